Background: an optimization exercise with open tools, aiming at small area. Do not read the settings as production practice.
Function was checked by simulation only, so behaviour that the tests miss may differ from the original.
The runs stand in the order in which they began. Some may have run side by side, so a run need not build on the results above it, and the first need not be the original design.
The series may have gaps, and a smaller design here may also do less where the tests do not look.
No activity file was given, so power comes from the tool's default toggle rates.

==> flow/design.v <==
module column_pool_writer #(
    parameter int IMG_ROW = 54,
    parameter int SHIFT   = 4,
    parameter int ADDR_W  = 12
) (
    input  logic                    clk,
    input  logic                    reset,
    input  logic                    frame_start,
    input  logic [ADDR_W-1:0]       base_addr,
    input  logic                    pool_en,
    input  logic [IMG_ROW-1:0]      in_done,
    input  logic [IMG_ROW*16-1:0]   in_value,
    output logic                    wr_en,
    output logic [ADDR_W-1:0]       wr_addr,
    output logic [IMG_ROW*8-1:0]    wr_data,
    output logic                    busy,
    output logic                    overrun
);
    logic [IMG_ROW-1:0]        mask;
    logic [IMG_ROW-1:0][7:0]   acc;        
    logic [IMG_ROW-1:0][7:0]   acc_nxt;
    logic                      phase;
    logic                      pool_q;
    logic [ADDR_W-1:0]         addr_cnt;
    logic                      col_done;
    logic                      do_write;
    function automatic logic [7:0] quantize(input logic [15:0] v);
        logic signed [15:0] s;
        s = $signed(v) >>> SHIFT;
        if (s > 16'sd127)
            quantize = 8'h7F;
        else if (s < -16'sd128)
            quantize = 8'h80;
        else
            quantize = s[7:0];
    endfunction
    assign col_done = &(mask | in_done);
    assign do_write = !frame_start && col_done && !(pool_q && !phase);
    assign busy     = (mask != '0) | phase;
    always_comb begin
        for (int i = 0; i < IMG_ROW; i++) begin
            logic [7:0] q;
            q = quantize(in_value[i*16 +: 16]);
            acc_nxt[i] = acc[i];
            if (in_done[i] && !mask[i] && (!phase || ($signed(q) > $signed(acc[i]))))
                acc_nxt[i] = q;
        end
    end
    always_ff @(posedge clk) begin
        acc <= acc_nxt;
    end
    always_ff @(posedge clk or posedge reset) begin
        if (reset) begin
            mask    <= '0;
            overrun <= 1'b0;
        end else if (frame_start) begin
            mask    <= '0;
            overrun <= 1'b0;
        end else begin
            if ((in_done & mask) != '0)
                overrun <= 1'b1;
            mask <= col_done ? '0 : (mask | in_done);
        end
    end
    always_ff @(posedge clk or posedge reset) begin
        if (reset) begin
            phase    <= 1'b0;
            pool_q   <= 1'b0;
            addr_cnt <= '0;
            wr_en    <= 1'b0;
            wr_addr  <= '0;
            wr_data  <= '0;
        end else begin
            wr_en <= do_write;
            if (frame_start) begin
                phase    <= 1'b0;
                pool_q   <= pool_en;
                addr_cnt <= base_addr;
            end else if (col_done) begin
                phase <= pool_q && !phase;
            end
            if (do_write) begin
                wr_addr  <= addr_cnt;
                addr_cnt <= addr_cnt + ADDR_W'(1);
                wr_data  <= acc_nxt;
            end
        end
    end
endmodule
==> flow/run.sh <==
#!/bin/bash
# synth_recipe.tcl (not shown) runs the flow's synth.tcl, then flattens the netlist and writes it again
# the make line also repeats each setting of config.mk as NAME=value (left out here)
make -C /OpenROAD-flow-scripts/flow DESIGN_CONFIG=/design/flow/config.mk WORK_HOME=/design/flow/orfs CLKGATE_MAP_FILE= SYNTH_SCRIPT=/design/flow/synth_recipe.tcl finish
==> flow/config.mk <==
export PLATFORM = sky130hd
export DESIGN_NAME = column_pool_writer
export DESIGN_NICKNAME = column_pool_writer
export VERILOG_FILES = /design/flow/design.v
export SDC_FILE = /design/flow/constraint.sdc
export NUM_CORES = 4
export LEC_CHECK = 0
export CAP_MARGIN = 20
export CORE_MARGIN = 2
export CORE_UTILIZATION = 40
export SLEW_MARGIN = 20
==> flow/constraint.sdc <==
create_clock -name core_clock -period 6.0 [get_ports {clk}]
set_input_delay 1.2000 -clock core_clock [delete_from_list [all_inputs] [get_ports {clk}]]
set_output_delay 1.2000 -clock core_clock [all_outputs]
set_load 0.01 [all_outputs]
==> results_dict.tcl, run 1 <==
set metrics [dict create \
    netlist.area_leader.share_pct 25.3 \
    synth.area.top_cells "sky130_fd_sc_hd__dfrtp_1 25%, sky130_fd_sc_hd__dfxtp_1 17%, sky130_fd_sc_hd__mux2_2 12%, sky130_fd_sc_hd__ha_1 11%, sky130_fd_sc_hd__mux2_4 8.9%" \
    mappedNetlistNets 5927 \
    synth-edff-count 0 \
    share_of_synthesized_cell_area_in_and_or_nand_and_nor_gates_pct 8.69 \
    rows 130 \
    ys.flop_type "sky130_fd_sc_hd__dfrtp_1" \
    synth.distinct_cells 59 \
    run_status "did not finish" \
    yosysTopAreaCell "sky130_fd_sc_hd__dfrtp_1" \
    dieWidth_um 360 \
    syn_area_per_cell_sq_um 11.1 \
    flow.stopped_at "3_2_place_iop" \
    synthArstFlopShare_pct 54.3 \
    synth_mux_area_share_pct 21.6 \
    synthesis.instances 4560 \
    tool.error "[ERROR PPL-0024] Number of IO pins (1381) exceeds maximum number of available positions (1302). Increase the die perimeter from 1440.78um to 1878.16um." \
    synth_comb_area_leader "multiplexers" \
    post_synth_fa_ha_maj_area_fraction_pct 10.7 \
    synth_xor_xnor_area_share_pct 0.0173 \
    compound_gate_portion_of_the_synthesized_area_pct 10.4 \
    post_synth_instance_area_sq_um 50700 \
    yosysMostFrequentCell "sky130_fd_sc_hd__inv_1" \
    dieHeight_um 360 \
    synth_commonest_cells "555 x sky130_fd_sc_hd__inv_1, 523 x sky130_fd_sc_hd__mux2_2, 514 x sky130_fd_sc_hd__dfrtp_1" \
    floorplan.initialDensity_pct 40.4 \
    number_of_synthesized_register_bits 946 \
    fraction_of_the_yosys_area_taken_by_sequential_cells_pct 42.4 \
    ys.warnings.count 1 \
]
logic make-up after synthesis:
group | count (synthesis)
xor gates and xnor gates | 1
muxes | 880
DFF | 946
buffers and inverters | 685
adders and majority gates | 433
and+or+nand+nor | 852
AOI/OAI and AO/OA | 763
==> inputs of run 2 (changes only) <==
--- a/flow/config.mk
+++ b/flow/config.mk
@@ -8,4 +8,4 @@
 export CAP_MARGIN = 20
-export CORE_MARGIN = 2
-export CORE_UTILIZATION = 40
+export CORE_AREA = 5 5 485 485
+export DIE_AREA = 0 0 490 490
 export SLEW_MARGIN = 20
==> results_dict.tcl, run 2 <==
set metrics [dict create \
    run_status "no timing/DRC/antenna violations" \
    pwr_density_cell_nw_per_um2 259 \
    ys.warnings.count 1 \
    worst-path-buf-inv 1 \
    mostFrequentLayoutCell "sky130_fd_sc_hd__clkdlybuf4s50_1" \
    clock_latency_ns 0.75 \
    core-area_sq_um 230000 \
    synthesis.instances 4560 \
    timing.critical_path.required_ns 4.80 \
    clockRootBuffer "sky130_fd_sc_hd__clkbuf_16" \
    timing.critical_path.from "mask[24]" \
    final_cell_mix "1164 x sky130_fd_sc_hd__clkdlybuf4s50_1, 554 x sky130_fd_sc_hd__inv_1, 523 x sky130_fd_sc_hd__mux2_2" \
    clkSlewWorstSetupHoldPaths_ns 0.06 \
    tightest_slew_ns 0.988 \
    cp-endpoint "busy" \
    peakVddDrop_uv 210 \
    reg2reg_to "wr_data[387]" \
    grt_max_degree 127 \
    cts_tree "built" \
    finalSetupViolations 0 \
    synth.area.top_cells "sky130_fd_sc_hd__dfrtp_1 25%, sky130_fd_sc_hd__dfxtp_1 17%, sky130_fd_sc_hd__mux2_2 12%, sky130_fd_sc_hd__ha_1 11%, sky130_fd_sc_hd__mux2_4 8.9%" \
    cp_max_fo 6 \
    buffer_ports.inserted 1164 \
    dieWidth_um 490 \
    postCtsSetupRepairBufs 0 \
    yosysTopAreaCell "sky130_fd_sc_hd__dfrtp_1" \
    cts-buffers-inserted 115 \
    top_flop_regs "acc: 432 flops, wr_data: 432 flops, mask: 54 flops" \
    antenna_left 0 \
    clock-sinks 946 \
    switching_share_pct 28.4 \
    crit_type "reg -> out" \
    netlist.area_leader.share_pct 25.3 \
    postCtsResizedCells 0 \
    ctsHoldBuffers 0 \
    power_frac_clock_pct 41.1 \
    htree_num_levels 3 \
    synth-edff-count 0 \
    cts.path.max_buffers 3 \
    crit_end_category "output pin" \
    place.gp.congestion 0.962 \
    finalClockSkew_ns 0.0495 \
    ys.flop_type "sky130_fd_sc_hd__dfrtp_1" \
    worst_r2r_startpoint "mask[0]" \
    drive_gt1_share_pct 19.0 \
    power_switching_w 0.00514 \
    yosysMostFrequentCell "sky130_fd_sc_hd__inv_1" \
    timing.final.hold_violations 0 \
    mappedNetlistNets 5927 \
    cp_num_cells 4 \
    crit_arrival_ns 3.57 \
    slew_headroom_pct 33.9 \
    drcViolationCount 0 \
    floorplan.die_area_sq_um 240000 \
    post_synth_instance_area_sq_um 50700 \
    vias_per_cell 4.47 \
    fin_crit_ns 4.77 \
    clock.fmax_mhz 209 \
    drv.max_cap_violation_count 0 \
    antenna_violations_before_repair 75 \
    min-delay-path-class "reg -> reg" \
    p_int_w 0.0130 \
    num-nets-final 7138 \
    globalRoute.totalOverflow 0 \
    drc_violation_total_after_the_first_tritonroute_iteration 1903 \
    startpoint_type "flop" \
    grt_total_usage_pct 18.2 \
    period_share_pct 79.6 \
    ios 1381 \
    syn_area_per_cell_sq_um 11.1 \
    routed-via-count 39900 \
    synth_commonest_cells "555 x sky130_fd_sc_hd__inv_1, 523 x sky130_fd_sc_hd__mux2_2, 514 x sky130_fd_sc_hd__dfrtp_1" \
    rsz0062_at_grt "false" \
    power.total_w 0.0181 \
    place_inst 8680 \
    reg2reg_depth 7 \
    timing_max_transition_violations_final 0 \
    drtPass1Iterations 5 \
    finish.cell_count_without_fillers 8929 \
    dp.final_hpwl_um 190000 \
    number_of_synthesized_register_bits 946 \
    seqPwrFrac_pct 39.7 \
    rows 176 \
    critical_path.top_delay_family "simple AND/OR/NAND/NOR gates" \
    worstHoldStart "acc[144]" \
    dieHeight_um 490 \
    syn_to_layout_area_delta_pct 37.5 \
    crit_path_max_incr_delay_ns 0.70 \
    synthArstFlopShare_pct 54.3 \
    preCtsSetupSlack_ns 0.884 \
    grt_first_pass_wirelength_um 314000 \
    nFillCells 23500 \
    leak_pwr_nw 31.4 \
    floorplan.initialDensity_pct 22.1 \
    share_comb_of_total_power_pct 19.2 \
    reg2reg_setup_slack_ns 2.08 \
    avgRoutedWirePerCell_um 25.3 \
    fraction_of_the_yosys_area_taken_by_sequential_cells_pct 42.4 \
    synth.distinct_cells 59 \
    first_global_vias 41300 \
    crit_chain "nor4_1 -> nand4_1 -> or4_1 -> clkdlybuf4s50_1" \
    timing.critical_path.slowest_stage_cell "sky130_fd_sc_hd__or4_1" \
    fin_ws_ns 1.23 \
    postRouteWirelength_um 226000 \
    finalSetupTns_ns 0 \
]
-- run 2: layout make-up --
| type | instances | area, sq um | share of cell area (%) |
|---|---|---|---|
| diodes | 30 | 75.1 | 0.108 |
| clock buffers | 161 | 3280 | 4.69 |
| repair buffers | 1224 | 12200 | 17.5 |
| clock inverters | 58 | 771 | 1.10 |
| inverters | 555 | 2090 | 2.99 |
| well taps | 3026 | 3790 | 5.42 |
| flip-flops and latches | 946 | 21500 | 30.8 |
| multi-input cells | 2929 | 26100 | 37.4 |
-- run 2: how the worst min path moves through the flow --
stage	end	depth (start not counted)
2_1_floorplan	acc[168]	2
3_3_place_gp	acc[184]	2
3_5_place_dp	acc[168]	2
4_1_cts	acc[144]	2
5_1_grt	acc[158]	1
6_report	acc[144]	2
-- run 2: metrics by stage --
stage	area (sq um)	utilization, %	hold slack, ns
2_1_floorplan	50800	-	0.448
3_3_place_gp	65700	28.6	0.465
3_5_place_dp	65700	28.6	0.475
4_1_cts	69700	30.4	0.488
5_1_grt	69800	30.4	0.507
6_report	69800	30.4	0.485
-- run 2: kinds of logic (layout without fill, tap and decap cells) --
logic type	after synthesis	in the layout	synth area share, %
AO/OA/AOI/OAI	763	763	10.4
XOR/XNOR	1	1	0.0173
adder cells (fa/ha/maj)	433	433	10.7
buffers and inverters	685	1998	6.23
flip-flops	946	946	42.4
multiplexers	880	880	21.6
other	0	30	0
AND/OR/NAND/NOR	852	852	8.69
-- run 2: tightest hold or removal path: cells and delay by family, from the launching register on --
| family | cells | cell delay, ns |
|---|---|---|
| buf+inv | 1 | 0.05 |
| flops | 1 | 0.31 |
| mux | 1 | 0.07 |
-- run 2: metal layers --
| metal | global-route usage, % | share of wire, % | vias to the layer above |
|---|---|---|---|
| met3 | 8.06 | 11 | 320 |
| li1 | - | - | 18800 |
| met5 | 0 | 0.070 | - |
| met2 | 30.6 | 47 | 1367 |
| met4 | 6.62 | 3.5 | 22 |
| met1 | 20.3 | 39 | 19400 |
-- run 2: power groups by stage --
stage	Sequential [W]	Combinational, W	Clock [W]
5_1_grt	0.00726	0.00393	0.00794
6_report	0.00719	0.00348	0.00744
3_3_place_gp	0.00729	0.00342	0
2_1_floorplan	0.00720	0.00217	0
3_5_place_dp	0.00732	0.00349	0
4_1_cts	0.00719	0.00352	0.00769
==> inputs of run 3 (changes only) <==
--- a/flow/design.v
+++ b/flow/design.v
@@ -27,10 +27,12 @@
     function automatic logic [7:0] quantize(input logic [15:0] v);
-        logic signed [15:0] s;
-        s = $signed(v) >>> SHIFT;
-        if (s > 16'sd127)
-            quantize = 8'h7F;
-        else if (s < -16'sd128)
-            quantize = 8'h80;
-        else
-            quantize = s[7:0];
+        logic fits;
+        fits = (v[15:11] == 5'b11111) || (v[15:11] == 5'b00000);
+        quantize = fits ? v[11:4] : {v[15], {7{!v[15]}}};
+    endfunction
+    function automatic logic sgt8(input logic [7:0] a, input logic [7:0] b);
+        logic g;
+        g = 1'b0;
+        for (int k = 0; k < 7; k++)
+            g = (a[k] & !b[k]) | (!(a[k] ^ b[k]) & g);
+        sgt8 = (!a[7] & b[7]) | (!(a[7] ^ b[7]) & g);
     endfunction
@@ -44,3 +46,3 @@
             acc_nxt[i] = acc[i];
-            if (in_done[i] && !mask[i] && (!phase || ($signed(q) > $signed(acc[i]))))
+            if (in_done[i] && !mask[i] && (!phase || sgt8(q, acc[i])))
                 acc_nxt[i] = q;
==> results_dict.tcl, run 3 <==
set metrics [dict create \
    placed_cell_area_sq_um 66000 \
    finalSetupViolations 0 \
    fraction_of_the_yosys_area_taken_by_sequential_cells_pct 42.8 \
    crit_arrival_ns 5.56 \
    synth.area.top_cells "sky130_fd_sc_hd__dfrtp_1 26%, sky130_fd_sc_hd__dfxtp_1 17%, sky130_fd_sc_hd__mux2_2 11%, sky130_fd_sc_hd__ha_1 9.4%, sky130_fd_sc_hd__mux2_1 8.3%" \
    slew_headroom_pct 39.8 \
    worst_hold_path.num_cells 2 \
    synth_mux_area_share_pct 19.6 \
    dieWidth_um 490 \
    htree_num_levels 3 \
    drtPass1Iterations 5 \
    worst_r2r_startpoint "mask[26]" \
    drive_gt1_share_pct 13.8 \
    reg2reg_setup_slack_ns 2.20 \
    leak_pwr_nw 32.4 \
    reg2reg_depth 8 \
    dp.final_hpwl_um 200000 \
    synthArstFlopShare_pct 54.3 \
    crit_type "in -> reg" \
    mappedNetlistNets 6003 \
    antenna_violations_before_repair 72 \
    synth_xor_xnor_area_share_pct 0.0174 \
    synth_commonest_cells "514 x sky130_fd_sc_hd__dfrtp_1, 486 x sky130_fd_sc_hd__inv_1, 478 x sky130_fd_sc_hd__mux2_2" \
    grt_first_pass_wirelength_um 328000 \
    run_status "no timing/DRC/antenna violations" \
    floorplan.initialDensity_pct 21.9 \
    path_common_cell "sky130_fd_sc_hd__or4_1" \
    timing.critical_path.slowest_stage_cell "sky130_fd_sc_hd__o21bai_1" \
    worst-path-buf-inv 1 \
    syn_area_per_cell_sq_um 10.7 \
    dieHeight_um 490 \
    post_synth_fa_ha_maj_area_fraction_pct 9.45 \
    ys.warnings.count 1 \
    synth_comb_area_leader "multiplexers" \
    top_flop_regs "acc: 432 flops, wr_data: 432 flops, mask: 54 flops" \
    cts.path.max_buffers 3 \
    rsz0062_at_grt "false" \
    synth-edff-count 0 \
    ctsHoldBuffers 0 \
    timing_max_transition_violations_final 0 \
    cts-buffers-inserted 113 \
    peakVddDrop_uv 221 \
    antenna_left 0 \
    post_synth_instance_area_sq_um 50200 \
    globalRoute.totalOverflow 0 \
    clock.fmax_mhz 203 \
    number_of_synthesized_register_bits 946 \
    first_global_vias 43600 \
    drcViolationCount 0 \
    place.gp.congestion 0.972 \
    routed-via-count 42300 \
    syn_to_layout_area_delta_pct 39.5 \
    postCtsSetupRepairBufs 0 \
    period_share_pct 82.1 \
    netlist.area_leader.share_pct 25.6 \
    vias_per_cell 4.63 \
    crit_end_category "flop" \
    timing.critical_path.required_ns 6.64 \
    fin_area_sq_um 70000 \
    clock-sinks 946 \
    avgRoutedWirePerCell_um 25.7 \
    pwr_density_cell_nw_per_um2 263 \
    cts_tree "built" \
    finalClockSkew_ns 0.0704 \
    whs_ns 0.481 \
    yosysMostFrequentCell "sky130_fd_sc_hd__dfrtp_1" \
    grt_max_degree 117 \
    postCtsResizedCells 0 \
    fin_crit_ns 4.92 \
    crit_path_max_incr_delay_ns 0.70 \
    timing.final.hold_violations 0 \
    buffer_ports.inserted 1164 \
    whs_endpoint "acc[424]" \
    yosysTopAreaCell "sky130_fd_sc_hd__dfrtp_1" \
    ios 1381 \
    clock_latency_ns 0.77 \
    reg2reg_to "wr_data[236]" \
    clkSlewWorstSetupHoldPaths_ns 0.05 \
    final_cell_mix "1164 x sky130_fd_sc_hd__clkdlybuf4s50_1, 513 x sky130_fd_sc_hd__dfrtp_1, 485 x sky130_fd_sc_hd__inv_1" \
    critical_path.top_delay_family "simple AND/OR/NAND/NOR gates" \
    crit_chain "clkdlybuf4s50_1 -> or4_1 -> o22ai_1 -> nor2_1 -> a21o_1 -> ha_1 -> nand4b_1 -> or4_1 -> o21bai_1 -> mux2_2 -> mux2_1" \
    rows 176 \
    drc_violation_total_after_the_first_tritonroute_iteration 2005 \
    startpoint_type "primary input" \
    synthesis.instances 4690 \
    cp_max_fo 8 \
    drv.max_cap_violation_count 0 \
    floorplan.die_area_sq_um 240000 \
    ys.flop_type "sky130_fd_sc_hd__dfrtp_1" \
    compound_gate_portion_of_the_synthesized_area_pct 12.6 \
    fin_util_pct 30.5 \
    grt_total_usage_pct 18.9 \
    power.total_w 0.0184 \
    postRouteWirelength_um 235000 \
    nFillCells 23500 \
    mostFrequentLayoutCell "sky130_fd_sc_hd__clkdlybuf4s50_1" \
    worstHoldStart "acc[424]" \
    min-delay-path-class "reg -> reg" \
    clockRootBuffer "sky130_fd_sc_hd__clkbuf_16" \
    share_of_synthesized_cell_area_in_and_or_nand_and_nor_gates_pct 10.1 \
    tightest_slew_ns 0.903 \
    core-area_sq_um 230000 \
    num-nets-final 7296 \
    synth.distinct_cells 63 \
]
==> run 3: cells by family (layout without fill, tap and decap cells) <==
logic type                 after synthesis  count (layout)
AOI/OAI and AO/OA                      895             895
xor gates and xnor gates                 1               1
adders and majority gates              379             379
buffers and inverters                  625            2018
DFF                                    946             946
muxes                                  877             877
other                                    0              29
and+or+nand+nor                        967             967
==> run 3: worst max-delay path by stage <==
stage             startpoint            to  slack [ns]  cells after the start
3_3_place_gp   in_value[287]  wr_data[140]        0.48                     11
6_report       in_value[287]  wr_data[139]        1.08                     11
4_1_cts        in_value[287]  wr_data[139]        1.19                     11
3_5_place_dp   in_value[287]  wr_data[141]        0.34                     11
2_1_floorplan          reset   addr_cnt[0]       -2.18                      1
5_1_grt        in_value[287]  wr_data[139]        0.91                     11
==> run 3: final cells by class <==
class                   instances  area [sq um]  area share [%]
inverters                     500          1880            2.68
repair buffers               1303         12900            18.4
clock buffers                 168          3370            4.81
clock inverters                47           561           0.800
flip-flops and latches        946         21500            30.7
multi-input cells            3119         26000            37.1
well taps                    3026          3790            5.41
diodes                         29          72.6           0.104
==> run 3: stage by stage <==
step                      setup TNS (ns)  cells  worst slack, ns
after floorplan                 -1120.67   4690            -2.18
after global placement                 0   8894            0.482
after detailed placement               0   8894            0.341
after CTS                              0   9109             1.19
after global routing                   0   9125            0.913
final                                  0   9138             1.08
==> run 3: routing by layer <==
| metal | routed length (um) | GRT usage (%) | vias to the layer above |
|---|---|---|---|
| met4 | 8670 | 6.41 | 20 |
| met3 | 21500 | 7.27 | 353 |
| met5 | 145 | 0 | - |
| li1 | - | - | 19800 |
| met1 | 97700 | 22.6 | 20700 |
| met2 | 107000 | 31.0 | 1479 |
==> run 3: worst register-to-register path, delay by kind of cell (launching register included) <==
family,cells,cell delay [ns]
buffers and inverters,2,0.59
flip-flops,1,0.75
multiplexers,1,0.35
AND/OR/NAND/NOR,5,1.92
==> run 3: where the power goes <==
group | internal (W) | leakage (nW) | total, W | switching (W)
logic | 0.00186 | 19.8 | 0.00384 | 0.00199
clock network | 0.00421 | 1.92 | 0.00721 | 0.00300
registers | 0.00700 | 10.7 | 0.00735 | 0.000354
total | 0.0131 | 32.4 | 0.0184 | 0.00534
==> inputs of run 4 (changes only) <==
--- a/flow/design.v
+++ b/flow/design.v
@@ -26,8 +26,9 @@
     logic                      do_write;
+    function automatic logic fits(input logic [15:0] v);
+        fits = (v[15:11] == 5'b11111) || (v[15:11] == 5'b00000);
+    endfunction
     function automatic logic [7:0] quantize(input logic [15:0] v);
-        logic fits;
-        fits = (v[15:11] == 5'b11111) || (v[15:11] == 5'b00000);
-        quantize = fits ? v[11:4] : {v[15], {7{!v[15]}}};
+        quantize = fits(v) ? v[11:4] : {v[15], {7{!v[15]}}};
     endfunction
-    function automatic logic sgt8(input logic [7:0] a, input logic [7:0] b);
+    function automatic logic qgt(input logic [15:0] v, input logic [7:0] b);
         logic g;
@@ -35,4 +36,5 @@
         for (int k = 0; k < 7; k++)
-            g = (a[k] & !b[k]) | (!(a[k] ^ b[k]) & g);
-        sgt8 = (!a[7] & b[7]) | (!(a[7] ^ b[7]) & g);
+            g = (v[k+4] & !b[k]) | ((v[k+4] | !b[k]) & g);
+        g = (!v[11] & b[7]) | ((!v[11] | b[7]) & g);
+        qgt = fits(v) ? g : !v[15];
     endfunction
@@ -43,7 +45,5 @@
         for (int i = 0; i < IMG_ROW; i++) begin
-            logic [7:0] q;
-            q = quantize(in_value[i*16 +: 16]);
             acc_nxt[i] = acc[i];
-            if (in_done[i] && !mask[i] && (!phase || sgt8(q, acc[i])))
-                acc_nxt[i] = q;
+            if (in_done[i] && !mask[i] && (!phase || qgt(in_value[i*16 +: 16], acc[i])))
+                acc_nxt[i] = quantize(in_value[i*16 +: 16]);
         end
==> results_dict.tcl, run 4 <==
set metrics [dict create \
    clock.fmax_mhz 228 \
    synth.area.top_cells "sky130_fd_sc_hd__dfrtp_1 29%, sky130_fd_sc_hd__dfxtp_1 19%, sky130_fd_sc_hd__mux2_2 14%, sky130_fd_sc_hd__mux2i_1 5.6%, sky130_fd_sc_hd__maj3_1 4.4%" \
    fin_util_pct 28.0 \
    globalRoute.totalOverflow 0 \
    timing.critical_path.slowest_stage_cell "sky130_fd_sc_hd__or4_1" \
    cts-buffers-inserted 112 \
    crit_type "reg -> out" \
    rsz0062_at_grt "false" \
    synth.distinct_cells 73 \
    whs_ns 0.475 \
    startpoint_type "flop" \
    antenna_left 0 \
    timing.critical_path.required_ns 4.80 \
    cp_max_fo 5 \
    timing_max_transition_violations_final 0 \
    placed_cell_area_sq_um 60600 \
    synth_comb_area_leader "multiplexers" \
    dieHeight_um 490 \
    final_cell_mix "1164 x sky130_fd_sc_hd__clkdlybuf4s50_1, 573 x sky130_fd_sc_hd__mux2_2, 513 x sky130_fd_sc_hd__dfrtp_1" \
    finish.cell_count_without_fillers 8553 \
    antenna_violations_before_repair 74 \
    number_of_synthesized_register_bits 946 \
    avgRoutedWirePerCell_um 26.6 \
    grt_first_pass_wirelength_um 313000 \
    fin_area_sq_um 64400 \
    syn_to_layout_area_delta_pct 43.7 \
    crit_arrival_ns 3.19 \
    post_synth_instance_area_sq_um 44800 \
    postCtsSetupRepairBufs 0 \
    drtPass1Iterations 6 \
    core-area_sq_um 230000 \
    nFillCells 24000 \
    cts_tree "built" \
    post_synth_fa_ha_maj_area_fraction_pct 4.39 \
    buffer_ports.inserted 1164 \
    place_inst 8310 \
    synth_commonest_cells "573 x sky130_fd_sc_hd__mux2_2, 514 x sky130_fd_sc_hd__dfrtp_1, 432 x sky130_fd_sc_hd__dfxtp_1" \
    mappedNetlistNets 5066 \
    area_of_the_multi_input_gates_sq_um 21400 \
    leak_pwr_nw 28.1 \
    routed-via-count 37900 \
    compound_gate_portion_of_the_synthesized_area_pct 13.2 \
    dp.final_hpwl_um 191000 \
    postCtsResizedCells 0 \
    mostFrequentLayoutCell "sky130_fd_sc_hd__clkdlybuf4s50_1" \
    clockRootBuffer "sky130_fd_sc_hd__clkbuf_16" \
    netlist.area_leader.share_pct 28.7 \
    synth_mux_area_share_pct 20.2 \
    ys.flop_type "sky130_fd_sc_hd__dfrtp_1" \
    min-delay-path-class "reg -> reg" \
    crit_chain "nor4_1 -> nand4_1 -> or4_1 -> clkdlybuf4s50_1" \
    crit_end_category "output pin" \
    drive_gt1_share_pct 16.2 \
    postRouteWirelength_um 228000 \
    vias_per_cell 4.43 \
    share_of_synthesized_cell_area_in_and_or_nand_and_nor_gates_pct 9.51 \
    clkSlewWorstSetupHoldPaths_ns 0.06 \
    dieWidth_um 490 \
    place.gp.congestion 0.948 \
    ys.warnings.count 1 \
    timing.final.hold_violations 0 \
    htree_num_levels 3 \
    ios 1381 \
    drcViolationCount 0 \
    grt_max_degree 86 \
    synth_xor_xnor_area_share_pct 0.215 \
    grt_total_usage_pct 18.3 \
    slew_headroom_pct 35.7 \
    rows 176 \
    power.total_w 0.0170 \
    fin_crit_ns 4.39 \
    yosysTopAreaCell "sky130_fd_sc_hd__dfrtp_1" \
    first_global_vias 39000 \
    synthesis.instances 4131 \
    clock_latency_ns 0.76 \
    yosysMostFrequentCell "sky130_fd_sc_hd__mux2_2" \
    clock-sinks 946 \
    floorplan.die_area_sq_um 240000 \
    num-nets-final 6333 \
    tightest_slew_ns 0.962 \
    ff_latch_area_sq_um 21500 \
    finalClockSkew_ns 0.0343 \
    peakVddDrop_uv 234 \
    floorplan.initialDensity_pct 19.5 \
    syn_area_per_cell_sq_um 10.8 \
    cts.path.max_buffers 3 \
    synth-edff-count 0 \
    period_share_pct 73.2 \
    finalSetupViolations 0 \
    drc_violation_total_after_the_first_tritonroute_iteration 2059 \
    run_status "no timing/DRC/antenna violations" \
    ctsHoldBuffers 0 \
    fraction_of_the_yosys_area_taken_by_sequential_cells_pct 48.0 \
    crit_path_max_incr_delay_ns 0.65 \
    pwr_density_cell_nw_per_um2 264 \
    synthArstFlopShare_pct 54.3 \
    top_flop_regs "acc: 432 flops, wr_data: 432 flops, mask: 54 flops" \
    drv.max_cap_violation_count 0 \
]
run 4: cell types whose count changed after synthesis, moves of 40 or more:
cell,change
sky130_fd_sc_hd__nor4_1,-66
sky130_fd_sc_hd__nor2b_1,+95
sky130_fd_sc_hd__buf_2,+40
sky130_fd_sc_hd__nor3_1,-178
sky130_fd_sc_hd__maj3_1,+195
sky130_fd_sc_hd__mux2_2,+95
sky130_fd_sc_hd__a21o_1,-177
sky130_fd_sc_hd__a21oi_1,+150
sky130_fd_sc_hd__nand2b_1,+114
sky130_fd_sc_hd__mux2i_1,+220
sky130_fd_sc_hd__inv_1,-63
sky130_fd_sc_hd__mux2_1,-369
sky130_fd_sc_hd__a211oi_1,-75
sky130_fd_sc_hd__ha_1,-378
run 4: final cells by class:
type | count | share of cell area (%)
clock inverter | 46 | 0.853
tap | 3026 | 5.88
multi-input combinational | 2687 | 33.2
clock buffer | 166 | 4.90
inverter | 424 | 2.49
sequential | 946 | 33.4
timing repair buffer | 1227 | 19.1
antenna | 31 | 0.121
run 4: final timing paths:
kind	startpoint	endpoint	slack [ns]	cells past startpoint
max in group asynchronous	reset	wr_data[353]	3.80	4
worst min register to register	acc[48]	acc[48]	0.47	2
min in group asynchronous	reset	wr_data[209]	0.91	2
worst max-delay path	mask[3]	busy	1.61	4
worst min-delay path	acc[48]	acc[48]	0.47	2
worst max register to register	mask[36]	wr_data[122]	2.25	9
run 4: worst max-delay path, delay by kind of cell (launching register included):
| kind | cells | cell delay (ns) |
|---|---|---|
| AND/OR/NAND/NOR | 3 | 1.35 |
| buffers and inverters | 1 | 0.62 |
| flip-flops | 1 | 0.48 |
run 4: routing by layer:
layer	part of all wire, %	wire length (um)	GRT usage, %
met1	39	89900	20.8
met2	47	108000	30.9
met3	9.3	21100	7.38
met4	3.8	8580	6.40
met5	0.058	133	0
run 4: where the power goes:
part	internal (W)	leakage [nW]	switching, W
registers	0.00690	10.7	0.000287
logic	0.00134	15.6	0.00151
clock network	0.00396	1.79	0.00301
total	0.0122	28.1	0.00481
run 4: cell families after synthesis:
| family | Yosys count |
|---|---|
| xor gates and xnor gates | 11 |
| AOI/OAI and AO/OA | 831 |
| adders and majority gates | 196 |
| DFF | 946 |
| and+or+nand+nor | 818 |
| muxes | 831 |
| buffers and inverters | 498 |
run 4: stage by stage:
step	setup slack [ns]	setup TNS, ns
global route	1.50	0
global placement	1.11	0
CTS	1.50	0
finish	1.61	0
floorplan	-2.18	-1120.67
detailed placement	1.09	0
==> inputs of run 5 (changes only) <==
==> flow/flow/run.sh (new file) <==
#!/bin/bash
# Own layout flow: the standard flow (standard.sh) with two changes:
#  - synthesis maps logic with an area-oriented ABC script (flow/area.abc);
#  - the port buffers that global placement inserts are buf_1 cells.
# Each tool's output is logged under orfs/logs/ (ORFS), plus make's output in
# flow_make.log here.
set -euo pipefail
W=$(pwd)
F=$W/flow
cat "$F/abc_hook.tcl" "$W/synth_recipe.tcl" > "$W/own_synth.tcl"
sed "s#SYNTH_SCRIPT=[^ ]*#SYNTH_SCRIPT=$W/own_synth.tcl#" "$W/standard.sh" > "$W/own_standard.sh"
grep -q "SYNTH_SCRIPT=$W/own_synth.tcl" "$W/own_standard.sh"
export MY_ABC_SCRIPT=$F/area.abc
export BUFFER_PORTS_ARGS="-buffer_cell sky130_fd_sc_hd__buf_1"
bash "$W/own_standard.sh" > "$W/flow_make.log" 2>&1
==> flow/flow/abc_hook.tcl (new file) <==
proc abc {args} {
  set i [lsearch -exact $args -script]
  if {$i >= 0} { lset args [expr {$i + 1}] $::env(MY_ABC_SCRIPT) }
  yosys abc {*}$args
}
==> flow/flow/area.abc (new file) <==
strash
dch
amap
topo
dnsize -c
==> flow/standard.sh (new file) <==
#!/bin/bash
# synth_recipe.tcl (not shown) runs the flow's synth.tcl, then flattens the netlist and writes it again
# the make line also repeats each setting of config.mk as NAME=value (left out here)
make -C /OpenROAD-flow-scripts/flow DESIGN_CONFIG=/design/flow/config.mk WORK_HOME=/design/flow/orfs CLKGATE_MAP_FILE= SYNTH_SCRIPT=/design/flow/synth_recipe.tcl "${@:-finish}"
removed: flow/run.sh
==> results_dict.tcl, run 5 <==
set metrics [dict create \
    worst_r2r_startpoint "mask[19]" \
    fin_util_pct 24.0 \
    slew_headroom_pct 24.0 \
    worstHoldStart "acc[256]" \
    power_frac_clock_pct 41.9 \
    rsz0062_at_grt "false" \
    syn_area_per_cell_sq_um 8.24 \
    fin_crit_ns 4.60 \
    synthArstFlopShare_pct 54.3 \
    clock_latency_ns 0.76 \
    ff_latch_area_sq_um 21500 \
    rows 176 \
    dieWidth_um 490 \
    ctsHoldBuffers 0 \
    floorplan.die_area_sq_um 240000 \
    timing_max_transition_violations_final 0 \
    floorplan.initialDensity_pct 18.3 \
    yosysMostFrequentCell "sky130_fd_sc_hd__clkinv_1" \
    drc_violation_total_after_the_first_tritonroute_iteration 3033 \
    ys.warnings.count 1 \
    syn_to_layout_area_delta_pct 31.1 \
    fin_area_sq_um 55000 \
    pwr_density_cell_nw_per_um2 310 \
    cts.path.max_buffers 3 \
    drcViolationCount 0 \
    period_share_pct 76.7 \
    timing.final.hold_violations 0 \
    drv.max_cap_violation_count 0 \
    clock-sinks 946 \
    fraction_of_the_yosys_area_taken_by_sequential_cells_pct 51.2 \
    postCtsResizedCells 0 \
    seqPwrFrac_pct 43.0 \
    grt_max_degree 129 \
    routed-via-count 43100 \
    share_comb_of_total_power_pct 15.1 \
    reg2reg_setup_slack_ns 1.67 \
    grt_total_usage_pct 18.1 \
    finalSetupViolations 0 \
    globalRoute.totalOverflow 0 \
    min-delay-path-class "reg -> reg" \
    leak_pwr_nw 21.2 \
    postRouteWirelength_um 228000 \
    mappedNetlistNets 6028 \
    grt_first_pass_wirelength_um 311000 \
    ios 1381 \
    cp_max_fo 126 \
    startpoint_type "primary input" \
    drive_gt1_share_pct 4.34 \
    ys.flop_type "sky130_fd_sc_hd__dfrtp_1" \
    yosysTopAreaCell "sky130_fd_sc_hd__dfrtp_1" \
    synth_commonest_cells "985 x sky130_fd_sc_hd__clkinv_1, 793 x sky130_fd_sc_hd__nor2_1, 525 x sky130_fd_sc_hd__o21ai_0" \
    synth.area.top_cells "sky130_fd_sc_hd__dfrtp_1 31%, sky130_fd_sc_hd__dfxtp_1 21%, sky130_fd_sc_hd__clkinv_1 8.8%, sky130_fd_sc_hd__o22ai_1 7.4%, sky130_fd_sc_hd__nor2_1 7.1%" \
    synth.distinct_cells 39 \
    crit_end_category "flop" \
    cts_tree "built" \
    cts-buffers-inserted 112 \
    clockRootBuffer "sky130_fd_sc_hd__clkbuf_16" \
    crit_arrival_ns 5.27 \
    first_global_vias 40500 \
    crit_type "in -> reg" \
    antenna_violations_before_repair 75 \
    num-nets-final 7401 \
    place.gp.congestion 0.944 \
    core-area_sq_um 230000 \
    clock.fmax_mhz 217 \
    synth-edff-count 0 \
    clkSlewWorstSetupHoldPaths_ns 0.06 \
    buffer_ports.inserted 1164 \
    tightest_slew_ns 1.14 \
    run_status "no timing/DRC/antenna violations" \
    postCtsSetupRepairBufs 0 \
    switching_share_pct 29.8 \
    vias_per_cell 4.48 \
    mostFrequentLayoutCell "sky130_fd_sc_hd__buf_1" \
    post_synth_instance_area_sq_um 42000 \
    final_cell_mix "1161 x sky130_fd_sc_hd__buf_1, 982 x sky130_fd_sc_hd__clkinv_1, 790 x sky130_fd_sc_hd__nor2_1" \
    worst_hold_path.num_cells 2 \
    finalSetupTns_ns 0 \
    power_switching_w 0.00508 \
    finalClockSkew_ns 0.0499 \
    avgRoutedWirePerCell_um 23.6 \
    top_flop_regs "acc: 432 flops, wr_data: 432 flops, mask: 54 flops" \
    area_of_the_multi_input_gates_sq_um 16800 \
    dp.final_hpwl_um 190000 \
    nFillCells 25700 \
    whs_ns 0.475 \
    htree_num_levels 3 \
    drtPass1Iterations 6 \
    dieHeight_um 490 \
    p_int_w 0.0120 \
    whs_endpoint "acc[256]" \
    timing.critical_path.required_ns 6.66 \
    reg2reg_depth 10 \
    synthesis.instances 5093 \
    placed_cell_area_sq_um 51100 \
    reg2reg_to "wr_data[9]" \
    antenna_left 0 \
    netlist.area_leader.share_pct 30.6 \
    number_of_synthesized_register_bits 946 \
    peakVddDrop_uv 216 \
]
==> run 5: changes by cell type after synthesis, sizes merged, moves of 114 or more <==
cell and delta:
a21o -121, mux2 -575, clkinv +985, a21oi +216, o21ai +424, inv -424
maj3 -195, nor2 +566, mux2i -256, o22ai +441, nand2b -114
==> run 5: how the worst max path moves through the flow <==
stage / end / slack [ns] / cells past startpoint / startpoint
after CTS: wr_data[215] / 1.47 / 10 / in_done[33]
after floorplan: addr_cnt[11] / -20.46 / 10 / in_done[45]
after global placement: wr_data[215] / 0.63 / 10 / in_done[33]
after global routing: wr_data[276] / 1.34 / 11 / in_done[19]
after detailed placement: wr_data[215] / 0.63 / 10 / in_done[33]
final: wr_data[9] / 1.40 / 11 / in_done[33]
==> run 5: metal layers <==
metal	part of all wire (%)	wire length, um	track usage (%)	vias up
met5	0.023	53	0	-
met4	5.0	11300	8.27	8
met3	12	27700	8.70	385
met2	44	100000	28.2	1814
met1	39	88400	20.9	20300
li1	-	-	-	20700
==> run 5: layout make-up <==
cell class / count / share of cell area, %
diodes: 42 / 0.191
clock buffers: 172 / 5.87
clock inverters: 42 / 1.07
inverters: 985 / 6.77
multi-input cells: 3162 / 30.6
flip-flops and latches: 946 / 39.1
well taps: 3026 / 6.88
repair buffers: 1259 / 9.55
==> run 5: metrics by stage <==
step / setup slack (ns) / power, W / cells
3_5_place_dp: 0.628 / 0.0100 / 9378
3_3_place_gp: 0.627 / 0.0100 / 9378
2_1_floorplan: -20.46 / 0.00891 / 5093
4_1_cts: 1.47 / 0.0173 / 9592
5_1_grt: 1.34 / 0.0179 / 9625
6_report: 1.40 / 0.0171 / 9634
==> run 5: worst max-delay path, stage by stage <==
cell and delay (ns):
sky130_fd_sc_hd__buf_1 0.40, sky130_fd_sc_hd__nor2_2 0.15, sky130_fd_sc_hd__or4_1 0.55, sky130_fd_sc_hd__or4_1 0.49, sky130_fd_sc_hd__or4_1 0.40, sky130_fd_sc_hd__or4_4 0.47
sky130_fd_sc_hd__nor3_4 0.48, sky130_fd_sc_hd__buf_12 0.27, sky130_fd_sc_hd__buf_12 0.39, sky130_fd_sc_hd__nor2_1 0.09, sky130_fd_sc_hd__a21oi_1 0.13
==> run 5: power groups by stage <==
stage	registers, W	clock network, W	logic (W)
after global routing	0.00739	0.00759	0.00289
after global placement	0.00744	0	0.00256
after detailed placement	0.00744	0	0.00258
final	0.00733	0.00715	0.00258
after CTS	0.00733	0.00738	0.00260
after floorplan	0.00732	0	0.00160
==> run 5: cell families (layout without fill, tap and decap cells) <==
| logic type | after synthesis | after routing | share of synthesized area, % |
|---|---|---|---|
| AOI/OAI and AO/OA | 1840 | 1840 | 25.9 |
| and+or+nand+nor | 1321 | 1321 | 14.0 |
| buffers and inverters | 985 | 2458 | 8.81 |
| DFF | 946 | 946 | 51.2 |
| adders and majority gates | 1 | 1 | 0.0298 |
| other | 0 | 42 | 0 |
==> inputs of run 6 (changes only) <==
--- a/flow/flow/run.sh
+++ b/flow/flow/run.sh
@@ -3,3 +3,4 @@
 #  - synthesis maps logic with an area-oriented ABC script (flow/area.abc);
-#  - the port buffers that global placement inserts are buf_1 cells.
+#  - the port buffers that global placement inserts are buf_1 cells;
+#  - clock tree synthesis uses smaller buffers and no dummy loads.
 # Each tool's output is logged under orfs/logs/ (ORFS), plus make's output in
@@ -13,2 +14,3 @@
 export MY_ABC_SCRIPT=$F/area.abc
+export CTS_ARGS="-sink_clustering_enable -repair_clock_nets -dont_use_dummy_load -buf_list sky130_fd_sc_hd__clkbuf_8 -sink_clustering_size 20 -sink_clustering_max_diameter 60"
 export BUFFER_PORTS_ARGS="-buffer_cell sky130_fd_sc_hd__buf_1"
==> flow/flow/area.abc (replaced) <==
&get -n
&st
&dch -f
&nf -R 1000 -p
&put
==> results_dict.tcl, run 6 <==
set metrics [dict create \
    reg2reg_to "wr_data[135]" \
    cp_max_fo 15 \
    min-delay-path-class "in -> async" \
    top_flop_regs "acc: 432 flops, wr_data: 432 flops, mask: 54 flops" \
    peakVddDrop_uv 195 \
    finalClockSkew_ns 0.122 \
    netlist.area_leader.share_pct 31.1 \
    antenna_left 0 \
    timing.critical_path.required_ns 6.73 \
    cp-endpoint "wr_data[135]" \
    nFillCells 25800 \
    syn_area_per_cell_sq_um 8.60 \
    rsz0062_at_grt "false" \
    ys.warnings.count 1 \
    reg2reg_depth 16 \
    fin_area_sq_um 52400 \
    vias_per_cell 4.24 \
    floorplan.initialDensity_pct 18.0 \
    slew_headroom_pct 21.7 \
    dieWidth_um 490 \
    cts-buffers-inserted 109 \
    period_share_pct 80.7 \
    clockRootBuffer "sky130_fd_sc_hd__clkbuf_8" \
    grt_first_pass_wirelength_um 305000 \
    crit_arrival_ns 5.57 \
    drtPass1Iterations 5 \
    postCtsResizedCells 0 \
    ctsHoldBuffers 0 \
    drc_violation_total_after_the_first_tritonroute_iteration 2159 \
    rows 176 \
    mappedNetlistNets 5738 \
    synth.area.top_cells "sky130_fd_sc_hd__dfrtp_1 31%, sky130_fd_sc_hd__dfxtp_1 21%, sky130_fd_sc_hd__nor2_1 15%, sky130_fd_sc_hd__a21oi_1 10%, sky130_fd_sc_hd__maj3_1 9.2%" \
    antenna_violations_before_repair 98 \
    reg2reg_setup_slack_ns 1.33 \
    timing.critical_path.from "in_value[260]" \
    placed_cell_area_sq_um 50700 \
    postRouteWirelength_um 226000 \
    yosysMostFrequentCell "sky130_fd_sc_hd__nor2_1" \
    synth_commonest_cells "1662 x sky130_fd_sc_hd__nor2_1, 847 x sky130_fd_sc_hd__a21oi_1, 514 x sky130_fd_sc_hd__dfrtp_1" \
    crit_end_category "flop" \
    clock.fmax_mhz 206 \
    fraction_of_the_yosys_area_taken_by_sequential_cells_pct 52.1 \
    post_synth_instance_area_sq_um 41300 \
    clock-sinks 946 \
    drv.max_cap_violation_count 0 \
    floorplan.die_area_sq_um 240000 \
    pwr_density_cell_nw_per_um2 255 \
    ios 1381 \
    worst_r2r_startpoint "acc[129]" \
    num-nets-final 7106 \
    core-area_sq_um 230000 \
    synth-edff-count 0 \
    leak_pwr_nw 20.5 \
    globalRoute.totalOverflow 0 \
    yosysTopAreaCell "sky130_fd_sc_hd__dfrtp_1" \
    avgRoutedWirePerCell_um 24.3 \
    htree_num_levels 3 \
    timing.final.hold_violations 0 \
    area_of_the_multi_input_gates_sq_um 18700 \
    clock_latency_ns 0.88 \
    synthArstFlopShare_pct 54.3 \
    finalSetupViolations 0 \
    ff_latch_area_sq_um 21500 \
    timing_max_transition_violations_final 0 \
    fin_util_pct 22.8 \
    place.gp.congestion 0.972 \
    tightest_slew_ns 1.17 \
    buffer_ports.inserted 1164 \
    ys.flop_type "sky130_fd_sc_hd__dfrtp_1" \
    fin_crit_ns 4.84 \
    mostFrequentLayoutCell "sky130_fd_sc_hd__nor2_1" \
    dieHeight_um 490 \
    syn_to_layout_area_delta_pct 26.8 \
    number_of_synthesized_register_bits 946 \
    startpoint_type "primary input" \
    drive_gt1_share_pct 4.33 \
    first_global_vias 38300 \
    preCtsSetupSlack_ns 0.354 \
    final_cell_mix "1610 x sky130_fd_sc_hd__nor2_1, 1160 x sky130_fd_sc_hd__buf_1, 843 x sky130_fd_sc_hd__a21oi_1" \
    clkSlewWorstSetupHoldPaths_ns 0.11 \
    routed-via-count 39300 \
    fin_ws_ns 1.16 \
    cts_tree "built" \
    run_status "no timing/DRC/antenna violations" \
    grt_max_degree 143 \
    postCtsSetupRepairBufs 0 \
    crit_type "in -> reg" \
    whs_ns 0.448 \
    synth.distinct_cells 34 \
    drcViolationCount 0 \
    cts.path.max_buffers 3 \
    dp.final_hpwl_um 190000 \
    grt_total_usage_pct 18.0 \
    synthesis.instances 4803 \
]
-- run 6: cells by family after synthesis --
kind of cell,synth area share (%)
multiplexers,3.51
AND/OR/NAND/NOR,20.1
AO/OA/AOI/OAI,11.5
buffers and inverters,3.46
adder cells (fa/ha/maj),9.19
flip-flops,52.1
XOR/XNOR,0.191
-- run 6: power by group --
group | switching, W | internal, W | leakage (nW)
Clock | 0.00238 | 0.00159 | 0.784
Sequential | 0.000328 | 0.00683 | 10.7
Combinational | 0.00134 | 0.000879 | 8.99
Total | 0.00404 | 0.00930 | 20.5
-- run 6: worst max-delay path, cell delays in order --
cell,delay (ns)
sky130_fd_sc_hd__buf_1,0.09
sky130_fd_sc_hd__nor2b_1,0.13
sky130_fd_sc_hd__maj3_1,0.36
sky130_fd_sc_hd__maj3_1,0.38
sky130_fd_sc_hd__maj3_1,0.36
sky130_fd_sc_hd__maj3_1,0.37
sky130_fd_sc_hd__maj3_1,0.40
sky130_fd_sc_hd__maj3_1,0.40
sky130_fd_sc_hd__maj3_1,0.40
sky130_fd_sc_hd__a21oi_1,0.44
sky130_fd_sc_hd__nand2_1,0.20
sky130_fd_sc_hd__nand2_1,0.15
sky130_fd_sc_hd__nor2_2,0.05
sky130_fd_sc_hd__buf_8,0.16
sky130_fd_sc_hd__mux2_1,0.33
sky130_fd_sc_hd__nor2_1,0.09
sky130_fd_sc_hd__nor2_1,0.05
-- run 6: layout make-up --
class | count | share of cell area (%)
flip-flops and latches | 946 | 41.1
multi-input cells | 3476 | 35.7
repair buffers | 1257 | 10.0
well taps | 3026 | 7.23
clock buffers | 109 | 2.86
inverters | 381 | 2.76
diodes | 72 | 0.344
-- run 6: worst min-delay path by stage --
stage | start | cells past startpoint | to
2_1_floorplan | acc[289] | 2 | acc[289]
5_1_grt | reset | 2 | wr_data[349]
3_5_place_dp | pool_q | 1 | pool_q
4_1_cts | reset | 2 | wr_data[385]
6_report | reset | 2 | wr_data[349]
3_3_place_gp | acc[289] | 2 | acc[289]
-- run 6: metrics by stage --
stage / std cells / power, W / setup TNS [ns]
6_report: 9267 / 0.0133 / 0
5_1_grt: 9251 / 0.0141 / 0
4_1_cts: 9193 / 0.0136 / 0
3_5_place_dp: 9084 / 0.00952 / 0
3_3_place_gp: 9083 / 0.00948 / 0
2_1_floorplan: 4803 / 0.00862 / -5412.58
-- run 6: layer usage --
| metal | global-route usage, % | up-vias | wire length [um] |
|---|---|---|---|
| met4 | 9.72 | 12 | 13900 |
| met2 | 29.9 | 1407 | 105000 |
| met1 | 18.9 | 18600 | 82000 |
| met5 | 0 | - | 75 |
| met3 | 8.55 | 402 | 24500 |
| li1 | - | 18900 | - |
==> inputs of run 7 (changes only) <==
--- a/flow/design.v
+++ b/flow/design.v
@@ -19,3 +19,3 @@
     logic [IMG_ROW-1:0]        mask;
-    logic [IMG_ROW-1:0][7:0]   acc;        
+    logic [IMG_ROW-1:0][7:0]   acc_n;      
     logic [IMG_ROW-1:0][7:0]   acc_nxt;
@@ -26,2 +26,4 @@
     logic                      do_write;
+    logic [IMG_ROW*8-1:0]      wr_data_n;
+    logic                      no_write;
     function automatic logic fits(input logic [15:0] v);
@@ -45,4 +47,4 @@
         for (int i = 0; i < IMG_ROW; i++) begin
-            acc_nxt[i] = acc[i];
-            if (in_done[i] && !mask[i] && (!phase || qgt(in_value[i*16 +: 16], acc[i])))
+            acc_nxt[i] = ~acc_n[i];
+            if (in_done[i] && !mask[i] && (!phase || qgt(in_value[i*16 +: 16], ~acc_n[i])))
                 acc_nxt[i] = quantize(in_value[i*16 +: 16]);
@@ -51,3 +53,3 @@
     always_ff @(posedge clk) begin
-        acc <= acc_nxt;
+        acc_n <= ~acc_nxt;
     end
@@ -66,2 +68,7 @@
     end
+    always_ff @(posedge clk) begin
+        if (do_write)
+            wr_data_n <= ~acc_nxt;
+    end
+    assign wr_data = ~wr_data_n & {(IMG_ROW*8){!no_write}};
     always_ff @(posedge clk or posedge reset) begin
@@ -73,3 +80,3 @@
             wr_addr  <= '0;
-            wr_data  <= '0;
+            no_write <= 1'b1;
         end else begin
@@ -86,3 +93,3 @@
                 addr_cnt <= addr_cnt + ADDR_W'(1);
-                wr_data  <= acc_nxt;
+                no_write <= 1'b0;
             end
--- a/flow/flow/run.sh
+++ b/flow/flow/run.sh
@@ -1,3 +1,3 @@
 #!/bin/bash
-# Own layout flow: the standard flow (standard.sh) with two changes:
+# Own layout flow: the standard flow (standard.sh) with three changes:
 #  - synthesis maps logic with an area-oriented ABC script (flow/area.abc);
==> results_dict.tcl, run 7 <==
set metrics [dict create \
    ctsHoldBuffers 0 \
    min-delay-path-class "in -> async" \
    clockRootBuffer "sky130_fd_sc_hd__clkbuf_8" \
    antenna_violations_before_repair 108 \
    synthArstFlopShare_pct 8.76 \
    maxUsedRoutingLayer "met5" \
    drive_gt1_share_pct 3.83 \
    finalSetupTns_ns 0 \
    synth_commonest_cells "723 x sky130_fd_sc_hd__nor2_1, 432 x sky130_fd_sc_hd__dfxtp_1, 432 x sky130_fd_sc_hd__edfxtp_1" \
    clkSlewWorstSetupHoldPaths_ns 0.10 \
    grt_total_usage_pct 17.1 \
    postCtsResizedCells 0 \
    vias_per_cell 4.57 \
    num-nets-final 5873 \
    peakVddDrop_uv 209 \
    floorplan.initialDensity_pct 17.2 \
    grt_first_pass_wirelength_um 288000 \
    area_of_the_multi_input_gates_sq_um 15800 \
    cp_max_fo 84 \
    pwr_density_cell_nw_per_um2 269 \
    ys.flop_type "sky130_fd_sc_hd__edfxtp_1" \
    drv.max_cap_violation_count 0 \
    synth-edff-count 432 \
    crit_end_category "flop" \
    timing.final.hold_violations 0 \
    place_inst 7861 \
    antenna_left 0 \
    yosysTopAreaCell "sky130_fd_sc_hd__edfxtp_1" \
    htree_num_levels 3 \
    synthesis.instances 3607 \
    synth.area.top_cells "sky130_fd_sc_hd__edfxtp_1 33%, sky130_fd_sc_hd__dfxtp_1 22%, sky130_fd_sc_hd__nor2_1 6.9%, sky130_fd_sc_hd__o211ai_1 5.3%, sky130_fd_sc_hd__dfrtp_1 5.2%" \
    worst-path-buf-inv 3 \
    grt_max_degree 93 \
    tightest_slew_ns 1.09 \
    nFillCells 25300 \
    postRouteWirelength_um 216000 \
    synth.distinct_cells 43 \
    wl_met2_um 100000 \
    finalClockSkew_ns 0.137 \
    period_share_pct 73.4 \
    core-area_sq_um 230000 \
    clock.fmax_mhz 227 \
    drcViolationCount 0 \
    ff_latch_area_sq_um 23700 \
    timing.critical_path.slowest_stage_cell "sky130_fd_sc_hd__nor4_1" \
    dr_wl_met3_um 22200 \
    timing_max_transition_violations_final 0 \
    fraction_of_the_yosys_area_taken_by_sequential_cells_pct 60.1 \
    detail_route.wirelength.met1_um 83100 \
    ys.warnings.count 1 \
    run_status "no timing/DRC/antenna violations" \
    drtPass1Iterations 6 \
    mappedNetlistNets 4542 \
    routed-via-count 36600 \
    postCtsSetupRepairBufs 0 \
    fin_ws_ns 1.60 \
    cts.path.max_buffers 3 \
    critical_path.top_delay_family "simple AND/OR/NAND/NOR gates" \
    timing.critical_path.required_ns 6.45 \
    ios 1381 \
    syn_area_per_cell_sq_um 10.9 \
    clock-sinks 947 \
    globalRoute.totalOverflow 0 \
    netlist.area_leader.share_pct 32.9 \
    clock_latency_ns 0.89 \
    fin_crit_ns 4.40 \
    crit_chain "buf_1 -> nor2_1 -> nor4_1 -> nand4_1 -> or4_1 -> or4_1 -> nand2b_1 -> clkinv_16 -> buf_12" \
    slew_headroom_pct 27.4 \
    finish.cell_count_without_fillers 8004 \
    first_global_vias 35400 \
    top_flop_regs "acc_n: 432 flops, wr_data_n: 432 flops, mask: 54 flops" \
    dieWidth_um 490 \
    avgRoutedWirePerCell_um 27.0 \
    final_cell_mix "1164 x sky130_fd_sc_hd__buf_1, 720 x sky130_fd_sc_hd__nor2_1, 432 x sky130_fd_sc_hd__dfxtp_1, 432 x sky130_fd_sc_hd__edfxtp_1, 278 x sky130_fd_sc_hd__o211ai_1" \
    yosysMostFrequentCell "sky130_fd_sc_hd__nor2_1" \
    preCtsSetupSlack_ns 0.908 \
    floorplan.die_area_sq_um 240000 \
    cts_tree "built" \
    number_of_synthesized_register_bits 947 \
    buffer_ports.inserted 1164 \
    rows 176 \
    crit_type "in -> reg" \
    cts-buffers-inserted 98 \
    crit_path_max_incr_delay_ns 0.75 \
    rsz0062_at_grt "false" \
    mostFrequentLayoutCell "sky130_fd_sc_hd__buf_1" \
    place.gp.congestion 1.01 \
    syn_to_layout_area_delta_pct 26.3 \
    crit_arrival_ns 4.86 \
    finalSetupViolations 0 \
    startpoint_type "primary input" \
    dieHeight_um 490 \
    leak_pwr_nw 16.4 \
    post_synth_instance_area_sq_um 39400 \
    path_common_cell "sky130_fd_sc_hd__or4_1" \
    drc_violation_total_after_the_first_tritonroute_iteration 2431 \
    dp.final_hpwl_um 181000 \
]
[run 7: cell types whose count changed in the layout (fill, tap and decap cells not counted), moves of 94 or more]
cell / change
sky130_fd_sc_hd__a21oi_1: -701
sky130_fd_sc_hd__edfxtp_1: +432
sky130_fd_sc_hd__o21a_1: +259
sky130_fd_sc_hd__nor2_1: -890
sky130_fd_sc_hd__o21ai_0: +232
sky130_fd_sc_hd__o22ai_1: +112
sky130_fd_sc_hd__maj3_1: -350
sky130_fd_sc_hd__o211ai_1: +278
sky130_fd_sc_hd__clkinv_1: -378
sky130_fd_sc_hd__dfrtp_1: -432
sky130_fd_sc_hd__nand2_1: +94
[run 7: final cells by class]
type	count	area share [%]
sequential	947	47.6
multi-input combinational	2657	31.7
timing repair buffer	1231	10.1
tap	3026	7.60
clock buffer	98	2.71
antenna	42	0.211
inverter	3	0.0803
[run 7: path summary, 6_finish.rpt]
kind / start / end / slack (ns) / cells past startpoint
worst max-delay path: in_done[46] / wr_data_n[98] / 1.60 / 9
worst min-delay path: reset / wr_addr[8] / 0.28 / 2
worst max register to register: mask[46] / wr_data_n[98] / 1.72 / 8
worst min register to register: wr_addr[3] / wr_addr[3] / 0.48 / 1
max in group asynchronous: reset / phase / 4.46 / 3
min in group core_clock: wr_addr[3] / wr_addr[3] / 0.48 / 1
[run 7: kinds of logic (layout without fill, tap and decap cells)]
group                      after synthesis  in the layout  synth area share, %
DFF                                    947            947                 60.1
and+or+nand+nor                       1156           1156                 12.6
other                                    0             42                    0
AOI/OAI and AO/OA                     1326           1326                 22.4
xor gates and xnor gates                 7              7                0.155
muxes                                  139            139                 3.95
adders and majority gates               29             29                0.742
buffers and inverters                    3           1332               0.0285
[run 7: where the power goes]
part	switching (W)	internal, W
logic	0.00113	0.000815
registers	0.000405	0.00736
clock network	0.00226	0.00144
[run 7: per-stage QoR]
stage	hold WS (ns)	util, %	cell area (sq um)	power, W
finish	0.278	21.7	49800	0.0134
global route	0.159	21.7	49800	0.0141
CTS	0.122	21.6	49600	0.0136
detailed placement	0.477	21.0	48300	0.00984
global placement	0.469	21.0	48300	0.00979
floorplan	0.453	-	39500	0.00893
[run 7: worst reg2reg max path: stages (launching register included)]
cell and delay, ns:
sky130_fd_sc_hd__dfrtp_1 0.47, sky130_fd_sc_hd__nor2_1 0.12, sky130_fd_sc_hd__nor4_1 0.75, sky130_fd_sc_hd__nand4_1 0.16, sky130_fd_sc_hd__or4_1 0.41, sky130_fd_sc_hd__or4_1 0.57
sky130_fd_sc_hd__nand2b_1 0.53, sky130_fd_sc_hd__clkinv_16 0.47, sky130_fd_sc_hd__buf_12 0.41
[run 7: layer usage]
layer  vias to the layer above  track usage, %
li1                      16700               -
met1                     17800            19.5
met2                      1693            28.4
met3                       369            7.00
met4                        18            6.89
met5                         -               0
==> inputs of run 8 (changes only) <==
--- a/flow/flow/run.sh
+++ b/flow/flow/run.sh
@@ -14,3 +14,3 @@
 export MY_ABC_SCRIPT=$F/area.abc
-export CTS_ARGS="-sink_clustering_enable -repair_clock_nets -dont_use_dummy_load -buf_list sky130_fd_sc_hd__clkbuf_8 -sink_clustering_size 20 -sink_clustering_max_diameter 60"
+export CTS_ARGS="-sink_clustering_enable -repair_clock_nets -dont_use_dummy_load -buf_list sky130_fd_sc_hd__clkbuf_16 -sink_clustering_size 30 -sink_clustering_max_diameter 100"
 export BUFFER_PORTS_ARGS="-buffer_cell sky130_fd_sc_hd__buf_1"
==> flow/flow/area.abc (replaced) <==
&get -n
&st
&synch2
&dch -f
&nf -R 1000 -p
&put
==> results_dict.tcl, run 8 <==
set metrics [dict create \
    cts_tree "built" \
    postRouteWirelength_um 224000 \
    dp.final_hpwl_um 189000 \
    clkSlewWorstSetupHoldPaths_ns 0.09 \
    mappedNetlistNets 4467 \
    place.gp.congestion 0.998 \
    crit_end_category "output pin" \
    buffer_ports.inserted 1164 \
    fin_util_pct 21.4 \
    ios 1381 \
    postCtsResizedCells 0 \
    ys.warnings.count 1 \
    ctsHoldBuffers 0 \
    netlist.area_leader.share_pct 33.2 \
    clockRootBuffer "sky130_fd_sc_hd__clkbuf_16" \
    finalClockSkew_ns 0.0964 \
    period_share_pct 68.9 \
    peakVddDrop_uv 235 \
    fin_area_sq_um 49100 \
    number_of_synthesized_register_bits 947 \
    ff_latch_area_sq_um 23700 \
    timing.final.hold_violations 0 \
    synthesis.instances 3532 \
    routed-via-count 37000 \
    num-nets-final 5745 \
    min-delay-path-class "reg -> reg" \
    timing_max_transition_violations_final 0 \
    postCtsSetupRepairBufs 0 \
    dieWidth_um 490 \
    grt_max_degree 91 \
    vias_per_cell 4.70 \
    globalRoute.totalOverflow 0 \
    leak_pwr_nw 17.5 \
    syn_area_per_cell_sq_um 11.1 \
    nFillCells 25300 \
    timing.critical_path.required_ns 4.80 \
    cts.path.max_buffers 3 \
    synth-edff-count 432 \
    yosysTopAreaCell "sky130_fd_sc_hd__edfxtp_1" \
    htree_num_levels 2 \
    crit_type "reg -> out" \
    fraction_of_the_yosys_area_taken_by_sequential_cells_pct 60.7 \
    syn_to_layout_area_delta_pct 25.8 \
    ys.flop_type "sky130_fd_sc_hd__edfxtp_1" \
    rows 176 \
    startpoint_type "flop" \
    fin_crit_ns 4.13 \
    floorplan.initialDensity_pct 17.0 \
    pwr_density_cell_nw_per_um2 268 \
    drc_violation_total_after_the_first_tritonroute_iteration 2657 \
    tightest_slew_ns 0.906 \
    synthArstFlopShare_pct 8.76 \
    crit_path_max_incr_delay_ns 1.15 \
    power.total_w 0.0131 \
    clock_latency_ns 0.73 \
    timing.critical_path.slowest_stage_cell "sky130_fd_sc_hd__dfstp_4" \
    crit_chain "buf_4 -> nor2_1 -> buf_1" \
    grt_total_usage_pct 17.6 \
    area_of_the_multi_input_gates_sq_um 15400 \
    finalSetupTns_ns 0 \
    synth.distinct_cells 34 \
    first_global_vias 35700 \
    antenna_violations_before_repair 104 \
    cp_max_fo 51 \
    core-area_sq_um 230000 \
    synth.area.top_cells "sky130_fd_sc_hd__edfxtp_1 33%, sky130_fd_sc_hd__dfxtp_1 22%, sky130_fd_sc_hd__a211oi_1 7.3%, sky130_fd_sc_hd__a21o_1 7.3%, sky130_fd_sc_hd__nor2_1 6.9%" \
    clock.fmax_mhz 242 \
    drcViolationCount 0 \
    rsz0062_at_grt "false" \
    avgRoutedWirePerCell_um 28.4 \
    final_cell_mix "1164 x sky130_fd_sc_hd__buf_1, 710 x sky130_fd_sc_hd__nor2_1, 432 x sky130_fd_sc_hd__dfxtp_1, 432 x sky130_fd_sc_hd__edfxtp_1, 379 x sky130_fd_sc_hd__a211oi_1" \
    drtPass1Iterations 6 \
    slew_headroom_pct 39.4 \
    grt_first_pass_wirelength_um 298000 \
    antenna_left 0 \
    run_status "no timing/DRC/antenna violations" \
    post_synth_instance_area_sq_um 39000 \
    mostFrequentLayoutCell "sky130_fd_sc_hd__buf_1" \
    crit_arrival_ns 2.93 \
    drive_gt1_share_pct 2.52 \
    clock-sinks 947 \
    synth_commonest_cells "713 x sky130_fd_sc_hd__nor2_1, 432 x sky130_fd_sc_hd__dfxtp_1, 432 x sky130_fd_sc_hd__edfxtp_1" \
    cts-buffers-inserted 46 \
    finalSetupViolations 0 \
    yosysMostFrequentCell "sky130_fd_sc_hd__nor2_1" \
    top_flop_regs "acc_n: 432 flops, wr_data_n: 432 flops, mask: 54 flops" \
    drv.max_cap_violation_count 0 \
    dieHeight_um 490 \
    placed_cell_area_sq_um 47800 \
    floorplan.die_area_sq_um 240000 \
]
[run 8: cell types whose count changed after synthesis, moves of 63 or more]
cell,before,now
sky130_fd_sc_hd__a211oi_1,6,379
sky130_fd_sc_hd__nand3b_1,18,110
sky130_fd_sc_hd__nor4_1,36,102
sky130_fd_sc_hd__mux2_1,132,13
sky130_fd_sc_hd__a21o_1,0,378
sky130_fd_sc_hd__nand2_1,212,139
sky130_fd_sc_hd__o21ai_0,269,57
sky130_fd_sc_hd__o21a_1,259,0
sky130_fd_sc_hd__o211ai_1,278,54
sky130_fd_sc_hd__a31oi_1,68,5
[run 8: per-layer routing]
layer / global-route usage (%) / up-vias / part of all wire [%]
met4: 7.35 / 14 / 4.7
met2: 28.7 / 1813 / 45
met3: 6.42 / 347 / 9.8
li1: - / 16600 / -
met1: 20.9 / 18200 / 40
met5: 0 / - / 0.043
[run 8: cell families (layout without fill, tap and decap cells)]
kind of cell	after synthesis	in the layout	share of synthesized area, %
fa+ha+maj	1	1	0.0321
xor+xnor	1	1	0.0224
mux	13	13	0.375
compound gates	1350	1350	24.6
buf+inv	3	1279	0.0288
other cells	0	48	0
simple gates	1217	1217	14.2
flops	947	947	60.7
[run 8: path summary, 6_finish.rpt]
check / start / to / slack [ns] / cells past startpoint
worst max register to register: mask[4] / wr_data_n[90] / 2.42 / 9
worst max-delay path: no_write / wr_data[59] / 1.87 / 3
min in group asynchronous: reset / wr_en / 0.53 / 2
worst min-delay path: wr_addr[9] / wr_addr[9] / 0.49 / 1
max in group asynchronous: reset / mask[29] / 4.36 / 3
worst min register to register: wr_addr[9] / wr_addr[9] / 0.49 / 1
[run 8: worst max-delay path, delay by kind of cell (launching register included)]
kind | cells | cell delay, ns
and+or+nand+nor | 1 | 0.15
buffers and inverters | 2 | 0.91
DFF | 1 | 1.15
[run 8: cell type report]
| cell class | count | share of cell area (%) |
|---|---|---|
| sequential | 947 | 48.3 |
| multi-input combinational | 2582 | 31.3 |
| timing repair buffer | 1230 | 10.1 |
| tap | 3026 | 7.71 |
| clock buffer | 46 | 2.34 |
| antenna | 48 | 0.245 |
| inverter | 3 | 0.0280 |
[run 8: metrics by stage]
| step | instances | hold slack, ns | setup slack [ns] |
|---|---|---|---|
| floorplan | 3532 | 0.443 | -3.40 |
| global route | 7866 | 0.506 | 1.58 |
| detailed placement | 7788 | 0.466 | 1.30 |
| global placement | 7788 | 0.454 | 1.31 |
| CTS | 7834 | 0.452 | 1.63 |
| finish | 7882 | 0.491 | 1.87 |
[run 8: power breakdown]
| group | leakage, nW | internal (W) | switching, W |
|---|---|---|---|
| Sequential | 8.58 | 0.00730 | 0.000421 |
| Combinational | 8.35 | 0.000760 | 0.00117 |
| Clock | 0.567 | 0.00137 | 0.00213 |
==> inputs of run 9 (changes only) <==
--- a/flow/flow/run.sh
+++ b/flow/flow/run.sh
@@ -14,3 +14,3 @@
 export MY_ABC_SCRIPT=$F/area.abc
-export CTS_ARGS="-sink_clustering_enable -repair_clock_nets -dont_use_dummy_load -buf_list sky130_fd_sc_hd__clkbuf_16 -sink_clustering_size 30 -sink_clustering_max_diameter 100"
+export CTS_ARGS="-sink_clustering_enable -repair_clock_nets -dont_use_dummy_load -buf_list sky130_fd_sc_hd__clkbuf_8 -sink_clustering_size 12 -sink_clustering_max_diameter 50"
 export BUFFER_PORTS_ARGS="-buffer_cell sky130_fd_sc_hd__buf_1"
--- a/flow/config.mk
+++ b/flow/config.mk
@@ -8,4 +8,4 @@
 export CAP_MARGIN = 20
-export CORE_AREA = 5 5 485 485
-export DIE_AREA = 0 0 490 490
+export CORE_AREA = 5 5 795 185
+export DIE_AREA = 0 0 800 190
 export SLEW_MARGIN = 20
==> results_dict.tcl, run 9 <==
set metrics [dict create \
    finalClockSkew_ns 0.0687 \
    finalSetupViolations 0 \
    crit_path_max_incr_delay_ns 1.16 \
    netlist.area_leader.share_pct 33.2 \
    drive_gt1_share_pct 2.72 \
    dp.final_hpwl_um 149000 \
    timing.critical_path.slowest_stage_cell "sky130_fd_sc_hd__dfstp_4" \
    antenna_violations_before_repair 52 \
    clock_latency_ns 0.75 \
    dieWidth_um 800 \
    cts_tree "built" \
    rows 66 \
    timing.critical_path.required_ns 4.80 \
    reg2reg_setup_slack_ns 2.34 \
    postRouteWirelength_um 185000 \
    ys.warnings.count 1 \
    top_flop_regs "acc_n: 432 flops, wr_data_n: 432 flops, mask: 54 flops" \
    crit_end_category "output pin" \
    synth-edff-count 432 \
    timing.final.hold_violations 0 \
    clockRootBuffer "sky130_fd_sc_hd__clkbuf_8" \
    routed-via-count 37100 \
    antenna_left 0 \
    dr_wl_met3_um 13800 \
    ios 1381 \
    vias_per_cell 5.48 \
    synthArstFlopShare_pct 8.76 \
    detail_route.wirelength.met1_um 79100 \
    first_global_vias 33500 \
    timing_max_transition_violations_final 0 \
    cts-buffers-inserted 89 \
    maxUsedRoutingLayer "met5" \
    mostFrequentLayoutCell "sky130_fd_sc_hd__buf_1" \
    clock-sinks 947 \
    yosysMostFrequentCell "sky130_fd_sc_hd__nor2_1" \
    crit_chain "buf_4 -> nor2_1 -> buf_1" \
    synth.area.top_cells "sky130_fd_sc_hd__edfxtp_1 33%, sky130_fd_sc_hd__dfxtp_1 22%, sky130_fd_sc_hd__a211oi_1 7.3%, sky130_fd_sc_hd__a21o_1 7.3%, sky130_fd_sc_hd__nor2_1 6.9%" \
    avgRoutedWirePerCell_um 27.3 \
    ctsHoldBuffers 0 \
    clkSlewWorstSetupHoldPaths_ns 0.09 \
    num-nets-final 5756 \
    floorplan.initialDensity_pct 27.5 \
    pwr_density_cell_nw_per_um2 277 \
    worst_r2r_startpoint "mask[52]" \
    place.gp.congestion 0.990 \
    finalSetupTns_ns 0 \
    drv.max_cap_violation_count 0 \
    fin_crit_ns 4.09 \
    tightest_slew_ns 1.09 \
    cp_max_fo 60 \
    crit_type "reg -> out" \
    run_status "no timing/DRC/antenna violations" \
    buffer_ports.inserted 1164 \
    drtPass1Iterations 7 \
    clock.fmax_mhz 245 \
    wl_met2_um 86700 \
    postCtsSetupRepairBufs 0 \
    yosysTopAreaCell "sky130_fd_sc_hd__edfxtp_1" \
    slew_headroom_pct 26.6 \
    grt_total_usage_pct 22.9 \
    leak_pwr_nw 17.4 \
    syn_to_layout_area_delta_pct 21.9 \
    finish.cell_count_without_fillers 6782 \
    post_synth_instance_area_sq_um 39000 \
    ys.flop_type "sky130_fd_sc_hd__edfxtp_1" \
    syn_area_per_cell_sq_um 11.1 \
    place_inst 6668 \
    mappedNetlistNets 4467 \
    floorplan.die_area_sq_um 152000 \
    synth_commonest_cells "713 x sky130_fd_sc_hd__nor2_1, 432 x sky130_fd_sc_hd__dfxtp_1, 432 x sky130_fd_sc_hd__edfxtp_1" \
    startpoint_type "flop" \
    final_cell_mix "1164 x sky130_fd_sc_hd__buf_1, 710 x sky130_fd_sc_hd__nor2_1, 432 x sky130_fd_sc_hd__dfxtp_1, 432 x sky130_fd_sc_hd__edfxtp_1, 379 x sky130_fd_sc_hd__a211oi_1" \
    synth.distinct_cells 34 \
    synthesis.instances 3532 \
    grt_max_degree 107 \
    number_of_synthesized_register_bits 947 \
    drcViolationCount 0 \
    core-area_sq_um 142000 \
    dieHeight_um 190 \
    fraction_of_the_yosys_area_taken_by_sequential_cells_pct 60.7 \
    drc_violation_total_after_the_first_tritonroute_iteration 3914 \
    crit_arrival_ns 2.89 \
    globalRoute.totalOverflow 0 \
    reg2reg_depth 9 \
    postCtsResizedCells 0 \
    grt_first_pass_wirelength_um 251000 \
    period_share_pct 68.1 \
    peakVddDrop_uv 124 \
    cp-endpoint "wr_data[259]" \
    cts.path.max_buffers 3 \
    htree_num_levels 3 \
    rsz0062_at_grt "false" \
    min-delay-path-class "in -> async" \
    power.total_w 0.0132 \
    timing.critical_path.from "no_write" \
    reg2reg_to "wr_data_n[146]" \
]
[run 9: through the flow]
stage                     area, sq um  hold WS [ns]  utilization (%)  worst slack, ns
after global placement          46300         0.459             32.7             1.42
final                           47600         0.487             33.6             1.91
after global routing            47600         0.452             33.6             1.73
after CTS                       47500         0.437             33.5             1.78
after detailed placement        46300         0.463             32.7             1.31
after floorplan                 39100         0.443                -            -3.40
[run 9: worst min-delay path by stage]
| stage | startpoint | to | slack (ns) |
|---|---|---|---|
| 2_1_floorplan | acc_n[0] | acc_n[0] | 0.44 |
| 3_3_place_gp | acc_n[216] | acc_n[216] | 0.46 |
| 6_report | reset | mask[33] | 0.49 |
| 3_5_place_dp | acc_n[224] | acc_n[224] | 0.46 |
| 4_1_cts | reset | mask[33] | 0.44 |
| 5_1_grt | reset | mask[47] | 0.45 |
[run 9: layout make-up]
cell class / instances / area [sq um]
timing repair buffer: 1198 / 4810
inverter: 3 / 13.8
multi-input combinational: 2582 / 15400
clock buffer: 89 / 1220
tap: 1938 / 2420
fill: 14700 / 94200
sequential: 947 / 23700
antenna: 25 / 62.6
[run 9: power breakdown]
| part | internal [W] | switching [W] | leakage (nW) |
|---|---|---|---|
| clock network | 0.00133 | 0.00226 | 0.640 |
| logic | 0.000747 | 0.00117 | 8.21 |
| registers | 0.00730 | 0.000400 | 8.58 |
[run 9: layer usage]
metal	up-vias	global-route usage, %
met5	-	0
met4	10	6.22
met3	276	4.04
met2	1535	37.2
met1	18700	31.5
li1	16700	-
[run 9: cell families after synthesis]
family | Yosys count | synth area share [%]
multiplexers | 13 | 0.375
buffers and inverters | 3 | 0.0288
AO/OA/AOI/OAI | 1350 | 24.6
adder cells (fa/ha/maj) | 1 | 0.0321
flip-flops | 947 | 60.7
XOR/XNOR | 1 | 0.0224
AND/OR/NAND/NOR | 1217 | 14.2
[run 9: worst max-delay path: cells and delay by family (launching register included)]
kind	cells	cell delay [ns]
DFF	1	1.16
buffers and inverters	2	0.78
and+or+nand+nor	1	0.11
==> inputs of run 10 (changes only) <==
--- a/flow/config.mk
+++ b/flow/config.mk
@@ -7,5 +7,5 @@
 export LEC_CHECK = 0
-export CAP_MARGIN = 20
+export CAP_MARGIN = 0
 export CORE_AREA = 5 5 795 185
 export DIE_AREA = 0 0 800 190
-export SLEW_MARGIN = 20
+export SLEW_MARGIN = 0
==> results_dict.tcl, run 10 <==
set metrics [dict create \
    synth.distinct_cells 34 \
    top_flop_regs "acc_n: 432 flops, wr_data_n: 432 flops, mask: 54 flops" \
    post_synth_instance_area_sq_um 39000 \
    ctsHoldBuffers 0 \
    synth.area.top_cells "sky130_fd_sc_hd__edfxtp_1 33%, sky130_fd_sc_hd__dfxtp_1 22%, sky130_fd_sc_hd__a211oi_1 7.3%, sky130_fd_sc_hd__a21o_1 7.3%, sky130_fd_sc_hd__nor2_1 6.9%" \
    timing.critical_path.slowest_stage_cell "sky130_fd_sc_hd__dfstp_4" \
    drv.max_cap_violation_count 0 \
    cp-endpoint "wr_data[259]" \
    rsz0062_at_grt "false" \
    yosysTopAreaCell "sky130_fd_sc_hd__edfxtp_1" \
    ios 1381 \
    num-nets-final 5756 \
    cts-buffers-inserted 89 \
    tightest_slew_ns 1.16 \
    timing.critical_path.required_ns 4.80 \
    synth-edff-count 432 \
    clock.fmax_mhz 245 \
    pwr_density_cell_nw_per_um2 278 \
    postCtsResizedCells 0 \
    synthesis.instances 3532 \
    whs_ns 0.488 \
    period_share_pct 68.2 \
    slew_headroom_pct 22.4 \
    timing.final.hold_violations 0 \
    netlist.area_leader.share_pct 33.2 \
    finalSetupViolations 0 \
    grt_max_degree 107 \
    gr-usage-met3_pct 4.04 \
    rows 66 \
    startpoint_type "flop" \
    postRouteWirelength_um 185000 \
    crit_type "reg -> out" \
    antenna_left 0 \
    cts.path.max_buffers 3 \
    clkSlewWorstSetupHoldPaths_ns 0.09 \
    synth_commonest_cells "713 x sky130_fd_sc_hd__nor2_1, 432 x sky130_fd_sc_hd__dfxtp_1, 432 x sky130_fd_sc_hd__edfxtp_1" \
    dieWidth_um 800 \
    seqPwrFrac_pct 58.3 \
    power_switching_w 0.00384 \
    ys.flop_type "sky130_fd_sc_hd__edfxtp_1" \
    reg2reg_to "wr_data_n[146]" \
    ys.warnings.count 1 \
    syn_area_per_cell_sq_um 11.1 \
    place.gp.congestion 0.990 \
    finalClockSkew_ns 0.0691 \
    p_int_w 0.00937 \
    crit_path_max_incr_delay_ns 1.17 \
    routed-via-count 37200 \
    leak_pwr_nw 17.4 \
    cp_max_fo 60 \
    grtUsageMet2_pct 37.2 \
    yosysMostFrequentCell "sky130_fd_sc_hd__nor2_1" \
    grtUsageMet1_pct 31.5 \
    switching_share_pct 29.0 \
    first_global_vias 33500 \
    grt_total_usage_pct 22.9 \
    fin_ws_ns 1.91 \
    crit_end_category "output pin" \
    buffer_ports.inserted 1164 \
    peakVddDrop_uv 124 \
    finalSetupTns_ns 0 \
    core-area_sq_um 142000 \
    number_of_synthesized_register_bits 947 \
    worst-path-buf-inv 2 \
    clock-sinks 947 \
    crit_arrival_ns 2.89 \
    share_comb_of_total_power_pct 14.5 \
    reg2reg_setup_slack_ns 2.37 \
    drtPass1Iterations 6 \
    timing_max_transition_violations_final 0 \
    cp_num_cells 3 \
    crit_chain "buf_4 -> nor2_1 -> buf_1" \
    critical_path.top_delay_family "flip-flops" \
    grt_busiest_layer "met2" \
    worst_r2r_startpoint "mask[42]" \
    mappedNetlistNets 4467 \
    syn_to_layout_area_delta_pct 21.9 \
    postCtsSetupRepairBufs 0 \
    floorplan.initialDensity_pct 27.5 \
    run_status "no timing/DRC/antenna violations" \
    timing.critical_path.from "no_write" \
    fraction_of_the_yosys_area_taken_by_sequential_cells_pct 60.7 \
    preCtsSetupSlack_ns 1.31 \
    dp.final_hpwl_um 149000 \
    clock_latency_ns 0.75 \
    avgRoutedWirePerCell_um 27.3 \
    synthArstFlopShare_pct 8.76 \
    reg2reg_depth 8 \
    htree_num_levels 3 \
    dieHeight_um 190 \
    drive_gt1_share_pct 2.72 \
    cts_tree "built" \
    fin_crit_ns 4.09 \
    mostFrequentLayoutCell "sky130_fd_sc_hd__buf_1" \
    clockRootBuffer "sky130_fd_sc_hd__clkbuf_8" \
    final_cell_mix "1164 x sky130_fd_sc_hd__buf_1, 710 x sky130_fd_sc_hd__nor2_1, 432 x sky130_fd_sc_hd__dfxtp_1, 432 x sky130_fd_sc_hd__edfxtp_1, 379 x sky130_fd_sc_hd__a211oi_1" \
    globalRoute.totalOverflow 0 \
    grt_first_pass_wirelength_um 251000 \
    drc_violation_total_after_the_first_tritonroute_iteration 3924 \
    min-delay-path-class "in -> async" \
    drcViolationCount 0 \
    vias_per_cell 5.48 \
    power_frac_clock_pct 27.2 \
    floorplan.die_area_sq_um 152000 \
    antenna_violations_before_repair 52 \
]
## run 10: worst min-delay path by stage
| stage | endpoint | from | slack (ns) | cells after the start |
|---|---|---|---|---|
| 5_1_grt | mask[47] | reset | 0.45 | 2 |
| 2_1_floorplan | acc_n[0] | acc_n[0] | 0.44 | 1 |
| 3_3_place_gp | acc_n[216] | acc_n[216] | 0.46 | 1 |
| 4_1_cts | mask[33] | reset | 0.44 | 2 |
| 3_5_place_dp | acc_n[224] | acc_n[224] | 0.46 | 1 |
| 6_report | mask[47] | reset | 0.49 | 2 |
## run 10: layout make-up
cell class,count,area (sq um)
diodes,25,62.6
clock buffers,89,1220
fillers,14700,94200
multi-input cells,2582,15300
flip-flops and latches,947,23700
well taps,1938,2420
repair buffers,1198,4810
inverters,3,13.8
## run 10: metal layers
metal / up-vias / part of all wire (%)
li1: 16700 / -
met1: 18700 / 43
met2: 1572 / 47
met3: 279 / 7.7
met4: 10 / 2.9
met5: - / 0.038
## run 10: cells by family after synthesis
kind of cell | count (synthesis) | synth area share [%]
fa+ha+maj | 1 | 0.0321
xor+xnor | 1 | 0.0224
mux | 13 | 0.375
simple gates | 1217 | 14.2
buf+inv | 3 | 0.0288
flops | 947 | 60.7
compound gates | 1350 | 24.6
## run 10: power groups by stage
stage          registers (W)  clock network (W)  logic [W]
3_3_place_gp         0.00782                  0    0.00185
6_report             0.00770            0.00359    0.00192
3_5_place_dp         0.00782                  0    0.00186
5_1_grt              0.00775            0.00390    0.00210
4_1_cts              0.00768            0.00363    0.00188
2_1_floorplan        0.00770                  0    0.00111
## run 10: per-stage QoR
step                      util (%)  instance area (sq um)  cells  power (W)
after floorplan                  -                  39100   3532    0.00881
after global placement        32.7                  46300   6668    0.00966
after detailed placement      32.7                  46300   6668    0.00968
after CTS                     33.5                  47500   6757     0.0132
after global routing          33.6                  47600   6775     0.0137
final                         33.6                  47600   6782     0.0132
==> inputs of run 11 (changes only) <==
--- a/flow/flow/run.sh
+++ b/flow/flow/run.sh
@@ -14,3 +14,3 @@
 export MY_ABC_SCRIPT=$F/area.abc
-export CTS_ARGS="-sink_clustering_enable -repair_clock_nets -dont_use_dummy_load -buf_list sky130_fd_sc_hd__clkbuf_8 -sink_clustering_size 12 -sink_clustering_max_diameter 50"
+export CTS_ARGS='-sink_clustering_enable -repair_clock_nets -dont_use_dummy_load -buf_list {sky130_fd_sc_hd__clkbuf_4 sky130_fd_sc_hd__clkbuf_8} -sink_clustering_size 10 -sink_clustering_max_diameter 40'
 export BUFFER_PORTS_ARGS="-buffer_cell sky130_fd_sc_hd__buf_1"
--- a/flow/config.mk
+++ b/flow/config.mk
@@ -7,5 +7,5 @@
 export LEC_CHECK = 0
-export CAP_MARGIN = 0
+export CAP_MARGIN = 20
 export CORE_AREA = 5 5 795 185
 export DIE_AREA = 0 0 800 190
-export SLEW_MARGIN = 0
+export SLEW_MARGIN = 20
==> results_dict.tcl, run 11 <==
set metrics [dict create \
    run_status "no timing/DRC/antenna violations" \
    tightest_slew_ns 1.14 \
    place_inst 6668 \
    synth-edff-count 432 \
    routed-via-count 37300 \
    timing.final.hold_violations 0 \
    cts.path.max_buffers 3 \
    final_cell_mix "1164 x sky130_fd_sc_hd__buf_1, 710 x sky130_fd_sc_hd__nor2_1, 432 x sky130_fd_sc_hd__dfxtp_1, 432 x sky130_fd_sc_hd__edfxtp_1, 379 x sky130_fd_sc_hd__a211oi_1" \
    floorplan.initialDensity_pct 27.5 \
    min-delay-path-class "in -> async" \
    dieWidth_um 800 \
    post_synth_instance_area_sq_um 39000 \
    drc_violation_total_after_the_first_tritonroute_iteration 4140 \
    antenna_left 0 \
    number_of_synthesized_register_bits 947 \
    synth.area.top_cells "sky130_fd_sc_hd__edfxtp_1 33%, sky130_fd_sc_hd__dfxtp_1 22%, sky130_fd_sc_hd__a211oi_1 7.3%, sky130_fd_sc_hd__a21o_1 7.3%, sky130_fd_sc_hd__nor2_1 6.9%" \
    rows 66 \
    mappedNetlistNets 4467 \
    crit_path_max_incr_delay_ns 1.16 \
    antenna_violations_before_repair 54 \
    timing_max_transition_violations_final 0 \
    rsz0062_at_grt "false" \
    avgRoutedWirePerCell_um 27.3 \
    first_global_vias 33600 \
    vias_per_cell 5.48 \
    cp_max_fo 60 \
    core-area_sq_um 142000 \
    netlist.area_leader.share_pct 33.2 \
    ys.warnings.count 1 \
    buffer_ports.inserted 1164 \
    ios 1381 \
    finish.cell_count_without_fillers 6801 \
    crit_chain "buf_4 -> nor2_1 -> buf_1" \
    synth_mux_area_share_pct 0.375 \
    pwr_density_cell_nw_per_um2 283 \
    whs_ns 0.462 \
    place.gp.congestion 0.990 \
    clockRootBuffer "sky130_fd_sc_hd__clkbuf_8" \
    crit_end_category "output pin" \
    fin_area_sq_um 47800 \
    slew_headroom_pct 23.5 \
    drive_gt1_share_pct 3.04 \
    power.total_w 0.0135 \
    grt_max_degree 107 \
    leak_pwr_nw 17.6 \
    grt_total_usage_pct 23.0 \
    finalSetupViolations 0 \
    dieHeight_um 190 \
    syn_to_layout_area_delta_pct 22.5 \
    fin_crit_ns 4.12 \
    timing.critical_path.slowest_stage_cell "sky130_fd_sc_hd__dfstp_4" \
    share_of_synthesized_cell_area_in_and_or_nand_and_nor_gates_pct 14.2 \
    peakVddDrop_uv 140 \
    synth_xor_xnor_area_share_pct 0.0224 \
    placed_cell_area_sq_um 46300 \
    clock_latency_ns 0.77 \
    finalClockSkew_ns 0.0818 \
    synth_comb_area_leader "compound AO/OA/AOI/OAI gates" \
    postRouteWirelength_um 186000 \
    postCtsSetupRepairBufs 0 \
    drtPass1Iterations 6 \
    mostFrequentLayoutCell "sky130_fd_sc_hd__buf_1" \
    postCtsResizedCells 0 \
    htree_num_levels 3 \
    clkSlewWorstSetupHoldPaths_ns 0.08 \
    yosysMostFrequentCell "sky130_fd_sc_hd__nor2_1" \
    ctsHoldBuffers 0 \
    clock-sinks 947 \
    cts_tree "built" \
    dp.final_hpwl_um 149000 \
    floorplan.die_area_sq_um 152000 \
    synth.distinct_cells 34 \
    synth_commonest_cells "713 x sky130_fd_sc_hd__nor2_1, 432 x sky130_fd_sc_hd__dfxtp_1, 432 x sky130_fd_sc_hd__edfxtp_1" \
    ys.flop_type "sky130_fd_sc_hd__edfxtp_1" \
    top_flop_regs "acc_n: 432 flops, wr_data_n: 432 flops, mask: 54 flops" \
    globalRoute.totalOverflow 0 \
    drv.max_cap_violation_count 0 \
    post_synth_fa_ha_maj_area_fraction_pct 0.0321 \
    yosysTopAreaCell "sky130_fd_sc_hd__edfxtp_1" \
    drcViolationCount 0 \
    num-nets-final 5772 \
    cts-buffers-inserted 105 \
    syn_area_per_cell_sq_um 11.1 \
    startpoint_type "flop" \
    crit_type "reg -> out" \
    clock.fmax_mhz 243 \
    synthesis.instances 3532 \
    grt_first_pass_wirelength_um 252000 \
    timing.critical_path.required_ns 4.80 \
    synthArstFlopShare_pct 8.76 \
    crit_arrival_ns 2.92 \
    compound_gate_portion_of_the_synthesized_area_pct 24.6 \
    fraction_of_the_yosys_area_taken_by_sequential_cells_pct 60.7 \
    period_share_pct 68.6 \
]
==> run 11: final cells by class <==
cell class	instances	area (sq um)
fillers	14700	94000
flip-flops and latches	947	23700
multi-input cells	2582	15400
repair buffers	1198	4810
well taps	1938	2420
clock buffers	105	1450
diodes	28	70.1
inverters	3	13.8
==> run 11: worst max-delay path, delay by kind of cell, from the launching register on <==
family        cells  cell delay, ns
simple gates      1            0.11
flops             1            1.16
buf+inv           2            0.79
==> run 11: kinds of logic (layout without fill, tap and decap cells) <==
group / after synthesis / count (layout)
AO/OA/AOI/OAI: 1350 / 1350
AND/OR/NAND/NOR: 1217 / 1217
flip-flops: 947 / 947
multiplexers: 13 / 13
buffers and inverters: 3 / 1306
adder cells (fa/ha/maj): 1 / 1
XOR/XNOR: 1 / 1
other: 0 / 28
==> run 11: report_power, final <==
part / switching [W] / internal (W) / total, W / leakage (nW)
Sequential: 0.000400 / 0.00730 / 0.00770 / 8.58
Combinational: 0.00118 / 0.000747 / 0.00192 / 8.21
Clock: 0.00235 / 0.00155 / 0.00390 / 0.755
Total: 0.00393 / 0.00960 / 0.0135 / 17.6
==> run 11: path summary, 6_finish.rpt <==
kind                                   from            end  slack (ns)  depth (start not counted)
worst min-delay path                  reset       mask[33]        0.46                          2
max in group asynchronous             reset          phase        4.43                          3
min in group core_clock         wr_addr[10]    wr_addr[10]        0.49                          1
worst max register to register     mask[52]  wr_data_n[77]        2.26                          9
worst min register to register  wr_addr[10]    wr_addr[10]        0.49                          1
worst max-delay path               no_write   wr_data[259]        1.88                          3
==> run 11: routing by layer <==
layer,GRT usage (%),vias to the layer above,part of all wire [%]
met5,0,-,0.025
met2,37.0,1479,47
li1,-,16700,-
met4,6.80,8,3.1
met1,31.5,18800,43
met3,4.40,309,7.1
==> run 11: stage by stage <==
stage,utilization [%],TNS (ns),worst slack (ns)
after floorplan,-,-1429.30,-3.40
after global placement,32.7,0,1.42
after detailed placement,32.7,0,1.31
after CTS,33.7,0,1.76
after global routing,33.7,0,1.70
final,33.7,0,1.88
==> inputs of run 12 (changes only) <==
--- a/flow/design.v
+++ b/flow/design.v
@@ -36,3 +36,3 @@
         logic g;
-        g = 1'b0;
+        g = 1'b1;
         for (int k = 0; k < 7; k++)
--- a/flow/flow/run.sh
+++ b/flow/flow/run.sh
@@ -14,3 +14,3 @@
 export MY_ABC_SCRIPT=$F/area.abc
-export CTS_ARGS='-sink_clustering_enable -repair_clock_nets -dont_use_dummy_load -buf_list {sky130_fd_sc_hd__clkbuf_4 sky130_fd_sc_hd__clkbuf_8} -sink_clustering_size 10 -sink_clustering_max_diameter 40'
+export CTS_ARGS="-sink_clustering_enable -repair_clock_nets -dont_use_dummy_load -buf_list sky130_fd_sc_hd__clkbuf_8 -sink_clustering_size 12 -sink_clustering_max_diameter 50"
 export BUFFER_PORTS_ARGS="-buffer_cell sky130_fd_sc_hd__buf_1"
==> results_dict.tcl, run 12 <==
set metrics [dict create \
    crit_type "reg -> out" \
    timing.critical_path.from "no_write" \
    drc_violation_total_after_the_first_tritonroute_iteration 3950 \
    buffer_ports.inserted 1164 \
    timing_max_transition_violations_final 0 \
    number_of_synthesized_register_bits 947 \
    run_status "no timing/DRC/antenna violations" \
    globalRoute.totalOverflow 0 \
    leak_pwr_nw 17.4 \
    floorplan.die_area_sq_um 152000 \
    share_comb_of_total_power_pct 14.2 \
    cts-buffers-inserted 88 \
    rows 66 \
    switching_share_pct 28.8 \
    ff_latch_area_sq_um 23700 \
    dieHeight_um 190 \
    reg2reg_to "wr_data_n[389]" \
    syn_area_per_cell_sq_um 11.0 \
    synthesis.instances 3548 \
    nFillCells 14800 \
    ys.warnings.count 1 \
    fin_crit_ns 3.92 \
    dp.final_hpwl_um 141000 \
    drcViolationCount 0 \
    grt_total_usage_pct 22.0 \
    timing.final.hold_violations 0 \
    grt_max_degree 114 \
    rsz0062_at_grt "false" \
    period_share_pct 65.4 \
    yosysMostFrequentCell "sky130_fd_sc_hd__nor2_1" \
    startpoint_type "flop" \
    grt_first_pass_wirelength_um 242000 \
    fraction_of_the_yosys_area_taken_by_sequential_cells_pct 60.9 \
    min-delay-path-class "reg -> reg" \
    timing.critical_path.slowest_stage_cell "sky130_fd_sc_hd__dfstp_4" \
    clockRootBuffer "sky130_fd_sc_hd__clkbuf_8" \
    vias_per_cell 5.41 \
    synth.area.top_cells "sky130_fd_sc_hd__edfxtp_1 33%, sky130_fd_sc_hd__dfxtp_1 22%, sky130_fd_sc_hd__a211oi_1 7.3%, sky130_fd_sc_hd__a21o_1 7.3%, sky130_fd_sc_hd__nor2_1 5.9%" \
    mappedNetlistNets 4483 \
    critical_path.top_delay_family "flip-flops" \
    timing.critical_path.required_ns 4.80 \
    clock-sinks 947 \
    area_of_the_multi_input_gates_sq_um 15300 \
    final_cell_mix "1164 x sky130_fd_sc_hd__buf_1, 600 x sky130_fd_sc_hd__nor2_1, 432 x sky130_fd_sc_hd__dfxtp_1, 432 x sky130_fd_sc_hd__edfxtp_1, 380 x sky130_fd_sc_hd__a211oi_1" \
    reg2reg_setup_slack_ns 2.33 \
    top_flop_regs "acc_n: 432 flops, wr_data_n: 432 flops, mask: 54 flops" \
    post_synth_instance_area_sq_um 38900 \
    place.gp.congestion 0.985 \
    finalSetupViolations 0 \
    dieWidth_um 800 \
    crit_path_max_incr_delay_ns 0.97 \
    pwr_density_cell_nw_per_um2 277 \
    cp_max_fo 113 \
    ys.flop_type "sky130_fd_sc_hd__edfxtp_1" \
    netlist.area_leader.share_pct 33.3 \
    floorplan.initialDensity_pct 27.5 \
    crit_end_category "output pin" \
    cp-endpoint "wr_data[371]" \
    drv.max_cap_violation_count 0 \
    crit_chain "buf_12 -> nor2_1 -> buf_1" \
    tightest_slew_ns 0.927 \
    synthArstFlopShare_pct 8.76 \
    synth_commonest_cells "608 x sky130_fd_sc_hd__nor2_1, 432 x sky130_fd_sc_hd__dfxtp_1, 432 x sky130_fd_sc_hd__edfxtp_1" \
    drtPass1Iterations 6 \
    cts.path.max_buffers 3 \
    postRouteWirelength_um 177000 \
    htree_num_levels 3 \
    ctsHoldBuffers 0 \
    crit_arrival_ns 2.72 \
    yosysTopAreaCell "sky130_fd_sc_hd__edfxtp_1" \
    antenna_left 0 \
    finalClockSkew_ns 0.0832 \
    cts_tree "built" \
    first_global_vias 33400 \
    clock_latency_ns 0.74 \
    drive_gt1_share_pct 2.67 \
    antenna_violations_before_repair 34 \
    reg2reg_depth 8 \
    power_frac_clock_pct 27.2 \
    power_switching_w 0.00378 \
    postCtsResizedCells 0 \
    synth.distinct_cells 36 \
    ios 1381 \
    worst-path-buf-inv 2 \
    power.total_w 0.0131 \
    core-area_sq_um 142000 \
    worst_r2r_startpoint "mask[53]" \
    routed-via-count 36700 \
    syn_to_layout_area_delta_pct 21.7 \
    slew_headroom_pct 37.6 \
    p_int_w 0.00934 \
    cp_num_cells 3 \
    clkSlewWorstSetupHoldPaths_ns 0.09 \
    synth-edff-count 432 \
    num-nets-final 5764 \
    clock.fmax_mhz 255 \
    mostFrequentLayoutCell "sky130_fd_sc_hd__buf_1" \
    peakVddDrop_uv 143 \
    seqPwrFrac_pct 58.6 \
    avgRoutedWirePerCell_um 26.1 \
    postCtsSetupRepairBufs 0 \
    whs_ns 0.480 \
]
[run 12: cell types whose count changed in the layout (fill, tap and decap cells not counted), moves of 11 or more]
cell                       before  now
sky130_fd_sc_hd__clkbuf_8     105   88
sky130_fd_sc_hd__o221ai_1      17    6
sky130_fd_sc_hd__nor2_1       710  600
sky130_fd_sc_hd__a221oi_1      92   54
sky130_fd_sc_hd__nand2_1      139  231
sky130_fd_sc_hd__a21oi_1      135  117
sky130_fd_sc_hd__o21ai_0       56  181
[run 12: how the worst min path moves through the flow]
stage               startpoint    endpoint  slack, ns  cells after the start
global placement    acc_n[112]  acc_n[112]       0.46                      1
detailed placement  acc_n[264]  acc_n[264]       0.46                      1
finish              acc_n[360]  acc_n[360]       0.48                      1
CTS                  acc_n[80]   acc_n[80]       0.48                      1
global route        acc_n[216]  acc_n[216]       0.50                      1
floorplan             acc_n[0]    acc_n[0]       0.44                      1
[run 12: area by class of cell]
class / count / area share (%)
diodes: 25 / 0.132
clock buffers: 88 / 2.56
inverters: 2 / 0.0211
multi-input cells: 2599 / 32.3
flip-flops and latches: 947 / 50.0
well taps: 1938 / 5.12
repair buffers: 1191 / 9.89
[run 12: through the flow]
stage                     setup slack (ns)  setup TNS, ns  std cells  utilization (%)  area (sq um)
after floorplan                      -3.34       -1439.09       3548                -         39000
after global placement                1.58              0       6677             32.5         46100
after detailed placement              1.58              0       6677             32.5         46100
after CTS                             2.02              0       6765             33.4         47300
after global routing                  1.93              0       6782             33.4         47400
final                                 2.08              0       6790             33.4         47400
[run 12: metal layers]
layer | part of all wire, % | vias to the layer above | track usage [%]
met4 | 3.6 | 2 | 7.16
met1 | 43 | 18400 | 29.9
met5 | 0.011 | - | 0
li1 | - | 16600 | -
met3 | 6.6 | 302 | 3.51
met2 | 47 | 1414 | 35.8
[run 12: cells by family after synthesis]
group / count (synthesis) / share of synthesized area, %
and+or+nand+nor: 1172 / 13.6
adders and majority gates: 1 / 0.0321
xor gates and xnor gates: 4 / 0.0900
AOI/OAI and AO/OA: 1407 / 25.0
DFF: 947 / 60.9
muxes: 15 / 0.434
buffers and inverters: 2 / 0.0193
[run 12: power groups by stage]
stage | logic, W | registers, W | clock network, W
global route | 0.00204 | 0.00775 | 0.00388
CTS | 0.00183 | 0.00768 | 0.00361
detailed placement | 0.00181 | 0.00782 | 0
global placement | 0.00179 | 0.00781 | 0
floorplan | 0.00109 | 0.00770 | 0
finish | 0.00186 | 0.00769 | 0.00358
==> inputs of run 13 (changes only) <==
--- a/flow/design.v
+++ b/flow/design.v
@@ -36,3 +36,3 @@
         logic g;
-        g = 1'b1;
+        g = 1'b0;
         for (int k = 0; k < 7; k++)
--- a/flow/flow/run.sh
+++ b/flow/flow/run.sh
@@ -14,3 +14,3 @@
 export MY_ABC_SCRIPT=$F/area.abc
-export CTS_ARGS="-sink_clustering_enable -repair_clock_nets -dont_use_dummy_load -buf_list sky130_fd_sc_hd__clkbuf_8 -sink_clustering_size 12 -sink_clustering_max_diameter 50"
+export CTS_ARGS="-sink_clustering_enable -repair_clock_nets -dont_use_dummy_load -buf_list sky130_fd_sc_hd__clkbuf_16 -sink_clustering_size 24 -sink_clustering_max_diameter 80"
 export BUFFER_PORTS_ARGS="-buffer_cell sky130_fd_sc_hd__buf_1"
==> results_dict.tcl, run 13 <==
set metrics [dict create \
    final_cell_mix "1164 x sky130_fd_sc_hd__buf_1, 710 x sky130_fd_sc_hd__nor2_1, 432 x sky130_fd_sc_hd__dfxtp_1, 432 x sky130_fd_sc_hd__edfxtp_1, 379 x sky130_fd_sc_hd__a211oi_1" \
    fraction_of_the_yosys_area_taken_by_sequential_cells_pct 60.7 \
    synth-edff-count 432 \
    timing.critical_path.slowest_stage_cell "sky130_fd_sc_hd__nor4_1" \
    cp_max_fo 16 \
    avgRoutedWirePerCell_um 27.4 \
    finalSetupViolations 0 \
    synth.distinct_cells 34 \
    ys.flop_type "sky130_fd_sc_hd__edfxtp_1" \
    pwr_density_cell_nw_per_um2 277 \
    cts.path.max_buffers 3 \
    postRouteWirelength_um 184000 \
    worst-path-buf-inv 1 \
    worst_hold_path.num_cells 1 \
    run_status "no timing/DRC/antenna violations" \
    syn_area_per_cell_sq_um 11.1 \
    period_share_pct 67.9 \
    clock-sinks 947 \
    finalClockSkew_ns 0.0438 \
    antenna_left 0 \
    ios 1381 \
    netlist.area_leader.share_pct 33.2 \
    timing.final.hold_violations 0 \
    synth.area.top_cells "sky130_fd_sc_hd__edfxtp_1 33%, sky130_fd_sc_hd__dfxtp_1 22%, sky130_fd_sc_hd__a211oi_1 7.3%, sky130_fd_sc_hd__a21o_1 7.3%, sky130_fd_sc_hd__nor2_1 6.9%" \
    ys.warnings.count 1 \
    drc_violation_total_after_the_first_tritonroute_iteration 4042 \
    worst_r2r_startpoint "mask[52]" \
    cp-endpoint "wr_data_n[139]" \
    synthesis.instances 3532 \
    cp_num_cells 9 \
    reg2reg_setup_slack_ns 2.37 \
    finish.cell_count_without_fillers 6734 \
    syn_to_layout_area_delta_pct 21.7 \
    drive_gt1_share_pct 1.82 \
    yosysMostFrequentCell "sky130_fd_sc_hd__nor2_1" \
    core-area_sq_um 142000 \
    finalSetupTns_ns 0 \
    timing.critical_path.required_ns 6.52 \
    timing_max_transition_violations_final 0 \
    rows 66 \
    postCtsResizedCells 0 \
    min-delay-path-class "reg -> reg" \
    buffer_ports.inserted 1164 \
    crit_type "in -> reg" \
    drv.max_cap_violation_count 0 \
    drcViolationCount 0 \
    cts-buffers-inserted 45 \
    peakVddDrop_uv 194 \
    dieHeight_um 190 \
    dieWidth_um 800 \
    startpoint_type "primary input" \
    place_inst 6668 \
    crit_arrival_ns 4.59 \
    clkSlewWorstSetupHoldPaths_ns 0.11 \
    num-nets-final 5712 \
    ctsHoldBuffers 0 \
    mappedNetlistNets 4467 \
    htree_num_levels 2 \
    drtPass1Iterations 6 \
    nFillCells 14700 \
    synth_commonest_cells "713 x sky130_fd_sc_hd__nor2_1, 432 x sky130_fd_sc_hd__dfxtp_1, 432 x sky130_fd_sc_hd__edfxtp_1" \
    routed-via-count 36900 \
    top_flop_regs "acc_n: 432 flops, wr_data_n: 432 flops, mask: 54 flops" \
    reg2reg_depth 9 \
    place.gp.congestion 0.990 \
    cts_tree "built" \
    vias_per_cell 5.48 \
    grt_first_pass_wirelength_um 249000 \
    post_synth_instance_area_sq_um 39000 \
    mostFrequentLayoutCell "sky130_fd_sc_hd__buf_1" \
    clockRootBuffer "sky130_fd_sc_hd__clkbuf_16" \
    floorplan.initialDensity_pct 27.5 \
    critical_path.top_delay_family "simple AND/OR/NAND/NOR gates" \
    path_common_cell "sky130_fd_sc_hd__nand3b_1" \
    globalRoute.totalOverflow 0 \
    fin_crit_ns 4.07 \
    first_global_vias 33100 \
    leak_pwr_nw 17.3 \
    fin_util_pct 33.5 \
    antenna_violations_before_repair 43 \
    crit_chain "buf_1 -> nor4_1 -> nor2_1 -> a21oi_1 -> nand3_1 -> nand3b_1 -> nand3b_1 -> a211oi_1 -> a21o_1" \
    yosysTopAreaCell "sky130_fd_sc_hd__edfxtp_1" \
    postCtsSetupRepairBufs 0 \
    grt_total_usage_pct 22.7 \
    clock_latency_ns 0.65 \
    slew_headroom_pct 21.0 \
    floorplan.die_area_sq_um 152000 \
    tightest_slew_ns 1.17 \
    grt_max_degree 107 \
    crit_path_max_incr_delay_ns 0.85 \
    timing.critical_path.from "in_value[283]" \
    synthArstFlopShare_pct 8.76 \
    number_of_synthesized_register_bits 947 \
    crit_end_category "flop" \
    reg2reg_to "wr_data_n[76]" \
    rsz0062_at_grt "false" \
    dp.final_hpwl_um 149000 \
    clock.fmax_mhz 245 \
]
==> run 13: worst min path at each step <==
| stage | slack [ns] | from | end |
|---|---|---|---|
| CTS | 0.49 | acc_n[216] | acc_n[216] |
| finish | 0.49 | acc_n[168] | acc_n[168] |
| detailed placement | 0.46 | acc_n[224] | acc_n[224] |
| global route | 0.51 | acc_n[168] | acc_n[168] |
| floorplan | 0.44 | acc_n[0] | acc_n[0] |
| global placement | 0.46 | acc_n[216] | acc_n[216] |
==> run 13: layer usage <==
layer  vias to the layer above  GRT usage (%)  part of all wire, %
met5                         -              0                0.022
met4                         6           5.48                  2.8
met3                       253           3.45                  6.9
met2                      1486           37.4                   47
met1                     18600           31.6                   43
li1                      16600              -                    -
==> run 13: final cells by class <==
class                   instances  area (sq um)  area share (%)
diodes                         21          52.6           0.111
clock buffers                  45          1130            2.37
inverters                       3          13.8          0.0290
multi-input cells            2582         15400            32.3
flip-flops and latches        947         23700            49.9
well taps                    1938          2420            5.11
repair buffers               1198          4810            10.1
==> run 13: kinds of logic (layout without fill, tap and decap cells) <==
kind of cell | Yosys count | count (layout) | synth area share, %
compound gates | 1350 | 1350 | 24.6
xor+xnor | 1 | 1 | 0.0224
fa+ha+maj | 1 | 1 | 0.0321
buf+inv | 3 | 1246 | 0.0288
flops | 947 | 947 | 60.7
mux | 13 | 13 | 0.375
other cells | 0 | 21 | 0
simple gates | 1217 | 1217 | 14.2
==> run 13: where the power goes <==
part | switching (W) | internal (W) | leakage, nW
Clock | 0.00216 | 0.00135 | 0.555
Combinational | 0.00117 | 0.000747 | 8.21
Sequential | 0.000401 | 0.00730 | 8.58
==> run 13: stage by stage <==
| step | total power [W] | hold slack (ns) | cell area, sq um | setup WS (ns) |
|---|---|---|---|---|
| floorplan | 0.00881 | 0.443 | 39100 | -3.40 |
| global placement | 0.00966 | 0.459 | 46300 | 1.42 |
| global route | 0.0136 | 0.509 | 47500 | 1.69 |
| CTS | 0.0131 | 0.490 | 47400 | 1.91 |
| detailed placement | 0.00968 | 0.463 | 46300 | 1.31 |
| finish | 0.0131 | 0.494 | 47500 | 1.93 |
==> inputs of run 14 (changes only) <==
--- a/flow/design.v
+++ b/flow/design.v
@@ -36,3 +36,3 @@
         logic g;
-        g = 1'b0;
+        g = 1'b1;
         for (int k = 0; k < 7; k++)
==> results_dict.tcl, run 14 <==
set metrics [dict create \
    ctsHoldBuffers 0 \
    finalSetupViolations 0 \
    tightest_slew_ns 0.936 \
    timing.final.hold_violations 0 \
    fin_area_sq_um 47300 \
    ys.flop_type "sky130_fd_sc_hd__edfxtp_1" \
    postCtsSetupRepairBufs 0 \
    clockRootBuffer "sky130_fd_sc_hd__clkbuf_16" \
    timing_max_transition_violations_final 0 \
    cts.path.max_buffers 3 \
    mappedNetlistNets 4483 \
    timing.critical_path.from "in_done[34]" \
    netlist.area_leader.share_pct 33.3 \
    startpoint_type "primary input" \
    clock_latency_ns 0.65 \
    finalClockSkew_ns 0.102 \
    first_global_vias 33100 \
    crit_arrival_ns 4.14 \
    synth-edff-count 432 \
    ys.warnings.count 1 \
    dieHeight_um 190 \
    syn_to_layout_area_delta_pct 21.5 \
    num-nets-final 5721 \
    nFillCells 14700 \
    period_share_pct 66.0 \
    clock.fmax_mhz 253 \
    postRouteWirelength_um 176000 \
    htree_num_levels 2 \
    yosysTopAreaCell "sky130_fd_sc_hd__edfxtp_1" \
    dieWidth_um 800 \
    timing.critical_path.required_ns 6.18 \
    pwr_density_cell_nw_per_um2 275 \
    floorplan.die_area_sq_um 152000 \
    cts_tree "built" \
    finalSetupTns_ns 0 \
    grt_total_usage_pct 21.8 \
    yosysMostFrequentCell "sky130_fd_sc_hd__nor2_1" \
    mostFrequentLayoutCell "sky130_fd_sc_hd__buf_1" \
    synth_commonest_cells "608 x sky130_fd_sc_hd__nor2_1, 432 x sky130_fd_sc_hd__dfxtp_1, 432 x sky130_fd_sc_hd__edfxtp_1" \
    fraction_of_the_yosys_area_taken_by_sequential_cells_pct 60.9 \
    worst_r2r_startpoint "mask[53]" \
    area_of_the_multi_input_gates_sq_um 15300 \
    drc_violation_total_after_the_first_tritonroute_iteration 3640 \
    avgRoutedWirePerCell_um 26.1 \
    cp_max_fo 53 \
    number_of_synthesized_register_bits 947 \
    grt_first_pass_wirelength_um 241000 \
    peakVddDrop_uv 196 \
    post_synth_instance_area_sq_um 38900 \
    slew_headroom_pct 37.8 \
    core-area_sq_um 142000 \
    synth.area.top_cells "sky130_fd_sc_hd__edfxtp_1 33%, sky130_fd_sc_hd__dfxtp_1 22%, sky130_fd_sc_hd__a211oi_1 7.3%, sky130_fd_sc_hd__a21o_1 7.3%, sky130_fd_sc_hd__nor2_1 5.9%" \
    crit_type "in -> reg" \
    clkSlewWorstSetupHoldPaths_ns 0.10 \
    min-delay-path-class "reg -> reg" \
    rsz0062_at_grt "false" \
    grt_max_degree 114 \
    reg2reg_depth 8 \
    clock-sinks 947 \
    top_flop_regs "acc_n: 432 flops, wr_data_n: 432 flops, mask: 54 flops" \
    cts-buffers-inserted 45 \
    final_cell_mix "1164 x sky130_fd_sc_hd__buf_1, 600 x sky130_fd_sc_hd__nor2_1, 432 x sky130_fd_sc_hd__dfxtp_1, 432 x sky130_fd_sc_hd__edfxtp_1, 380 x sky130_fd_sc_hd__a211oi_1" \
    antenna_left 0 \
    globalRoute.totalOverflow 0 \
    synth.distinct_cells 36 \
    leak_pwr_nw 17.3 \
    postCtsResizedCells 0 \
    cp-endpoint "wr_data_n[259]" \
    fin_crit_ns 3.96 \
    syn_area_per_cell_sq_um 11.0 \
    drtPass1Iterations 6 \
    synthArstFlopShare_pct 8.76 \
    crit_end_category "flop" \
    drcViolationCount 0 \
    ff_latch_area_sq_um 23700 \
    drv.max_cap_violation_count 0 \
    buffer_ports.inserted 1164 \
    placed_cell_area_sq_um 46100 \
    synthesis.instances 3548 \
    rows 66 \
    routed-via-count 36400 \
    antenna_violations_before_repair 42 \
    place.gp.congestion 0.985 \
    ios 1381 \
    reg2reg_setup_slack_ns 2.28 \
    vias_per_cell 5.40 \
    reg2reg_to "wr_data_n[259]" \
    floorplan.initialDensity_pct 27.5 \
    dp.final_hpwl_um 141000 \
    run_status "no timing/DRC/antenna violations" \
    drive_gt1_share_pct 1.80 \
]
-- run 14: changes by cell type in the layout (fill, tap and decap cells not counted), moves of 8 or more --
cell	before	now
sky130_fd_sc_hd__a221oi_1	92	54
sky130_fd_sc_hd__diode_2	21	30
sky130_fd_sc_hd__nor4_1	102	94
sky130_fd_sc_hd__nand2_1	139	231
sky130_fd_sc_hd__o221ai_1	17	6
sky130_fd_sc_hd__nand3b_1	110	102
sky130_fd_sc_hd__nor2_1	710	600
sky130_fd_sc_hd__o21ai_0	56	181
sky130_fd_sc_hd__a21oi_1	135	117
-- run 14: power by group --
part	switching [W]	internal [W]	total, W
clock network	0.00213	0.00135	0.00348
logic	0.00112	0.000737	0.00186
registers	0.000395	0.00730	0.00769
total	0.00365	0.00938	0.0130
-- run 14: area by class of cell --
class	count	share of cell area, %
diodes	30	0.159
clock buffers	45	2.38
flip-flops and latches	947	50.1
well taps	1938	5.13
inverters	2	0.0212
multi-input cells	2599	32.3
repair buffers	1191	9.90
-- run 14: worst min-delay path by stage --
stage | start | end | slack (ns) | cells after the start
after floorplan | acc_n[0] | acc_n[0] | 0.44 | 1
after global placement | acc_n[112] | acc_n[112] | 0.46 | 1
after detailed placement | acc_n[264] | acc_n[264] | 0.46 | 1
after CTS | acc_n[80] | acc_n[80] | 0.48 | 1
after global routing | acc_n[16] | acc_n[16] | 0.50 | 1
final | acc_n[360] | acc_n[360] | 0.48 | 1
-- run 14: critical path, cell delays in order --
cell and delay, ns:
sky130_fd_sc_hd__buf_1 0.38, sky130_fd_sc_hd__nor2_1 0.15, sky130_fd_sc_hd__nor4_1 0.41, sky130_fd_sc_hd__nand2_1 0.18
sky130_fd_sc_hd__nor4_4 0.43, sky130_fd_sc_hd__nand2_2 0.19, sky130_fd_sc_hd__nor2_4 0.18, sky130_fd_sc_hd__buf_12 0.28
sky130_fd_sc_hd__buf_4 0.60
-- run 14: metrics by stage --
step	setup WS, ns	instances	total power [W]	hold slack, ns	util [%]
3_5_place_dp	1.58	6677	0.00963	0.461	32.5
4_1_cts	2.10	6722	0.0130	0.485	33.3
2_1_floorplan	-3.34	3548	0.00879	0.443	-
6_report	2.04	6752	0.0130	0.483	33.4
3_3_place_gp	1.58	6677	0.00960	0.458	32.5
5_1_grt	1.92	6745	0.0136	0.505	33.4
-- run 14: cell families after synthesis --
logic type                 after synthesis  synth area share, %
AOI/OAI and AO/OA                     1407                 25.0
xor gates and xnor gates                 4               0.0900
adders and majority gates                1               0.0321
muxes                                   15                0.434
buffers and inverters                    2               0.0193
DFF                                    947                 60.9
and+or+nand+nor                       1172                 13.6
-- run 14: routing by layer --
layer,vias to the layer above,track usage [%],wire (um)
met5,-,0,19
met3,279,3.40,11200
met1,18300,29.8,75800
li1,16500,-,-
met4,2,7.23,6180
met2,1337,35.5,82900
==> inputs of run 15 (changes only) <==
==> flow/flow/area.abc (replaced) <==
&get -n
&st
&synch2 -K 8
&dch -f
&nf -R 1000 -p -C 32
&put
--- a/flow/config.mk
+++ b/flow/config.mk
@@ -8,4 +8,4 @@
 export CAP_MARGIN = 20
-export CORE_AREA = 5 5 795 185
-export DIE_AREA = 0 0 800 190
+export CORE_AREA = 5 5 945 155
+export DIE_AREA = 0 0 950 160
 export SLEW_MARGIN = 20
==> results_dict.tcl, run 15 <==
set metrics [dict create \
    run_status "no timing/DRC/antenna violations" \
    floorplan.initialDensity_pct 28.1 \
    avgRoutedWirePerCell_um 21.7 \
    yosysTopAreaCell "sky130_fd_sc_hd__edfxtp_1" \
    vias_per_cell 5.27 \
    synth-edff-count 432 \
    syn_to_layout_area_delta_pct 22.0 \
    whs_ns 0.480 \
    finalClockSkew_ns 0.0589 \
    timing_max_transition_violations_final 0 \
    ys.flop_type "sky130_fd_sc_hd__edfxtp_1" \
    worst-path-buf-inv 3 \
    floorplan.die_area_sq_um 152000 \
    area_of_the_multi_input_gates_sq_um 15100 \
    critical_path.top_delay_family "simple AND/OR/NAND/NOR gates" \
    mostFrequentLayoutCell "sky130_fd_sc_hd__buf_1" \
    postCtsResizedCells 0 \
    htree_num_levels 2 \
    preCtsSetupSlack_ns 1.20 \
    finalSetupViolations 0 \
    top_flop_regs "acc_n: 432 flops, wr_data_n: 432 flops, mask: 54 flops" \
    syn_area_per_cell_sq_um 11.1 \
    routed-via-count 35200 \
    grt_first_pass_wirelength_um 210000 \
    clkSlewWorstSetupHoldPaths_ns 0.10 \
    synthesis.instances 3492 \
    cts-buffers-inserted 45 \
    fraction_of_the_yosys_area_taken_by_sequential_cells_pct 61.1 \
    yosysMostFrequentCell "sky130_fd_sc_hd__nor2_1" \
    ios 1381 \
    compound_gate_portion_of_the_synthesized_area_pct 26.3 \
    leak_pwr_nw 17.4 \
    finish.cell_count_without_fillers 6678 \
    synth.distinct_cells 40 \
    globalRoute.totalOverflow 0 \
    drtPass1Iterations 5 \
    cts.path.max_buffers 3 \
    crit_arrival_ns 4.59 \
    clock-sinks 947 \
    drv.max_cap_violation_count 0 \
    number_of_synthesized_register_bits 947 \
    crit_end_category "flop" \
    fin_ws_ns 1.69 \
    num-nets-final 5683 \
    ctsHoldBuffers 0 \
    synth_comb_area_leader "compound AO/OA/AOI/OAI gates" \
    rows 54 \
    synthArstFlopShare_pct 8.76 \
    power.total_w 0.0129 \
    antenna_violations_before_repair 43 \
    nFillCells 14300 \
    min-delay-path-class "in -> async" \
    synth_xor_xnor_area_share_pct 0.0903 \
    netlist.area_leader.share_pct 33.4 \
    cp_max_fo 34 \
    synth.area.top_cells "sky130_fd_sc_hd__edfxtp_1 33%, sky130_fd_sc_hd__dfxtp_1 22%, sky130_fd_sc_hd__a211oi_1 7.4%, sky130_fd_sc_hd__a21o_1 7.3%, sky130_fd_sc_hd__nor2_1 5.8%" \
    synth_mux_area_share_pct 0.287 \
    path_common_cell "sky130_fd_sc_hd__buf_12" \
    drcViolationCount 0 \
    timing.critical_path.slowest_stage_cell "sky130_fd_sc_hd__nor3_4" \
    dp.final_hpwl_um 113000 \
    fin_util_pct 34.3 \
    place.gp.congestion 0.916 \
    timing.final.hold_violations 0 \
    timing.critical_path.required_ns 6.28 \
    grt_total_usage_pct 17.8 \
    startpoint_type "primary input" \
    crit_type "in -> reg" \
    dieWidth_um 950 \
    cts_tree "built" \
    final_cell_mix "1164 x sky130_fd_sc_hd__buf_1, 602 x sky130_fd_sc_hd__nor2_1, 432 x sky130_fd_sc_hd__dfxtp_1, 432 x sky130_fd_sc_hd__edfxtp_1, 383 x sky130_fd_sc_hd__a211oi_1" \
    grt_max_degree 93 \
    dieHeight_um 160 \
    ys.warnings.count 1 \
    tightest_slew_ns 0.993 \
    buffer_ports.inserted 1164 \
    postRouteWirelength_um 145000 \
    pwr_density_cell_nw_per_um2 272 \
    crit_chain "buf_1 -> nor2_1 -> nor4_1 -> nand4_1 -> or4b_4 -> nor3_4 -> buf_12 -> buf_12" \
    synth_commonest_cells "603 x sky130_fd_sc_hd__nor2_1, 432 x sky130_fd_sc_hd__dfxtp_1, 432 x sky130_fd_sc_hd__edfxtp_1" \
    core-area_sq_um 138000 \
    drive_gt1_share_pct 2.09 \
    slew_headroom_pct 33.6 \
    fin_crit_ns 4.31 \
    share_of_synthesized_cell_area_in_and_or_nand_and_nor_gates_pct 12.2 \
    place_inst 6604 \
    period_share_pct 71.8 \
    clock.fmax_mhz 232 \
    rsz0062_at_grt "false" \
    post_synth_instance_area_sq_um 38800 \
    first_global_vias 32900 \
    antenna_left 0 \
    drc_violation_total_after_the_first_tritonroute_iteration 3477 \
    postCtsSetupRepairBufs 0 \
    ff_latch_area_sq_um 23700 \
    crit_path_max_incr_delay_ns 0.85 \
    clockRootBuffer "sky130_fd_sc_hd__clkbuf_16" \
    mappedNetlistNets 4427 \
    clock_latency_ns 0.65 \
    peakVddDrop_uv 204 \
    post_synth_fa_ha_maj_area_fraction_pct 0.0323 \
]
## run 15: cell count changes after synthesis, moves of 4 or more
cell,previous run,this run
sky130_fd_sc_hd__a311o_1,0,54
sky130_fd_sc_hd__o221ai_1,6,0
sky130_fd_sc_hd__o211ai_1,48,54
sky130_fd_sc_hd__and3_1,4,0
sky130_fd_sc_hd__o21ai_0,181,168
sky130_fd_sc_hd__nor2_1,608,603
sky130_fd_sc_hd__nand3b_1,102,54
sky130_fd_sc_hd__a21oi_1,117,110
sky130_fd_sc_hd__mux2_1,15,9
sky130_fd_sc_hd__nand3_1,56,4
sky130_fd_sc_hd__nand2_1,232,241
## run 15: final timing paths
| kind | from | to | slack [ns] | cells after the start |
|---|---|---|---|---|
| hold / removal | reset | wr_addr[9] | 0.48 | 2 |
| min in group core_clock | acc_n[256] | acc_n[256] | 0.48 | 1 |
| setup / recovery | in_done[5] | wr_data_n[417] | 1.69 | 8 |
| max in group asynchronous | reset | mask[13] | 4.36 | 3 |
| setup reg to reg | mask[5] | wr_data_n[417] | 1.97 | 7 |
| hold reg to reg | acc_n[256] | acc_n[256] | 0.48 | 1 |
## run 15: routing by layer
metal / track usage [%] / share of wire [%] / vias to the layer above
met5: 0 / 0.0090 / -
met4: 5.08 / 2.6 / 2
met3: 2.95 / 6.0 / 215
met2: 30.6 / 49 / 1112
met1: 23.3 / 42 / 17400
li1: - / - / 16500
## run 15: cell families after synthesis
group	after synthesis
compound gates	1446
simple gates	1081
flops	947
mux	10
xor+xnor	4
buf+inv	3
fa+ha+maj	1
## run 15: cell type report
type	instances	share of cell area, %
inverters	3	0.0317
diodes	28	0.148
well taps	1904	5.04
repair buffers	1209	10.3
clock buffers	45	2.38
flip-flops and latches	947	50.1
multi-input cells	2542	31.9
## run 15: worst register-to-register path: stages (launching register included)
cell and delay [ns]:
sky130_fd_sc_hd__dfrtp_1 0.67, sky130_fd_sc_hd__nor2_1 0.15, sky130_fd_sc_hd__nor4_1 0.61, sky130_fd_sc_hd__nand4_1 0.17, sky130_fd_sc_hd__or4b_4 0.62, sky130_fd_sc_hd__nor3_4 0.85, sky130_fd_sc_hd__buf_12 0.30, sky130_fd_sc_hd__buf_12 0.26
## run 15: per-stage QoR
step / setup TNS (ns) / instance area [sq um]
2_1_floorplan: -3323.16 / 38800
5_1_grt: 0 / 47300
4_1_cts: 0 / 47200
3_3_place_gp: 0 / 46100
3_5_place_dp: 0 / 46100
6_report: 0 / 47300
## run 15: power by group
| group | internal (W) | switching, W | total, W |
|---|---|---|---|
| sequential | 0.00732 | 0.000407 | 0.00772 |
| clock | 0.00135 | 0.00209 | 0.00344 |
| combinational | 0.000733 | 0.000987 | 0.00172 |
==> inputs of run 16 (changes only) <==
==> flow/run.sh (new file) <==
#!/bin/bash
# synth_recipe.tcl (not shown) runs the flow's synth.tcl, then flattens the netlist and writes it again
# the make line also repeats each setting of config.mk as NAME=value (left out here)
make -C /OpenROAD-flow-scripts/flow DESIGN_CONFIG=/design/flow/config.mk WORK_HOME=/design/flow/orfs CLKGATE_MAP_FILE= SYNTH_SCRIPT=/design/flow/synth_recipe.tcl finish
--- a/flow/config.mk
+++ b/flow/config.mk
@@ -8,4 +8,7 @@
 export CAP_MARGIN = 20
-export CORE_AREA = 5 5 945 155
-export DIE_AREA = 0 0 950 160
+export CORE_AREA = 5 5 795 185
+export CTS_BUF_LIST = sky130_fd_sc_hd__clkbuf_16
+export CTS_CLUSTER_DIAMETER = 80
+export CTS_CLUSTER_SIZE = 24
+export DIE_AREA = 0 0 800 190
 export SLEW_MARGIN = 20
removed: flow/flow/run.sh
removed: flow/flow/abc_hook.tcl
removed: flow/flow/area.abc
removed: flow/standard.sh
==> results_dict.tcl, run 16 <==
set metrics [dict create \
    top_flop_regs "acc_n: 432 flops, wr_data_n: 432 flops, mask: 54 flops" \
    synthArstFlopShare_pct 8.76 \
    globalRoute.totalOverflow 0 \
    synth_commonest_cells "736 x sky130_fd_sc_hd__nor2_1, 432 x sky130_fd_sc_hd__dfxtp_1, 432 x sky130_fd_sc_hd__edfxtp_1" \
    first_global_vias 39300 \
    cp_max_fo 50 \
    dp.final_hpwl_um 151000 \
    grt_max_degree 106 \
    drtPass1Iterations 6 \
    ff_latch_area_sq_um 23700 \
    min-delay-path-class "reg -> reg" \
    syn_area_per_cell_sq_um 9.85 \
    crit_arrival_ns 3.01 \
    finalClockSkew_ns 0.0428 \
    drv.max_cap_violation_count 0 \
    routed-via-count 42700 \
    ios 1381 \
    ys.flop_type "sky130_fd_sc_hd__edfxtp_1" \
    timing.critical_path.slowest_stage_cell "sky130_fd_sc_hd__dfrtp_4" \
    dieWidth_um 800 \
    mostFrequentLayoutCell "sky130_fd_sc_hd__clkdlybuf4s50_1" \
    power.total_w 0.0142 \
    antenna_violations_before_repair 31 \
    crit_end_category "output pin" \
    nFillCells 13700 \
    antenna_left 0 \
    run_status "no timing/DRC/antenna violations" \
    rsz0062_at_grt "false" \
    synth-edff-count 432 \
    cts-buffers-inserted 45 \
    place.gp.congestion 0.930 \
    syn_to_layout_area_delta_pct 34.4 \
    yosysMostFrequentCell "sky130_fd_sc_hd__nor2_1" \
    drive_gt1_share_pct 4.09 \
    finalSetupViolations 0 \
    leak_pwr_nw 21.6 \
    crit_chain "nor4_1 -> nand4_1 -> or4_1 -> clkdlybuf4s50_1" \
    timing_max_transition_violations_final 0 \
    floorplan.initialDensity_pct 31.7 \
    grt_total_usage_pct 23.9 \
    grt_first_pass_wirelength_um 272000 \
    drcViolationCount 0 \
    netlist.area_leader.share_pct 28.8 \
    period_share_pct 70.2 \
    finalSetupTns_ns 0 \
    cts.path.max_buffers 3 \
    ctsHoldBuffers 0 \
    rows 66 \
    peakVddDrop_uv 185 \
    number_of_synthesized_register_bits 947 \
    preCtsSetupSlack_ns 1.28 \
    clock-sinks 947 \
    clkSlewWorstSetupHoldPaths_ns 0.10 \
    htree_num_levels 2 \
    fin_crit_ns 4.21 \
    ys.warnings.count 1 \
    reg2reg_depth 6 \
    post_synth_instance_area_sq_um 45000 \
    area_of_the_multi_input_gates_sq_um 20400 \
    cts_tree "built" \
    vias_per_cell 5.55 \
    final_cell_mix "1164 x sky130_fd_sc_hd__clkdlybuf4s50_1, 735 x sky130_fd_sc_hd__nor2_1, 432 x sky130_fd_sc_hd__dfxtp_1, 432 x sky130_fd_sc_hd__edfxtp_1, 350 x sky130_fd_sc_hd__nand2_1" \
    fraction_of_the_yosys_area_taken_by_sequential_cells_pct 52.7 \
    num-nets-final 6624 \
    crit_type "reg -> out" \
    crit_path_max_incr_delay_ns 0.79 \
    synthesis.instances 4564 \
    drc_violation_total_after_the_first_tritonroute_iteration 4051 \
    postRouteWirelength_um 191000 \
    reg2reg_setup_slack_ns 2.33 \
    timing.final.hold_violations 0 \
    pwr_density_cell_nw_per_um2 235 \
    mappedNetlistNets 5499 \
    synth.distinct_cells 86 \
    core-area_sq_um 142000 \
    fin_ws_ns 1.79 \
    dieHeight_um 190 \
    startpoint_type "flop" \
    postCtsSetupRepairBufs 0 \
    timing.critical_path.required_ns 4.80 \
    tightest_slew_ns 1.21 \
    clock_latency_ns 0.66 \
    postCtsResizedCells 0 \
    clockRootBuffer "sky130_fd_sc_hd__clkbuf_16" \
    clock.fmax_mhz 238 \
    avgRoutedWirePerCell_um 24.9 \
    slew_headroom_pct 18.2 \
    worst_hold_path.num_cells 1 \
    synth.area.top_cells "sky130_fd_sc_hd__edfxtp_1 29%, sky130_fd_sc_hd__dfxtp_1 19%, sky130_fd_sc_hd__nor2_1 6.1%, sky130_fd_sc_hd__dfrtp_1 4.6%, sky130_fd_sc_hd__a21oi_1 3.6%" \
    whs_ns 0.495 \
    buffer_ports.inserted 1164 \
    floorplan.die_area_sq_um 152000 \
    yosysTopAreaCell "sky130_fd_sc_hd__edfxtp_1" \
]
run 16: power by group:
group          switching (W)  internal (W)  total [W]
clock                0.00225       0.00139    0.00364
sequential          0.000478       0.00738    0.00786
combinational        0.00139       0.00129    0.00267
run 16: cell families (layout without fill, tap and decap cells):
group | count (synthesis) | after routing | synth area share [%]
AO/OA/AOI/OAI | 1416 | 1416 | 21.3
XOR/XNOR | 11 | 11 | 0.214
adder cells (fa/ha/maj) | 25 | 25 | 0.562
buffers and inverters | 235 | 1394 | 1.98
flip-flops | 947 | 947 | 52.7
multiplexers | 248 | 248 | 6.25
other | 0 | 34 | 0
AND/OR/NAND/NOR | 1682 | 1682 | 17.0
run 16: metrics by stage:
step,instance area (sq um),std cells,utilization [%]
floorplan,45000,4564,-
finish,60500,7695,42.6
detailed placement,59100,7577,41.7
global route,60400,7688,42.6
CTS,60300,7658,42.6
global placement,59100,7577,41.7
run 16: cell type report:
class,count,area share (%)
antenna,34,0.141
sequential,947,39.2
clock inverter,36,0.244
inverter,94,0.588
timing repair buffer,1219,20.2
multi-input combinational,3382,33.8
tap,1938,4.01
clock buffer,45,1.86
run 16: final timing paths:
kind,start,end
hold / removal,wr_addr[11],wr_addr[11]
setup / recovery,phase,busy
hold reg to reg,wr_addr[11],wr_addr[11]
setup reg to reg,phase,wr_data_n[341]
max in group asynchronous,reset,phase
min in group asynchronous,reset,wr_en
run 16: critical path: cells and delay by family (launching register included):
kind,cells,cell delay [ns]
buffers and inverters,1,0.53
and+or+nand+nor,3,1.03
DFF,1,0.79
run 16: layer usage:
layer | global-route usage (%) | part of all wire [%] | wire (um) | up-vias
met4 | 7.08 | 2.9 | 5630 | 0
met5 | 0 | 0 | 0 | -
met1 | 32.2 | 44 | 83400 | 21400
met2 | 40.3 | 48 | 92300 | 1363
met3 | 3.13 | 5.3 | 10100 | 238
li1 | - | - | - | 19700
==> inputs of run 17 (changes only) <==
==> flow/flow/run.sh (new file) <==
#!/bin/bash
# Own layout flow: the standard flow (standard.sh) with three changes:
#  - synthesis maps logic with an area-oriented ABC script (flow/area.abc);
#  - the port buffers that global placement inserts are buf_1 cells;
#  - clock tree synthesis uses smaller buffers and no dummy loads.
# Each tool's output is logged under orfs/logs/ (ORFS), plus make's output in
# flow_make.log here.
set -euo pipefail
W=$(pwd)
F=$W/flow
cat "$F/abc_hook.tcl" "$W/synth_recipe.tcl" > "$W/own_synth.tcl"
sed "s#SYNTH_SCRIPT=[^ ]*#SYNTH_SCRIPT=$W/own_synth.tcl#" "$W/standard.sh" > "$W/own_standard.sh"
grep -q "SYNTH_SCRIPT=$W/own_synth.tcl" "$W/own_standard.sh"
export MY_ABC_SCRIPT=$F/area.abc
export CTS_ARGS="-sink_clustering_enable -repair_clock_nets -dont_use_dummy_load -buf_list sky130_fd_sc_hd__clkbuf_16 -sink_clustering_size 24 -sink_clustering_max_diameter 80"
export BUFFER_PORTS_ARGS="-buffer_cell sky130_fd_sc_hd__buf_1"
bash "$W/own_standard.sh" > "$W/flow_make.log" 2>&1
==> flow/flow/abc_hook.tcl (new file) <==
proc abc {args} {
  set i [lsearch -exact $args -script]
  if {$i >= 0} { lset args [expr {$i + 1}] $::env(MY_ABC_SCRIPT) }
  yosys abc {*}$args
}
==> flow/flow/area.abc (new file) <==
&get -n
&st
&synch2 -K 8
&dch -f
&nf -R 1000 -p -C 32
&put
==> flow/standard.sh (new file) <==
#!/bin/bash
# synth_recipe.tcl (not shown) runs the flow's synth.tcl, then flattens the netlist and writes it again
# the make line also repeats each setting of config.mk as NAME=value (left out here)
make -C /OpenROAD-flow-scripts/flow DESIGN_CONFIG=/design/flow/config.mk WORK_HOME=/design/flow/orfs CLKGATE_MAP_FILE= SYNTH_SCRIPT=/design/flow/synth_recipe.tcl "${@:-finish}"
--- a/flow/config.mk
+++ b/flow/config.mk
@@ -9,5 +9,2 @@
 export CORE_AREA = 5 5 795 185
-export CTS_BUF_LIST = sky130_fd_sc_hd__clkbuf_16
-export CTS_CLUSTER_DIAMETER = 80
-export CTS_CLUSTER_SIZE = 24
 export DIE_AREA = 0 0 800 190
removed: flow/run.sh
==> results_dict.tcl, run 17 <==
set metrics [dict create \
    run_status "no timing/DRC/antenna violations" \
    finalSetupViolations 0 \
    first_global_vias 32700 \
    antenna_left 0 \
    htree_num_levels 2 \
    syn_to_layout_area_delta_pct 21.9 \
    syn_area_per_cell_sq_um 11.1 \
    floorplan.initialDensity_pct 27.4 \
    finalClockSkew_ns 0.0529 \
    synth.area.top_cells "sky130_fd_sc_hd__edfxtp_1 33%, sky130_fd_sc_hd__dfxtp_1 22%, sky130_fd_sc_hd__a211oi_1 7.4%, sky130_fd_sc_hd__a21o_1 7.3%, sky130_fd_sc_hd__nor2_1 5.8%" \
    fin_crit_ns 4.05 \
    pwr_density_cell_nw_per_um2 279 \
    clock_latency_ns 0.65 \
    floorplan.die_area_sq_um 152000 \
    slew_headroom_pct 18.9 \
    synthArstFlopShare_pct 8.76 \
    grt_first_pass_wirelength_um 240000 \
    synthesis.instances 3492 \
    grt_total_usage_pct 22.0 \
    cts-buffers-inserted 45 \
    fin_util_pct 33.3 \
    timing_max_transition_violations_final 0 \
    globalRoute.totalOverflow 0 \
    fraction_of_the_yosys_area_taken_by_sequential_cells_pct 61.1 \
    drv.max_cap_violation_count 0 \
    routed-via-count 36400 \
    seqPwrFrac_pct 58.5 \
    netlist.area_leader.share_pct 33.4 \
    vias_per_cell 5.43 \
    reg2reg_to "wr_data_n[404]" \
    yosysTopAreaCell "sky130_fd_sc_hd__edfxtp_1" \
    p_int_w 0.00941 \
    power_switching_w 0.00378 \
    postRouteWirelength_um 178000 \
    synth_commonest_cells "603 x sky130_fd_sc_hd__nor2_1, 432 x sky130_fd_sc_hd__dfxtp_1, 432 x sky130_fd_sc_hd__edfxtp_1" \
    post_synth_instance_area_sq_um 38800 \
    min-delay-path-class "in -> async" \
    nFillCells 14800 \
    dieWidth_um 800 \
    area_of_the_multi_input_gates_sq_um 15100 \
    timing.critical_path.required_ns 6.50 \
    fin_area_sq_um 47300 \
    drtPass1Iterations 6 \
    peakVddDrop_uv 191 \
    crit_arrival_ns 4.54 \
    ys.flop_type "sky130_fd_sc_hd__edfxtp_1" \
    crit_type "in -> reg" \
    cp_max_fo 16 \
    crit_end_category "flop" \
    reg2reg_depth 7 \
    synth.distinct_cells 40 \
    postCtsResizedCells 0 \
    final_cell_mix "1164 x sky130_fd_sc_hd__buf_1, 602 x sky130_fd_sc_hd__nor2_1, 432 x sky130_fd_sc_hd__dfxtp_1, 432 x sky130_fd_sc_hd__edfxtp_1, 383 x sky130_fd_sc_hd__a211oi_1" \
    number_of_synthesized_register_bits 947 \
    num-nets-final 5678 \
    top_flop_regs "acc_n: 432 flops, wr_data_n: 432 flops, mask: 54 flops" \
    postCtsSetupRepairBufs 0 \
    rows 66 \
    mappedNetlistNets 4427 \
    reg2reg_setup_slack_ns 2.14 \
    drcViolationCount 0 \
    switching_share_pct 28.7 \
    yosysMostFrequentCell "sky130_fd_sc_hd__nor2_1" \
    avgRoutedWirePerCell_um 26.5 \
    share_comb_of_total_power_pct 14.9 \
    dieHeight_um 190 \
    cts_tree "built" \
    mostFrequentLayoutCell "sky130_fd_sc_hd__buf_1" \
    antenna_violations_before_repair 46 \
    synth-edff-count 432 \
    dp.final_hpwl_um 143000 \
    power_frac_clock_pct 26.6 \
    drc_violation_total_after_the_first_tritonroute_iteration 4009 \
    grt_max_degree 83 \
    power.total_w 0.0132 \
    ys.warnings.count 1 \
    clock-sinks 947 \
    worst_r2r_startpoint "mask[30]" \
    leak_pwr_nw 17.4 \
    period_share_pct 67.5 \
    drive_gt1_share_pct 1.98 \
    clock.fmax_mhz 247 \
    ctsHoldBuffers 0 \
    clockRootBuffer "sky130_fd_sc_hd__clkbuf_16" \
    buffer_ports.inserted 1164 \
    ff_latch_area_sq_um 23700 \
    clkSlewWorstSetupHoldPaths_ns 0.11 \
    tightest_slew_ns 1.21 \
    cts.path.max_buffers 3 \
    core-area_sq_um 142000 \
    timing.final.hold_violations 0 \
    startpoint_type "primary input" \
    rsz0062_at_grt "false" \
    ios 1381 \
    whs_ns 0.419 \
    placed_cell_area_sq_um 46100 \
    place.gp.congestion 0.972 \
]
-- run 17: cells by family (layout without fill, tap and decap cells) --
family	Yosys count	count (layout)	synth area share [%]
AO/OA/AOI/OAI	1446	1446	26.3
XOR/XNOR	4	4	0.0904
adder cells (fa/ha/maj)	1	1	0.0323
buffers and inverters	3	1252	0.0290
flip-flops	947	947	61.1
multiplexers	10	10	0.287
other	0	32	0
AND/OR/NAND/NOR	1081	1081	12.2
-- run 17: layout make-up --
cell class,instances,area share [%]
multi-input combinational,2542,32.0
clock buffer,45,2.38
antenna,32,0.169
timing repair buffer,1204,10.2
inverter,3,0.0318
sequential,947,50.1
tap,1938,5.13
-- run 17: worst max-delay path by stage --
stage,startpoint,endpoint,depth (start not counted)
CTS,no_write,wr_data[97],3
floorplan,in_done[8],wr_en,5
global placement,in_value[11],wr_data_n[7],7
detailed placement,in_done[34],wr_data_n[63],8
finish,in_value[11],wr_data_n[5],8
global route,in_done[28],wr_data_n[404],8
-- run 17: per-stage QoR --
| stage | TNS, ns | setup WS (ns) | std cells |
|---|---|---|---|
| floorplan | -3323.16 | -7.75 | 3492 |
| global placement | 0 | 1.45 | 6634 |
| detailed placement | 0 | 1.41 | 6634 |
| CTS | 0 | 2.02 | 6679 |
| global route | 0 | 1.92 | 6695 |
| finish | 0 | 1.95 | 6711 |
-- run 17: power groups by stage --
| stage | clock (W) | sequential, W | combinational [W] |
|---|---|---|---|
| floorplan | 0 | 0.00772 | 0.00110 |
| global placement | 0 | 0.00783 | 0.00188 |
| detailed placement | 0 | 0.00784 | 0.00190 |
| CTS | 0.00354 | 0.00770 | 0.00192 |
| global route | 0.00378 | 0.00777 | 0.00213 |
| finish | 0.00350 | 0.00772 | 0.00197 |
-- run 17: critical path, stage by stage --
cell	delay, ns
sky130_fd_sc_hd__buf_1	0.18
sky130_fd_sc_hd__nor4_1	0.76
sky130_fd_sc_hd__nor2_1	0.38
sky130_fd_sc_hd__a21oi_1	0.73
sky130_fd_sc_hd__a311o_1	0.27
sky130_fd_sc_hd__nand3b_1	0.45
sky130_fd_sc_hd__a211oi_1	0.43
sky130_fd_sc_hd__a21o_1	0.13
-- run 17: routing by layer --
layer / global-route usage, % / up-vias / part of all wire [%]
met5: 0 / - / 0.011
met4: 7.77 / 4 / 3.9
met3: 3.35 / 256 / 7.0
met2: 34.6 / 1425 / 46
met1: 30.8 / 18300 / 43
li1: - / 16500 / -
==> inputs of run 18 (changes only) <==
--- a/flow/config.mk
+++ b/flow/config.mk
@@ -10,2 +10,3 @@
 export DIE_AREA = 0 0 800 190
+export PLACE_DENSITY = 0.4
 export SLEW_MARGIN = 20
==> results_dict.tcl, run 18 <==
set metrics [dict create \
    cts-buffers-inserted 45 \
    globalRoute.totalOverflow 0 \
    routed-via-count 34700 \
    num-nets-final 5675 \
    clockRootBuffer "sky130_fd_sc_hd__clkbuf_16" \
    postRouteWirelength_um 168000 \
    first_global_vias 33500 \
    slew_headroom_pct 35.7 \
    crit_end_category "flop" \
    antenna_violations_before_repair 23 \
    startpoint_type "primary input" \
    drtPass1Iterations 6 \
    mostFrequentLayoutCell "sky130_fd_sc_hd__buf_1" \
    rows 66 \
    finalSetupTns_ns 0 \
    floorplan.die_area_sq_um 152000 \
    dieWidth_um 800 \
    ys.warnings.count 1 \
    htree_num_levels 2 \
    drive_gt1_share_pct 1.92 \
    final_cell_mix "1164 x sky130_fd_sc_hd__buf_1, 602 x sky130_fd_sc_hd__nor2_1, 432 x sky130_fd_sc_hd__dfxtp_1, 432 x sky130_fd_sc_hd__edfxtp_1, 383 x sky130_fd_sc_hd__a211oi_1" \
    core-area_sq_um 142000 \
    post_synth_instance_area_sq_um 38800 \
    crit_arrival_ns 4.43 \
    place.gp.congestion 0.858 \
    pwr_density_cell_nw_per_um2 276 \
    ctsHoldBuffers 0 \
    postCtsSetupRepairBufs 0 \
    timing_max_transition_violations_final 0 \
    whs_ns 0.482 \
    number_of_synthesized_register_bits 947 \
    antenna_left 0 \
    clkSlewWorstSetupHoldPaths_ns 0.10 \
    cp_max_fo 60 \
    fin_crit_ns 4.11 \
    reg2reg_depth 7 \
    ys.flop_type "sky130_fd_sc_hd__edfxtp_1" \
    dieHeight_um 190 \
    buffer_ports.inserted 1164 \
    synth.distinct_cells 40 \
    leak_pwr_nw 17.3 \
    avgRoutedWirePerCell_um 25.1 \
    reg2reg_setup_slack_ns 2.28 \
    dp.final_hpwl_um 132000 \
    cts_tree "built" \
    drc_violation_total_after_the_first_tritonroute_iteration 2196 \
    cp-endpoint "wr_data_n[41]" \
    run_status "no timing/DRC/antenna violations" \
    vias_per_cell 5.19 \
    timing.final.hold_violations 0 \
    clock_latency_ns 0.67 \
    crit_type "in -> reg" \
    grt_first_pass_wirelength_um 236000 \
    mappedNetlistNets 4427 \
    nFillCells 15000 \
    synth_commonest_cells "603 x sky130_fd_sc_hd__nor2_1, 432 x sky130_fd_sc_hd__dfxtp_1, 432 x sky130_fd_sc_hd__edfxtp_1" \
    fraction_of_the_yosys_area_taken_by_sequential_cells_pct 61.1 \
    period_share_pct 68.4 \
    ios 1381 \
    postCtsResizedCells 0 \
    grt_total_usage_pct 21.0 \
    min-delay-path-class "reg -> reg" \
    worst_hold_path.num_cells 1 \
    netlist.area_leader.share_pct 33.4 \
    worst_r2r_startpoint "mask[5]" \
    grt_max_degree 89 \
    synth.area.top_cells "sky130_fd_sc_hd__edfxtp_1 33%, sky130_fd_sc_hd__dfxtp_1 22%, sky130_fd_sc_hd__a211oi_1 7.4%, sky130_fd_sc_hd__a21o_1 7.3%, sky130_fd_sc_hd__nor2_1 5.8%" \
    finalClockSkew_ns 0.0361 \
    reg2reg_to "wr_data_n[41]" \
    synth-edff-count 432 \
    floorplan.initialDensity_pct 27.4 \
    peakVddDrop_uv 168 \
    drcViolationCount 0 \
    syn_area_per_cell_sq_um 11.1 \
    rsz0062_at_grt "false" \
    finalSetupViolations 0 \
    timing.critical_path.required_ns 6.33 \
    tightest_slew_ns 0.962 \
    cts.path.max_buffers 3 \
    drv.max_cap_violation_count 0 \
    clock.fmax_mhz 244 \
    top_flop_regs "acc_n: 432 flops, wr_data_n: 432 flops, mask: 54 flops" \
    synthArstFlopShare_pct 8.76 \
    synthesis.instances 3492 \
    timing.critical_path.from "in_done[5]" \
    yosysTopAreaCell "sky130_fd_sc_hd__edfxtp_1" \
    syn_to_layout_area_delta_pct 21.7 \
    yosysMostFrequentCell "sky130_fd_sc_hd__nor2_1" \
    clock-sinks 947 \
]
-- run 18: layer usage --
layer	part of all wire [%]	GRT usage (%)
met5	0.016	0
met1	45	27.8
met3	3.2	2.66
met2	51	37.3
met4	1.4	3.26
-- run 18: metrics by stage --
stage	cells	utilization, %	cell area, sq um	setup slack [ns]	power [W]
after floorplan	3492	-	38800	-7.75	0.00882
after global placement	6631	32.5	46000	1.20	0.00959
after detailed placement	6631	32.5	46000	1.23	0.00959
after CTS	6676	33.3	47200	1.95	0.0132
after global routing	6684	33.3	47200	1.77	0.0137
final	6686	33.3	47200	1.89	0.0130
-- run 18: where the power goes --
group          total [W]  switching [W]  internal (W)  leakage [nW]
Clock            0.00356        0.00221       0.00135         0.555
Sequential       0.00772       0.000410       0.00731          8.59
Combinational    0.00174        0.00101      0.000735          8.20
Total             0.0130        0.00362       0.00940          17.3
-- run 18: cell families (layout without fill, tap and decap cells) --
kind of cell	after synthesis	in the layout	share of synthesized area, %
AOI/OAI and AO/OA	1446	1446	26.3
and+or+nand+nor	1081	1081	12.2
DFF	947	947	61.1
muxes	10	10	0.287
xor gates and xnor gates	4	4	0.0904
buffers and inverters	3	1249	0.0290
adders and majority gates	1	1	0.0323
other	0	10	0
-- run 18: critical path, stage by stage --
cell and delay (ns):
sky130_fd_sc_hd__buf_1 0.50, sky130_fd_sc_hd__nor2_1 0.17, sky130_fd_sc_hd__nor4_1 0.56, sky130_fd_sc_hd__nand4_1 0.16, sky130_fd_sc_hd__or4b_4 0.62, sky130_fd_sc_hd__nor3_4 0.32, sky130_fd_sc_hd__buf_12 0.37, sky130_fd_sc_hd__buf_4 0.40
-- run 18: worst min path at each step --
stage | end | slack [ns] | from
4_1_cts | acc_n[104] | 0.49 | acc_n[104]
6_report | acc_n[384] | 0.48 | acc_n[384]
3_3_place_gp | acc_n[88] | 0.46 | acc_n[88]
3_5_place_dp | acc_n[104] | 0.46 | acc_n[104]
2_1_floorplan | acc_n[0] | 0.44 | acc_n[0]
5_1_grt | acc_n[240] | 0.50 | acc_n[240]
-- run 18: final cells by class --
type	instances	area [sq um]	share of cell area [%]
sequential	947	23700	50.2
multi-input combinational	2542	15100	32.0
inverter	3	15.0	0.0318
tap	1938	2420	5.14
antenna	10	25.0	0.0530
timing repair buffer	1201	4800	10.2
clock buffer	45	1130	2.39
==> inputs of run 19 (changes only) <==
--- a/flow/config.mk
+++ b/flow/config.mk
@@ -10,3 +10,3 @@
 export DIE_AREA = 0 0 800 190
-export PLACE_DENSITY = 0.4
+export PLACE_DENSITY = 0.85
 export SLEW_MARGIN = 20
==> results_dict.tcl, run 19 <==
set metrics [dict create \
    area_of_the_multi_input_gates_sq_um 15100 \
    yosysMostFrequentCell "sky130_fd_sc_hd__nor2_1" \
    clockRootBuffer "sky130_fd_sc_hd__clkbuf_16" \
    ys.warnings.count 1 \
    ys.flop_type "sky130_fd_sc_hd__edfxtp_1" \
    clkSlewWorstSetupHoldPaths_ns 0.12 \
    finalClockSkew_ns 0.0385 \
    min-delay-path-class "in -> async" \
    ff_latch_area_sq_um 23700 \
    startpoint_type "primary input" \
    cts_tree "built" \
    number_of_synthesized_register_bits 947 \
    grt_max_degree 142 \
    reg2reg_to "wr_data_n[323]" \
    dp.final_hpwl_um 177000 \
    drcViolationCount 0 \
    crit_arrival_ns 4.43 \
    synth-edff-count 432 \
    ios 1381 \
    synth_commonest_cells "603 x sky130_fd_sc_hd__nor2_1, 432 x sky130_fd_sc_hd__dfxtp_1, 432 x sky130_fd_sc_hd__edfxtp_1" \
    dieWidth_um 800 \
    timing.critical_path.from "in_done[25]" \
    avgRoutedWirePerCell_um 31.9 \
    num-nets-final 5663 \
    drv.max_cap_violation_count 0 \
    buffer_ports.inserted 1164 \
    ctsHoldBuffers 0 \
    post_synth_instance_area_sq_um 38800 \
    syn_area_per_cell_sq_um 11.1 \
    finalSetupViolations 0 \
    floorplan.die_area_sq_um 152000 \
    drive_gt1_share_pct 1.65 \
    grt_first_pass_wirelength_um 281000 \
    crit_end_category "flop" \
    top_flop_regs "acc_n: 432 flops, wr_data_n: 432 flops, mask: 54 flops" \
    core-area_sq_um 142000 \
    crit_type "in -> reg" \
    yosysTopAreaCell "sky130_fd_sc_hd__edfxtp_1" \
    timing_max_transition_violations_final 0 \
    cts.path.max_buffers 3 \
    drtPass1Iterations 9 \
    mappedNetlistNets 4427 \
    antenna_violations_before_repair 81 \
    clock-sinks 947 \
    htree_num_levels 2 \
    grt_total_usage_pct 26.6 \
    antenna_left 0 \
    clock.fmax_mhz 240 \
    cp_max_fo 93 \
    cp-endpoint "wr_data_n[323]" \
    run_status "no timing/DRC/antenna violations" \
    postCtsResizedCells 0 \
    postRouteWirelength_um 214000 \
    reg2reg_depth 7 \
    cts-buffers-inserted 45 \
    timing.final.hold_violations 0 \
    drc_violation_total_after_the_first_tritonroute_iteration 5796 \
    worst_r2r_startpoint "mask[34]" \
    clock_latency_ns 0.66 \
    reg2reg_setup_slack_ns 2.23 \
    place.gp.congestion 1.14 \
    fin_area_sq_um 47100 \
    fin_crit_ns 4.16 \
    mostFrequentLayoutCell "sky130_fd_sc_hd__buf_1" \
    finalSetupTns_ns 0 \
    pwr_density_cell_nw_per_um2 283 \
    peakVddDrop_uv 277 \
    leak_pwr_nw 17.3 \
    rsz0062_at_grt "false" \
    synth.area.top_cells "sky130_fd_sc_hd__edfxtp_1 33%, sky130_fd_sc_hd__dfxtp_1 22%, sky130_fd_sc_hd__a211oi_1 7.4%, sky130_fd_sc_hd__a21o_1 7.3%, sky130_fd_sc_hd__nor2_1 5.8%" \
    slew_headroom_pct 22.1 \
    synth.distinct_cells 40 \
    nFillCells 14600 \
    tightest_slew_ns 1.16 \
    synthesis.instances 3492 \
    dieHeight_um 190 \
    timing.critical_path.required_ns 6.27 \
    vias_per_cell 5.71 \
    floorplan.initialDensity_pct 27.4 \
    postCtsSetupRepairBufs 0 \
    period_share_pct 69.4 \
    rows 66 \
    syn_to_layout_area_delta_pct 21.5 \
    netlist.area_leader.share_pct 33.4 \
    routed-via-count 38300 \
    first_global_vias 33600 \
    synthArstFlopShare_pct 8.76 \
    placed_cell_area_sq_um 45900 \
    globalRoute.totalOverflow 0 \
    final_cell_mix "1164 x sky130_fd_sc_hd__buf_1, 602 x sky130_fd_sc_hd__nor2_1, 432 x sky130_fd_sc_hd__dfxtp_1, 432 x sky130_fd_sc_hd__edfxtp_1, 383 x sky130_fd_sc_hd__a211oi_1" \
    fraction_of_the_yosys_area_taken_by_sequential_cells_pct 61.1 \
]
==> run 19: changes by cell type in the layout (fill, tap and decap cells not counted) <==
cell and delta:
sky130_fd_sc_hd__buf_4 -9, sky130_fd_sc_hd__diode_2 +25, sky130_fd_sc_hd__buf_12 -4, sky130_fd_sc_hd__clkinv_2 -1, sky130_fd_sc_hd__nor4_4 -1, sky130_fd_sc_hd__buf_6 +1, sky130_fd_sc_hd__nor4_1 +1, sky130_fd_sc_hd__nand2_2 +1
sky130_fd_sc_hd__inv_2 +1, sky130_fd_sc_hd__nand2_4 -1
==> run 19: worst max-delay path: stages <==
cell                      delay, ns
sky130_fd_sc_hd__buf_1         0.55
sky130_fd_sc_hd__nor2_1        0.19
sky130_fd_sc_hd__nor4_1        0.35
sky130_fd_sc_hd__nand4_1       0.15
sky130_fd_sc_hd__or4b_4        0.57
sky130_fd_sc_hd__nor3_4        0.37
sky130_fd_sc_hd__buf_4         0.47
sky130_fd_sc_hd__buf_12        0.45
==> run 19: worst min path at each step <==
| stage | end | cells past startpoint | slack, ns | from |
|---|---|---|---|---|
| 2_1_floorplan | acc_n[0] | 1 | 0.44 | acc_n[0] |
| 3_3_place_gp | acc_n[344] | 1 | 0.46 | acc_n[344] |
| 3_5_place_dp | acc_n[232] | 1 | 0.46 | acc_n[232] |
| 4_1_cts | wr_en | 2 | 0.37 | reset |
| 5_1_grt | wr_en | 2 | 0.37 | reset |
| 6_report | wr_en | 2 | 0.39 | reset |
==> run 19: kinds of logic (layout without fill, tap and decap cells) <==
group / count (synthesis) / in the layout / share of synthesized area (%)
AOI/OAI and AO/OA: 1446 / 1446 / 26.3
DFF: 947 / 947 / 61.1
other: 0 / 35 / 0
and+or+nand+nor: 1081 / 1081 / 12.2
buffers and inverters: 3 / 1237 / 0.0290
adders and majority gates: 1 / 1 / 0.0323
muxes: 10 / 10 / 0.287
xor gates and xnor gates: 4 / 4 / 0.0904
==> run 19: metrics by stage <==
stage	hold slack, ns	cells	power (W)	utilization [%]	worst slack, ns
floorplan	0.443	3492	0.00882	-	-7.75
global placement	0.456	6619	0.00978	32.4	1.42
detailed placement	0.464	6619	0.00982	32.4	1.41
CTS	0.373	6664	0.0132	33.2	1.86
global route	0.369	6683	0.0138	33.2	1.79
finish	0.393	6699	0.0134	33.2	1.84
==> run 19: power by group <==
group	switching (W)	leakage [nW]	internal (W)
Clock	0.00220	0.555	0.00135
Sequential	0.000409	8.59	0.00732
Combinational	0.00134	8.13	0.000741
==> run 19: final cells by class <==
type	count	share of cell area, %
Inverter	3	0.0292
Tap cell	1938	5.15
Antenna cell	35	0.186
Clock buffer	45	2.39
Sequential cell	947	50.3
Timing Repair Buffer	1189	9.89
Multi-Input combinational cell	2542	32.1
==> run 19: per-layer routing <==
metal  GRT usage, %  routed length, um  up-vias
li1               -                  -    16400
met1           37.5              90100    19100
met2           38.0              88300     2332
met3           9.12              26700      385
met4           8.62               8410       12
met5              0                 75        -

==> static timing again, ports no longer ideal <==
How much do the figures lean on ideal ports? The routed layouts below were timed once more, with nothing changed but the port constraints. Step 1 assumes that a clkbuf_16 drives the clock port and a buf_2 every other input. Step 2 moves the port delays by t, midway between the first and last clock arrival at a register: inputs arrive t later, outputs are due t later. That takes back most of the time a late clock gives input paths. Three values: ideal, step 1, step 2; two values: the first two.
run | shift t [ns] | setup slack, ns | worst slew at a driven data input, ns
run 2 | 0.831 | 1.226 / 1.123 / 0.840 | 0.37
run 3 | 0.817 | 1.075 / 1.090 / 0.273 | 0.26
run 4 | 0.827 | 1.607 / 1.526 / 1.088 | 0.25
run 5 | 0.808 | 1.396 / 1.419 / 0.631 | 0.32
run 6 | 0.905 | 1.155 / 1.147 / 0.241 | 0.27
run 7 | 0.905 | 1.595 / 1.539 / 0.633 | 0.23
run 8 | 0.760 | 1.866 / 1.787 / 1.323 | 0.24
run 9 | 0.788 | 1.912 / 1.838 / 1.338 | 0.16
run 10 | 0.789 | 1.911 / 1.837 / 1.340 | 0.17
run 11 | 0.802 | 1.884 / 1.807 / 1.231 | 0.16
run 12 | 0.774 | 2.075 / 1.998 / 1.397 | 0.16
run 13 | 0.710 | 1.925 / 1.945 / 1.270 | 0.16
run 14 | 0.679 | 2.041 / 2.058 / 1.383 | 0.17
run 15 | 0.691 | 1.690 / 1.731 / 1.040 | 0.16
run 16 | 0.714 | 1.790 / 1.712 / 1.165 | 0.14
run 17 | 0.701 | 1.951 / 1.950 / 1.249 | 0.14
run 18 | 0.728 | 1.894 / 1.938 / 1.210 | 0.12
run 19 | 0.726 | 1.837 / 1.771 / 1.165 | 0.27
After both steps setup and hold are still met in every run listed. The setup slack of run 7, which loses most, moves by -0.056 ns with the drivers and by -0.962 ns with both steps.
